From an optimization exercise on the open Yosys and OpenROAD flow, aimed at small area, a short achievable clock period and few clock cycles per item; shortcuts taken in it are not production practice.
At most, simulation tests tie the RTL to the original design; equivalence was not proved.
Order is by start time. A run may have started before the one above it ended, and the first run may already hold edits.
Some runs may be left out. An edit can pass the tests and still lose a function that they never use.
Function not checked in runs 3 to 5, 13 and 14: the RTL went through the layout flow alone.
Power is estimated from default activity; no workload was simulated.

### flow/design.v
module rational_add_mul_reduce_core (
  input  logic                               clk,
  input  logic                               rst_n,
  input  logic                               in_tvalid,
  output logic                               in_tready,
  input  logic [63:0]                        in_tdata,
  input  logic [1:0]                         in_tuser,
  output logic                               out_tvalid,
  input  logic                               out_tready,
  output logic [63:0]                        out_tdata,
  output logic [0:0]                         out_tuser
);
  localparam int OPERAND_WIDTH = 16;
  localparam int DEN_W         = OPERAND_WIDTH - 1;
  localparam int PROD_W        = 2 * OPERAND_WIDTH;
  localparam int CNT_W         = $clog2(PROD_W);
  localparam int REQ_W         = 2;
  localparam int RES_NUM_W     = 32;
  localparam int RES_DEN_W     = 30;
  localparam int IN_DATA_W     = ((2 * OPERAND_WIDTH + 2 * DEN_W + 7) / 8) * 8;
  localparam int OUT_DATA_W    = ((RES_NUM_W + RES_DEN_W + 7) / 8) * 8;
  localparam logic [REQ_W-1:0] REQ_MUL  = 2'd0;
  localparam logic [REQ_W-1:0] REQ_ADD  = 2'd1;
  localparam logic [REQ_W-1:0] REQ_CMP  = 2'd2;
  localparam logic [REQ_W-1:0] REQ_NONE = 2'd3;
  localparam logic [3:0] OP_NOP     = 4'd0;
  localparam logic [3:0] OP_LOAD    = 4'd1;
  localparam logic [3:0] OP_MUL_P   = 4'd2;
  localparam logic [3:0] OP_MUL_Q   = 4'd3;
  localparam logic [3:0] OP_MUL_D   = 4'd4;
  localparam logic [3:0] OP_COMBINE = 4'd5;
  localparam logic [3:0] OP_GINIT   = 4'd6;
  localparam logic [3:0] OP_GSTEP   = 4'd7;
  localparam logic [3:0] OP_DSTART  = 4'd8;
  localparam logic [3:0] OP_DSTEP   = 4'd9;
  localparam logic [3:0] OP_DEND    = 4'd10;
  localparam logic [3:0] OP_EMIT    = 4'd11;
  localparam logic [3:0] C_NEXT     = 4'd0;
  localparam logic [3:0] C_ALWAYS   = 4'd1;
  localparam logic [3:0] C_NO_IN    = 4'd2;
  localparam logic [3:0] C_BAD_REQ  = 4'd3;
  localparam logic [3:0] C_IS_CMP   = 4'd4;
  localparam logic [3:0] C_MAG_ZERO = 4'd5;
  localparam logic [3:0] C_GCD_BUSY = 4'd6;
  localparam logic [3:0] C_DIV_BUSY = 4'd7;
  localparam logic [3:0] C_OUT_BUSY = 4'd8;
  localparam logic [3:0] S_WAIT     = 4'd0;
  localparam logic [3:0] S_PROD_P   = 4'd1;
  localparam logic [3:0] S_PROD_Q   = 4'd2;
  localparam logic [3:0] S_PROD_D   = 4'd3;
  localparam logic [3:0] S_COMB     = 4'd4;
  localparam logic [3:0] S_GINIT    = 4'd5;
  localparam logic [3:0] S_GSTEP    = 4'd6;
  localparam logic [3:0] S_DSTART_M = 4'd7;
  localparam logic [3:0] S_DSTEP_M  = 4'd8;
  localparam logic [3:0] S_DEND_M   = 4'd9;
  localparam logic [3:0] S_DSTART_D = 4'd10;
  localparam logic [3:0] S_DSTEP_D  = 4'd11;
  localparam logic [3:0] S_DEND_D   = 4'd12;
  localparam logic [3:0] S_EMIT     = 4'd13;
  localparam logic [3:0] S_RET      = 4'd14;
  localparam int A_NUM_LO = 0;
  localparam int A_DEN_LO = OPERAND_WIDTH;
  localparam int B_NUM_LO = OPERAND_WIDTH + DEN_W;
  localparam int B_DEN_LO = 2 * OPERAND_WIDTH + DEN_W;
  logic [3:0] step_r, step_nxt;
  logic [3:0] ctl_op;
  logic       ctl_sel_den;
  logic [3:0] ctl_cond;
  logic [3:0] ctl_target;
  logic [REQ_W-1:0]         req_r, req_nxt;
  logic                     a_neg_r, a_neg_nxt, b_neg_r, b_neg_nxt;
  logic [OPERAND_WIDTH-1:0] a_mag_r, a_mag_nxt, b_mag_r, b_mag_nxt;
  logic [OPERAND_WIDTH-1:0] a_den_r, a_den_nxt, b_den_r, b_den_nxt;
  logic [PROD_W-1:0] p_r, p_nxt, q_r, q_nxt;
  logic [PROD_W-1:0] mag_r, mag_nxt, den_r, den_nxt;
  logic              neg_r, neg_nxt, eq_r, eq_nxt;
  logic [PROD_W-1:0] u_r, u_nxt, v_r, v_nxt;
  logic [PROD_W-1:0] quot_r, quot_nxt;
  logic [PROD_W:0]   rem_r, rem_nxt;
  logic [CNT_W-1:0]  cnt_r, cnt_nxt;
  logic                    out_valid_r, out_valid_nxt;
  logic [RES_NUM_W-1:0]    res_num_r, res_num_nxt;
  logic [RES_DEN_W-1:0]    res_den_r, res_den_nxt;
  logic                    res_eq_r, res_eq_nxt;
  logic [OPERAND_WIDTH-1:0] in_a_num, in_b_num;
  logic [DEN_W-1:0]         in_a_den, in_b_den;
  logic [OPERAND_WIDTH-1:0] mul_x, mul_y;
  logic [PROD_W-1:0]        mul_prod;
  logic [PROD_W:0]          trial;
  logic [63:0]              mag64, num64, den64;
  logic                     out_busy, cond_hit, a_zero, b_zero;
  assign in_a_num = in_tdata[A_NUM_LO +: OPERAND_WIDTH];
  assign in_a_den = in_tdata[A_DEN_LO +: DEN_W];
  assign in_b_num = in_tdata[B_NUM_LO +: OPERAND_WIDTH];
  assign in_b_den = in_tdata[B_DEN_LO +: DEN_W];
  always_comb begin
    case (step_r)
      S_WAIT:     begin ctl_op = OP_LOAD;    ctl_sel_den = 1'b0; ctl_cond = C_NO_IN;    ctl_target = S_WAIT;    end
      S_PROD_P:   begin ctl_op = OP_MUL_P;   ctl_sel_den = 1'b0; ctl_cond = C_BAD_REQ;  ctl_target = S_EMIT;    end
      S_PROD_Q:   begin ctl_op = OP_MUL_Q;   ctl_sel_den = 1'b0; ctl_cond = C_NEXT;     ctl_target = S_WAIT;    end
      S_PROD_D:   begin ctl_op = OP_MUL_D;   ctl_sel_den = 1'b0; ctl_cond = C_NEXT;     ctl_target = S_WAIT;    end
      S_COMB:     begin ctl_op = OP_COMBINE; ctl_sel_den = 1'b0; ctl_cond = C_IS_CMP;   ctl_target = S_EMIT;    end
      S_GINIT:    begin ctl_op = OP_GINIT;   ctl_sel_den = 1'b0; ctl_cond = C_MAG_ZERO; ctl_target = S_EMIT;    end
      S_GSTEP:    begin ctl_op = OP_GSTEP;   ctl_sel_den = 1'b0; ctl_cond = C_GCD_BUSY; ctl_target = S_GSTEP;   end
      S_DSTART_M: begin ctl_op = OP_DSTART;  ctl_sel_den = 1'b0; ctl_cond = C_NEXT;     ctl_target = S_WAIT;    end
      S_DSTEP_M:  begin ctl_op = OP_DSTEP;   ctl_sel_den = 1'b0; ctl_cond = C_DIV_BUSY; ctl_target = S_DSTEP_M; end
      S_DEND_M:   begin ctl_op = OP_DEND;    ctl_sel_den = 1'b0; ctl_cond = C_NEXT;     ctl_target = S_WAIT;    end
      S_DSTART_D: begin ctl_op = OP_DSTART;  ctl_sel_den = 1'b1; ctl_cond = C_NEXT;     ctl_target = S_WAIT;    end
      S_DSTEP_D:  begin ctl_op = OP_DSTEP;   ctl_sel_den = 1'b1; ctl_cond = C_DIV_BUSY; ctl_target = S_DSTEP_D; end
      S_DEND_D:   begin ctl_op = OP_DEND;    ctl_sel_den = 1'b1; ctl_cond = C_NEXT;     ctl_target = S_WAIT;    end
      S_EMIT:     begin ctl_op = OP_EMIT;    ctl_sel_den = 1'b0; ctl_cond = C_OUT_BUSY; ctl_target = S_EMIT;    end
      default:    begin ctl_op = OP_NOP;     ctl_sel_den = 1'b0; ctl_cond = C_ALWAYS;   ctl_target = S_WAIT;    end
    endcase
  end
  assign in_tready = (step_r == S_WAIT);
  assign out_busy  = out_valid_r && !out_tready;
  always_comb begin
    case (ctl_op)
      OP_MUL_P: begin
        mul_x = a_mag_r;
        mul_y = (req_r == REQ_MUL) ? b_mag_r : b_den_r;
      end
      OP_MUL_Q: begin
        mul_x = b_mag_r;
        mul_y = a_den_r;
      end
      default: begin
        mul_x = a_den_r;
        mul_y = b_den_r;
      end
    endcase
  end
  assign mul_prod = PROD_W'(mul_x) * PROD_W'(mul_y);
  assign trial    = {rem_r[PROD_W-1:0], quot_r[PROD_W-1]} - {1'b0, u_r};
  assign a_zero   = (a_mag_r == '0);
  assign b_zero   = (b_mag_r == '0);
  assign mag64 = 64'(mag_r);
  assign num64 = neg_r ? (~mag64 + 64'd1) : mag64;
  assign den64 = 64'(den_r);
  always_comb begin
    case (ctl_cond)
      C_NEXT:     cond_hit = 1'b0;
      C_ALWAYS:   cond_hit = 1'b1;
      C_NO_IN:    cond_hit = !in_tvalid;
      C_BAD_REQ:  cond_hit = (req_r == REQ_NONE);
      C_IS_CMP:   cond_hit = (req_r == REQ_CMP);
      C_MAG_ZERO: cond_hit = (mag_r == '0);
      C_GCD_BUSY: cond_hit = (u_r != v_r);
      C_DIV_BUSY: cond_hit = (cnt_r != CNT_W'(PROD_W - 1));
      C_OUT_BUSY: cond_hit = out_busy;
      default:    cond_hit = 1'b0;
    endcase
    step_nxt = cond_hit ? ctl_target : step_r + 4'd1;
  end
  always_comb begin
    req_nxt       = req_r;
    a_neg_nxt     = a_neg_r;
    b_neg_nxt     = b_neg_r;
    a_mag_nxt     = a_mag_r;
    b_mag_nxt     = b_mag_r;
    a_den_nxt     = a_den_r;
    b_den_nxt     = b_den_r;
    p_nxt         = p_r;
    q_nxt         = q_r;
    mag_nxt       = mag_r;
    den_nxt       = den_r;
    neg_nxt       = neg_r;
    eq_nxt        = eq_r;
    u_nxt         = u_r;
    v_nxt         = v_r;
    quot_nxt      = quot_r;
    rem_nxt       = rem_r;
    cnt_nxt       = cnt_r;
    res_num_nxt   = res_num_r;
    res_den_nxt   = res_den_r;
    res_eq_nxt    = res_eq_r;
    out_valid_nxt = out_valid_r && !out_tready;
    case (ctl_op)
      OP_LOAD: begin
        if (in_tvalid) begin
          req_nxt   = in_tuser;
          a_neg_nxt = in_a_num[OPERAND_WIDTH-1];
          b_neg_nxt = in_b_num[OPERAND_WIDTH-1];
          a_mag_nxt = in_a_num[OPERAND_WIDTH-1] ? (~in_a_num + OPERAND_WIDTH'(1)) : in_a_num;
          b_mag_nxt = in_b_num[OPERAND_WIDTH-1] ? (~in_b_num + OPERAND_WIDTH'(1)) : in_b_num;
          a_den_nxt = (in_a_den == '0) ? OPERAND_WIDTH'(1) : OPERAND_WIDTH'(in_a_den);
          b_den_nxt = (in_b_den == '0) ? OPERAND_WIDTH'(1) : OPERAND_WIDTH'(in_b_den);
        end
      end
      OP_MUL_P: p_nxt = mul_prod;
      OP_MUL_Q: q_nxt = mul_prod;
      OP_MUL_D: den_nxt = mul_prod;
      OP_COMBINE: begin
        eq_nxt = (a_zero && b_zero) ||
                 (!a_zero && !b_zero && (a_neg_r == b_neg_r) && (p_r == q_r));
        if (req_r == REQ_MUL) begin
          mag_nxt = p_r;
          neg_nxt = a_neg_r ^ b_neg_r;
        end else if (a_neg_r == b_neg_r) begin
          mag_nxt = p_r + q_r;
          neg_nxt = a_neg_r;
        end else if (p_r >= q_r) begin
          mag_nxt = p_r - q_r;
          neg_nxt = a_neg_r;
        end else begin
          mag_nxt = q_r - p_r;
          neg_nxt = b_neg_r;
        end
      end
      OP_GINIT: begin
        u_nxt = mag_r;
        v_nxt = den_r;
        if (mag_r == '0) begin
          neg_nxt = 1'b0;
          den_nxt = PROD_W'(1);
        end
      end
      OP_GSTEP: begin
        if (u_r != v_r) begin
          if (!u_r[0] && !v_r[0]) begin
            u_nxt   = u_r >> 1;
            v_nxt   = v_r >> 1;
            mag_nxt = mag_r >> 1;
            den_nxt = den_r >> 1;
          end else if (!u_r[0]) begin
            u_nxt = u_r >> 1;
          end else if (!v_r[0]) begin
            v_nxt = v_r >> 1;
          end else if (u_r > v_r) begin
            u_nxt = (u_r - v_r) >> 1;
          end else begin
            v_nxt = (v_r - u_r) >> 1;
          end
        end
      end
      OP_DSTART: begin
        rem_nxt  = '0;
        quot_nxt = ctl_sel_den ? den_r : mag_r;
        cnt_nxt  = '0;
      end
      OP_DSTEP: begin
        if (!trial[PROD_W]) begin
          rem_nxt  = trial;
          quot_nxt = {quot_r[PROD_W-2:0], 1'b1};
        end else begin
          rem_nxt  = {rem_r[PROD_W-1:0], quot_r[PROD_W-1]};
          quot_nxt = {quot_r[PROD_W-2:0], 1'b0};
        end
        cnt_nxt = cnt_r + CNT_W'(1);
      end
      OP_DEND: begin
        if (ctl_sel_den) begin
          den_nxt = quot_r;
        end else begin
          mag_nxt = quot_r;
        end
      end
      OP_EMIT: begin
        if (!out_busy) begin
          out_valid_nxt = 1'b1;
          case (req_r)
            REQ_MUL, REQ_ADD: begin
              res_num_nxt = num64[RES_NUM_W-1:0];
              res_den_nxt = den64[RES_DEN_W-1:0];
              res_eq_nxt  = 1'b0;
            end
            REQ_CMP: begin
              res_num_nxt = '0;
              res_den_nxt = RES_DEN_W'(1);
              res_eq_nxt  = eq_r;
            end
            default: begin
              res_num_nxt = '0;
              res_den_nxt = RES_DEN_W'(1);
              res_eq_nxt  = 1'b0;
            end
          endcase
        end
      end
      default: begin
      end
    endcase
  end
  always_ff @(posedge clk) begin
    if (!rst_n) begin
      step_r      <= S_WAIT;
      out_valid_r <= 1'b0;
    end else begin
      step_r      <= step_nxt;
      out_valid_r <= out_valid_nxt;
    end
  end
  always_ff @(posedge clk) begin
    req_r     <= req_nxt;
    a_neg_r   <= a_neg_nxt;
    b_neg_r   <= b_neg_nxt;
    a_mag_r   <= a_mag_nxt;
    b_mag_r   <= b_mag_nxt;
    a_den_r   <= a_den_nxt;
    b_den_r   <= b_den_nxt;
    p_r       <= p_nxt;
    q_r       <= q_nxt;
    mag_r     <= mag_nxt;
    den_r     <= den_nxt;
    neg_r     <= neg_nxt;
    eq_r      <= eq_nxt;
    u_r       <= u_nxt;
    v_r       <= v_nxt;
    quot_r    <= quot_nxt;
    rem_r     <= rem_nxt;
    cnt_r     <= cnt_nxt;
    res_num_r <= res_num_nxt;
    res_den_r <= res_den_nxt;
    res_eq_r  <= res_eq_nxt;
  end
  assign out_tvalid = out_valid_r;
  assign out_tdata  = {{(OUT_DATA_W - RES_NUM_W - RES_DEN_W){1'b0}}, res_den_r, res_num_r};
  assign out_tuser  = res_eq_r;
endmodule
### flow/config.mk
export PLATFORM = sky130hd
export DESIGN_NAME = rational_add_mul_reduce_core
export DESIGN_NICKNAME = rational_add_mul_reduce_core
export VERILOG_FILES = /design/flow/design.v
export SDC_FILE = /design/flow/constraint.sdc
export NUM_CORES = 4
export LEC_CHECK = 0
export CAP_MARGIN = 20
export CORE_MARGIN = 2
export CORE_UTILIZATION = 40
export SLEW_MARGIN = 20
### flow/run.sh
#!/bin/bash
# synth_recipe.tcl (not shown) runs the flow's synth.tcl, then flattens the netlist and writes it again
# the make line also repeats each setting of config.mk as NAME=value (left out here)
make -C /OpenROAD-flow-scripts/flow DESIGN_CONFIG=/design/flow/config.mk WORK_HOME=/design/flow/orfs CLKGATE_MAP_FILE= SYNTH_SCRIPT=/design/flow/synth_recipe.tcl finish
### flow/constraint.sdc
create_clock -name core_clock -period 10.0 [get_ports {clk}]
set_input_delay 2.0000 -clock core_clock [delete_from_list [all_inputs] [get_ports {clk}]]
set_output_delay 2.0000 -clock core_clock [all_outputs]
set_load 0.01 [all_outputs]
==> results of run 1 <==
## layout make-up
class | count | area [µm²] | share of cell area, %
Inverter | 456 | 1710 | 4.18
Multi-Input combinational cell | 2888 | 22300 | 54.4
Clock inverter | 32 | 412 | 1.00
Clock buffer | 56 | 1250 | 3.06
Timing Repair Buffer | 185 | 1720 | 4.19
Sequential cell | 410 | 12100 | 29.6
Tap cell | 1186 | 1480 | 3.62
## metrics by stage
step,util (%),hold WS [ps]
finish,44.8,524
global route,44.8,543
CTS,44.8,528
detailed placement,43.0,521
global placement,43.0,512
floorplan,-,486
## registers in the layout (all words and copies together) (netlist names), 4 cells and up
name / count
ctl_op: 4
quot_r: 32
a_den_r: 15
v_r: 32
ctl_target: 4
b_mag_r: 16
step_r: 4
q_r: 32
den_r: 32
res_den_r: 30
ctl_cond: 4
b_den_r: 15
res_num_r: 32
a_mag_r: 16
rem_r: 32
u_r: 32
mag_r: 32
cnt_r: 5
p_r: 32
## per-layer routing
layer,vias up,routed length [µm]
met1,14100,46600
met5,-,0
met3,193,5810
li1,13900,-
met2,939,48100
met4,0,3740
## final timing paths
path / cells after the start / endpoint / slack, ps
max: 29 / den_r[29]$_DFFE_PP_ / 690
min: 2 / step_r[2]$_SDFF_PN0_ / 520
max reg2reg: 29 / den_r[29]$_DFFE_PP_ / 690
min reg2reg: 2 / step_r[2]$_SDFF_PN0_ / 520
## cell usage after synthesis (all sizes together) (18+ instances only)
library cell,number
nor4,25
nor3,60
o21a,33
clkbuf,177
nor2b,66
dfxtp,18
o21ai,227
inv,456
buf,33
nand4,24
o31ai,33
a211oi,27
a222oi,50
o21bai,32
ha,310
mux2i,91
nor2,431
xnor2,135
nand2,333
nand2b,45
nand3,43
a221oi,43
a31oi,22
or3,23
and2,19
fa,200
xor2,64
a21oi,234
a21o,101
and3,18
edfxtp,392
## worst max-delay path, delay by kind of cell, from the launching register on
family / cells / cell delay (ps)
adder cells (fa/ha/maj): 7 / 3330
AND/OR/NAND/NOR: 5 / 1250
flip-flops: 1 / 570
buffers and inverters: 5 / 490
XOR/XNOR: 1 / 280
AO/OA/AOI/OAI: 11 / 3150
## cells by family (layout without fill, tap and decap cells)
logic type,count (synthesis),count (layout),share of synthesized area [%]
and+or+nand+nor,1127,1127,13.8
AOI/OAI and AO/OA,952,952,17.4
buffers and inverters,666,729,7.01
adders and majority gates,510,510,21.4
DFF,410,410,32.9
xor gates and xnor gates,199,199,4.73
muxes,98,98,2.71
other,1,2,0.0102
==> summary.md, run 1 <==
| Metric | Value |
|---|---|
| Status | no timing/DRC/antenna violations |
| Setup violators final | 0 |
| Antenna Nets Post-Route | 0 |
| Nets | 4570 |
| Critical Path Max Stage Delay | 570 ps |
| Crit path kind | flip-flop to flip-flop |
| Clock-pin slew of the registers on the worst-case setup and hold paths | 60 ps |
| Fraction of layout cells with a size suffix above 1 | 4.67% |
| Die Width | 308 µm |
| Post-CTS setup buffer count | 0 |
| Initial antenna violation count | 0 |
| Drt pass-1 iters | 8 |
| Fill cells | 8788 |
| Post-CTS resize count | 0 |
| Initial Util | 40.3% |
| Final wirelength | 104000 µm |
| Commonest non-fill, non-tap cell in the layout | inv_1 |
| Residual DRC | 0 |
| Reg2reg start | ctl_op[1]$_DFF_P_ |
| Hold path start | ctl_target[2]$_DFF_P_ |
| Final worst slack | 693 ps |
| Most used cell, CP | fa_1 |
| Seq cells post-synth | 410 |
| Die Ht | 308 µm |
| Crit start category | flip-flop |
| Commonest cells after routing, fill and taps aside | inv_1 (455), nor2_1 (423), edfxtp_1 (392) |
| Leading area contributor after synthesis | edfxtp_1 |
| CTS H-Tree Depth | 2 |
| Post-detail-place hpwl | 81200 µm |
| Final Non-Filler Cells | 5213 |
| TNS Setup | 0 ps |
| Top FF cell, synth | edfxtp_1 |
| CTS Buffer Depth | 3 |
| Vias per std cell | 5.59 |
| Clock Latency Late Sink | 620 ps |
| Grt ovf | 0 |
| Sequential share of the synthesized area | 32.9% |
| Synthesized cell area | 36800 µm² |
| Max Clock Freq | 0.107 GHz |
| Largest net degree at the start of global routing | 70 |
| WP data arrival | 9680 ps |
| Max-Cap Viols | 0 |
| Wire per inst | 20.0 µm |
| Worst Setup End Kind | flip-flop |
| Pin slew with the least headroom to its limit | 1190 ps |
| RSZ-0062 raised after global routing | false |
| Final hold violations | 0 |
| Die area | 94600 µm² |
| Post-synth EDFFs | 392 |
| DP Worst Slack | 713 ps |
| Share of Yosys cell area claimed by the top area cell type | 31.9% |
| Tot GR Track Use | 21.9% |
| Layout area overhead | 11.2% |
| Cell variety after synth | 98 |
| Antenna diodes | 0 |
| Sink Count | 410 |
| Busiest grt layer | met2 |
| Post-synth ARST share | 0% |
| CTS root buffer | clkbuf_16 |
| Routed via count | 29100 |
| GR met3 Demand/Resource | 2.07% |
| Min Tclk post-route | 9310 ps |
| Io pins | 137 |
| Core area | 91500 µm² |
| Slew HR | 20.0% |
| Syn_area_per_cell | 9.30 µm² |
| Yosys Warn Count | 1 |
| GR Util met2 | 36.5% |
| GR Util met1 | 29.7% |
| Maximum net fanout on the critical path | 14 |
| Max Slew Vio Count | 0 |
| Fin area | 41000 µm² |
| Worst setup path start | ctl_op[1]$_DFF_P_ |
| Slowest stage cell, crit path | dfxtp_1 |
| Area contributors post-synth | edfxtp_1 (32%), fa_1 (11%), ha_1 (11%) |
| Final period utilization | 93.1% |
| CTS buffer count | 49 |
| Initial DRC Count | 2922 |
| GP Congestion | 0.940 |
| Mapped Cells | 3963 |
| # placed instances | 5125 |
| Vias in the first global route | 28900 |
| First-pass GRT wire length | 163000 µm |
| Area after DPL | 39300 µm² |
| Number of buffers added on ports | 132 |
| Post-CTS Hold Fix Bufs | 0 |
| Required time of the critical path | 10380 ps |
| HP Class | flip-flop to flip-flop |
| CTS tree | done |
| Worst Skew | 26.1 ps |
| Row Count | 111 |
Testbench counts, summed over its fixed seeds: cycles 170,149, items 1,920.
Power of run 1 is left out: the tool's default activity adds up to more than one toggle a clock period on the data nets, which glitch-free logic cannot reach.
==> run 2, diff against run 1 <==
==> flow/design.v (replaced) <==
module rational_add_mul_reduce_core (
  input  logic                               clk,
  input  logic                               rst_n,
  input  logic                               in_tvalid,
  output logic                               in_tready,
  input  logic [63:0]                        in_tdata,
  input  logic [1:0]                         in_tuser,
  output logic                               out_tvalid,
  input  logic                               out_tready,
  output logic [63:0]                        out_tdata,
  output logic [0:0]                         out_tuser
);
  localparam int K  = 3;               
  localparam int SW = $clog2(K + 1);
  localparam logic [1:0] REQ_MUL  = 2'd0;
  localparam logic [1:0] REQ_ADD  = 2'd1;
  localparam logic [1:0] REQ_CMP  = 2'd2;
  localparam logic [1:0] REQ_NONE = 2'd3;
  localparam logic [1:0] S_FREE = 2'd0;   
  localparam logic [1:0] S_M2   = 2'd1;
  localparam logic [1:0] S_M3   = 2'd2;
  localparam logic [1:0] S_LOOP = 2'd3;
  logic        pend_r;
  logic [1:0]  req_r;
  logic        a_neg_r, b_neg_r;
  logic [15:0] a_mag_r, b_mag_r;
  logic [14:0] a_den_r, b_den_r;
  logic [1:0]  st_r;
  logic [30:0] u_r;
  logic [29:0] v_r;
  logic [31:0] n00_r, n01_r;    
  logic [29:0] n10_r, n11_r;    
  logic        eq_r;
  logic        out_valid_r;
  logic [15:0] in_a_num, in_b_num;
  logic [14:0] in_a_den, in_b_den;
  assign in_a_num = in_tdata[15:0];
  assign in_a_den = in_tdata[30:16];
  assign in_b_num = in_tdata[46:31];
  assign in_b_den = in_tdata[61:47];
  logic out_free, consume, consume_early, accept;
  assign out_free = !out_valid_r || out_tready;
  always_comb begin
    case (st_r)
      S_FREE:  consume_early = (req_r == REQ_NONE);
      S_M2:    consume_early = (req_r == REQ_MUL);
      S_M3:    consume_early = 1'b1;
      default: consume_early = 1'b0;
    endcase
  end
  assign consume   = pend_r && consume_early && out_free;
  assign in_tready = !pend_r || (consume_early && !out_valid_r);
  assign accept    = in_tvalid && in_tready;
  logic        x_mag, y_mag;
  logic [15:0] mul_x, mul_y;
  logic [31:0] mul_p;
  assign x_mag = (st_r == S_FREE);
  assign y_mag = (st_r == S_FREE) ? (req_r == REQ_MUL) : (st_r == S_M2 && req_r != REQ_MUL);
  assign mul_x = x_mag ? a_mag_r : {1'b0, a_den_r};
  assign mul_y = y_mag ? b_mag_r : {1'b0, b_den_r};
  assign mul_p = mul_x * mul_y;
  logic [31:0] dif;
  logic        ge, uv_eq;
  logic [30:0] du;
  logic [29:0] dv;
  logic [31:0] sum0;
  logic [29:0] sum1;
  logic        u_odd, v_odd;
  logic [SW-1:0] s_d, s_u, s_v, s_b;
  assign dif   = {1'b0, u_r} - {2'b0, v_r};
  assign ge    = !dif[31];
  assign du    = dif[30:0];
  assign dv    = v_r - u_r[29:0];
  assign uv_eq = (u_r == {1'b0, v_r});
  assign sum0  = n00_r + n01_r;
  assign sum1  = n10_r + n11_r;
  assign u_odd = u_r[0];
  assign v_odd = v_r[0];
  always_comb begin
    s_d = SW'(K);
    s_u = SW'(K);
    s_v = SW'(K);
    s_b = SW'(K);
    for (int i = K - 1; i >= 1; i--) begin
      if (du[i])          s_d = SW'(i);
      if (u_r[i])         s_u = SW'(i);
      if (v_r[i])         s_v = SW'(i);
      if (u_r[i] | v_r[i]) s_b = SW'(i);
    end
  end
  logic [1:0]  st_nxt;
  logic [30:0] u_nxt;
  logic [29:0] v_nxt;
  logic [31:0] n00_nxt, n01_nxt;
  logic [29:0] n10_nxt, n11_nxt;
  logic        eq_nxt, out_valid_nxt, neg;
  always_comb begin
    st_nxt        = st_r;
    u_nxt         = u_r;
    v_nxt         = v_r;
    n00_nxt       = n00_r;
    n01_nxt       = n01_r;
    n10_nxt       = n10_r;
    n11_nxt       = n11_r;
    eq_nxt        = eq_r;
    out_valid_nxt = out_valid_r && !out_tready;
    neg           = 1'b0;
    case (st_r)
      S_FREE: begin
        if (pend_r) begin
          if (req_r == REQ_NONE) begin
            if (out_free) begin
              n01_nxt       = '0;
              n11_nxt       = 30'd1;
              eq_nxt        = 1'b0;
              out_valid_nxt = 1'b1;
            end
          end else begin
            u_nxt   = mul_p[30:0];
            n00_nxt = mul_p;
            st_nxt  = S_M2;
          end
        end
      end
      S_M2: begin
        if (out_free) begin
          if (req_r == REQ_MUL) begin
            neg     = a_neg_r ^ b_neg_r;
            v_nxt   = mul_p[29:0];
            n00_nxt = neg ? 32'hFFFF_FFFF : 32'd1;
            n01_nxt = '0;
            n10_nxt = '0;
            n11_nxt = 30'd1;
            st_nxt  = S_LOOP;
          end else begin
            v_nxt   = mul_p[29:0];
            n01_nxt = mul_p;
            st_nxt  = S_M3;
          end
        end
      end
      S_M3: begin
        if (out_free) begin
          n01_nxt = '0;
          n11_nxt = 30'd1;
          if (req_r == REQ_CMP) begin
            eq_nxt        = uv_eq && ((a_neg_r == b_neg_r) || (a_mag_r == '0));
            out_valid_nxt = 1'b1;
            st_nxt        = S_FREE;
          end else begin
            if (a_neg_r == b_neg_r) begin
              u_nxt = sum0[30:0];
              neg   = a_neg_r;
            end else if (ge) begin
              u_nxt = du;
              neg   = a_neg_r;
            end else begin
              u_nxt = {1'b0, dv};
              neg   = b_neg_r;
            end
            v_nxt   = mul_p[29:0];
            n00_nxt = neg ? 32'hFFFF_FFFF : 32'd1;
            n10_nxt = '0;
            st_nxt  = S_LOOP;
          end
        end
      end
      default: begin
        if (uv_eq || u_r == '0) begin
          eq_nxt        = 1'b0;
          out_valid_nxt = 1'b1;
          st_nxt        = S_FREE;
        end
        if (uv_eq) begin
          n01_nxt = sum0;
          n11_nxt = sum1;
        end else if (u_odd && v_odd) begin
          if (ge) begin
            u_nxt   = du >> s_d;
            n00_nxt = n00_r << s_d;
            n10_nxt = n10_r << s_d;
            n01_nxt = sum0;
            n11_nxt = sum1;
          end else begin
            v_nxt   = dv >> s_d;
            n01_nxt = n01_r << s_d;
            n11_nxt = n11_r << s_d;
            n00_nxt = sum0;
            n10_nxt = sum1;
          end
        end else if (!u_odd && v_odd) begin
          u_nxt   = u_r >> s_u;
          n00_nxt = n00_r << s_u;
          n10_nxt = n10_r << s_u;
        end else if (u_odd && !v_odd) begin
          v_nxt   = v_r >> s_v;
          n01_nxt = n01_r << s_v;
          n11_nxt = n11_r << s_v;
        end else begin
          u_nxt = u_r >> s_b;
          v_nxt = v_r >> s_b;
        end
      end
    endcase
  end
  always_ff @(posedge clk) begin
    if (!rst_n) begin
      st_r        <= S_FREE;
      pend_r      <= 1'b0;
      out_valid_r <= 1'b0;
    end else begin
      st_r        <= st_nxt;
      pend_r      <= accept || (pend_r && !consume);
      out_valid_r <= out_valid_nxt;
    end
  end
  always_ff @(posedge clk) begin
    if (accept) begin
      req_r   <= in_tuser;
      a_neg_r <= in_a_num[15];
      b_neg_r <= in_b_num[15];
      a_mag_r <= in_a_num[15] ? (~in_a_num + 16'd1) : in_a_num;
      b_mag_r <= in_b_num[15] ? (~in_b_num + 16'd1) : in_b_num;
      a_den_r <= (in_a_den == '0) ? 15'd1 : in_a_den;
      b_den_r <= (in_b_den == '0) ? 15'd1 : in_b_den;
    end
  end
  always_ff @(posedge clk) begin
    u_r   <= u_nxt;
    v_r   <= v_nxt;
    n00_r <= n00_nxt;
    n01_r <= n01_nxt;
    n10_r <= n10_nxt;
    n11_r <= n11_nxt;
    eq_r  <= eq_nxt;
  end
  assign out_tvalid = out_valid_r;
  assign out_tdata  = {2'b00, n11_r, n01_r};
  assign out_tuser  = eq_r;
endmodule
==> summary.md, run 2 <==
| Metric | Value |
|---|---|
| Post-CTS resize count | 0 (unchanged) |
| Setup violators final | 0 (unchanged) |
| Cell count along the critical path | 29 (unchanged) |
| Die area | 90800 µm² (-4.0%) |
| Tot GR Track Use | 29.8% (+7.9 points) |
| CTS buffer count | 36 (-27%) |
| Maximum net fanout on the critical path | 16 (+2) |
| Top-count cell post-synth | nand2_1 |
| CTS tree | done |
| Slowest stage cell, crit path | fa_1 |
| Initial Util | 40.2% (-0.063 points) |
| Worst r2r dst | n00_r[31]$_DFFE_PP_ |
| Final hold slack | 670 ps (+146 ps) |
| Grt ovf | 0 (unchanged) |
| Row Count | 109 (-1.8%) |
| Mapped Cells | 4496 (+13%) |
| GP Congestion | 1.01 (+7.0%) |
| Hold path start | st_r[0]$_SDFFE_PN0P_ |
| Antenna diodes | 0 (unchanged) |
| Die Width | 301 µm (-2.0%) |
| # placed instances | 5576 (+8.8%) |
| Yosys Warn Count | 1 (unchanged) |
| Area contributors post-synth | edfxtp_1 (21%), fa_1 (11%), ha_1 (8.3%) |
| Commonest non-fill, non-tap cell in the layout | nand2_1 |
| CTS root buffer | clkbuf_16 |
| TNS Setup | 0 ps (unchanged) |
| Required time of the critical path | 10420 ps (+40 ps) |
| Die Ht | 301 µm (-2.0%) |
| Routed via count | 34800 (+19%) |
| Antenna Nets Post-Route | 0 (unchanged) |
| Fraction of layout cells with a size suffix above 1 | 5.46% (+0.79 points) |
| Slew HR | 25.5% (+5.4 points) |
| Reg2reg start | st_r[1]$_SDFFE_PN0P_ |
| Worst Skew | 34.7 ps (+8.62 ps) |
| Status | no timing/DRC/antenna violations |
| Fin area | 38900 µm² (-5.1%) |
| WP data arrival | 9130 ps (-550 ps) |
| First-pass GRT wire length | 207000 µm (+27%) |
| Max Clock Freq | 0.115 GHz (+6.8%) |
| RSZ-0062 raised after global routing | false |
| Sequential share of the synthesized area | 21.6% (-11 points) |
| Final period utilization | 87.2% (-5.9 points) |
| Cell depth of the worst flop-to-flop path | 29 (unchanged) |
| Layout area overhead | 10.1% |
| HP Class | flip-flop to flip-flop |
| Reg2Reg Setup Slack | 1280 ps (+590 ps) |
| Crit start category | flip-flop |
| Critical path buffer and inverter count | 7 (+2) |
| Vias in the first global route | 33200 (+15%) |
| Number of buffers added on ports | 132 (unchanged) |
| Largest net degree at the start of global routing | 84 (+20%) |
| Final wirelength | 138000 µm (+32%) |
| Post-synth EDFFs | 252 (-36%) |
| Pin slew with the least headroom to its limit | 1110 ps (-88.9 ps) |
| Vias per std cell | 6.17 (+10%) |
| Top FF cell, synth | edfxtp_1 |
| Drt pass-1 iters | 8 (unchanged) |
| Post-synth ARST share | 0% (unchanged) |
| Syn_area_per_cell | 7.86 µm² (-15%) |
| Post-CTS setup buffer count | 0 (unchanged) |
| Final hold violations | 0 (unchanged) |
| Wire per inst | 24.4 µm (+22%) |
| Max Slew Vio Count | 0 (unchanged) |
| Critical Path Max Stage Delay | 560 ps (about the same) |
| Worst Setup End Kind | flip-flop |
| Worst setup path start | st_r[1]$_SDFFE_PN0P_ |
| Synth cell count leaders | nand2_1 (637), a21oi_1 (558), nor2_1 (466) |
| Biggest regs | n00_r: 32 flops, n01_r: 32 flops, u_r: 31 flops |
| Sink Count | 256 (-38%) |
| Post-CTS Hold Fix Bufs | 0 (unchanged) |
| Worst path top cell family by delay | adder cells |
| Core area | 88000 µm² (-3.9%) |
| Area after DPL | 37800 µm² (-3.9%) |
| Setup crit end | n00_r[31]$_DFFE_PP_ |
| Share of Yosys cell area claimed by the top area cell type | 21.4% (-11 points) |
| Post-detail-place hpwl | 99600 µm (+23%) |
| Most used cell, CP | fa_1 |
| Residual DRC | 0 (unchanged) |
| Synthesized cell area | 35400 µm² (-4.0%) |
| Crit path kind | flip-flop to flip-flop |
| Initial antenna violation count | 0 (unchanged) |
| Io pins | 137 (unchanged) |
| Clock Latency Late Sink | 590 ps (-30 ps) |
| CTS Buffer Depth | 3 (unchanged) |
| Final Non-Filler Cells | 5635 (+8.1%) |
| Seq cells post-synth | 256 (-38%) |
| Nets | 4951 (+8.3%) |
| Clock-pin slew of the registers on the worst-case setup and hold paths | 70 ps (about the same) |
| CTS H-Tree Depth | 2 (unchanged) |
| Cell variety after synth | 95 (-3.1%) |
| Min Tclk post-route | 8720 ps (-592 ps) |
| Leading area contributor after synthesis | edfxtp_1 |
| Max-Cap Viols | 0 (unchanged) |
| Commonest cells after routing, fill and taps aside | nand2_1 (637), a21oi_1 (557), nor2_1 (460) |
| Initial DRC Count | 3911 (+34%) |
| Hold path cells | 2 (unchanged) |
==> run 2: cell types whose count changed after synthesis, sizes merged, moves of 46 or more <==
| cell | before | now |
|---|---|---|
| edfxtp | 392 | 252 |
| buf | 33 | 84 |
| clkbuf | 177 | 231 |
| mux2i | 91 | 164 |
| nand2 | 333 | 638 |
| o22ai | 15 | 62 |
| nor2b | 66 | 16 |
| a21oi | 234 | 559 |
| a222oi | 50 | 0 |
| a211oi | 27 | 73 |
| ha | 310 | 234 |
| inv | 456 | 333 |
==> run 2: how the worst min path moves through the flow <==
stage	end	slack [ps]
after floorplan	st_r[0]$_SDFFE_PN0P_	570
after global placement	st_r[0]$_SDFFE_PN0P_	640
after detailed placement	st_r[1]$_SDFFE_PN0P_	660
after CTS	st_r[1]$_SDFFE_PN0P_	670
after global routing	st_r[1]$_SDFFE_PN0P_	700
final	st_r[0]$_SDFFE_PN0P_	670
==> run 2: worst reg2reg max path: cells and delay by family (launching register included) <==
kind	cells	cell delay [ps]
AOI/OAI and AO/OA	7	1830
xor gates and xnor gates	1	480
adders and majority gates	8	3670
buffers and inverters	7	840
DFF	1	480
muxes	1	270
and+or+nand+nor	5	1010
==> run 2: per-layer routing <==
metal / wire [µm] / GRT usage, % / vias up
met5: 0 / 0 / -
met4: 8590 / 16.3 / 0
met3: 12400 / 4.69 / 370
met2: 61400 / 47.2 / 1845
met1: 55300 / 38.9 / 16700
li1: - / - / 15900
==> run 2: stage by stage <==
stage / util [%] / setup WS [ps]
finish: 44.2 / 1280
global route: 44.2 / 867
CTS: 44.2 / 1320
detailed placement: 43.0 / 1310
global placement: 43.0 / 1380
floorplan: - / 1880
==> run 2: cell families (layout without fill, tap and decap cells) <==
group | count (synthesis) | after routing | synth area share [%]
buf+inv | 651 | 624 | 7.15
other cells | 1 | 2 | 0.0106
mux | 203 | 203 | 5.90
compound gates | 1409 | 1409 | 25.2
flops | 256 | 256 | 21.6
simple gates | 1375 | 1375 | 16.4
fa+ha+maj | 432 | 432 | 19.5
xor+xnor | 169 | 169 | 4.19
==> run 2: area by class of cell <==
cell class              count  area (µm²)
inverters                 336        1260
clock buffers              39         912
repair buffers            229        2050
flip-flops and latches    256        7650
clock inverters            20         208
fillers                  8883       49100
multi-input cells        3590       25400
well taps                1165        1460
Testbench counts for the RTL of run 2, summed over its fixed seeds: cycles 34,676, items 1,920.
Power of run 2 is left out for the same reason.
==> run 3, diff against run 2 <==
==> flow/design.v (replaced) <==
module rational_add_mul_reduce_core (
  input  logic                               clk,
  input  logic                               rst_n,
  input  logic                               in_tvalid,
  output logic                               in_tready,
  input  logic [63:0]                        in_tdata,
  input  logic [1:0]                         in_tuser,
  output logic                               out_tvalid,
  input  logic                               out_tready,
  output logic [63:0]                        out_tdata,
  output logic [0:0]                         out_tuser
);
  localparam int K  = 3;               
  localparam int SW = $clog2(K + 1);
  localparam logic [1:0] REQ_MUL  = 2'd0;
  localparam logic [1:0] REQ_ADD  = 2'd1;
  localparam logic [1:0] REQ_CMP  = 2'd2;
  localparam logic [1:0] REQ_NONE = 2'd3;
  localparam logic [1:0] S_FREE = 2'd0;   
  localparam logic [1:0] S_M2   = 2'd1;
  localparam logic [1:0] S_M3   = 2'd2;
  localparam logic [1:0] S_LOOP = 2'd3;
  logic        pend_r;
  logic [1:0]  req_r;
  logic        a_neg_r, b_neg_r;
  logic [15:0] a_mag_r, b_mag_r;
  logic [14:0] a_den_r, b_den_r;
  logic [1:0]  w_req_r;
  logic        w_aneg_r, w_bneg_r, w_azero_r;
  logic [19:0] h0_r, h1_r, h2_r, h3_r;   
  logic        hv_r;                     
  logic [1:0]  st_r;
  logic [30:0] u_r;
  logic [29:0] v_r;
  logic [31:0] n00_r, n01_r;    
  logic [29:0] n10_r, n11_r;    
  logic        eq_r;
  logic        out_valid_r;
  logic [1:0]  st_nxt;
  logic [30:0] u_nxt;
  logic [29:0] v_nxt;
  logic [31:0] n00_nxt, n01_nxt;
  logic [29:0] n10_nxt, n11_nxt;
  logic        eq_nxt, out_valid_nxt, neg;
  logic [15:0] in_a_num, in_b_num;
  logic [14:0] in_a_den, in_b_den;
  assign in_a_num = in_tdata[15:0];
  assign in_a_den = in_tdata[30:16];
  assign in_b_num = in_tdata[46:31];
  assign in_b_den = in_tdata[61:47];
  logic out_free, m1_go, consume, consume_early, accept;
  assign out_free = !out_valid_r || out_tready;
  assign m1_go    = (st_r == S_FREE) && pend_r && hv_r && (req_r != REQ_NONE);
  always_comb begin
    consume       = 1'b0;
    consume_early = 1'b0;
    case (st_r)
      S_FREE: begin
        if (pend_r && req_r == REQ_NONE) begin
          consume       = out_free;
          consume_early = !out_valid_r;
        end else if (m1_go && req_r != REQ_ADD) begin
          consume       = 1'b1;
          consume_early = 1'b1;
        end
      end
      S_M2: begin
        if (w_req_r == REQ_ADD) begin
          consume       = out_free;
          consume_early = !out_valid_r;
        end
      end
      default: begin
      end
    endcase
  end
  assign in_tready = !pend_r || consume_early;
  assign accept    = in_tvalid && in_tready;
  logic        xa_r, yb_r;
  logic        h_en, sel_p_n, sel_den_n, m1_go_n, pend_n, hv_n;
  logic [1:0]  req_n, wreq_n, st_n;
  logic [15:0] mul_x, mul_y;
  logic [31:0] mul_p;
  assign h_en = !(st_r == S_M2 && !out_free);
  always_comb begin
    st_n    = st_nxt;
    pend_n  = accept || (pend_r && !consume);
    hv_n    = h_en && xa_r && pend_r && !accept;
    req_n   = accept ? in_tuser : req_r;
    wreq_n  = m1_go ? req_r : w_req_r;
    m1_go_n = (st_n == S_FREE) && pend_n && hv_n && (req_n != REQ_NONE);
    sel_p_n   = 1'b1;
    sel_den_n = 1'b0;
    case (st_n)
      S_FREE: begin
        if (m1_go_n) begin
          sel_p_n   = 1'b0;
          sel_den_n = (req_n == REQ_MUL);
        end
      end
      S_M2: begin
        if (wreq_n == REQ_ADD) begin
          sel_p_n   = 1'b0;
          sel_den_n = 1'b1;
        end
      end
      default: begin
      end
    endcase
  end
  assign mul_x = xa_r ? a_mag_r : {1'b0, a_den_r};
  assign mul_y = yb_r ? b_mag_r : {1'b0, b_den_r};
  assign mul_p = 32'(h0_r) + {8'd0, h1_r, 4'd0} + {4'd0, h2_r, 8'd0} + {h3_r, 12'd0};
  logic [31:0] dif;
  logic        ge, uv_eq, u_zero, both_odd, both_even;
  logic [30:0] du;
  logic [29:0] dv;
  logic [31:0] sum0;
  logic [29:0] sum1;
  logic [SW-1:0] s_d, s_u, s_v, s_b, s_uu, s_vv, s_c0, s_c1;
  assign dif       = {1'b0, u_r} - {2'b0, v_r};
  assign ge        = !dif[31];
  assign du        = dif[30:0];
  assign dv        = v_r - u_r[29:0];
  assign uv_eq     = (u_r == {1'b0, v_r});
  assign u_zero    = (u_r == '0);
  assign sum0      = n00_r + n01_r;
  assign sum1      = n10_r + n11_r;
  assign both_odd  = u_r[0] & v_r[0];
  assign both_even = !u_r[0] & !v_r[0];
  always_comb begin
    s_d = SW'(K);
    s_u = SW'(K);
    s_v = SW'(K);
    s_b = SW'(K);
    for (int i = K - 1; i >= 1; i--) begin
      if (du[i])           s_d = SW'(i);
      if (u_r[i])          s_u = SW'(i);
      if (v_r[i])          s_v = SW'(i);
      if (u_r[i] | v_r[i]) s_b = SW'(i);
    end
    s_uu = both_odd ? s_d : (both_even ? s_b : s_u);
    s_vv = both_odd ? s_d : (both_even ? s_b : s_v);
    s_c0 = both_odd ? s_d : s_u;
    s_c1 = both_odd ? s_d : s_v;
  end
  logic [30:0] u_sh;
  logic [29:0] v_sh;
  logic [31:0] n00_sh, n01_sh;
  logic [29:0] n10_sh, n11_sh;
  assign u_sh   = (both_odd ? du : u_r) >> s_uu;
  assign v_sh   = (both_odd ? dv : v_r) >> s_vv;
  assign n00_sh = n00_r << s_c0;
  assign n10_sh = n10_r << s_c0;
  assign n01_sh = n01_r << s_c1;
  assign n11_sh = n11_r << s_c1;
  always_comb begin
    st_nxt        = st_r;
    u_nxt         = u_r;
    v_nxt         = v_r;
    n00_nxt       = n00_r;
    n01_nxt       = n01_r;
    n10_nxt       = n10_r;
    n11_nxt       = n11_r;
    eq_nxt        = eq_r;
    out_valid_nxt = out_valid_r && !out_tready;
    neg           = 1'b0;
    case (st_r)
      S_FREE: begin
        if (pend_r && req_r == REQ_NONE) begin
          if (out_free) begin
            n01_nxt       = '0;
            n11_nxt       = 30'd1;
            eq_nxt        = 1'b0;
            out_valid_nxt = 1'b1;
          end
        end else if (m1_go) begin
          u_nxt   = mul_p[30:0];
          n00_nxt = mul_p;
          st_nxt  = S_M2;
        end
      end
      S_M2: begin
        if (out_free) begin
          case (w_req_r)
            REQ_MUL: begin
              neg     = w_aneg_r ^ w_bneg_r;
              v_nxt   = mul_p[29:0];
              n00_nxt = neg ? 32'hFFFF_FFFF : 32'd1;
              n01_nxt = '0;
              n10_nxt = '0;
              n11_nxt = 30'd1;
              st_nxt  = S_LOOP;
            end
            REQ_CMP: begin
              eq_nxt        = (u_r == mul_p[30:0]) && ((w_aneg_r == w_bneg_r) || w_azero_r);
              n01_nxt       = '0;
              n11_nxt       = 30'd1;
              out_valid_nxt = 1'b1;
              st_nxt        = S_FREE;
            end
            default: begin
              v_nxt   = mul_p[29:0];
              n01_nxt = mul_p;
              st_nxt  = S_M3;
            end
          endcase
        end
      end
      S_M3: begin
        if (w_aneg_r == w_bneg_r) begin
          u_nxt = sum0[30:0];
          neg   = w_aneg_r;
        end else if (ge) begin
          u_nxt = du;
          neg   = w_aneg_r;
        end else begin
          u_nxt = {1'b0, dv};
          neg   = w_bneg_r;
        end
        v_nxt   = mul_p[29:0];
        n00_nxt = neg ? 32'hFFFF_FFFF : 32'd1;
        n01_nxt = '0;
        n10_nxt = '0;
        n11_nxt = 30'd1;
        st_nxt  = S_LOOP;
      end
      default: begin
        if (uv_eq || u_zero) begin
          eq_nxt        = 1'b0;
          out_valid_nxt = 1'b1;
          st_nxt        = S_FREE;
        end
        if (uv_eq) begin
          u_nxt   = '0;
          n01_nxt = sum0;
          n11_nxt = sum1;
        end else begin
          if (both_even || !u_r[0] || (both_odd && ge))
            u_nxt = u_sh;
          if (both_even || !v_r[0] || (both_odd && !ge))
            v_nxt = v_sh;
          if ((!u_r[0] && v_r[0]) || (both_odd && ge)) begin
            n00_nxt = n00_sh;
            n10_nxt = n10_sh;
          end else if (both_odd) begin
            n00_nxt = sum0;
            n10_nxt = sum1;
          end
          if ((u_r[0] && !v_r[0]) || (both_odd && !ge)) begin
            n01_nxt = n01_sh;
            n11_nxt = n11_sh;
          end else if (both_odd && ge) begin
            n01_nxt = sum0;
            n11_nxt = sum1;
          end
        end
      end
    endcase
  end
  always_ff @(posedge clk) begin
    if (!rst_n) begin
      st_r        <= S_FREE;
      pend_r      <= 1'b0;
      hv_r        <= 1'b0;
      xa_r        <= 1'b1;
      yb_r        <= 1'b0;
      out_valid_r <= 1'b0;
    end else begin
      st_r        <= st_nxt;
      pend_r      <= accept || (pend_r && !consume);
      hv_r        <= hv_n;
      xa_r        <= sel_p_n;
      yb_r        <= sel_p_n ? (req_n == REQ_MUL) : !sel_den_n;
      out_valid_r <= out_valid_nxt;
    end
  end
  always_ff @(posedge clk) begin
    if (accept) begin
      req_r   <= in_tuser;
      a_neg_r <= in_a_num[15];
      b_neg_r <= in_b_num[15];
      a_mag_r <= in_a_num[15] ? (~in_a_num + 16'd1) : in_a_num;
      b_mag_r <= in_b_num[15] ? (~in_b_num + 16'd1) : in_b_num;
      a_den_r <= (in_a_den == '0) ? 15'd1 : in_a_den;
      b_den_r <= (in_b_den == '0) ? 15'd1 : in_b_den;
    end
  end
  always_ff @(posedge clk) begin
    if (m1_go) begin
      w_req_r   <= req_r;
      w_aneg_r  <= a_neg_r;
      w_bneg_r  <= b_neg_r;
      w_azero_r <= (a_mag_r == '0);
    end
  end
  always_ff @(posedge clk) begin
    if (h_en) begin
      h0_r <= mul_x * mul_y[3:0];
      h1_r <= mul_x * mul_y[7:4];
      h2_r <= mul_x * mul_y[11:8];
      h3_r <= mul_x * mul_y[15:12];
    end
  end
  always_ff @(posedge clk) begin
    u_r   <= u_nxt;
    v_r   <= v_nxt;
    n00_r <= n00_nxt;
    n01_r <= n01_nxt;
    n10_r <= n10_nxt;
    n11_r <= n11_nxt;
    eq_r  <= eq_nxt;
  end
  assign out_tvalid = out_valid_r;
  assign out_tdata  = {2'b00, n11_r, n01_r};
  assign out_tuser  = eq_r;
endmodule
==> summary.md, run 3 <==
| Metric | Value |
|---|---|
| Multiplexer area fraction after synthesis | 8.27% (+2.4 points) |
| CTS Buffer Depth | 3 (unchanged) |
| Grt ovf | 0 (unchanged) |
| Fraction of layout cells with a size suffix above 1 | 5.90% (+0.44 points) |
| Core area | 89700 µm² (+2.0%) |
| Crit start category | flip-flop |
| Final hold violations | 0 (unchanged) |
| Post-CTS setup buffer count | 0 (unchanged) |
| Clock-pin slew of the registers on the worst-case setup and hold paths | 60 ps (about the same) |
| Drt pass-1 iters | 6 (-2) |
| Post-layout util | 44.5% (+0.28 points) |
| CTS root buffer | clkbuf_16 |
| Post-synth EDFFs | 333 (+32%) |
| Max-Cap Viols | 0 (unchanged) |
| Commonest non-fill, non-tap cell in the layout | nand2_1 |
| Critical Path, Cell by Cell | inv_1 > fa_1 > inv_1 > ha_1 > ha_1 > o21ai_0 > a21oi_1 > a21oi_1 > xnor2_1 > xnor2_1 > or4_1 > nor4_2 > nand4_1 > nor4_1 > nor4b_2 |
| Cell variety after synth | 105 (+11%) |
| Setup violators final | 0 (unchanged) |
| Reg area | 10200 µm² (+34%) |
| Seq cells post-synth | 344 (+34%) |
| Post-CTS Hold Fix Bufs | 0 (unchanged) |
| Sink Count | 344 (+34%) |
| Fill cells | 8866 (-0.19%) |
| Biggest regs | n00_r: 32 flops, n01_r: 32 flops, u_r: 31 flops |
| Maximum net fanout on the critical path | 9 (-7) |
| Syn_area_per_cell | 8.72 µm² (+11%) |
| Commonest cells after routing, fill and taps aside | nand2_1 (637), inv_1 (335), edfxtp_1 (333) |
| Largest net degree at the start of global routing | 79 (-6.0%) |
| Die Width | 305 µm (+1.1%) |
| Initial antenna violation count | 1 (+1) |
| Sequential share of the synthesized area | 28.3% (+6.7 points) |
| Synth cell count leaders | nand2_1 (638), inv_1 (336), edfxtp_1 (333) |
| Post-detail-place hpwl | 89000 µm (-11%) |
| Max Slew Vio Count | 0 (unchanged) |
| Post-CTS resize count | 0 (unchanged) |
| Busiest grt layer | met2 |
| Multi-input logic area | 23800 µm² (-6.1%) |
| GR Util met2 | 40.0% (-7.2 points) |
| Vias per std cell | 5.73 (-7.1%) |
| First-pass GRT wire length | 177000 µm (-15%) |
| Top FF cell, synth | edfxtp_1 |
| Share of Yosys cell area claimed by the top area cell type | 27.7% (+6.3 points) |
| Critical Path Max Stage Delay | 950 ps (+390 ps) |
| Initial Util | 40.3% (+0.064 points) |
| Adder and majority cell fraction of the synthesized area | 17.3% (-2.2 points) |
| GP Congestion | 0.951 (-5.4%) |
| HP Class | flip-flop to flip-flop |
| Synthesized cell area | 36100 µm² (+2.2%) |
| Critical path buffer and inverter count | 2 (-5) |
| Antenna Nets Post-Route | 0 (unchanged) |
| Final period utilization | 60.0% (-27 points) |
| Area contributors post-synth | edfxtp_1 (28%), ha_1 (9.5%), fa_1 (7.8%) |
| Status | no timing/DRC/antenna violations |
| Die area | 92700 µm² (+2.1%) |
| Row Count | 110 (+0.92%) |
| Number of buffers added on ports | 132 (unchanged) |
| Pin slew with the least headroom to its limit | 1110 ps (+5.30 ps) |
| Layout area overhead | 10.6% |
| Wire per inst | 21.5 µm (-12%) |
| Simple-gate share of the synthesized area | 15.3% (-1.1 points) |
| Top-count cell post-synth | nand2_1 |
| Slowest stage cell, crit path | nor4b_2 |
| WP data arrival | 6230 ps (-2900 ps) |
| Compound-cell area share of the yosys netlist | 18.1% (-7.1 points) |
| CTS H-Tree Depth | 2 (unchanged) |
| Worst Setup End Kind | flip-flop |
| Final wirelength | 115000 µm (-16%) |
| Crit path kind | flip-flop to flip-flop |
| Die Ht | 305 µm (+1.1%) |
| Clock Latency Late Sink | 610 ps (+20 ps) |
| Max Clock Freq | 0.167 GHz (+45%) |
| Yosys Warn Count | 1 (unchanged) |
| Main combinational cell family by area after synthesis | compound AO/OA/AOI/OAI gates |
| Worst Skew | 28.3 ps (-6.36 ps) |
| Mapped Cells | 4144 (-7.8%) |
| Nets | 4621 (-6.7%) |
| Worst path top cell family by delay | simple AND/OR/NAND/NOR gates |
| TNS Setup | 0 ps (unchanged) |
| Tot GR Track Use | 24.4% (-5.4 points) |
| Min Tclk post-route | 6000 ps (-2720 ps) |
| Residual DRC | 0 (unchanged) |
| Required time of the critical path | 10230 ps (-190 ps) |
| Leading area contributor after synthesis | edfxtp_1 |
| Xor and xnor area share after synthesis | 6.37% (+2.2 points) |
| CTS buffer count | 44 (+22%) |
| GR Util met1 | 32.4% (-6.4 points) |
| GR met3 Demand/Resource | 3.32% (-1.4 points) |
| Io pins | 137 (unchanged) |
| Routed via count | 30700 (-12%) |
| Vias in the first global route | 29900 (-10%) |
| Slew HR | 25.7% (+0.23 points) |
| RSZ-0062 raised after global routing | false |
| Initial DRC Count | 2415 (-38%) |
| Antenna diodes | 0 (unchanged) |
| CTS tree | done |
| Post-synth ARST share | 0% (unchanged) |
[run 3: final timing paths]
kind / cells after the start / slack, ps / end / startpoint
setup reg to reg: 15 / 4000 / eq_r$_SDFFCE_PN0P_ / h0_r[11]$_DFFE_PN_
hold reg to reg: 2 / 500 / hv_r$_SDFF_PN0_ / pend_r$_SDFF_PN0_
hold / removal: 2 / 500 / hv_r$_SDFF_PN0_ / pend_r$_SDFF_PN0_
setup / recovery: 15 / 4000 / eq_r$_SDFFCE_PN0P_ / h0_r[11]$_DFFE_PN_
[run 3: cell families after synthesis]
group	Yosys count
other cells	1
simple gates	1256
buf+inv	576
xor+xnor	262
compound gates	1000
mux	290
fa+ha+maj	415
flops	344
[run 3: worst reg2reg max path, delay by kind of cell, from the launching register on]
family	cells	cell delay, ps
flip-flops	1	320
XOR/XNOR	2	1010
adder cells (fa/ha/maj)	3	1350
AND/OR/NAND/NOR	5	2360
buffers and inverters	2	100
AO/OA/AOI/OAI	3	500
[run 3: layout make-up]
class	instances	share of cell area (%)
multi-input combinational	3225	59.6
sequential	344	25.6
timing repair buffer	183	4.32
tap	1176	3.68
inverter	338	3.18
clock buffer	53	2.95
clock inverter	29	0.667
[run 3: layer usage]
metal	vias to the layer above	wire length [µm]
li1	14600	-
met1	14800	50100
met2	1021	52900
met3	214	7300
met4	2	4930
met5	-	20
[run 3: stage by stage]
stage                     area (µm²)  setup WS [ps]  hold WS, ps  cells
final                          40000           4000          499   5348
after CTS                      39900           4140          502   5347
after detailed placement       38500           4200          493   5265
after global placement         38500           4250          491   5265
after global routing           40000           3840          541   5348
after floorplan                36100           4720          400   4145
Power of run 3 is left out for the same reason.
==> run 4, diff against run 3 <==
--- a/flow/design.v
+++ b/flow/design.v
@@ -18,3 +18,3 @@
   localparam logic [1:0] REQ_NONE = 2'd3;
-  localparam logic [1:0] S_FREE = 2'd0;   
+  localparam logic [1:0] S_FREE = 2'd0;
   localparam logic [1:0] S_M2   = 2'd1;
@@ -27,6 +27,8 @@
   logic [14:0] a_den_r, b_den_r;
-  logic [1:0]  w_req_r;
-  logic        w_aneg_r, w_bneg_r, w_azero_r;
+  logic [1:0]  pidx_r;                   
+  logic        xa_r, yb_r;               
   logic [19:0] h0_r, h1_r, h2_r, h3_r;   
   logic        hv_r;                     
+  logic [1:0]  w_req_r;
+  logic        w_aneg_r, w_bneg_r, w_azero_r;
   logic [1:0]  st_r;
@@ -44,73 +46,4 @@
   logic        eq_nxt, out_valid_nxt, neg;
-  logic [15:0] in_a_num, in_b_num;
-  logic [14:0] in_a_den, in_b_den;
-  assign in_a_num = in_tdata[15:0];
-  assign in_a_den = in_tdata[30:16];
-  assign in_b_num = in_tdata[46:31];
-  assign in_b_den = in_tdata[61:47];
-  logic out_free, m1_go, consume, consume_early, accept;
-  assign out_free = !out_valid_r || out_tready;
-  assign m1_go    = (st_r == S_FREE) && pend_r && hv_r && (req_r != REQ_NONE);
-  always_comb begin
-    consume       = 1'b0;
-    consume_early = 1'b0;
-    case (st_r)
-      S_FREE: begin
-        if (pend_r && req_r == REQ_NONE) begin
-          consume       = out_free;
-          consume_early = !out_valid_r;
-        end else if (m1_go && req_r != REQ_ADD) begin
-          consume       = 1'b1;
-          consume_early = 1'b1;
-        end
-      end
-      S_M2: begin
-        if (w_req_r == REQ_ADD) begin
-          consume       = out_free;
-          consume_early = !out_valid_r;
-        end
-      end
-      default: begin
-      end
-    endcase
-  end
-  assign in_tready = !pend_r || consume_early;
-  assign accept    = in_tvalid && in_tready;
-  logic        xa_r, yb_r;
-  logic        h_en, sel_p_n, sel_den_n, m1_go_n, pend_n, hv_n;
-  logic [1:0]  req_n, wreq_n, st_n;
-  logic [15:0] mul_x, mul_y;
-  logic [31:0] mul_p;
-  assign h_en = !(st_r == S_M2 && !out_free);
-  always_comb begin
-    st_n    = st_nxt;
-    pend_n  = accept || (pend_r && !consume);
-    hv_n    = h_en && xa_r && pend_r && !accept;
-    req_n   = accept ? in_tuser : req_r;
-    wreq_n  = m1_go ? req_r : w_req_r;
-    m1_go_n = (st_n == S_FREE) && pend_n && hv_n && (req_n != REQ_NONE);
-    sel_p_n   = 1'b1;
-    sel_den_n = 1'b0;
-    case (st_n)
-      S_FREE: begin
-        if (m1_go_n) begin
-          sel_p_n   = 1'b0;
-          sel_den_n = (req_n == REQ_MUL);
-        end
-      end
-      S_M2: begin
-        if (wreq_n == REQ_ADD) begin
-          sel_p_n   = 1'b0;
-          sel_den_n = 1'b1;
-        end
-      end
-      default: begin
-      end
-    endcase
-  end
-  assign mul_x = xa_r ? a_mag_r : {1'b0, a_den_r};
-  assign mul_y = yb_r ? b_mag_r : {1'b0, b_den_r};
-  assign mul_p = 32'(h0_r) + {8'd0, h1_r, 4'd0} + {4'd0, h2_r, 8'd0} + {h3_r, 12'd0};
   logic [31:0] dif;
-  logic        ge, uv_eq, u_zero, both_odd, both_even;
+  logic        ge, uv_eq, u_zero, done, both_odd, both_even;
   logic [30:0] du;
@@ -126,2 +59,3 @@
   assign u_zero    = (u_r == '0);
+  assign done      = uv_eq || u_zero;
   assign sum0      = n00_r + n01_r;
@@ -156,2 +90,39 @@
   assign n11_sh = n11_r << s_c1;
+  logic [15:0] in_a_num, in_b_num;
+  logic [14:0] in_a_den, in_b_den;
+  assign in_a_num = in_tdata[15:0];
+  assign in_a_den = in_tdata[30:16];
+  assign in_b_num = in_tdata[46:31];
+  assign in_b_den = in_tdata[61:47];
+  logic       out_free, m1_go, m2_go, m3_go, none_go, h_take, h_load, last;
+  logic       consume, consume_early, accept;
+  logic [1:0] pidx_nxt, req_nxt;
+  assign out_free = !out_valid_r || out_tready;
+  assign m1_go    = hv_r && ((st_r == S_FREE) || (st_r == S_LOOP && done));
+  assign m2_go    = hv_r && (st_r == S_M2) && out_free;
+  assign m3_go    = hv_r && (st_r == S_M3);
+  assign none_go  = !hv_r && (st_r == S_FREE) && pend_r && (req_r == REQ_NONE) && out_free;
+  assign h_take   = m1_go || m2_go || m3_go;
+  assign h_load   = pend_r && (req_r != REQ_NONE) && (!hv_r || h_take);
+  assign last     = (pidx_r == ((req_r == REQ_ADD) ? 2'd2 : 2'd1));
+  assign consume  = (h_load && last) || none_go;
+  always_comb begin
+    consume_early = 1'b0;
+    if (pend_r) begin
+      if (req_r == REQ_NONE)
+        consume_early = (st_r == S_FREE) && !hv_r && !out_valid_r;
+      else
+        consume_early = last && (!hv_r || st_r == S_FREE || st_r == S_M3 ||
+                                 (st_r == S_M2 && !out_valid_r));
+    end
+  end
+  assign in_tready = !pend_r || consume_early;
+  assign accept    = in_tvalid && in_tready;
+  assign pidx_nxt = consume ? 2'd0 : (h_load ? pidx_r + 2'd1 : pidx_r);
+  assign req_nxt  = accept ? in_tuser : req_r;
+  logic [15:0] mul_x, mul_y;
+  logic [31:0] mul_p;
+  assign mul_x = xa_r ? a_mag_r : {1'b0, a_den_r};
+  assign mul_y = yb_r ? b_mag_r : {1'b0, b_den_r};
+  assign mul_p = 32'(h0_r) + {8'd0, h1_r, 4'd0} + {4'd0, h2_r, 8'd0} + {h3_r, 12'd0};
   always_comb begin
@@ -169,13 +140,7 @@
       S_FREE: begin
-        if (pend_r && req_r == REQ_NONE) begin
-          if (out_free) begin
-            n01_nxt       = '0;
-            n11_nxt       = 30'd1;
-            eq_nxt        = 1'b0;
-            out_valid_nxt = 1'b1;
-          end
-        end else if (m1_go) begin
-          u_nxt   = mul_p[30:0];
-          n00_nxt = mul_p;
-          st_nxt  = S_M2;
+        if (none_go) begin
+          n01_nxt       = '0;
+          n11_nxt       = 30'd1;
+          eq_nxt        = 1'b0;
+          out_valid_nxt = 1'b1;
         end
@@ -183,3 +148,3 @@
       S_M2: begin
-        if (out_free) begin
+        if (m2_go) begin
           case (w_req_r)
@@ -210,21 +175,23 @@
       S_M3: begin
-        if (w_aneg_r == w_bneg_r) begin
-          u_nxt = sum0[30:0];
-          neg   = w_aneg_r;
-        end else if (ge) begin
-          u_nxt = du;
-          neg   = w_aneg_r;
-        end else begin
-          u_nxt = {1'b0, dv};
-          neg   = w_bneg_r;
+        if (m3_go) begin
+          if (w_aneg_r == w_bneg_r) begin
+            u_nxt = sum0[30:0];
+            neg   = w_aneg_r;
+          end else if (ge) begin
+            u_nxt = du;
+            neg   = w_aneg_r;
+          end else begin
+            u_nxt = {1'b0, dv};
+            neg   = w_bneg_r;
+          end
+          v_nxt   = mul_p[29:0];
+          n00_nxt = neg ? 32'hFFFF_FFFF : 32'd1;
+          n01_nxt = '0;
+          n10_nxt = '0;
+          n11_nxt = 30'd1;
+          st_nxt  = S_LOOP;
         end
-        v_nxt   = mul_p[29:0];
-        n00_nxt = neg ? 32'hFFFF_FFFF : 32'd1;
-        n01_nxt = '0;
-        n10_nxt = '0;
-        n11_nxt = 30'd1;
-        st_nxt  = S_LOOP;
       end
       default: begin
-        if (uv_eq || u_zero) begin
+        if (done) begin
           eq_nxt        = 1'b0;
@@ -234,3 +201,2 @@
         if (uv_eq) begin
-          u_nxt   = '0;
           n01_nxt = sum0;
@@ -259,2 +225,7 @@
     endcase
+    if (m1_go) begin
+      u_nxt   = mul_p[30:0];
+      n00_nxt = mul_p;
+      st_nxt  = S_M2;
+    end
   end
@@ -264,2 +235,3 @@
       pend_r      <= 1'b0;
+      pidx_r      <= 2'd0;
       hv_r        <= 1'b0;
@@ -271,5 +243,7 @@
       pend_r      <= accept || (pend_r && !consume);
-      hv_r        <= hv_n;
-      xa_r        <= sel_p_n;
-      yb_r        <= sel_p_n ? (req_n == REQ_MUL) : !sel_den_n;
+      pidx_r      <= pidx_nxt;
+      hv_r        <= h_load || (hv_r && !h_take);
+      xa_r        <= (pidx_nxt == 2'd0);
+      yb_r        <= (pidx_nxt == 2'd0) ? (req_nxt == REQ_MUL) :
+                     ((pidx_nxt == 2'd1) && (req_nxt != REQ_MUL));
       out_valid_r <= out_valid_nxt;
@@ -297,3 +271,3 @@
   always_ff @(posedge clk) begin
-    if (h_en) begin
+    if (h_load) begin
       h0_r <= mul_x * mul_y[3:0];
==> summary.md, run 4 <==
| Metric | Value |
|---|---|
| GR met3 Demand/Resource | 3.99% (+0.67 points) |
| Share of Yosys cell area claimed by the top area cell type | 27.4% (-0.28 points) |
| Post-synth ARST share | 0% (unchanged) |
| CTS H-Tree Depth | 2 (unchanged) |
| Worst Skew | 24.3 ps (-4.02 ps) |
| Yosys Warn Count | 1 (unchanged) |
| Mapped Cells | 4249 (+2.5%) |
| Switching part of the total power | 52.2% |
| Final worst slack | 3440 ps (-559 ps) |
| HP Class | flip-flop to flip-flop |
| Seq cells post-synth | 346 (+0.58%) |
| Grt ovf | 0 (unchanged) |
| Routed via count | 32400 (+5.7%) |
| Max Slew Vio Count | 0 (unchanged) |
| Final period utilization | 65.6% (+5.6 points) |
| Hold endpoint | w_aneg_r$_DFFE_PP_ |
| Sink Count | 346 (+0.58%) |
| Initial Util | 40.2% (about the same) |
| Top FF cell, synth | edfxtp_1 |
| WP data arrival | 7030 ps (+800 ps) |
| Busiest grt layer | met2 |
| Peak VDD IR | 0.760 mV |
| Commonest cells after routing, fill and taps aside | nand2_1 (560), nor2_1 (338), edfxtp_1 (335) |
| Max-Cap Viols | 0 (unchanged) |
| Leakage | 17.2 nW |
| Drt pass-1 iters | 6 (unchanged) |
| DP Worst Slack | 3510 ps (-690 ps) |
| Reg2Reg Setup Slack | 3440 ps (-560 ps) |
| Final wirelength | 127000 µm (+11%) |
| Cell variety after synth | 97 (-7.6%) |
| Worst r2r dst | pend_r$_SDFF_PN0_ |
| Row Count | 111 (+0.91%) |
| CTS tree | done |
| Setup violators final | 0 (unchanged) |
| Clock power frac | 12.6% |
| Post-CTS Hold Fix Bufs | 0 (unchanged) |
| Die area | 94200 µm² (+1.6%) |
| Slew HR | 19.7% (-6.0 points) |
| Required time of the critical path | 10470 ps (+240 ps) |
| Pwr Total | 0.0135 W |
| Post-synth EDFFs | 335 (+0.60%) |
| GR Util met2 | 42.1% (+2.1 points) |
| Die Width | 307 µm (+0.80%) |
| Final hold violations | 0 (unchanged) |
| Antenna Nets Post-Route | 0 (unchanged) |
| GP Congestion | 1.03 (+8.3%) |
| Core area | 91200 µm² (+1.7%) |
| Clock-pin slew of the registers on the worst-case setup and hold paths | 60 ps (about the same) |
| Reg2reg start | u_r[12]$_DFFE_PP_ |
| RSZ-0062 raised after global routing | false |
| Min Tclk post-route | 6560 ps (+559 ps) |
| Initial antenna violation count | 2 (+1) |
| First-pass GRT wire length | 194000 µm (+9.7%) |
| GR Util met1 | 36.7% (+4.2 points) |
| Top-count cell post-synth | nand2_1 |
| TNS Setup | 0 ps (unchanged) |
| Seq pwr share | 16.9% |
| Comb power frac | 70.5% |
| CTS buffer count | 45 (+2.3%) |
| Post-CTS resize count | 0 (unchanged) |
| Hold path cells | 0 (-2) |
| Maximum net fanout on the critical path | 59 (+50) |
| Number of buffers added on ports | 132 (unchanged) |
| Hold path start | a_neg_r$_DFFE_PP_ |
| Io pins | 137 (unchanged) |
| Layout area overhead | 10.9% |
| Crit start category | flip-flop |
| Internal Power | 0.00645 W |
| Largest net degree at the start of global routing | 89 (+13%) |
| Sequential share of the synthesized area | 28.0% (-0.29 points) |
| Cell depth of the worst flop-to-flop path | 16 (+1) |
| P per Cell Area | 332 nW/µm² |
| Synthesized cell area | 36700 µm² (+1.6%) |
| Nets | 4729 (+2.3%) |
| Post-detail-place hpwl | 97200 µm (+9.2%) |
| Clock Latency Late Sink | 610 ps (about the same) |
| CTS Buffer Depth | 3 (unchanged) |
| Synth cell count leaders | nand2_1 (562), nor2_1 (340), edfxtp_1 (335) |
| Area contributors post-synth | edfxtp_1 (27%), ha_1 (9.4%), fa_1 (7.7%) |
| Residual DRC | 0 (unchanged) |
| Vias in the first global route | 31200 (+4.5%) |
| Crit path kind | flip-flop to flip-flop |
| Max Clock Freq | 0.153 GHz (-8.5%) |
| Initial DRC Count | 3226 (+34%) |
| Fill cells | 9034 (+1.9%) |
| Fraction of layout cells with a size suffix above 1 | 5.81% (-0.091 points) |
| Tot GR Track Use | 26.7% (+2.3 points) |
| Psw | 0.00705 W |
| Vias per std cell | 5.94 (+3.6%) |
| Wire per inst | 23.3 µm (+8.3%) |
| Post-CTS setup buffer count | 0 (unchanged) |
| Commonest non-fill, non-tap cell in the layout | nand2_1 |
| Final hold slack | 509 ps (+9.93 ps) |
| Die Ht | 307 µm (+0.80%) |
| Status | no timing/DRC/antenna violations |
| Worst Setup End Kind | flip-flop |
| CTS root buffer | clkbuf_16 |
| Leading area contributor after synthesis | edfxtp_1 |
| Syn_area_per_cell | 8.64 µm² (-0.89%) |
| Biggest regs | n00_r: 32 flops, n01_r: 32 flops, u_r: 31 flops |
| Pin slew with the least headroom to its limit | 1200 ps (+93.0 ps) |
==> run 4: changes by cell type after synthesis, sizes merged, moves of 14 or more <==
| cell | delta |
|---|---|
| a22o | -15 |
| nand2 | -76 |
| nor3 | +46 |
| nand3 | +14 |
| clkbuf | +21 |
| o21bai | +15 |
| o21ai | -40 |
| a21boi | +19 |
| a211oi | +18 |
| a22oi | -16 |
| xor2 | -23 |
| nor2 | +70 |
==> run 4: worst max-delay path, stage by stage, from the launching register on <==
cell	delay, ps
edfxtp_1	560
inv_1	230
ha_1	660
nand4_1	370
or4_1	630
nor4_4	560
o21a_2	270
o21ai_4	50
buf_4	300
clkinv_2	600
nor2_2	40
buf_4	240
a31oi_4	710
buf_4	730
o21ai_0	190
a31oi_1	210
nor2_1	50
==> run 4: cells by family (layout without fill, tap and decap cells) <==
logic type                 count (synthesis)  count (layout)  share of synthesized area [%]
and+or+nand+nor                         1343            1343                           16.5
AOI/OAI and AO/OA                       1031            1031                           18.5
buffers and inverters                    585             607                           6.19
adders and majority gates                416             416                           17.1
DFF                                      346             346                           28.0
muxes                                    286             286                           8.02
xor gates and xnor gates                 241             241                           5.75
other                                      1               3                         0.0102
==> run 4: power by group through the flow <==
stage          Clock (W)  Combinational, W  Sequential (W)
2_1_floorplan          0           0.00594         0.00222
3_3_place_gp           0           0.00933         0.00230
3_5_place_dp           0           0.00934         0.00231
4_1_cts          0.00172           0.00941         0.00228
5_1_grt          0.00177            0.0103         0.00230
6_report         0.00170           0.00952         0.00228
==> run 4: per-layer routing <==
metal | share of wire (%) | vias up
li1 | - | 15100
met1 | 44 | 15700
met2 | 44 | 1329
met3 | 7.4 | 265
met4 | 4.4 | 0
met5 | 0 | -
==> run 4: worst max-delay path by stage <==
stage / from / to / slack (ps) / cells after the start
after global placement: u_r[12]$_DFFE_PP_ / pend_r$_SDFF_PN0_ / 3520 / 16
after CTS: u_r[12]$_DFFE_PP_ / pend_r$_SDFF_PN0_ / 3490 / 16
after floorplan: out_tready / n11_r[0]$_SDFFCE_PP1P_ / 3530 / 5
final: u_r[12]$_DFFE_PP_ / pend_r$_SDFF_PN0_ / 3440 / 16
after global routing: u_r[12]$_DFFE_PP_ / pend_r$_SDFF_PN0_ / 3110 / 16
after detailed placement: u_r[12]$_DFFE_PP_ / pend_r$_SDFF_PN0_ / 3510 / 16
==> run 4: metrics by stage <==
stage / utilization (%) / cells / cell area [µm²]
floorplan: - / 4250 / 36700
global placement: 42.9 / 5381 / 39200
detailed placement: 42.9 / 5381 / 39200
CTS: 44.6 / 5457 / 40700
global route: 44.6 / 5458 / 40700
finish: 44.6 / 5459 / 40700
==> run 4: cell type report <==
| class | count | area [µm²] | area share (%) |
|---|---|---|---|
| multi-input cells | 3319 | 24400 | 59.9 |
| clock inverters | 24 | 310 | 0.762 |
| well taps | 1186 | 1480 | 3.65 |
| inverters | 332 | 1250 | 3.06 |
| clock buffers | 52 | 1170 | 2.88 |
| repair buffers | 199 | 1840 | 4.53 |
| flip-flops and latches | 346 | 10300 | 25.3 |
| diodes | 1 | 2.50 | 0.00615 |
==> run 5, diff against run 4 <==
--- a/flow/config.mk
+++ b/flow/config.mk
@@ -10,2 +10,3 @@
 export CORE_UTILIZATION = 40
+export SETUP_SLACK_MARGIN = 5
 export SLEW_MARGIN = 20
==> summary.md, run 5 <==
| Metric | Value |
|---|---|
| Number of buffers added on ports | 132 (unchanged) |
| HP Class | flip-flop to flip-flop |
| Main combinational cell family by area after synthesis | compound AO/OA/AOI/OAI gates |
| Reg2reg start | u_r[2]$_DFFE_PP_ |
| Initial antenna violation count | 4 (+2) |
| First-pass GRT wire length | 198000 µm (+1.7%) |
| Worst Setup End Kind | flip-flop |
| Fin area | 41500 µm² (+1.9%) |
| Die area | 94200 µm² (unchanged) |
| Worst r2r dst | n00_r[2]$_DFFE_PP_ |
| Final period utilization | 49.3% (-16 points) |
| Min Tclk post-route | 4930 ps (-1630 ps) |
| # placed instances | 5379 (-0.037%) |
| Core area | 91200 µm² (unchanged) |
| CTS tree | done |
| CTS Buffer Depth | 3 (unchanged) |
| Die Ht | 307 µm (unchanged) |
| Max Clock Freq | 0.203 GHz (+33%) |
| Required time of the critical path | 10320 ps (-150 ps) |
| Fill cells | 8906 (-1.4%) |
| Share of Yosys cell area claimed by the top area cell type | 27.4% (unchanged) |
| Cell variety after synth | 97 (unchanged) |
| Drt pass-1 iters | 5 (-1) |
| Area contributors post-synth | edfxtp_1 (27%), ha_1 (9.4%), fa_1 (7.7%) |
| GP Congestion | 0.974 (-5.5%) |
| Adder and majority cell fraction of the synthesized area | 17.1% (unchanged) |
| Maximum net fanout on the critical path | 51 (-14%) |
| Clock-pin slew of the registers on the worst-case setup and hold paths | 60 ps (about the same) |
| Vias in the first global route | 31600 (+1.1%) |
| Initial DRC Count | 2914 (-9.7%) |
| Final Non-Filler Cells | 5497 (+0.70%) |
| Layout area overhead | 12.9% |
| Commonest cells after routing, fill and taps aside | nand2_1 (558), nor2_1 (336), edfxtp_1 (335) |
| Sink Count | 346 (unchanged) |
| Status | no timing/DRC/antenna violations |
| Die Width | 307 µm (unchanged) |
| Final hold violations | 0 (unchanged) |
| Io pins | 137 (unchanged) |
| Hold endpoint | w_aneg_r$_DFFE_PP_ |
| Xor and xnor area share after synthesis | 5.75% (unchanged) |
| Clock Latency Late Sink | 610 ps (about the same) |
| Biggest regs | n00_r: 32 flops, n01_r: 32 flops, u_r: 31 flops |
| Synthesized cell area | 36700 µm² (unchanged) |
| Routed via count | 32800 (+1.0%) |
| Crit path kind | flip-flop to flip-flop |
| Hold path cells | 0 (unchanged) |
| Post-CTS Hold Fix Bufs | 0 (unchanged) |
| Nets | 4760 (+0.66%) |
| Sequential share of the synthesized area | 28.0% (unchanged) |
| Slew HR | 17.8% (-1.9 points) |
| Row Count | 111 (unchanged) |
| CTS buffer count | 45 (unchanged) |
| Cell depth of the worst flop-to-flop path | 15 (-1) |
| WP data arrival | 5240 ps (-1790 ps) |
| Initial Util | 40.2% (unchanged) |
| Simple-gate share of the synthesized area | 16.5% (unchanged) |
| Crit start category | flip-flop |
| Commonest non-fill, non-tap cell in the layout | nand2_1 |
| Max-Cap Viols | 0 (unchanged) |
| Hold path start | a_neg_r$_DFFE_PP_ |
| Reg2Reg Setup Slack | 5070 ps (+1630 ps) |
| Synth cell count leaders | nand2_1 (562), nor2_1 (340), edfxtp_1 (335) |
| Residual DRC | 0 (unchanged) |
| Area after DPL | 39200 µm² (unchanged) |
| Mapped Cells | 4249 (unchanged) |
| Vias per std cell | 5.96 (+0.32%) |
| Syn_area_per_cell | 8.64 µm² (unchanged) |
| Multiplexer area fraction after synthesis | 8.02% (unchanged) |
| Seq cells post-synth | 346 (unchanged) |
| Yosys Warn Count | 1 (unchanged) |
| Final wirelength | 132000 µm (+3.6%) |
| Max Slew Vio Count | 0 (unchanged) |
| Fraction of layout cells with a size suffix above 1 | 7.89% (+2.1 points) |
| Largest net degree at the start of global routing | 89 (unchanged) |
| Leading area contributor after synthesis | edfxtp_1 |
| RSZ-0062 raised after global routing | true |
| Setup violators final | 0 (unchanged) |
| TNS Setup | 0 ps (unchanged) |
| Compound-cell area share of the yosys netlist | 18.5% (unchanged) |
| Tot GR Track Use | 27.4% (+0.63 points) |
| Wire per inst | 24.0 µm (+2.9%) |
| Grt ovf | 0 (unchanged) |
| Antenna Nets Post-Route | 0 (unchanged) |
| Worst Skew | 34.5 ps (+10.2 ps) |
| Top-count cell post-synth | nand2_1 |
| Post-detail-place hpwl | 98600 µm (+1.5%) |
| CTS root buffer | clkbuf_16 |
| Pin slew with the least headroom to its limit | 1200 ps (-5.67 ps) |
| Top FF cell, synth | edfxtp_1 |
| Post-synth ARST share | 0% (unchanged) |
| Post-synth EDFFs | 335 (unchanged) |
| CTS H-Tree Depth | 2 (unchanged) |
-- run 5: cell counts after synthesis --
Identical to the previous run, type by type.
-- run 5: through the flow --
stage | utilization (%) | worst slack (ps) | hold slack [ps]
global placement | 42.9 | 4100 | 482
finish | 45.4 | 5070 | 498
floorplan | - | 4560 | 400
detailed placement | 42.9 | 3990 | 488
CTS | 45.0 | 4860 | 503
global route | 45.4 | 4810 | 521
-- run 5: layer usage --
metal  vias up  global-route usage, %  share of wire (%)
li1      15200                      -                  -
met1     15900                   37.3                 43
met2      1354                   43.6                 45
met3       276                   3.53                7.0
met4         0                   11.5                4.7
met5         -                      0                  0
-- run 5: worst max-delay path, stage by stage (launching register included) --
cell and delay, ps:
edfxtp_1 570, inv_1 160, ha_2 400, nand3b_4 220, o211ai_2 340, a21o_1 190, a22oi_1 130, and3_2 300
nor4_4 360, o21a_1 190, buf_4 350, o21ai_2 220, nand2_2 320, buf_12 300, mux2i_1 360, o211ai_1 160
-- run 5: worst max path at each step --
stage	cells past startpoint	start	to	slack [ps]
final	15	u_r[2]$_DFFE_PP_	n00_r[2]$_DFFE_PP_	5070
after global routing	17	yb_r$_SDFF_PN0_	h3_r[18]$_DFFE_PP_	4810
after CTS	18	xa_r$_SDFF_PN1_	h3_r[18]$_DFFE_PP_	4860
after detailed placement	17	yb_r$_SDFF_PN0_	h3_r[18]$_DFFE_PP_	3990
after global placement	17	yb_r$_SDFF_PN0_	h3_r[19]$_DFFE_PP_	4100
after floorplan	5	out_tready	n11_r[0]$_SDFFCE_PP1P_	4560
-- run 5: timing repair --
item / CTS / global route
endpoints found under the hold margin: 0 / 0
gates cloned: 2 / 3
gates resized for setup: 50 / 56
setup endpoints to repair: 232 / 243
pin swaps: 6 / 9
setup buffers: 11 / 18
-- run 5: area by class of cell --
cell class | count | area, µm² | share of cell area, %
Antenna cell | 2 | 5.00 | 0.0121
Clock buffer | 50 | 1190 | 2.86
Clock inverter | 32 | 289 | 0.697
Inverter | 332 | 1250 | 3.02
Multi-Input combinational cell | 3323 | 24800 | 59.8
Sequential cell | 346 | 10300 | 24.8
Tap cell | 1186 | 1480 | 3.58
Timing Repair Buffer | 226 | 2160 | 5.22
-- run 5: cells by family (layout without fill, tap and decap cells) --
| group | Yosys count | after routing |
|---|---|---|
| XOR/XNOR | 241 | 241 |
| AO/OA/AOI/OAI | 1031 | 1033 |
| multiplexers | 286 | 288 |
| other | 1 | 4 |
| AND/OR/NAND/NOR | 1343 | 1343 |
| adder cells (fa/ha/maj) | 416 | 416 |
| buffers and inverters | 585 | 640 |
| flip-flops | 346 | 346 |
Power of run 5 is not shown: the default activity estimate is doubtful for this run.
==> run 6, diff against run 5 <==
--- a/flow/design.v
+++ b/flow/design.v
@@ -29,3 +29,3 @@
   logic        xa_r, yb_r;               
-  logic [19:0] h0_r, h1_r, h2_r, h3_r;   
+  logic [31:0] hs_r, hc_r;               
   logic        hv_r;                     
@@ -102,5 +102,5 @@
   assign m2_go    = hv_r && (st_r == S_M2) && out_free;
-  assign m3_go    = hv_r && (st_r == S_M3);
+  assign m3_go    = (st_r == S_M3) && (hv_r || w_req_r == REQ_CMP);
   assign none_go  = !hv_r && (st_r == S_FREE) && pend_r && (req_r == REQ_NONE) && out_free;
-  assign h_take   = m1_go || m2_go || m3_go;
+  assign h_take   = m1_go || m2_go || (m3_go && w_req_r != REQ_CMP);
   assign h_load   = pend_r && (req_r != REQ_NONE) && (!hv_r || h_take);
@@ -114,3 +114,3 @@
       else
-        consume_early = last && (!hv_r || st_r == S_FREE || st_r == S_M3 ||
+        consume_early = last && (!hv_r || st_r == S_FREE || (st_r == S_M3 && w_req_r != REQ_CMP) ||
                                  (st_r == S_M2 && !out_valid_r));
@@ -126,3 +126,28 @@
   assign mul_y = yb_r ? b_mag_r : {1'b0, b_den_r};
-  assign mul_p = 32'(h0_r) + {8'd0, h1_r, 4'd0} + {4'd0, h2_r, 8'd0} + {h3_r, 12'd0};
+  assign mul_p = hs_r + hc_r;
+  function automatic logic [63:0] csa(input logic [31:0] a, input logic [31:0] b,
+                                      input logic [31:0] c);
+    csa = {((a & b) | (a & c) | (b & c)) << 1, a ^ b ^ c};
+  endfunction
+  logic [31:0] pp [16];
+  logic [63:0] l1 [5];
+  logic [63:0] l2 [3];
+  logic [63:0] l3 [2];
+  logic [63:0] l4 [2];
+  logic [63:0] l5, l6;
+  always_comb begin
+    for (int i = 0; i < 16; i++)
+      pp[i] = mul_y[i] ? (32'(mul_x) << i) : 32'd0;
+    for (int i = 0; i < 5; i++)
+      l1[i] = csa(pp[3*i], pp[3*i+1], pp[3*i+2]);
+    l2[0] = csa(l1[0][31:0], l1[0][63:32], l1[1][31:0]);
+    l2[1] = csa(l1[1][63:32], l1[2][31:0], l1[2][63:32]);
+    l2[2] = csa(l1[3][31:0], l1[3][63:32], l1[4][31:0]);
+    l3[0] = csa(l2[0][31:0], l2[0][63:32], l2[1][31:0]);
+    l3[1] = csa(l2[1][63:32], l2[2][31:0], l2[2][63:32]);
+    l4[0] = csa(l3[0][31:0], l3[0][63:32], l3[1][31:0]);
+    l4[1] = csa(l3[1][63:32], l1[4][63:32], pp[15]);
+    l5 = csa(l4[0][31:0], l4[0][63:32], l4[1][31:0]);
+    l6 = csa(l5[31:0], l5[63:32], l4[1][63:32]);
+  end
   always_comb begin
@@ -160,7 +185,4 @@
             REQ_CMP: begin
-              eq_nxt        = (u_r == mul_p[30:0]) && ((w_aneg_r == w_bneg_r) || w_azero_r);
-              n01_nxt       = '0;
-              n11_nxt       = 30'd1;
-              out_valid_nxt = 1'b1;
-              st_nxt        = S_FREE;
+              v_nxt  = mul_p[29:0];
+              st_nxt = S_M3;
             end
@@ -175,3 +197,9 @@
       S_M3: begin
-        if (m3_go) begin
+        if (m3_go && w_req_r == REQ_CMP) begin
+          eq_nxt        = uv_eq && ((w_aneg_r == w_bneg_r) || w_azero_r);
+          n01_nxt       = '0;
+          n11_nxt       = 30'd1;
+          out_valid_nxt = 1'b1;
+          st_nxt        = S_FREE;
+        end else if (m3_go) begin
           if (w_aneg_r == w_bneg_r) begin
@@ -272,6 +300,4 @@
     if (h_load) begin
-      h0_r <= mul_x * mul_y[3:0];
-      h1_r <= mul_x * mul_y[7:4];
-      h2_r <= mul_x * mul_y[11:8];
-      h3_r <= mul_x * mul_y[15:12];
+      hs_r <= l6[31:0];
+      hc_r <= l6[63:32];
     end
==> summary.md, run 6 <==
| Metric | Value |
|---|---|
| Status | no timing/DRC/antenna violations |
| Crit path kind | flip-flop to flip-flop |
| GP Congestion | 0.984 (+1.0%) |
| Synth cell count leaders | nand2_1 (553), nor2_1 (403), a21oi_1 (324) |
| Final hold violations | 0 (unchanged) |
| Nets | 4410 (-7.4%) |
| Setup violators final | 0 (unchanged) |
| Residual DRC | 0 (unchanged) |
| Top-count cell post-synth | nand2_1 |
| Max Slew Vio Count | 0 (unchanged) |
| Worst Setup End Kind | flip-flop |
| CTS root buffer | clkbuf_16 |
| Antenna diodes | 0 (-2) |
| GR Util met1 | 34.6% (-2.7 points) |
| Worst r2r dst | hs_r[17]$_DFFE_PN_ |
| Peak VDD IR | 0.252 mV |
| Mapped Cells | 3920 (-7.7%) |
| Most used cell, CP | fa_1 |
| Tot GR Track Use | 26.1% (-1.2 points) |
| CTS Buffer Depth | 3 (unchanged) |
| Syn_area_per_cell | 8.65 µm² (+0.11%) |
| Cell depth of the worst flop-to-flop path | 11 (-4) |
| First-pass GRT wire length | 176000 µm (-11%) |
| Hold endpoint | w_aneg_r$_DFFE_PP_ |
| Grt ovf | 0 (unchanged) |
| Synthesized cell area | 33900 µm² (-7.6%) |
| Leading area contributor after synthesis | edfxtp_1 |
| Clock Latency Late Sink | 620 ps (about the same) |
| Io pins | 137 (unchanged) |
| Post-synth ARST share | 0% (unchanged) |
| Min Tclk post-route | 4850 ps (-72.6 ps) |
| Busiest grt layer | met2 |
| Vias per std cell | 5.87 (-1.5%) |
| Layout area overhead | 11.6% |
| Final Non-Filler Cells | 5092 (-7.4%) |
| CTS H-Tree Depth | 2 (unchanged) |
| Fraction of layout cells with a size suffix above 1 | 6.29% (-1.6 points) |
| Biggest regs | n00_r: 32 flops, n01_r: 32 flops |
| Post-synth EDFFs | 311 (-7.2%) |
| Final period utilization | 48.5% (-0.73 points) |
| CTS tree | done |
| Initial DRC Count | 2731 (-6.3%) |
| Commonest non-fill, non-tap cell in the layout | nand2_1 |
| Crit start category | flip-flop |
| Antenna Nets Post-Route | 0 (unchanged) |
| # placed instances | 5011 (-6.8%) |
| Pin slew with the least headroom to its limit | 1180 ps (-14.0 ps) |
| GR met3 Demand/Resource | 3.58% (+0.050 points) |
| Leakage | 15.2 nW |
| Area contributors post-synth | edfxtp_1 (28%), fa_1 (12%), ha_1 (7.7%) |
| Critical path buffer and inverter count | 3 (unchanged) |
| Largest net degree at the start of global routing | 83 (-6.7%) |
| Slowest stage cell, crit path | mux2i_2 |
| Max-Cap Viols | 0 (unchanged) |
| CTS buffer count | 43 (-4.4%) |
| Reg2reg start | xa_r$_SDFF_PN1_ |
| Top FF cell, synth | edfxtp_1 |
| Critical Path, Cell by Cell | buf_4 > mux2i_2 > nor2_1 > fa_1 > inv_1 > fa_1 > fa_1 > fa_1 > fa_1 > inv_1 > fa_1 |
| Post-detail-place hpwl | 85400 µm (-13%) |
| Fill cells | 8344 (-6.3%) |
| Die Ht | 295 µm (-3.8%) |
| HP Class | flip-flop to flip-flop |
| GR Util met2 | 42.4% (-1.2 points) |
| Number of buffers added on ports | 132 (unchanged) |
| Worst path top cell family by delay | adder cells |
| Sequential share of the synthesized area | 28.2% (+0.19 points) |
| Vias in the first global route | 29100 (-7.7%) |
| TNS Setup | 0 ps (unchanged) |
| Pwr Total | 0.0116 W |
| Clock-pin slew of the registers on the worst-case setup and hold paths | 60 ps (about the same) |
| Wire per inst | 22.6 µm (-5.8%) |
| Maximum net fanout on the critical path | 31 (-39%) |
| Reg2Reg Setup Slack | 5150 ps (+70 ps) |
| Required time of the critical path | 10330 ps (about the same) |
| Share of Yosys cell area claimed by the top area cell type | 27.5% (+0.14 points) |
| Drt pass-1 iters | 7 (+2) |
| Initial Util | 40.5% (+0.22 points) |
| Sink Count | 322 (-6.9%) |
| Yosys Warn Count | 6 (+5) |
| Core area | 83800 µm² (-8.1%) |
| Critical Path Max Stage Delay | 660 ps (+90 ps) |
| Seq cells post-synth | 322 (-6.9%) |
| Die Width | 295 µm (-3.8%) |
| Commonest cells after routing, fill and taps aside | nand2_1 (552), nor2_1 (400), a21oi_1 (321) |
| Hold path cells | 0 (unchanged) |
| Routed via count | 29900 (-8.8%) |
| Final wirelength | 115000 µm (-13%) |
| Max Clock Freq | 0.206 GHz (+1.5%) |
| Row Count | 106 (-4.5%) |
| Worst Skew | 43.4 ps (+8.85 ps) |
| WP data arrival | 5180 ps (-60 ps) |
| Reg area | 9560 µm² (-7.1%) |
| Multi-input logic area | 22600 µm² (-8.7%) |
| Hold path start | a_neg_r$_DFFE_PP_ |
| Slew HR | 20.8% (+3.0 points) |
| RSZ-0062 raised after global routing | true |
| P per Cell Area | 306 nW/µm² |
| Initial antenna violation count | 3 (-1) |
| Die area | 87100 µm² (-7.5%) |
| Cell variety after synth | 100 (+3.1%) |
| Post-CTS Hold Fix Bufs | 0 (unchanged) |
[run 6: cell count changes in the layout (fill, tap and decap cells not counted), sizes merged, moves of 41 or more]
| cell | previous run | this run |
|---|---|---|
| inv | 332 | 284 |
| mux2i | 249 | 152 |
| a21oi | 285 | 326 |
| fa | 141 | 205 |
| xnor2 | 179 | 125 |
| ha | 275 | 208 |
| nor2 | 343 | 405 |
[run 6: kinds of logic (layout without fill, tap and decap cells)]
| group | count (synthesis) | after routing | synth area share, % |
|---|---|---|---|
| multiplexers | 195 | 195 | 6.25 |
| other | 1 | 2 | 0.0111 |
| adder cells (fa/ha/maj) | 413 | 413 | 19.8 |
| XOR/XNOR | 170 | 170 | 4.39 |
| buffers and inverters | 516 | 552 | 5.94 |
| flip-flops | 322 | 322 | 28.2 |
| AND/OR/NAND/NOR | 1310 | 1310 | 16.9 |
| AO/OA/AOI/OAI | 993 | 994 | 18.5 |
[run 6: worst max path at each step]
stage | from | endpoint | slack, ps | cells after the start
after global routing | xa_r$_SDFF_PN1_ | hs_r[17]$_DFFE_PN_ | 4950 | 11
after detailed placement | u_r[1]$_DFFE_PP_ | u_r[28]$_DFFE_PP_ | 4630 | 12
after floorplan | xa_r$_SDFF_PN1_ | hs_r[18]$_DFFE_PN_ | 5070 | 13
after global placement | u_r[1]$_DFFE_PP_ | u_r[28]$_DFFE_PP_ | 4710 | 12
after CTS | xa_r$_SDFF_PN1_ | hs_r[17]$_DFFE_PN_ | 5090 | 11
final | xa_r$_SDFF_PN1_ | hs_r[17]$_DFFE_PN_ | 5150 | 11
[run 6: layout make-up]
| type | count | area share [%] |
|---|---|---|
| Clock buffer | 52 | 2.93 |
| Clock inverter | 24 | 0.562 |
| Inverter | 278 | 2.76 |
| Multi-Input combinational cell | 3084 | 59.8 |
| Sequential cell | 322 | 25.3 |
| Tap cell | 1134 | 3.75 |
| Timing Repair Buffer | 198 | 4.90 |
[run 6: per-layer routing]
layer | up-vias | share of wire [%] | wire (µm)
li1 | 13800 | - | -
met1 | 14500 | 42 | 48100
met2 | 1319 | 46 | 52700
met5 | - | 0 | 0
met3 | 268 | 7.5 | 8620
met4 | 0 | 4.9 | 5660
[run 6: what timing repair did]
item	4_1_cts	5_1_grt
resized for setup	8	6
setup endpoints to repair	71	41
setup buffers	4	0
cloned	1	0
[run 6: report_power, final]
group | total [W] | switching, W | internal (W)
Sequential | 0.00238 | 0.000189 | 0.00219
Clock | 0.00151 | 0.000662 | 0.000849
Combinational | 0.00767 | 0.00473 | 0.00294
[run 6: per-stage QoR]
step                util, %  area [µm²]  hold WS [ps]  setup slack [ps]
finish                 45.1       37800           485              5150
global route           45.1       37800           512              4950
CTS                    45.1       37800           493              5090
detailed placement     43.4       36400           482              4630
global placement       43.4       36400           476              4710
floorplan                 -       33900           400              5070
Testbench counts for the RTL of run 6, summed over its fixed seeds: cycles 33,142, items 1,920.
==> run 7, diff against run 6 <==
==> flow/flow/run.sh (new file) <==
#!/bin/bash
set -euo pipefail
MARGIN=6.5
grep -q 'SETUP_SLACK_MARGIN=5' standard.sh
sed "s/SETUP_SLACK_MARGIN=5/SETUP_SLACK_MARGIN=${MARGIN}/" standard.sh > standard_margin.sh
bash standard_margin.sh > standard_margin.log 2>&1
test -s out/final.def
==> flow/standard.sh (new file) <==
#!/bin/bash
# synth_recipe.tcl (not shown) runs the flow's synth.tcl, then flattens the netlist and writes it again
# the make line also repeats each setting of config.mk as NAME=value (left out here)
make -C /OpenROAD-flow-scripts/flow DESIGN_CONFIG=/design/flow/config.mk WORK_HOME=/design/flow/orfs CLKGATE_MAP_FILE= SYNTH_SCRIPT=/design/flow/synth_recipe.tcl "${@:-finish}"
removed: flow/run.sh
==> summary.md, run 7 <==
| Metric | Value |
|---|---|
| Row Count | 106 (unchanged) |
| TNS Setup | 0 ps (unchanged) |
| Leakage | 18.0 nW (+19%) |
| Slowest stage cell, crit path | fa_1 |
| CTS tree | done |
| Worst path top cell family by delay | adder cells |
| Wire per inst | 24.4 µm (+8.0%) |
| Cell depth of the worst flop-to-flop path | 11 (unchanged) |
| Seq pwr share | 18.3% (-2.3 points) |
| Mapped Cells | 3920 (unchanged) |
| Vias per std cell | 6.01 (+2.4%) |
| Sink Count | 322 (unchanged) |
| Clock power frac | 12.0% (-1.1 points) |
| Reg2Reg Setup Slack | 5590 ps (+440 ps) |
| Setup crit end | hs_r[16]$_DFFE_PN_ |
| Final period utilization | 44.1% (-4.4 points) |
| Post-synth EDFFs | 311 (unchanged) |
| Number of buffers added on ports | 132 (unchanged) |
| Required time of the critical path | 10330 ps (about the same) |
| Clock-pin slew of the registers on the worst-case setup and hold paths | 60 ps (about the same) |
| Maximum net fanout on the critical path | 8 (-74%) |
| Leading area contributor after synthesis | edfxtp_1 |
| Post-layout util | 53.3% (+8.2 points) |
| Synth cell count leaders | nand2_1 (553), nor2_1 (403), a21oi_1 (324) |
| Clock Latency Late Sink | 600 ps (-20 ps) |
| Top FF cell, synth | edfxtp_1 |
| WP data arrival | 4740 ps (-440 ps) |
| Cell variety after synth | 100 (unchanged) |
| Cell count along the critical path | 11 (unchanged) |
| Crit start category | flip-flop |
| Final wirelength | 133000 µm (+16%) |
| Initial antenna violation count | 5 (+2) |
| Antenna Nets Post-Route | 0 (unchanged) |
| Synthesized cell area | 33900 µm² (unchanged) |
| Pin slew with the least headroom to its limit | 1250 ps (+68.1 ps) |
| Core area | 83800 µm² (unchanged) |
| Initial Util | 40.5% (unchanged) |
| Fraction of layout cells with a size suffix above 1 | 24.2% (+18 points) |
| Reg2reg start | xa_r$_SDFF_PN1_ |
| Commonest non-fill, non-tap cell in the layout | nand2_1 |
| Vias in the first global route | 31100 (+6.7%) |
| Busiest grt layer | met2 |
| Sequential share of the synthesized area | 28.2% (unchanged) |
| Routed via count | 32800 (+9.7%) |
| GP Congestion | 0.935 (-4.9%) |
| Commonest cells after routing, fill and taps aside | nand2_1 (523), nor2_1 (366), edfxtp_1 (311) |
| First-pass GRT wire length | 189000 µm (+7.5%) |
| Critical path buffer and inverter count | 3 (unchanged) |
| Yosys Warn Count | 6 (unchanged) |
| Max-Cap Viols | 0 (unchanged) |
| Max Clock Freq | 0.227 GHz (+10%) |
| Internal Power | 0.00689 W (+15%) |
| Fill cells | 7597 (-9.0%) |
| Comb power frac | 69.7% (+3.4 points) |
| Post-detail-place hpwl | 85400 µm (about the same) |
| Initial DRC Count | 3687 (+35%) |
| RSZ-0062 raised after global routing | true |
| Nets | 4774 (+8.3%) |
| Max Slew Vio Count | 0 (unchanged) |
| Worst Skew | 33.9 ps (-9.42 ps) |
| Die Width | 295 µm (unchanged) |
| Final hold violations | 0 (unchanged) |
| Critical Path Max Stage Delay | 570 ps (-90 ps) |
| Die Ht | 295 µm (unchanged) |
| Peak VDD IR | 0.217 mV (-14%) |
| P per Cell Area | 292 nW/µm² (-4.5%) |
| CTS Buffer Depth | 3 (unchanged) |
| Status | no timing/DRC/antenna violations |
| Psw | 0.00614 W (+10%) |
| Die area | 87100 µm² (unchanged) |
| Share of Yosys cell area claimed by the top area cell type | 27.5% (unchanged) |
| Drt pass-1 iters | 6 (-1) |
| Reg area | 9570 µm² (+0.14%) |
| DP Worst Slack | 4690 ps (+58.1 ps) |
| Switching part of the total power | 47.1% (-1.2 points) |
| Slew HR | 15.9% (-4.9 points) |
| Area contributors post-synth | edfxtp_1 (28%), fa_1 (12%), ha_1 (7.7%) |
| Final worst slack | 5590 ps (+445 ps) |
| CTS root buffer | clkbuf_16 |
| Worst r2r dst | hs_r[16]$_DFFE_PN_ |
| Largest net degree at the start of global routing | 83 (unchanged) |
| Io pins | 137 (unchanged) |
| Biggest regs | n00_r: 32 flops, n01_r: 32 flops |
| Post-synth ARST share | 0% (unchanged) |
| Residual DRC | 0 (unchanged) |
| CTS H-Tree Depth | 2 (unchanged) |
| Grt ovf | 0 (unchanged) |
| Syn_area_per_cell | 8.65 µm² (unchanged) |
| Multi-input logic area | 25400 µm² (+12%) |
| Seq cells post-synth | 322 (unchanged) |
| Worst setup path start | xa_r$_SDFF_PN1_ |
| Crit path kind | flip-flop to flip-flop |
| Layout area overhead | 31.7% |
| CTS buffer count | 43 (unchanged) |
| Most used cell, CP | fa_1 |
| Setup violators final | 0 (unchanged) |
| GR Util met1 | 36.7% (+2.0 points) |
| Min Tclk post-route | 4410 ps (-445 ps) |
| Pwr Total | 0.0130 W (+13%) |
| Critical Path, Cell by Cell | buf_16 > mux2i_4 > nor2_1 > fa_1 > inv_1 > fa_1 > fa_1 > fa_1 > fa_1 > inv_1 > fa_2 |
| Tot GR Track Use | 28.4% (+2.2 points) |
| GR met3 Demand/Resource | 4.50% (+0.92 points) |
| GR Util met2 | 45.7% (+3.3 points) |
| Worst Setup End Kind | flip-flop |
| HP Class | flip-flop to flip-flop |
| Top-count cell post-synth | nand2_1 |
[run 7: cell counts after synthesis]
No cell type changed its count.
[run 7: worst min path at each step]
stage	slack [ps]	cells past startpoint	start	to
after floorplan	400	0	a_neg_r$_DFFE_PP_	w_aneg_r$_DFFE_PP_
after global placement	510	2	pend_r$_SDFF_PN0_	pend_r$_SDFF_PN0_
after detailed placement	510	2	pend_r$_SDFF_PN0_	pend_r$_SDFF_PN0_
after CTS	520	2	pend_r$_SDFF_PN0_	pend_r$_SDFF_PN0_
after global routing	540	0	a_neg_r$_DFFE_PP_	w_aneg_r$_DFFE_PP_
final	520	2	pend_r$_SDFF_PN0_	pend_r$_SDFF_PN0_
[run 7: layer usage]
| metal | wire length [µm] | vias up | share of wire [%] |
|---|---|---|---|
| met3 | 12800 | 443 | 9.6 |
| met2 | 60200 | 1888 | 45 |
| met4 | 8680 | 0 | 6.5 |
| li1 | - | 14600 | - |
| met1 | 51500 | 15900 | 39 |
| met5 | 0 | - | 0 |
[run 7: cell type report]
class                   count  area share [%]
clock buffers              53            2.54
diodes                      1         0.00560
repair inverters            2          0.0392
clock inverters            24           0.532
flip-flops and latches    322            21.4
repair buffers            551            12.9
multi-input cells        3093            56.9
inverters                 278            2.40
well taps                1134            3.18
[run 7: power groups by stage]
stage / Sequential, W / Combinational (W) / Clock, W
finish: 0.00238 / 0.00909 / 0.00157
floorplan: 0.00234 / 0.00526 / 0
global route: 0.00240 / 0.0101 / 0.00163
global placement: 0.00243 / 0.00734 / 0
CTS: 0.00238 / 0.00834 / 0.00158
detailed placement: 0.00243 / 0.00756 / 0
[run 7: worst reg2reg max path: cells and delay by family, from the launching register on]
family / cells / cell delay (ps)
fa+ha+maj: 6 / 2930
mux: 1 / 370
flops: 1 / 430
buf+inv: 3 / 320
simple gates: 1 / 120
[run 7: logic make-up (layout without fill, tap and decap cells)]
family	count (synthesis)	count (layout)	share of synthesized area, %
buf+inv	516	908	5.94
simple gates	1310	1314	16.9
fa+ha+maj	413	413	19.8
mux	195	201	6.25
xor+xnor	170	170	4.39
compound gates	993	993	18.5
other cells	1	3	0.0111
flops	322	322	28.2
[run 7: what timing repair did]
action | CTS | global route
gates resized for setup | 436 | 340
setup buffers | 218 | 126
hold endpoints to repair | 0 | 0
hold buffers | 0 | 0
pin swaps | 122 | 168
setup endpoints to repair | 552 | 370
cloned | 17 | 22
[run 7: per-stage QoR]
step,instance area [µm²],hold slack (ps),std cells
finish,44700,521,5458
detailed placement,36700,509,4997
global placement,36600,511,4997
CTS,41700,518,5309
floorplan,34600,400,3921
global route,44700,538,5457
==> run 8, diff against run 7 <==
==> flow/run.sh (new file) <==
#!/bin/bash
# synth_recipe.tcl (not shown) runs the flow's synth.tcl, then flattens the netlist and writes it again
# the make line also repeats each setting of config.mk as NAME=value (left out here)
make -C /OpenROAD-flow-scripts/flow DESIGN_CONFIG=/design/flow/config.mk WORK_HOME=/design/flow/orfs CLKGATE_MAP_FILE= SYNTH_SCRIPT=/design/flow/synth_recipe.tcl finish
--- a/flow/config.mk
+++ b/flow/config.mk
@@ -9,3 +9,3 @@
 export CORE_MARGIN = 2
-export CORE_UTILIZATION = 40
+export CORE_UTILIZATION = 55
 export SETUP_SLACK_MARGIN = 5
removed: flow/flow/run.sh
removed: flow/standard.sh
==> summary.md, run 8 <==
| Metric | Value |
|---|---|
| Status | no timing/DRC/antenna violations |
| HP Class | flip-flop to flip-flop |
| Commonest non-fill, non-tap cell in the layout | nand2_1 |
| Critical path buffer and inverter count | 3 (unchanged) |
| Initial DRC Count | 2930 (-21%) |
| Commonest cells after routing, fill and taps aside | nand2_1 (552), nor2_1 (401), a21oi_1 (321) |
| Clock-pin slew of the registers on the worst-case setup and hold paths | 60 ps (about the same) |
| GP Congestion | 0.963 (+2.9%) |
| Largest net degree at the start of global routing | 83 (unchanged) |
| WP data arrival | 5250 ps (+510 ps) |
| Wire per inst | 24.1 µm (-1.3%) |
| RSZ-0062 raised after global routing | true |
| Post-detail-place hpwl | 85400 µm (about the same) |
| Top FF cell, synth | edfxtp_1 |
| Die area | 63700 µm² (-27%) |
| Cell variety after synth | 100 (unchanged) |
| Max Clock Freq | 0.202 GHz (-11%) |
| Final hold violations | 0 (unchanged) |
| Max-Cap Viols | 0 (unchanged) |
| Vias per std cell | 6.45 (+7.4%) |
| Slew HR | 19.0% (+3.2 points) |
| Required time of the critical path | 10290 ps (-40 ps) |
| Area after DPL | 35900 µm² (-2.1%) |
| Residual DRC | 0 (unchanged) |
| Antenna Nets Post-Route | 0 (unchanged) |
| Critical Path, Cell by Cell | buf_4 > mux2i_2 > nor2_1 > fa_1 > inv_1 > fa_1 > fa_1 > fa_1 > fa_1 > inv_1 > fa_1 |
| Crit start category | flip-flop |
| CTS Buffer Depth | 3 (unchanged) |
| Die Ht | 252 µm (-15%) |
| Routed via count | 30600 (-6.8%) |
| Number of buffers added on ports | 132 (unchanged) |
| Layout area overhead | 10.0% |
| Worst Skew | 33.6 ps (-0.384 ps) |
| Vias in the first global route | 29900 (-3.9%) |
| Peak VDD IR | 0.238 mV (+9.7%) |
| Core area | 61400 µm² (-27%) |
| Post-synth EDFFs | 311 (unchanged) |
| Initial antenna violation count | 0 (-5) |
| Leakage | 15.1 nW (-16%) |
| Cell count along the critical path | 11 (unchanged) |
| Most used cell, CP | fa_1 |
| Io pins | 137 (unchanged) |
| Synth cell count leaders | nand2_1 (553), nor2_1 (403), a21oi_1 (324) |
| CTS H-Tree Depth | 2 (unchanged) |
| Final period utilization | 49.6% (+5.5 points) |
| Sequential share of the synthesized area | 28.2% (unchanged) |
| Slowest stage cell, crit path | mux2i_2 |
| Fraction of layout cells with a size suffix above 1 | 6.06% (-18 points) |
| Row Count | 91 (-14%) |
| CTS buffer count | 42 (-2.3%) |
| Crit path kind | flip-flop to flip-flop |
| Yosys Warn Count | 6 (unchanged) |
| Area contributors post-synth | edfxtp_1 (28%), fa_1 (12%), ha_1 (7.7%) |
| Clock Latency Late Sink | 590 ps (about the same) |
| Final wirelength | 114000 µm (-14%) |
| Seq cells post-synth | 322 (unchanged) |
| Sink Count | 322 (unchanged) |
| First-pass GRT wire length | 173000 µm (-8.5%) |
| Die Width | 252 µm (-15%) |
| Hold path cells | 0 (-2) |
| Syn_area_per_cell | 8.65 µm² (unchanged) |
| Maximum net fanout on the critical path | 31 (+23) |
| Worst path top cell family by delay | adder cells |
| CTS tree | done |
| Biggest regs | n00_r: 32 flops, n01_r: 32 flops |
| Fin area | 37300 µm² (-17%) |
| Grt ovf | 0 (unchanged) |
| Nets | 4399 (-7.9%) |
| Setup violators final | 0 (unchanged) |
| P per Cell Area | 304 nW/µm² (+4.2%) |
| Pin slew with the least headroom to its limit | 1210 ps (-47.0 ps) |
| Tot GR Track Use | 35.3% (+6.9 points) |
| Synthesized cell area | 33900 µm² (unchanged) |
| Initial Util | 55.3% (+15 points) |
| Cell depth of the worst flop-to-flop path | 11 (unchanged) |
| Min Tclk post-route | 4960 ps (+546 ps) |
| Worst Setup End Kind | flip-flop |
| CTS root buffer | clkbuf_16 |
| Share of Yosys cell area claimed by the top area cell type | 27.5% (unchanged) |
| Critical Path Max Stage Delay | 750 ps (+180 ps) |
| Drt pass-1 iters | 8 (+2) |
| Leading area contributor after synthesis | edfxtp_1 |
| Max Slew Vio Count | 0 (unchanged) |
| Post-synth ARST share | 0% (unchanged) |
| TNS Setup | 0 ps (unchanged) |
| Mapped Cells | 3920 (unchanged) |
| Antenna diodes | 0 (-1) |
| Top-count cell post-synth | nand2_1 |
[run 8: cell counts after synthesis]
No cell type changed its count.
[run 8: area by class of cell]
| class | instances | area, µm² |
|---|---|---|
| multi-input combinational | 3084 | 22600 |
| clock buffer | 52 | 1160 |
| timing repair buffer | 188 | 1740 |
| fill | 5408 | 24100 |
| sequential | 322 | 9560 |
| clock inverter | 20 | 193 |
| inverter | 278 | 1040 |
| tap | 790 | 988 |
[run 8: routing by layer]
| metal | track usage (%) | up-vias | wire length (µm) |
|---|---|---|---|
| met5 | 0 | - | 0 |
| met4 | 21.1 | 0 | 7650 |
| met3 | 5.17 | 369 | 9280 |
| met2 | 58.3 | 1561 | 53300 |
| met1 | 44.0 | 14800 | 43800 |
| li1 | - | 13800 | - |
[run 8: cell families after synthesis]
kind of cell,after synthesis,synth area share [%]
adders and majority gates,413,19.8
other,1,0.0111
and+or+nand+nor,1310,16.9
DFF,322,28.2
muxes,195,6.25
xor gates and xnor gates,170,4.39
AOI/OAI and AO/OA,993,18.5
buffers and inverters,516,5.94
[run 8: repair_timing]
action	in CTS	in global routing
setup buffers	0	1
hold endpoints to repair	0	0
cloned	1	0
hold buffers	0	0
pin swaps	0	0
gates resized for setup	5	6
setup endpoints to repair	45	79
[run 8: where the power goes]
part           switching [W]  total, W  internal, W  leakage [nW]
logic                0.00458   0.00743      0.00284          11.4
clock network       0.000635   0.00154     0.000901         0.659
registers           0.000185   0.00238      0.00219          3.01
total                0.00540    0.0113      0.00594          15.1
[run 8: final timing paths]
path                                           end  slack, ps         startpoint
worst max-delay path            hs_r[16]$_DFFE_PN_       5040    xa_r$_SDFF_PN1_
worst min-delay path            w_aneg_r$_DFFE_PP_        440  a_neg_r$_DFFE_PP_
worst max register to register  hs_r[16]$_DFFE_PN_       5040    xa_r$_SDFF_PN1_
worst min register to register  w_aneg_r$_DFFE_PP_        440  a_neg_r$_DFFE_PP_
[run 8: stage by stage]
step / util (%) / setup WS [ps] / hold slack, ps / power [W] / instances
floorplan: - / 5070 / 400 / 0.00747 / 3921
global placement: 58.5 / 4780 / 423 / 0.00952 / 4660
detailed placement: 58.5 / 4810 / 424 / 0.00972 / 4660
CTS: 60.7 / 5020 / 438 / 0.0113 / 4733
global route: 60.8 / 4930 / 456 / 0.0123 / 4734
finish: 60.8 / 5040 / 438 / 0.0113 / 4734
==> run 9, diff against run 8 <==
--- a/flow/config.mk
+++ b/flow/config.mk
@@ -9,3 +9,3 @@
 export CORE_MARGIN = 2
-export CORE_UTILIZATION = 55
+export CORE_UTILIZATION = 70
 export SETUP_SLACK_MARGIN = 5
==> summary.md, run 9 <==
| Metric | Value |
|---|---|
| Top-count cell post-synth | nand2_1 |
| Slowest stage cell, crit path | clkdlybuf4s50_1 |
| Die Width | 224 µm (-11%) |
| Clock Latency Late Sink | 590 ps (about the same) |
| Clock-pin slew of the registers on the worst-case setup and hold paths | 60 ps (about the same) |
| Yosys Warn Count | 6 (unchanged) |
| Max Clock Freq | 0.201 GHz (-0.44%) |
| Die area | 50200 µm² (-21%) |
| Required time of the critical path | 8000 ps (-2290 ps) |
| Synthesized cell area | 33900 µm² (unchanged) |
| Maximum net fanout on the critical path | 6 (-81%) |
| Hold path cells | 0 (unchanged) |
| Antenna Nets Post-Route | 0 (unchanged) |
| Leading area contributor after synthesis | edfxtp_1 |
| Die Ht | 224 µm (-11%) |
| Pin slew with the least headroom to its limit | 1190 ps (-17.6 ps) |
| Biggest regs | n00_r: 32 flops, n01_r: 32 flops |
| Max-Cap Viols | 0 (unchanged) |
| Routed via count | 32600 (+6.8%) |
| Worst Skew | 30.3 ps (-3.23 ps) |
| RSZ-0062 raised after global routing | false |
| Setup violators final | 0 (unchanged) |
| Critical Path Max Stage Delay | 630 ps (-120 ps) |
| Nets | 4396 (-0.068%) |
| Number of buffers added on ports | 132 (unchanged) |
| Synth cell count leaders | nand2_1 (553), nor2_1 (403), a21oi_1 (324) |
| Row Count | 80 (-12%) |
| Post-synth EDFFs | 311 (unchanged) |
| GP Congestion | 1.03 (+7.0%) |
| P per Cell Area | 316 nW/µm² (+4.0%) |
| Seq pwr share | 20.4% (-0.6 points) |
| Sink Count | 322 (unchanged) |
| Peak VDD IR | 0.763 mV (+220%) |
| Drt pass-1 iters | 10 (+2) |
| Post-layout util | 77.7% (+17 points) |
| Area contributors post-synth | edfxtp_1 (28%), fa_1 (12%), ha_1 (7.7%) |
| Reg2Reg Setup Slack | 5090 ps (+50 ps) |
| Initial antenna violation count | 1 (+1) |
| Max Slew Vio Count | 0 (unchanged) |
| Switching part of the total power | 48.7% (+1.0 points) |
| TNS Setup | 0 ps (unchanged) |
| Post-detail-place hpwl | 83600 µm (-2.1%) |
| Post-CTS Hold Fix Bufs | 0 (unchanged) |
| Post-synth ARST share | 0% (unchanged) |
| Layout area overhead | 9.48% |
| Final hold violations | 0 (unchanged) |
| Syn_area_per_cell | 8.65 µm² (unchanged) |
| Grt ovf | 0 (unchanged) |
| Cell variety after synth | 100 (unchanged) |
| WP data arrival | 2980 ps (-2270 ps) |
| Crit start category | flip-flop |
| Area after DPL | 35600 µm² (-0.68%) |
| Antenna diodes | 0 (unchanged) |
| Cell depth of the worst flop-to-flop path | 12 (+1) |
| Commonest cells after routing, fill and taps aside | nand2_1 (552), nor2_1 (402), a21oi_1 (321) |
| Internal Power | 0.00602 W (+1.5%) |
| Psw | 0.00571 W (+5.7%) |
| Sequential share of the synthesized area | 28.2% (unchanged) |
| CTS tree | done |
| Worst r2r dst | hs_r[21]$_DFFE_PN_ |
| Seq cells post-synth | 322 (unchanged) |
| CTS Buffer Depth | 3 (unchanged) |
| CTS root buffer | clkbuf_16 |
| Wire per inst | 25.7 µm (+6.6%) |
| CTS H-Tree Depth | 2 (unchanged) |
| Status | no timing/DRC/antenna violations |
| Core area | 47700 µm² (-22%) |
| Share of Yosys cell area claimed by the top area cell type | 27.5% (unchanged) |
| Min Tclk post-route | 4980 ps (+21.7 ps) |
| Reg2reg start | yb_r$_SDFF_PN0_ |
| Vias per std cell | 7.16 (+11%) |
| Vias in the first global route | 32100 (+7.7%) |
| Io pins | 137 (unchanged) |
| HP Class | flip-flop to flip-flop |
| Final wirelength | 117000 µm (+2.7%) |
| Largest net degree at the start of global routing | 83 (unchanged) |
| Most used cell, CP | a21oi_1 |
| Hold path start | a_neg_r$_DFFE_PP_ |
| CTS buffer count | 40 (-4.8%) |
| Top FF cell, synth | edfxtp_1 |
| Hold endpoint | w_aneg_r$_DFFE_PP_ |
| Crit path kind | flip-flop to output pin |
| Fin area | 37100 µm² (-0.48%) |
| Worst Setup End Kind | output pin |
| Slew HR | 20.2% (+1.2 points) |
| Leakage | 15.1 nW (-0.14%) |
| Initial Util | 71.0% (+16 points) |
| Mapped Cells | 3920 (unchanged) |
| Residual DRC | 0 (unchanged) |
| Comb power frac | 66.8% (+1.3 points) |
| Final period utilization | 49.8% (+0.22 points) |
| Tot GR Track Use | 46.2% (+11 points) |
| Fraction of layout cells with a size suffix above 1 | 6.09% (+0.027 points) |
| Commonest non-fill, non-tap cell in the layout | nand2_1 |
| Clock power frac | 12.8% (-0.7 points) |
| Initial DRC Count | 4880 (+67%) |
| First-pass GRT wire length | 179000 µm (+3.5%) |
| Critical Path, Cell by Cell | nand3b_1 > o22a_1 > a21oi_1 > a21oi_1 > o21ai_1 > clkdlybuf4s50_1 |
-- run 9: cell counts after synthesis --
Identical to the previous run, type by type.
-- run 9: worst max-delay path by stage --
stage / from / to / slack (ps)
after floorplan: xa_r$_SDFF_PN1_ / hs_r[18]$_DFFE_PN_ / 5070
after global placement: xa_r$_SDFF_PN1_ / hs_r[17]$_DFFE_PN_ / 4720
after detailed placement: u_r[1]$_DFFE_PP_ / n00_r[30]$_DFFE_PP_ / 4650
after CTS: v_r[1]$_DFFE_PP_ / n00_r[13]$_DFFE_PP_ / 5010
after global routing: xa_r$_SDFF_PN1_ / hs_r[15]$_DFFE_PN_ / 5000
final: req_r[0]$_DFF_P_ / in_tready / 5020
-- run 9: logic make-up (layout without fill, tap and decap cells) --
family | Yosys count | in the layout | synth area share, %
compound gates | 993 | 993 | 18.5
xor+xnor | 170 | 170 | 4.39
fa+ha+maj | 413 | 413 | 19.8
buf+inv | 516 | 538 | 5.94
flops | 322 | 322 | 28.2
mux | 195 | 195 | 6.25
other cells | 1 | 2 | 0.0111
simple gates | 1310 | 1310 | 16.9
-- run 9: metrics by stage --
step           setup slack, ps  cells  hold WS, ps  total power, W
2_1_floorplan             5070   3921          400         0.00747
3_3_place_gp              4720   4482          504         0.00942
3_5_place_dp              4650   4482          528         0.00975
4_1_cts                   5010   4555          562          0.0114
5_1_grt                   5000   4558          577          0.0125
6_report                  5020   4558          568          0.0117
-- run 9: repair_timing --
action	CTS	global route
setup buffers	1	1
hold endpoints to repair	0	0
pin swaps	0	0
setup endpoints to repair	83	82
gates resized for setup	6	20
-- run 9: power by group through the flow --
stage                     combinational (W)  sequential [W]  clock (W)
after floorplan                     0.00514         0.00233          0
after global placement              0.00703         0.00239          0
after detailed placement            0.00735         0.00240          0
after CTS                           0.00753         0.00237    0.00148
after global routing                0.00858         0.00241    0.00154
final                               0.00783         0.00240    0.00150
-- run 9: cell type report --
type | instances | area [µm²]
clock buffer | 52 | 1090
clock inverter | 20 | 213
fill | 3139 | 10600
inverter | 278 | 1040
multi-input combinational | 3083 | 22700
sequential | 322 | 9560
tap | 615 | 769
timing repair buffer | 188 | 1800
-- run 9: worst max-delay path, delay by kind of cell (launching register included) --
family / cells / cell delay (ps)
flops: 1 / 540
buf+inv: 1 / 630
compound gates: 4 / 1100
simple gates: 1 / 130
-- run 9: routing by layer --
metal	wire length (µm)	track usage, %	vias to the layer above
met3	14600	11.1	791
met1	39000	54.7	15200
met5	13	0	-
met4	11200	35.4	2
met2	52300	73.0	2823
li1	-	-	13800
==> run 10, diff against run 9 <==
--- a/flow/design.v
+++ b/flow/design.v
@@ -100,3 +100,4 @@
   assign out_free = !out_valid_r || out_tready;
-  assign m1_go    = hv_r && ((st_r == S_FREE) || (st_r == S_LOOP && done));
+  assign m1_go    = hv_r && ((st_r == S_FREE) || (st_r == S_LOOP && done) ||
+                            (st_r == S_M3 && w_req_r == REQ_CMP));
   assign m2_go    = hv_r && (st_r == S_M2) && out_free;
@@ -114,3 +115,3 @@
       else
-        consume_early = last && (!hv_r || st_r == S_FREE || (st_r == S_M3 && w_req_r != REQ_CMP) ||
+        consume_early = last && (!hv_r || st_r == S_FREE || st_r == S_M3 ||
                                  (st_r == S_M2 && !out_valid_r));
@@ -131,3 +132,3 @@
   endfunction
-  logic [31:0] pp [16];
+  logic [31:0] pp [15];
   logic [63:0] l1 [5];
@@ -135,7 +136,9 @@
   logic [63:0] l3 [2];
-  logic [63:0] l4 [2];
-  logic [63:0] l5, l6;
+  logic [63:0] l4, l5, l6;
   always_comb begin
-    for (int i = 0; i < 16; i++)
-      pp[i] = mul_y[i] ? (32'(mul_x) << i) : 32'd0;
+    pp[0] = mul_x[15] ? {1'b0, mul_y, 15'd0} :
+            mul_y[15] ? {1'b0, mul_x, 15'd0} :
+            mul_y[0]  ? {17'd0, mul_x[14:0]} : 32'd0;
+    for (int i = 1; i < 15; i++)
+      pp[i] = mul_y[i] ? (32'(mul_x[14:0]) << i) : 32'd0;
     for (int i = 0; i < 5; i++)
@@ -147,6 +150,5 @@
     l3[1] = csa(l2[1][63:32], l2[2][31:0], l2[2][63:32]);
-    l4[0] = csa(l3[0][31:0], l3[0][63:32], l3[1][31:0]);
-    l4[1] = csa(l3[1][63:32], l1[4][63:32], pp[15]);
-    l5 = csa(l4[0][31:0], l4[0][63:32], l4[1][31:0]);
-    l6 = csa(l5[31:0], l5[63:32], l4[1][63:32]);
+    l4 = csa(l3[0][31:0], l3[0][63:32], l3[1][31:0]);
+    l5 = csa(l4[31:0], l4[63:32], l3[1][63:32]);
+    l6 = csa(l5[31:0], l5[63:32], l1[4][63:32]);
   end
--- a/flow/config.mk
+++ b/flow/config.mk
@@ -9,3 +9,3 @@
 export CORE_MARGIN = 2
-export CORE_UTILIZATION = 70
+export CORE_UTILIZATION = 40
 export SETUP_SLACK_MARGIN = 5
==> summary.md, run 10 <==
| Metric | Value |
|---|---|
| Critical Path Max Stage Delay | 680 ps (+50 ps) |
| Commonest cells after routing, fill and taps aside | nand2_1 (437), nor2_1 (357), edfxtp_1 (311) |
| Vias in the first global route | 28300 (-12%) |
| Antenna Nets Post-Route | 0 (unchanged) |
| Yosys Warn Count | 5 (-1) |
| Row Count | 105 (+31%) |
| Reg2reg start | yb_r$_SDFF_PN0_ |
| CTS Buffer Depth | 3 (unchanged) |
| RSZ-0062 raised after global routing | false |
| Initial antenna violation count | 1 (unchanged) |
| Residual DRC | 0 (unchanged) |
| P per Cell Area | 258 nW/µm² (-18%) |
| Routed via count | 28500 (-13%) |
| Synth cell count leaders | nand2_1 (439), nor2_1 (360), edfxtp_1 (311) |
| Maximum net fanout on the critical path | 24 (+18) |
| Pin slew with the least headroom to its limit | 1280 ps (+95.6 ps) |
| Peak VDD IR | 0.203 mV (-73%) |
| Final wirelength | 106000 µm (-9.4%) |
| Layout area overhead | 11.6% |
| Max-Cap Viols | 0 (unchanged) |
| Worst Setup End Kind | flip-flop |
| Nets | 4169 (-5.2%) |
| Die Width | 292 µm (+30%) |
| Status | no timing/DRC/antenna violations |
| Largest net degree at the start of global routing | 92 (+11%) |
| Mapped Cells | 3678 (-6.2%) |
| Clock-pin slew of the registers on the worst-case setup and hold paths | 60 ps (about the same) |
| Antenna diodes | 0 (unchanged) |
| Max Slew Vio Count | 0 (unchanged) |
| Drt pass-1 iters | 6 (-4) |
| Grt ovf | 0 (unchanged) |
| Seq pwr share | 23.1% (+2.7 points) |
| Required time of the critical path | 10320 ps (+2320 ps) |
| Sequential share of the synthesized area | 28.9% (+0.69 points) |
| Die Ht | 292 µm (+30%) |
| Post-detail-place hpwl | 80000 µm (-4.3%) |
| Comb power frac | 62.3% (-4.5 points) |
| First-pass GRT wire length | 165000 µm (-7.7%) |
| Clock Latency Late Sink | 570 ps (-20 ps) |
| Biggest regs | n00_r: 32 flops, n01_r: 32 flops |
| Final worst slack | 5160 ps (+140 ps) |
| Post-synth EDFFs | 311 (unchanged) |
| CTS buffer count | 40 (unchanged) |
| CTS H-Tree Depth | 2 (unchanged) |
| Vias per std cell | 5.93 (-17%) |
| TNS Setup | 0 ps (unchanged) |
| HP Class | flip-flop to flip-flop |
| Wire per inst | 22.1 µm (-14%) |
| Crit path kind | flip-flop to flip-flop |
| Die area | 85100 µm² (+69%) |
| Worst path top cell family by delay | adder cells |
| DP Worst Slack | 4590 ps (-58.2 ps) |
| Initial Util | 40.4% (-31 points) |
| Slowest stage cell, crit path | mux2i_4 |
| Most used cell, CP | fa_1 |
| Psw | 0.00436 W (-24%) |
| # placed instances | 4718 (+5.3%) |
| Post-layout util | 45.0% (-33 points) |
| Clock power frac | 14.6% (+1.8 points) |
| Pwr Total | 0.00952 W (-19%) |
| GP Congestion | 0.923 (-10%) |
| Share of Yosys cell area claimed by the top area cell type | 28.2% (+0.67 points) |
| Number of buffers added on ports | 132 (unchanged) |
| Io pins | 137 (unchanged) |
| Leakage | 14.8 nW (-1.6%) |
| Final period utilization | 48.4% (-1.4 points) |
| Hold path start | pend_r$_SDFF_PN0_ |
| CTS root buffer | clkbuf_16 |
| Tot GR Track Use | 24.6% (-22 points) |
| Top FF cell, synth | edfxtp_1 |
| Final hold violations | 0 (unchanged) |
| Max Clock Freq | 0.207 GHz (+2.9%) |
| Final Non-Filler Cells | 4804 (+5.4%) |
| Crit start category | flip-flop |
| Syn_area_per_cell | 9.00 µm² (+4.0%) |
| Synthesized cell area | 33100 µm² (-2.4%) |
| Sink Count | 322 (unchanged) |
| Critical path buffer and inverter count | 3 (+2) |
| WP data arrival | 5150 ps (+2170 ps) |
| Switching part of the total power | 45.8% (-2.8 points) |
| Min Tclk post-route | 4840 ps (-140 ps) |
| Slew HR | 13.8% (-6.4 points) |
| Core area | 82000 µm² (+72%) |
| Worst setup path start | yb_r$_SDFF_PN0_ |
| Initial DRC Count | 2363 (-52%) |
| Cell variety after synth | 90 (-10%) |
| Seq cells post-synth | 322 (unchanged) |
| Leading area contributor after synthesis | edfxtp_1 |
| Worst Skew | 28.5 ps (-1.84 ps) |
| Fraction of layout cells with a size suffix above 1 | 7.12% (+1.0 points) |
| Top-count cell post-synth | nand2_1 |
| Post-synth ARST share | 0% (unchanged) |
| Critical Path, Cell by Cell | buf_4 > mux2i_4 > nor2_1 > fa_1 > inv_1 > fa_1 > fa_1 > fa_1 > fa_1 > fa_1 > inv_1 |
| Setup violators final | 0 (unchanged) |
| Area contributors post-synth | edfxtp_1 (28%), fa_1 (11%), ha_1 (7.8%) |
| Post-CTS Hold Fix Bufs | 0 (unchanged) |
| Internal Power | 0.00516 W (-14%) |
| Commonest non-fill, non-tap cell in the layout | nand2_1 |
| CTS tree | done |
## run 10: cell count changes after synthesis, sizes merged, moves of 21 or more
cell	before	now
xor2	45	69
buf	67	46
nor2	405	360
a21oi	325	268
nor3	66	40
nand2	555	439
## run 10: metal layers
| metal | vias up | global-route usage [%] | part of all wire, % |
|---|---|---|---|
| met5 | - | 0 | 0 |
| met3 | 278 | 3.98 | 7.0 |
| li1 | 13200 | - | - |
| met4 | 0 | 10.8 | 5.0 |
| met2 | 1153 | 40.4 | 46 |
| met1 | 13900 | 31.9 | 42 |
## run 10: path summary, 6_finish.rpt
check	end	slack, ps	depth (start not counted)
max reg2reg	hs_r[14]$_DFFE_PN_	5160	11
max	hs_r[14]$_DFFE_PN_	5160	11
min reg2reg	hv_r$_SDFF_PN0_	530	2
min	hv_r$_SDFF_PN0_	530	2
## run 10: per-stage QoR
stage                     instance area [µm²]  hold WS [ps]
final                                   36900           530
after global routing                    36900           561
after CTS                               36800           530
after detailed placement                35500           515
after global placement                  35500           519
after floorplan                         33100           400
## run 10: timing repair
item | CTS | global route
gates resized for setup | 7 | 9
cloned | 1 | 0
endpoints found under the setup margin | 85 | 72
setup buffers | 1 | 10
pin swaps | 1 | 0
## run 10: power groups by stage
stage | clock, W | combinational (W) | sequential (W)
floorplan | 0 | 0.00406 | 0.00217
global placement | 0 | 0.00575 | 0.00223
detailed placement | 0 | 0.00592 | 0.00223
CTS | 0.00142 | 0.00594 | 0.00220
global route | 0.00146 | 0.00684 | 0.00222
finish | 0.00139 | 0.00593 | 0.00220
## run 10: layout make-up
cell class | count | area [µm²]
Timing Repair Buffer | 209 | 1930
Sequential cell | 322 | 9560
Tap cell | 1070 | 1340
Inverter | 266 | 1000
Clock buffer | 48 | 1050
Clock inverter | 26 | 159
Fill cell | 8058 | 45100
Timing Repair inverter | 1 | 5.00
Multi-Input combinational cell | 2862 | 21900
## run 10: logic make-up after synthesis
kind of cell               share of synthesized area [%]
and+or+nand+nor                                     14.8
AOI/OAI and AO/OA                                   18.5
buffers and inverters                               5.80
adders and majority gates                           19.3
DFF                                                 28.9
muxes                                               7.83
xor gates and xnor gates                            4.87
other                                             0.0113
## run 10: worst register-to-register path, stage by stage, from the launching register on
cell and delay, ps:
dfxtp_1 300, buf_4 370, mux2i_4 700, nor2_1 130, fa_1 520, inv_1 50
fa_1 560, fa_1 460, fa_1 530, fa_1 430, fa_1 490, inv_1 40
Testbench counts for the RTL of run 10, summed over its fixed seeds: cycles 33,070, items 1,920.
==> run 11, diff against run 10 <==
==> flow/flow/run.sh (new file) <==
#!/bin/bash
set -euo pipefail
MARGIN=6.0
grep -q 'SETUP_SLACK_MARGIN=5' standard.sh
sed "s/SETUP_SLACK_MARGIN=5/SETUP_SLACK_MARGIN=${MARGIN}/" standard.sh > standard_margin.sh
bash standard_margin.sh > standard_margin.log 2>&1
test -s out/final.def
==> flow/standard.sh (new file) <==
#!/bin/bash
# synth_recipe.tcl (not shown) runs the flow's synth.tcl, then flattens the netlist and writes it again
# the make line also repeats each setting of config.mk as NAME=value (left out here)
make -C /OpenROAD-flow-scripts/flow DESIGN_CONFIG=/design/flow/config.mk WORK_HOME=/design/flow/orfs CLKGATE_MAP_FILE= SYNTH_SCRIPT=/design/flow/synth_recipe.tcl "${@:-finish}"
removed: flow/run.sh
==> summary.md, run 11 <==
| Metric | Value |
|---|---|
| Final period utilization | 46.3% (-2.0 points) |
| Pin slew with the least headroom to its limit | 1280 ps (-4.83 ps) |
| Slowest stage cell, crit path | fa_1 |
| Crit path kind | flip-flop to flip-flop |
| Row Count | 105 (unchanged) |
| Grt ovf | 0 (unchanged) |
| Cell variety after synth | 90 (unchanged) |
| Slew HR | 14.1% (+0.32 points) |
| Max-Cap Viols | 0 (unchanged) |
| Area contributors post-synth | edfxtp_1 (28%), fa_1 (11%), ha_1 (7.8%) |
| Sequential share of the synthesized area | 28.9% (unchanged) |
| Antenna Nets Post-Route | 0 (unchanged) |
| Reg2Reg Setup Slack | 5370 ps (+200 ps) |
| Layout area overhead | 20.3% |
| Number of buffers added on ports | 132 (unchanged) |
| Residual DRC | 0 (unchanged) |
| Top-count cell post-synth | nand2_1 |
| Top FF cell, synth | edfxtp_1 |
| Peak VDD IR | 0.269 mV (+32%) |
| Maximum net fanout on the critical path | 4 (-83%) |
| Die Width | 292 µm (unchanged) |
| Worst Setup End Kind | flip-flop |
| Post-synth EDFFs | 311 (unchanged) |
| RSZ-0062 raised after global routing | true |
| Status | no timing/DRC/antenna violations |
| Yosys Warn Count | 5 (unchanged) |
| Io pins | 137 (unchanged) |
| Seq cells post-synth | 322 (unchanged) |
| Share of Yosys cell area claimed by the top area cell type | 28.2% (unchanged) |
| Vias in the first global route | 28900 (+2.3%) |
| Vias per std cell | 5.97 (+0.68%) |
| Most used cell, CP | fa_1 |
| Leading area contributor after synthesis | edfxtp_1 |
| Critical Path, Cell by Cell | buf_4 > buf_4 > mux2i_4 > or2_2 > fa_1 > fa_1 > fa_1 > fa_1 > fa_1 > fa_2 > inv_1 |
| Setup crit end | hs_r[14]$_DFFE_PN_ |
| TNS Setup | 0 ps (unchanged) |
| Core area | 82000 µm² (unchanged) |
| Max Clock Freq | 0.216 GHz (+4.4%) |
| Fraction of layout cells with a size suffix above 1 | 15.9% (+8.8 points) |
| Die area | 85100 µm² (unchanged) |
| Synth cell count leaders | nand2_1 (439), nor2_1 (360), edfxtp_1 (311) |
| CTS Buffer Depth | 3 (unchanged) |
| Min Tclk post-route | 4630 ps (-204 ps) |
| Synthesized cell area | 33100 µm² (unchanged) |
| Initial DRC Count | 2831 (+20%) |
| Post-synth ARST share | 0% (unchanged) |
| First-pass GRT wire length | 169000 µm (+2.5%) |
| Critical Path Max Stage Delay | 590 ps (-90 ps) |
| Required time of the critical path | 10330 ps (about the same) |
| Drt pass-1 iters | 8 (+2) |
| Post-detail-place hpwl | 80200 µm (+0.25%) |
| Nets | 4292 (+3.0%) |
| Max Slew Vio Count | 0 (unchanged) |
| Reg2reg start | yb_r$_SDFF_PN0_ |
| Largest net degree at the start of global routing | 92 (unchanged) |
| Worst setup path start | yb_r$_SDFF_PN0_ |
| Worst r2r dst | hs_r[14]$_DFFE_PN_ |
| Initial antenna violation count | 1 (unchanged) |
| Final wirelength | 112000 µm (+5.6%) |
| Initial Util | 40.4% (unchanged) |
| Sink Count | 322 (unchanged) |
| WP data arrival | 4970 ps (-180 ps) |
| Post-CTS Hold Fix Bufs | 0 (unchanged) |
| P per Cell Area | 266 nW/µm² (+3.0%) |
| Worst path top cell family by delay | adder cells |
| Antenna diodes | 0 (unchanged) |
| Cell count along the critical path | 11 (unchanged) |
| Tot GR Track Use | 25.3% (+0.78 points) |
| Routed via count | 29400 (+3.3%) |
| GP Congestion | 0.947 (+2.6%) |
| Biggest regs | n00_r: 32 flops, n01_r: 32 flops |
| Clock Latency Late Sink | 590 ps (+20 ps) |
| CTS buffer count | 42 (+5.0%) |
| Syn_area_per_cell | 9.00 µm² (unchanged) |
| CTS H-Tree Depth | 2 (unchanged) |
| Commonest non-fill, non-tap cell in the layout | nand2_1 |
| Cell depth of the worst flop-to-flop path | 11 (unchanged) |
| Final worst slack | 5370 ps (+204 ps) |
| Worst Skew | 30.5 ps (+1.99 ps) |
| Final hold violations | 0 (unchanged) |
| Post-layout util | 48.6% (+3.5 points) |
| Clock-pin slew of the registers on the worst-case setup and hold paths | 60 ps (about the same) |
| Leakage | 15.7 nW (+5.9%) |
| Commonest cells after routing, fill and taps aside | nand2_1 (430), nor2_1 (324), edfxtp_1 (311) |
| Setup violators final | 0 (unchanged) |
| DP Worst Slack | 4220 ps (-377 ps) |
| Wire per inst | 22.7 µm (+2.9%) |
| HP Class | flip-flop to flip-flop |
| Hold path start | req_r[1]$_DFF_P_ |
| CTS tree | done |
| Crit start category | flip-flop |
| Critical path buffer and inverter count | 3 (unchanged) |
| Die Ht | 292 µm (unchanged) |
| CTS root buffer | clkbuf_16 |
| Mapped Cells | 3678 (unchanged) |
## run 11: cell counts after synthesis
No cell type changed its count.
## run 11: cell type report
class / instances / area (µm²)
Tap cell: 1070 / 1340
Inverter: 266 / 1010
Sequential cell: 322 / 9580
Timing Repair Buffer: 327 / 3420
Clock buffer: 53 / 1090
Clock inverter: 23 / 223
Multi-Input combinational cell: 2866 / 23200
Fill cell: 7668 / 42200
## run 11: worst register-to-register path: stages (launching register included)
cell and delay (ps):
dfxtp_4 380, buf_4 160, buf_4 140, mux2i_4 190, or2_2 350, fa_1 590, fa_1 470, fa_1 540
fa_1 570, fa_1 430, fa_2 530, inv_1 30
## run 11: cells by family after synthesis
kind of cell / share of synthesized area (%)
muxes: 7.83
buffers and inverters: 5.80
xor gates and xnor gates: 4.87
other: 0.0113
and+or+nand+nor: 14.8
DFF: 28.9
adders and majority gates: 19.3
AOI/OAI and AO/OA: 18.5
## run 11: per-stage QoR
stage / area, µm² / hold WS (ps) / power (W) / cells
3_3_place_gp: 35600 / 521 / 0.00806 / 4697
3_5_place_dp: 35700 / 532 / 0.00821 / 4697
4_1_cts: 38700 / 524 / 0.0101 / 4881
2_1_floorplan: 33600 / 400 / 0.00633 / 3679
6_report: 39800 / 529 / 0.0106 / 4927
5_1_grt: 39800 / 542 / 0.0115 / 4927
## run 11: worst min-delay path by stage
stage	end	slack, ps	cells after the start
after floorplan	w_aneg_r$_DFFE_PP_	400	0
after global placement	w_aneg_r$_DFFE_PP_	520	0
after detailed placement	w_aneg_r$_DFFE_PP_	530	0
after CTS	w_req_r[0]$_DFFE_PP_	520	0
after global routing	req_r[1]$_DFF_P_	540	1
final	req_r[1]$_DFF_P_	530	1
## run 11: power by group
part           internal (W)  switching (W)  leakage (nW)  total, W
Sequential          0.00207       0.000141          3.01   0.00221
Clock              0.000857       0.000638         0.629   0.00149
Combinational       0.00290        0.00397          12.1   0.00688
## run 11: per-layer routing
layer / vias up / part of all wire (%) / global-route usage (%)
met3: 301 / 7.0 / 3.29
li1: 13500 / - / -
met4: 0 / 4.9 / 11.4
met1: 14400 / 41 / 32.6
met2: 1300 / 47 / 42.6
met5: - / 0 / 0
## run 11: what timing repair did
action	4_1_cts	5_1_grt
pin swaps	21	60
endpoints found under the setup margin	387	235
cloned	4	5
gates resized for setup	179	158
setup buffers	104	41
==> run 12, diff against run 11 <==
==> flow/run.sh (new file) <==
#!/bin/bash
# synth_recipe.tcl (not shown) runs the flow's synth.tcl, then flattens the netlist and writes it again
# the make line also repeats each setting of config.mk as NAME=value (left out here)
make -C /OpenROAD-flow-scripts/flow DESIGN_CONFIG=/design/flow/config.mk WORK_HOME=/design/flow/orfs CLKGATE_MAP_FILE= SYNTH_SCRIPT=/design/flow/synth_recipe.tcl finish
--- a/flow/config.mk
+++ b/flow/config.mk
@@ -7,3 +7,3 @@
 export LEC_CHECK = 0
-export CAP_MARGIN = 20
+export CAP_MARGIN = 0
 export CORE_MARGIN = 2
@@ -11,2 +11,2 @@
 export SETUP_SLACK_MARGIN = 5
-export SLEW_MARGIN = 20
+export SLEW_MARGIN = 0
removed: flow/flow/run.sh
removed: flow/standard.sh
==> summary.md, run 12 <==
| Metric | Value |
|---|---|
| First-pass GRT wire length | 165000 µm (-2.7%) |
| Pwr Total | 0.00965 W (-8.8%) |
| Worst path top cell family by delay | adder cells |
| Slowest stage cell, crit path | mux2i_2 |
| Top FF cell, synth | edfxtp_1 |
| Clock-pin slew of the registers on the worst-case setup and hold paths | 60 ps (about the same) |
| Commonest cells after routing, fill and taps aside | nand2_1 (437), nor2_1 (358), edfxtp_1 (311) |
| Status | no timing/DRC/antenna violations |
| CTS H-Tree Depth | 2 (unchanged) |
| Nets | 4164 (-3.0%) |
| Initial Util | 40.4% (unchanged) |
| Final hold violations | 0 (unchanged) |
| Internal Power | 0.00527 W (-9.5%) |
| CTS tree | done |
| Seq pwr share | 22.8% (+1.9 points) |
| Antenna Nets Post-Route | 0 (unchanged) |
| Post-detail-place hpwl | 79700 µm (-0.57%) |
| Fraction of layout cells with a size suffix above 1 | 7.03% (-8.9 points) |
| Worst Setup End Kind | flip-flop |
| TNS Setup | 0 ps (unchanged) |
| Leakage | 14.9 nW (-5.4%) |
| Comb power frac | 61.7% (-3.3 points) |
| Critical Path, Cell by Cell | buf_4 > mux2i_2 > nor2_1 > fa_1 > inv_1 > fa_1 > fa_1 > fa_1 > fa_1 > inv_1 > fa_1 |
| Max-Cap Viols | 0 (unchanged) |
| Leading area contributor after synthesis | edfxtp_1 |
| Vias in the first global route | 28000 (-3.3%) |
| Final period utilization | 48.5% (+2.1 points) |
| Sequential share of the synthesized area | 28.9% (unchanged) |
| Post-CTS Hold Fix Bufs | 0 (unchanged) |
| Cell variety after synth | 90 (unchanged) |
| Yosys Warn Count | 5 (unchanged) |
| Critical path buffer and inverter count | 3 (unchanged) |
| Most used cell, CP | fa_1 |
| Drt pass-1 iters | 6 (-2) |
| Syn_area_per_cell | 9.00 µm² (unchanged) |
| Die Width | 292 µm (unchanged) |
| Pin slew with the least headroom to its limit | 1240 ps (-36.3 ps) |
| Post-layout util | 45.1% (-3.4 points) |
| Die Ht | 292 µm (unchanged) |
| Post-synth ARST share | 0% (unchanged) |
| Synthesized cell area | 33100 µm² (unchanged) |
| Number of buffers added on ports | 132 (unchanged) |
| Tot GR Track Use | 24.6% (-0.77 points) |
| CTS root buffer | clkbuf_16 |
| Top-count cell post-synth | nand2_1 |
| Crit path kind | flip-flop to flip-flop |
| Peak VDD IR | 0.210 mV (-22%) |
| Biggest regs | n00_r: 32 flops, n01_r: 32 flops |
| Share of Yosys cell area claimed by the top area cell type | 28.2% (unchanged) |
| Final wirelength | 106000 µm (-5.1%) |
| Wire per inst | 22.1 µm (-2.5%) |
| Vias per std cell | 5.95 (-0.45%) |
| Setup violators final | 0 (unchanged) |
| Core area | 82000 µm² (unchanged) |
| CTS buffer count | 40 (-4.8%) |
| RSZ-0062 raised after global routing | false |
| Residual DRC | 0 (unchanged) |
| HP Class | flip-flop to flip-flop |
| Area contributors post-synth | edfxtp_1 (28%), fa_1 (11%), ha_1 (7.8%) |
| Clock power frac | 15.5% (+1.4 points) |
| Clock Latency Late Sink | 570 ps (-20 ps) |
| Io pins | 137 (unchanged) |
| Grt ovf | 0 (unchanged) |
| Commonest non-fill, non-tap cell in the layout | nand2_1 |
| P per Cell Area | 261 nW/µm² (-1.8%) |
| Mapped Cells | 3678 (unchanged) |
| Die area | 85100 µm² (unchanged) |
| Switching part of the total power | 45.4% (+0.44 points) |
| Crit start category | flip-flop |
| Maximum net fanout on the critical path | 24 (+20) |
| Required time of the critical path | 10300 ps (-30 ps) |
| CTS Buffer Depth | 3 (unchanged) |
| Post-synth EDFFs | 311 (unchanged) |
| Routed via count | 28500 (-3.1%) |
| Layout area overhead | 11.8% |
| Max Clock Freq | 0.206 GHz (-4.4%) |
| GP Congestion | 0.923 (-2.5%) |
| Seq cells post-synth | 322 (unchanged) |
| Worst Skew | 16.3 ps (-14.2 ps) |
| Synth cell count leaders | nand2_1 (439), nor2_1 (360), edfxtp_1 (311) |
| Largest net degree at the start of global routing | 92 (unchanged) |
| Min Tclk post-route | 4850 ps (+213 ps) |
| Psw | 0.00438 W (-7.9%) |
| Initial antenna violation count | 2 (+1) |
| Max Slew Vio Count | 0 (unchanged) |
| Critical Path Max Stage Delay | 690 ps (+100 ps) |
| WP data arrival | 5150 ps (+180 ps) |
| Row Count | 105 (unchanged) |
| Slew HR | 17.2% (+3.0 points) |
| Sink Count | 322 (unchanged) |
| Initial DRC Count | 2614 (-7.7%) |
==> run 12: cell counts after synthesis <==
Identical to the previous run, type by type.
==> run 12: power by group through the flow <==
stage               Clock (W)  Sequential, W  Combinational [W]
floorplan                   0        0.00217            0.00406
global route          0.00157        0.00222            0.00682
finish                0.00149        0.00220            0.00596
global placement            0        0.00223            0.00575
detailed placement          0        0.00223            0.00592
CTS                   0.00152        0.00220            0.00594
==> run 12: repair_timing <==
item	in CTS	in global routing
cloned	1	0
resized for setup	8	10
setup buffers	1	7
setup endpoints to repair	84	73
pin swaps	1	0
hold endpoints to repair	0	0
==> run 12: cells by family (layout without fill, tap and decap cells) <==
kind of cell,Yosys count,in the layout,synth area share [%]
compound gates,941,941,18.5
xor+xnor,184,184,4.87
fa+ha+maj,397,397,19.3
buf+inv,495,541,5.80
flops,322,322,28.9
mux,223,223,7.83
other cells,1,4,0.0113
simple gates,1115,1115,14.8
==> run 12: stage by stage <==
stage	instances	hold slack (ps)	setup WS [ps]	cell area (µm²)
floorplan	3679	400	5060	33100
global placement	4716	519	4530	35500
detailed placement	4716	514	4630	35500
CTS	4788	525	4990	36900
global route	4795	552	4970	37000
finish	4797	527	5150	37000
==> run 12: worst min-delay path: stages (launching register included) <==
cell      delay (ps)
dfxtp_1          350
nand2_1           60
a21boi_0          60
==> run 12: layer usage <==
layer  share of wire, %  wire, µm  up-vias  global-route usage [%]
li1                   -         -    13200                       -
met1                 41     44000    13900                    31.8
met2                 47     49600     1169                    40.7
met3                7.0      7470      279                    3.88
met4                4.8      5140        0                    10.5
met5                  0         0        -                       0
==> run 12: final cells by class <==
cell class	instances	area, µm²
tap	1070	1340
timing repair inverter	1	5.00
antenna	2	5.00
multi-input combinational	2862	21900
timing repair buffer	204	1900
inverter	266	1000
clock inverter	20	230
clock buffer	50	1070
fill	8081	45000
sequential	322	9560
==> run 12: worst paths after layout <==
check                          from            endpoint  slack (ps)  cells past startpoint
setup / recovery    yb_r$_SDFF_PN0_  hs_r[15]$_DFFE_PN_        5150                     11
hold / removal    pend_r$_SDFF_PN0_     hv_r$_SDFF_PN0_         530                      2
setup reg to reg    yb_r$_SDFF_PN0_  hs_r[15]$_DFFE_PN_        5150                     11
hold reg to reg   pend_r$_SDFF_PN0_     hv_r$_SDFF_PN0_         530                      2
==> run 13, diff against run 12 <==
--- a/flow/design.v
+++ b/flow/design.v
@@ -52,3 +52,3 @@
   logic [29:0] sum1;
-  logic [SW-1:0] s_d, s_u, s_v, s_b, s_uu, s_vv, s_c0, s_c1;
+  logic [SW-1:0] s_d, s_u, s_v, s_uu, s_vv, s_c0, s_c1;
   assign dif       = {1'b0, u_r} - {2'b0, v_r};
@@ -68,3 +68,2 @@
     s_v = SW'(K);
-    s_b = SW'(K);
     for (int i = K - 1; i >= 1; i--) begin
@@ -73,8 +72,7 @@
       if (v_r[i])          s_v = SW'(i);
-      if (u_r[i] | v_r[i]) s_b = SW'(i);
     end
-    s_uu = both_odd ? s_d : (both_even ? s_b : s_u);
-    s_vv = both_odd ? s_d : (both_even ? s_b : s_v);
-    s_c0 = both_odd ? s_d : s_u;
-    s_c1 = both_odd ? s_d : s_v;
+    s_uu = both_odd ? s_d : s_u;
+    s_vv = both_odd ? s_d : s_v;
+    s_c0 = both_odd ? s_d : (both_even ? s_u - s_v : s_u);
+    s_c1 = both_odd ? s_d : (both_even ? s_v - s_u : s_v);
   end
@@ -238,3 +236,3 @@
             v_nxt = v_sh;
-          if ((!u_r[0] && v_r[0]) || (both_odd && ge)) begin
+          if ((!u_r[0] && v_r[0]) || (both_odd && ge) || (both_even && s_u > s_v)) begin
             n00_nxt = n00_sh;
@@ -245,3 +243,3 @@
           end
-          if ((u_r[0] && !v_r[0]) || (both_odd && !ge)) begin
+          if ((u_r[0] && !v_r[0]) || (both_odd && !ge) || (both_even && s_v > s_u)) begin
             n01_nxt = n01_sh;
--- a/flow/config.mk
+++ b/flow/config.mk
@@ -7,3 +7,3 @@
 export LEC_CHECK = 0
-export CAP_MARGIN = 0
+export CAP_MARGIN = 20
 export CORE_MARGIN = 2
@@ -11,2 +11,2 @@
 export SETUP_SLACK_MARGIN = 5
-export SLEW_MARGIN = 0
+export SLEW_MARGIN = 20
==> summary.md, run 13 <==
| Metric | Value |
|---|---|
| Largest net degree at the start of global routing | 68 (-26%) |
| Cell variety after synth | 102 (+13%) |
| Layout area overhead | 12.0% |
| Setup violators final | 0 (unchanged) |
| Share of Yosys cell area claimed by the top area cell type | 27.6% (-0.57 points) |
| Leading area contributor after synthesis | edfxtp_1 |
| # placed instances | 4893 (+3.8%) |
| Yosys Warn Count | 5 (unchanged) |
| Routed via count | 29600 (+3.8%) |
| Final period utilization | 49.0% (+0.55 points) |
| Final wirelength | 116000 µm (+9.2%) |
| Residual DRC | 0 (unchanged) |
| Vias in the first global route | 28700 (+2.7%) |
| Simple-gate share of the synthesized area | 15.6% (+0.83 points) |
| Grt ovf | 0 (unchanged) |
| Antenna Nets Post-Route | 0 (unchanged) |
| Wire per inst | 23.3 µm (+5.1%) |
| Commonest non-fill, non-tap cell in the layout | nand2_1 |
| Fill cells | 8114 (+0.41%) |
| Worst path top cell family by delay | compound AO/OA/AOI/OAI gates |
| DR WL met3 | 9440 µm (+26%) |
| GP Congestion | 0.961 (+4.0%) |
| Metal-1 WL | 49300 µm (+12%) |
| Clock-pin slew of the registers on the worst-case setup and hold paths | 60 ps (about the same) |
| Syn_area_per_cell | 8.92 µm² (-0.93%) |
| Pin slew with the least headroom to its limit | 1310 ps (+67.4 ps) |
| CTS root buffer | clkbuf_16 |
| First-pass GRT wire length | 176000 µm (+6.7%) |
| Multiplexer area fraction after synthesis | 8.52% (+0.68 points) |
| Initial antenna violation count | 0 (-2) |
| CTS Buffer Depth | 3 (unchanged) |
| Synth cell count leaders | nand2_1 (453), nor2_1 (350), edfxtp_1 (311) |
| Die Width | 295 µm (+1.0%) |
| Biggest regs | n00_r: 32 flops, n01_r: 32 flops |
| Sequential share of the synthesized area | 28.3% (-0.58 points) |
| Final hold slack | 447 ps (-79.8 ps) |
| Max-Cap Viols | 0 (unchanged) |
| Post-detail-place hpwl | 85500 µm (+7.3%) |
| Top-count cell post-synth | nand2_1 |
| Post-synth ARST share | 0% (unchanged) |
| Initial DRC Count | 3232 (+24%) |
| Main combinational cell family by area after synthesis | adder cells |
| Final Non-Filler Cells | 4983 (+3.9%) |
| Post-synth EDFFs | 311 (unchanged) |
| Vias per std cell | 5.94 (-0.10%) |
| Final worst slack | 5100 ps (-54.6 ps) |
| Die area | 86800 µm² (+2.0%) |
| Nets | 4288 (+3.0%) |
| DP Worst Slack | 4770 ps (+132 ps) |
| Required time of the critical path | 10440 ps (+140 ps) |
| Crit start category | flip-flop |
| P per Cell Area | 262 nW/µm² (+0.54%) |
| Slowest stage cell, crit path | o311ai_1 |
| Tot GR Track Use | 26.3% (+1.7 points) |
| Post-CTS Hold Fix Bufs | 0 (unchanged) |
| Initial Util | 40.4% (about the same) |
| Slew HR | 12.0% (-5.1 points) |
| Xor and xnor area share after synthesis | 4.20% (-0.67 points) |
| Clock Latency Late Sink | 600 ps (+30 ps) |
| Worst Setup End Kind | flip-flop |
| CTS H-Tree Depth | 2 (unchanged) |
| Fraction of layout cells with a size suffix above 1 | 6.96% (-0.071 points) |
| Final hold violations | 0 (unchanged) |
| Status | no timing/DRC/antenna violations |
| Top FF cell, synth | edfxtp_1 |
| Min Tclk post-route | 4900 ps (+54.6 ps) |
| Worst Skew | 55.2 ps (+39.0 ps) |
| HP Class | flip-flop to flip-flop |
| Critical path buffer and inverter count | 5 (+2) |
| Peak VDD IR | 0.200 mV (-4.9%) |
| Area contributors post-synth | edfxtp_1 (28%), fa_1 (11%), ha_1 (7.7%) |
| TNS Setup | 0 ps (unchanged) |
| RSZ-0062 raised after global routing | true |
| Drt pass-1 iters | 6 (unchanged) |
| Critical Path, Cell by Cell | inv_1 > ha_1 > nand4_1 > nor4_2 > buf_4 > a21oi_1 > a21oi_1 > o21ai_2 > buf_4 > clkinvlp_4 > buf_4 > nor2_1 > nand2_1 > o311ai_1 > a21oi_1 > o211ai_1 |
| Max Clock Freq | 0.204 GHz (-1.1%) |
| Mapped Cells | 3789 (+3.0%) |
| Antenna diodes | 0 (-2) |
| Critical Path Max Stage Delay | 570 ps (-120 ps) |
| Die Ht | 295 µm (+1.0%) |
| Seq cells post-synth | 322 (unchanged) |
| Compound-cell area share of the yosys netlist | 18.1% (-0.38 points) |
| Commonest cells after routing, fill and taps aside | nand2_1 (452), nor2_1 (346), edfxtp_1 (311) |
| Max Slew Vio Count | 0 (unchanged) |
| CTS buffer count | 42 (+5.0%) |
| Crit path kind | flip-flop to flip-flop |
| Adder and majority cell fraction of the synthesized area | 19.1% (-0.23 points) |
| Io pins | 137 (unchanged) |
| Core area | 83700 µm² (+2.1%) |
| Leakage | 15.5 nW (+4.1%) |
| WP data arrival | 5340 ps (+190 ps) |
| CTS tree | done |
| Maximum net fanout on the critical path | 27 (+13%) |
| Sink Count | 322 (unchanged) |
| Row Count | 106 (+0.95%) |
| WL met2 | 52200 µm (+5.3%) |
| Synthesized cell area | 33800 µm² (+2.1%) |
| Number of buffers added on ports | 132 (unchanged) |
| Max Used Layer | met4 |
run 13: worst paths after layout:
kind,slack (ps),to,startpoint,depth (start not counted)
worst max-delay path,5100,u_r[16]$_DFFE_PP_,u_r[24]$_DFFE_PP_,16
worst min-delay path,450,w_bneg_r$_DFFE_PP_,b_neg_r$_DFFE_PP_,0
worst max register to register,5100,u_r[16]$_DFFE_PP_,u_r[24]$_DFFE_PP_,16
worst min register to register,450,w_bneg_r$_DFFE_PP_,b_neg_r$_DFFE_PP_,0
run 13: cell families (layout without fill, tap and decap cells):
family | count (synthesis) | after routing
buffers and inverters | 515 | 573
flip-flops | 322 | 322
adder cells (fa/ha/maj) | 400 | 400
AO/OA/AOI/OAI | 935 | 936
AND/OR/NAND/NOR | 1179 | 1179
other | 1 | 2
XOR/XNOR | 162 | 162
multiplexers | 275 | 275
run 13: worst register-to-register path, stage by stage, from the launching register on:
cell and delay, ps:
edfxtp_1 510, inv_1 80, ha_1 540, nand4_1 330, nor4_2 80, buf_4 190
a21oi_1 280, a21oi_1 130, o21ai_2 110, buf_4 410, clkinvlp_4 240, buf_4 310
nor2_1 360, nand2_1 390, o311ai_1 580, a21oi_1 90, o211ai_1 110
run 13: final cells by class:
cell class / count / area (µm²) / share of cell area [%]
clock buffers: 52 / 1110 / 2.93
repair buffers: 219 / 2040 / 5.38
clock inverters: 23 / 238 / 0.628
flip-flops and latches: 322 / 9560 / 25.3
inverters: 279 / 1050 / 2.78
well taps: 1134 / 1420 / 3.75
multi-input cells: 2954 / 22400 / 59.3
run 13: power breakdown:
part	total (W)	internal, W	leakage, nW	switching, W
sequential	0.00220	0.00207	2.98	0.000130
clock	0.00155	0.000913	0.656	0.000635
combinational	0.00618	0.00237	11.9	0.00381
total	0.00993	0.00535	15.5	0.00458
run 13: through the flow:
step / area (µm²) / total power (W) / utilization, %
after global placement: 36200 / 0.00813 / 43.3
after detailed placement: 36200 / 0.00829 / 43.3
after floorplan: 33800 / 0.00628 / -
final: 37800 / 0.00993 / 45.2
after global routing: 37800 / 0.0108 / 45.2
after CTS: 37600 / 0.00988 / 45.0
run 13: layer usage:
layer  vias to the layer above  track usage [%]
li1                      13600                -
met1                     14300             35.6
met2                      1420             41.8
met3                       249             4.22
met4                         0             10.7
met5                         -                0
run 13: what timing repair did:
action                                  CTS  global route
endpoints found under the setup margin   25            52
cloned                                    0             1
pin swaps                                 0             2
setup buffers                             0            14
resized for setup                         9             6
==> run 14, diff against run 13 <==
--- a/flow/design.v
+++ b/flow/design.v
@@ -12,3 +12,3 @@
 );
-  localparam int K  = 3;               
+  localparam int K  = 4;               
   localparam int SW = $clog2(K + 1);
@@ -52,3 +52,3 @@
   logic [29:0] sum1;
-  logic [SW-1:0] s_d, s_u, s_v, s_uu, s_vv, s_c0, s_c1;
+  logic [SW-1:0] s_d, s_u, s_v, s_b, s_uu, s_vv, s_c0, s_c1;
   assign dif       = {1'b0, u_r} - {2'b0, v_r};
@@ -68,2 +68,3 @@
     s_v = SW'(K);
+    s_b = SW'(K);
     for (int i = K - 1; i >= 1; i--) begin
@@ -72,7 +73,8 @@
       if (v_r[i])          s_v = SW'(i);
+      if (u_r[i] | v_r[i]) s_b = SW'(i);
     end
-    s_uu = both_odd ? s_d : s_u;
-    s_vv = both_odd ? s_d : s_v;
-    s_c0 = both_odd ? s_d : (both_even ? s_u - s_v : s_u);
-    s_c1 = both_odd ? s_d : (both_even ? s_v - s_u : s_v);
+    s_uu = both_odd ? s_d : (both_even ? s_b : s_u);
+    s_vv = both_odd ? s_d : (both_even ? s_b : s_v);
+    s_c0 = both_odd ? s_d : s_u;
+    s_c1 = both_odd ? s_d : s_v;
   end
@@ -236,3 +238,3 @@
             v_nxt = v_sh;
-          if ((!u_r[0] && v_r[0]) || (both_odd && ge) || (both_even && s_u > s_v)) begin
+          if ((!u_r[0] && v_r[0]) || (both_odd && ge)) begin
             n00_nxt = n00_sh;
@@ -243,3 +245,3 @@
           end
-          if ((u_r[0] && !v_r[0]) || (both_odd && !ge) || (both_even && s_v > s_u)) begin
+          if ((u_r[0] && !v_r[0]) || (both_odd && !ge)) begin
             n01_nxt = n01_sh;
==> summary.md, run 14 <==
| Metric | Value |
|---|---|
| Status | no timing/DRC/antenna violations |
| Syn_area_per_cell | 8.88 µm² (-0.42%) |
| Synthesized cell area | 36100 µm² (+6.9%) |
| Worst Skew | 35.4 ps (-19.8 ps) |
| Crit start category | flip-flop |
| Maximum net fanout on the critical path | 47 (+74%) |
| Final period utilization | 48.7% (-0.35 points) |
| Core area | 89700 µm² (+7.2%) |
| Wire per inst | 23.7 µm (+1.8%) |
| CTS root buffer | clkbuf_16 |
| Seq cells post-synth | 322 (unchanged) |
| Final Non-Filler Cells | 5264 (+5.6%) |
| Post-synth ARST share | 0% (unchanged) |
| Max-Cap Viols | 0 (unchanged) |
| Cell variety after synth | 101 (-0.98%) |
| Share of Yosys cell area claimed by the top area cell type | 25.9% (-1.8 points) |
| Sink Count | 322 (unchanged) |
| Max Clock Freq | 0.206 GHz (+0.71%) |
| Final wirelength | 125000 µm (+7.5%) |
| Die area | 92700 µm² (+6.8%) |
| CTS buffer count | 42 (unchanged) |
| # placed instances | 5173 (+5.7%) |
| Switching part of the total power | 46.7% (+0.55 points) |
| Number of buffers added on ports | 132 (unchanged) |
| Critical path buffer and inverter count | 5 (unchanged) |
| Peak VDD IR | 0.208 mV (+3.9%) |
| Min Tclk post-route | 4870 ps (-34.6 ps) |
| GP Congestion | 0.954 (-0.67%) |
| Required time of the critical path | 10240 ps (-200 ps) |
| Vias in the first global route | 30600 (+6.5%) |
| Commonest non-fill, non-tap cell in the layout | nand2_1 |
| Final hold violations | 0 (unchanged) |
| Vias per std cell | 6.11 (+2.9%) |
| Biggest regs | n00_r: 32 flops, n01_r: 32 flops |
| Clock power frac | 15.2% (-0.4 points) |
| Leakage | 16.5 nW (+6.7%) |
| Row Count | 110 (+3.8%) |
| TNS Setup | 0 ps (unchanged) |
| Die Ht | 304 µm (+3.3%) |
| Pwr Total | 0.0102 W (+2.3%) |
| Pin slew with the least headroom to its limit | 1240 ps (-71.0 ps) |
| Internal Power | 0.00542 W (+1.3%) |
| Commonest cells after routing, fill and taps aside | nand2_1 (433), nor2_1 (376), edfxtp_1 (311) |
| Yosys Warn Count | 5 (unchanged) |
| Leading area contributor after synthesis | edfxtp_1 |
| Mapped Cells | 4066 (+7.3%) |
| Slowest stage cell, crit path | edfxtp_1 |
| CTS Buffer Depth | 3 (unchanged) |
| Post-CTS Hold Fix Bufs | 0 (unchanged) |
| Antenna Nets Post-Route | 0 (unchanged) |
| Largest net degree at the start of global routing | 72 (+5.9%) |
| Critical Path Max Stage Delay | 600 ps (+30 ps) |
| RSZ-0062 raised after global routing | true |
| P per Cell Area | 252 nW/µm² (-3.8%) |
| Seq pwr share | 21.9% (-0.2 points) |
| Drt pass-1 iters | 6 (unchanged) |
| Grt ovf | 0 (unchanged) |
| Routed via count | 32200 (+8.7%) |
| Io pins | 137 (unchanged) |
| Slew HR | 16.8% (+4.8 points) |
| CTS H-Tree Depth | 2 (unchanged) |
| WP data arrival | 5110 ps (-230 ps) |
| Initial DRC Count | 3230 (-0.062%) |
| Worst Setup End Kind | flip-flop |
| Top-count cell post-synth | nand2_1 |
| First-pass GRT wire length | 189000 µm (+7.6%) |
| Comb power frac | 62.9% (+0.6 points) |
| HP Class | flip-flop to flip-flop |
| Critical Path, Cell by Cell | inv_1 > ha_2 > or4b_1 > nor4_4 > nand4_4 > nand2_4 > a21oi_1 > nand2b_1 > clkinv_2 > buf_6 > nor2_1 > buf_4 > a211oi_4 > buf_6 |
| Nets | 4522 (+5.5%) |
| Psw | 0.00474 W (+3.6%) |
| Max Slew Vio Count | 0 (unchanged) |
| Worst path top cell family by delay | simple AND/OR/NAND/NOR gates |
| Layout area overhead | 11.5% |
| Clock Latency Late Sink | 580 ps (-20 ps) |
| Setup violators final | 0 (unchanged) |
| Synth cell count leaders | nand2_1 (436), nor2_1 (379), edfxtp_1 (311) |
| Area contributors post-synth | edfxtp_1 (26%), fa_1 (11%), mux2i_1 (8.5%) |
| Post-detail-place hpwl | 94500 µm (+10%) |
| Fraction of layout cells with a size suffix above 1 | 7.20% (+0.23 points) |
| Post-synth EDFFs | 311 (unchanged) |
| Residual DRC | 0 (unchanged) |
| Initial Util | 40.2% (-0.14 points) |
| Fill cells | 8866 (+9.3%) |
| Die Width | 304 µm (+3.3%) |
| Initial antenna violation count | 4 (+4) |
| Crit path kind | flip-flop to flip-flop |
| Sequential share of the synthesized area | 26.5% (-1.8 points) |
| DP Worst Slack | 4280 ps (-483 ps) |
| Final worst slack | 5130 ps (+34.6 ps) |
| Clock-pin slew of the registers on the worst-case setup and hold paths | 60 ps (about the same) |
| Top FF cell, synth | edfxtp_1 |
| CTS tree | done |
| Most used cell, CP | buf_6 |
| Tot GR Track Use | 26.1% (-0.19 points) |
run 14: repair_timing:
action,in CTS,in global routing
resized for setup,24,29
setup endpoints to repair,156,204
gates cloned,1,0
pin swaps,2,0
setup buffers,2,10
run 14: final timing paths:
| path | startpoint | end | slack (ps) | depth (start not counted) |
|---|---|---|---|---|
| worst max-delay path | u_r[5]$_DFFE_PP_ | n00_r[4]$_DFFE_PP_ | 5130 | 14 |
| worst min-delay path | a_neg_r$_DFFE_PP_ | w_aneg_r$_DFFE_PP_ | 500 | 0 |
| worst max register to register | u_r[5]$_DFFE_PP_ | n00_r[4]$_DFFE_PP_ | 5130 | 14 |
| worst min register to register | a_neg_r$_DFFE_PP_ | w_aneg_r$_DFFE_PP_ | 500 | 0 |
run 14: routing by layer:
layer	GRT usage, %	part of all wire (%)	vias up	routed length, µm
met5	0	0.010	-	13
met4	9.79	4.1	2	5100
met3	3.83	8.4	272	10500
met2	41.5	45	1514	56700
met1	35.9	42	15600	52400
li1	-	-	14800	-
run 14: cell type report:
class                   instances  area (µm²)  area share (%)
diodes                          2        5.00          0.0124
clock buffers                  48        1070            2.67
clock inverters                28         287           0.712
inverters                     282        1060            2.64
multi-input cells            3190       24800            61.5
flip-flops and latches        322        9560            23.7
well taps                    1176        1470            3.65
repair buffers                216        2040            5.08
run 14: cells by family after synthesis:
kind of cell | share of synthesized area [%]
fa+ha+maj | 17.8
simple gates | 15.2
flops | 26.5
compound gates | 20.3
buf+inv | 6.18
other cells | 0.0104
xor+xnor | 3.88
mux | 10.2
run 14: through the flow:
| stage | hold slack [ps] | instance area (µm²) | utilization (%) |
|---|---|---|---|
| after floorplan | 400 | 36100 | - |
| after global placement | 472 | 38500 | 42.9 |
| after detailed placement | 480 | 38500 | 42.9 |
| after CTS | 501 | 40000 | 44.6 |
| after global routing | 508 | 40300 | 44.9 |
| final | 500 | 40300 | 44.9 |
run 14: power by group through the flow:
stage	Clock [W]	Combinational [W]	Sequential, W
after global placement	0	0.00621	0.00224
final	0.00154	0.00639	0.00223
after CTS	0.00157	0.00637	0.00222
after floorplan	0	0.00434	0.00217
after global routing	0.00161	0.00727	0.00224
after detailed placement	0	0.00631	0.00225
==> run 15, diff against run 14 <==
--- a/flow/design.v
+++ b/flow/design.v
@@ -12,3 +12,3 @@
 );
-  localparam int K  = 4;               
+  localparam int K  = 3;               
   localparam int SW = $clog2(K + 1);
==> flow/flow/run.sh (new file) <==
#!/bin/bash
set -euo pipefail
MARGIN=5.5
grep -q 'SETUP_SLACK_MARGIN=5' standard.sh
sed "s/SETUP_SLACK_MARGIN=5/SETUP_SLACK_MARGIN=${MARGIN}/" standard.sh > standard_margin.sh
bash standard_margin.sh > standard_margin.log 2>&1
test -s out/final.def
==> flow/standard.sh (new file) <==
#!/bin/bash
# synth_recipe.tcl (not shown) runs the flow's synth.tcl, then flattens the netlist and writes it again
# the make line also repeats each setting of config.mk as NAME=value (left out here)
make -C /OpenROAD-flow-scripts/flow DESIGN_CONFIG=/design/flow/config.mk WORK_HOME=/design/flow/orfs CLKGATE_MAP_FILE= SYNTH_SCRIPT=/design/flow/synth_recipe.tcl "${@:-finish}"
removed: flow/run.sh
==> summary.md, run 15 <==
| Metric | Value |
|---|---|
| GR met3 Demand/Resource | 3.72% (-0.11 points) |
| Residual DRC | 0 (unchanged) |
| Sequential share of the synthesized area | 28.9% (+2.4 points) |
| Post-CTS Hold Fix Bufs | 0 (unchanged) |
| Antenna diodes | 0 (-2) |
| Switching part of the total power | 45.4% (-1.2 points) |
| Fin area | 38500 µm² (-4.5%) |
| Sink Count | 322 (unchanged) |
| Share of Yosys cell area claimed by the top area cell type | 28.2% (+2.3 points) |
| Antenna Nets Post-Route | 0 (unchanged) |
| GP Congestion | 0.937 (-1.9%) |
| Crit path kind | flip-flop to flip-flop |
| CTS Buffer Depth | 3 (unchanged) |
| CTS root buffer | clkbuf_16 |
| Number of buffers added on ports | 132 (unchanged) |
| CTS buffer count | 40 (-4.8%) |
| Max-Cap Viols | 0 (unchanged) |
| Mapped Cells | 3678 (-9.5%) |
| Final period utilization | 45.2% (-3.4 points) |
| Fill cells | 7850 (-11%) |
| Fraction of layout cells with a size suffix above 1 | 11.3% (+4.1 points) |
| Routed via count | 28700 (-11%) |
| Comb power frac | 63.5% (+0.6 points) |
| Post-synth ARST share | 0% (unchanged) |
| Maximum net fanout on the critical path | 8 (-83%) |
| Yosys Warn Count | 5 (unchanged) |
| Pin slew with the least headroom to its limit | 1200 ps (-40.3 ps) |
| Core area | 82000 µm² (-8.6%) |
| Leakage | 15.4 nW (-6.6%) |
| Wire per inst | 22.5 µm (-5.2%) |
| CTS tree | done |
| Slew HR | 19.5% (+2.7 points) |
| Initial Util | 40.4% (+0.15 points) |
| Worst Skew | 23.9 ps (-11.4 ps) |
| Syn_area_per_cell | 9.00 µm² (+1.4%) |
| Synthesized cell area | 33100 µm² (-8.3%) |
| Die Ht | 292 µm (-4.2%) |
| Final hold violations | 0 (unchanged) |
| Min Tclk post-route | 4520 ps (-344 ps) |
| Leading area contributor after synthesis | edfxtp_1 |
| Io pins | 137 (unchanged) |
| Top-count cell post-synth | nand2_1 |
| Nets | 4255 (-5.9%) |
| Initial antenna violation count | 1 (-3) |
| Cell variety after synth | 90 (-11%) |
| Clock-pin slew of the registers on the worst-case setup and hold paths | 60 ps (about the same) |
| Grt ovf | 0 (unchanged) |
| First-pass GRT wire length | 168000 µm (-11%) |
| Layout area overhead | 16.2% |
| Seq pwr share | 22.3% (+0.4 points) |
| P per Cell Area | 258 nW/µm² (+2.3%) |
| Drt pass-1 iters | 10 (+4) |
| Vias per std cell | 5.89 (-3.7%) |
| GR Util met1 | 32.8% (-3.1 points) |
| Crit start category | flip-flop |
| Die area | 85100 µm² (-8.2%) |
| Final wirelength | 110000 µm (-12%) |
| Peak VDD IR | 0.237 mV (+14%) |
| Setup violators final | 0 (unchanged) |
| Status | no timing/DRC/antenna violations |
| RSZ-0062 raised after global routing | true |
| Seq cells post-synth | 322 (unchanged) |
| CTS H-Tree Depth | 2 (unchanged) |
| HP Class | flip-flop to flip-flop |
| Max Clock Freq | 0.221 GHz (+7.6%) |
| Largest net degree at the start of global routing | 92 (+28%) |
| Area contributors post-synth | edfxtp_1 (28%), fa_1 (11%), ha_1 (7.8%) |
| Max Slew Vio Count | 0 (unchanged) |
| Psw | 0.00451 W (-4.9%) |
| Biggest regs | n00_r: 32 flops, n01_r: 32 flops |
| Area after DPL | 35500 µm² (-7.7%) |
| Tot GR Track Use | 25.1% (-0.93 points) |
| Internal Power | 0.00542 W (about the same) |
| Clock Latency Late Sink | 580 ps (about the same) |
| Post-synth EDFFs | 311 (unchanged) |
| Row Count | 105 (-4.5%) |
| Vias in the first global route | 28300 (-7.5%) |
| Clock power frac | 14.1% (-1.1 points) |
| Commonest non-fill, non-tap cell in the layout | nand2_1 |
| Die Width | 292 µm (-4.2%) |
| Required time of the critical path | 10310 ps (+70 ps) |
| Busiest grt layer | met2 |
| WP data arrival | 4830 ps (-280 ps) |
| GR Util met2 | 41.6% (+0.13 points) |
| Commonest cells after routing, fill and taps aside | nand2_1 (435), nor2_1 (353), edfxtp_1 (311) |
| Top FF cell, synth | edfxtp_1 |
| Synth cell count leaders | nand2_1 (439), nor2_1 (360), edfxtp_1 (311) |
| Worst Setup End Kind | flip-flop |
| TNS Setup | 0 ps (unchanged) |
| Initial DRC Count | 2621 (-19%) |
| Post-detail-place hpwl | 80200 µm (-15%) |
-- run 15: changes by cell type after synthesis, moves of 16 or more --
cell / previous run / this run
o211a_1: 23 / 4
a21o_1: 55 / 39
a311oi_1: 30 / 5
buf_2: 65 / 31
a21oi_1: 227 / 266
a211oi_1: 77 / 51
nor3_1: 64 / 40
o311ai_0: 30 / 3
and3_1: 39 / 23
mux2i_1: 308 / 163
nor2_1: 379 / 360
o21ai_0: 186 / 203
nand3_1: 85 / 68
-- run 15: timing repair --
action / 4_1_cts / 5_1_grt
setup endpoints to repair: 253 / 137
pin swaps: 17 / 39
cloned: 5 / 2
gates resized for setup: 87 / 70
setup buffers: 75 / 27
-- run 15: final cells by class --
cell class | count | area (µm²) | share of cell area (%)
Inverter | 266 | 998 | 2.60
Clock inverter | 15 | 131 | 0.342
Timing Repair Buffer | 294 | 3010 | 7.82
Sequential cell | 322 | 9570 | 24.9
Clock buffer | 50 | 1060 | 2.76
Multi-Input combinational cell | 2864 | 22400 | 58.1
Tap cell | 1070 | 1340 | 3.48
-- run 15: through the flow --
stage | cells | util [%] | hold WS, ps | setup WS, ps | power [W]
2_1_floorplan | 3679 | - | 400 | 5500 | 0.00625
3_3_place_gp | 4707 | 43.3 | 520 | 4700 | 0.00801
3_5_place_dp | 4707 | 43.3 | 527 | 4660 | 0.00818
4_1_cts | 4852 | 46.3 | 536 | 5470 | 0.00981
5_1_grt | 4881 | 46.9 | 562 | 5360 | 0.0109
6_report | 4881 | 46.9 | 536 | 5480 | 0.00992
-- run 15: per-layer routing --
layer	up-vias	share of wire, %
met1	13900	41
met5	-	0
li1	13400	-
met4	0	4.5
met3	247	7.5
met2	1233	47
-- run 15: path summary, 6_finish.rpt --
check / start / to / slack (ps) / cells past startpoint
worst min-delay path: pend_r$_SDFF_PN0_ / hv_r$_SDFF_PN0_ / 540 / 2
worst min register to register: pend_r$_SDFF_PN0_ / hv_r$_SDFF_PN0_ / 540 / 2
worst max register to register: yb_r$_SDFF_PN0_ / hs_r[11]$_DFFE_PN_ / 5480 / 14
worst max-delay path: yb_r$_SDFF_PN0_ / hs_r[11]$_DFFE_PN_ / 5480 / 14
-- run 15: kinds of logic (layout without fill, tap and decap cells) --
| group | after synthesis | count (layout) | share of synthesized area [%] |
|---|---|---|---|
| buffers and inverters | 495 | 625 | 5.80 |
| XOR/XNOR | 184 | 184 | 4.87 |
| other | 1 | 2 | 0.0113 |
| AND/OR/NAND/NOR | 1115 | 1115 | 14.8 |
| adder cells (fa/ha/maj) | 397 | 397 | 19.3 |
| flip-flops | 322 | 322 | 28.9 |
| AO/OA/AOI/OAI | 941 | 943 | 18.5 |
| multiplexers | 223 | 223 | 7.83 |
-- run 15: worst max-delay path: stages (launching register included) --
cell	delay, ps
dfxtp_4	400
buf_6	120
buf_16	150
mux2i_4	310
buf_12	150
buf_16	110
nor2_1	50
fa_1	510
inv_1	50
fa_1	470
fa_2	580
inv_1	60
fa_1	500
fa_1	500
ha_1	300
-- run 15: power groups by stage --
stage	sequential [W]	clock, W	combinational, W
2_1_floorplan	0.00218	0	0.00408
3_3_place_gp	0.00224	0	0.00578
3_5_place_dp	0.00224	0	0.00594
4_1_cts	0.00221	0.00142	0.00617
5_1_grt	0.00223	0.00147	0.00719
6_report	0.00221	0.00140	0.00631
Testbench counts for the RTL of run 15, summed over its fixed seeds: cycles 33,070, items 1,920.

-- separate check: timing with driven ports --
The flow's constraints put no driver on any port. The routed layouts listed below were extracted and timed again, unchanged, in two steps. Step 1, drivers: a clkbuf_16 drives clk and a buf_2 each remaining input, both assumed. Step 2, shift: input delay + t, output delay - t, t = (earliest + latest rising clock arrival at the registers) / 2. This alone moves slack from input paths to output paths. a / b / c = ideal ports / drivers / drivers and shift; a / b = the first two.
run	shift t [ns]	setup slack, ns	hold slack, ns	clock arrival spread, ns	slew at the worst register clock pin (ns)
run 1	0.675	0.693 / 0.693 / 0.693	0.524 / 0.524 / 0.524	0.026 / 0.026	0.07 / 0.07
run 2	0.640	1.285 / 1.285 / 1.285	0.670 / 0.670 / 0.670	0.035 / 0.034	0.07 / 0.07
run 3	0.655	4.003 / 4.003 / 4.003	0.499 / 0.499 / 0.499	0.033 / 0.033	0.07 / 0.07
run 4	0.663	3.443 / 3.443 / 3.443	0.509 / 0.509 / 0.509	0.026 / 0.025	0.06 / 0.06
run 5	0.665	5.074 / 5.008 / 4.667	0.498 / 0.498 / 0.498	0.036 / 0.035	0.07 / 0.07
run 6	0.661	5.146 / 5.145 / 5.146	0.485 / 0.485 / 0.485	0.051 / 0.052	0.06 / 0.06
run 7	0.648	5.591 / 5.591 / 5.591	0.521 / 0.521 / 0.521	0.035 / 0.036	0.07 / 0.07
run 8	0.633	5.045 / 5.045 / 5.045	0.438 / 0.438 / 0.438	0.034 / 0.033	0.06 / 0.06
run 9	0.639	5.023 / 4.961 / 5.013	0.568 / 0.568 / 0.568	0.030 / 0.030	0.07 / 0.07
run 10	0.619	5.163 / 5.146 / 5.163	0.530 / 0.530 / 0.530	0.028 / 0.029	0.06 / 0.06
run 11	0.643	5.367 / 5.367 / 5.367	0.529 / 0.529 / 0.529	0.033 / 0.033	0.07 / 0.07
run 12	0.617	5.154 / 5.154 / 5.154	0.527 / 0.527 / 0.527	0.016 / 0.016	0.06 / 0.06
run 13	0.641	5.100 / 5.100 / 5.015	0.447 / 0.447 / 0.447	0.055 / 0.055	0.06 / 0.06
run 14	0.629	5.134 / 5.134 / 5.134	0.500 / 0.500 / 0.500	0.035 / 0.035	0.06 / 0.06
run 15	0.625	5.479 / 5.479 / 5.479	0.536 / 0.536 / 0.536	0.024 / 0.025	0.07 / 0.07
After both steps every run listed still meets setup and hold. The setup slack of run 5, which loses most, moves by -0.066 ns with the drivers and by -0.407 ns with both steps.
